Background: an optimization exercise with open tools, aiming at small area and a short achievable clock period. Do not read the settings as production practice. The RTL was checked by simulation tests, not by an equivalence proof against the original design. The runs stand in the order in which they began. Some may have run side by side, so a run need not build on the results above it, and the first need not be the original design. The series may have gaps, and a smaller design here may also do less where the tests do not look. No activity file was given, so power comes from the tool's default toggle rates.

## design/flow/design.v

```verilog
package mem_wb_stage_pkg;
  localparam int DATA_W     = 32;
  localparam int REG_ADDR_W = 5;
  localparam logic [1:0] WB_SRC_ALU  = 2'b00;
  localparam logic [1:0] WB_SRC_MEM  = 2'b01;
  localparam logic [1:0] WB_SRC_LINK = 2'b10;
  localparam logic [1:0] LD_WORD   = 2'b00;
  localparam logic [1:0] LD_HALF_S = 2'b01;
  localparam logic [1:0] LD_BYTE_S = 2'b10;
  localparam logic [1:0] LD_BYTE_U = 2'b11;
endpackage
module mem_wb_stage_reg_file #(
  parameter int DATA_W     = 32,
  parameter int REG_ADDR_W = 5,
  parameter int NUM_REGS   = 32
) (
  input  logic                  clk,
  input  logic                  rst,
  input  logic                  wr_pend,
  input  logic                  wr_commit,
  input  logic [REG_ADDR_W-1:0] wr_addr,
  input  logic [DATA_W-1:0]     wr_dat,
  input  logic [REG_ADDR_W-1:0] rd_addr1,
  input  logic [REG_ADDR_W-1:0] rd_addr2,
  output logic [DATA_W-1:0]     rd_dat1,
  output logic [DATA_W-1:0]     rd_dat2
);
  logic [DATA_W-1:0] regs [NUM_REGS];
  always_ff @(posedge clk or negedge rst) begin
    if (!rst) begin
      for (int i = 0; i < NUM_REGS; i++) regs[i] <= '0;
    end else if (wr_commit && (wr_addr != '0)) begin
      regs[wr_addr] <= wr_dat;
    end
  end
  always_comb begin
    rd_dat1 = regs[rd_addr1];
    if (rd_addr1 == '0)                          rd_dat1 = '0;
    else if (wr_pend && (rd_addr1 == wr_addr))   rd_dat1 = wr_dat;
    rd_dat2 = regs[rd_addr2];
    if (rd_addr2 == '0)                          rd_dat2 = '0;
    else if (wr_pend && (rd_addr2 == wr_addr))   rd_dat2 = wr_dat;
  end
endmodule
module mem_wb_stage #(
  parameter int DATA_W     = mem_wb_stage_pkg::DATA_W,
  parameter int REG_ADDR_W = mem_wb_stage_pkg::REG_ADDR_W,
  parameter int NUM_REGS   = 32
) (
  input  logic                  clk,
  input  logic                  rst,
  input  logic                  stall,
  input  logic                  flush,
  input  logic                  valid_in,
  input  logic [DATA_W-1:0]     pc_in,
  input  logic [DATA_W-1:0]     alu_result_in,
  input  logic [DATA_W-1:0]     mem_data_in,
  input  logic [REG_ADDR_W-1:0] write_reg_in,
  input  logic                  regwrite_in,
  input  logic [1:0]            memtoreg_in,
  input  logic [1:0]            decodeop_in,
  input  logic [REG_ADDR_W-1:0] read_reg1,
  input  logic [REG_ADDR_W-1:0] read_reg2,
  output logic [DATA_W-1:0]     read_data1,
  output logic [DATA_W-1:0]     read_data2,
  output logic [DATA_W-1:0]     wb_data,
  output logic [REG_ADDR_W-1:0] wb_reg,
  output logic                  wb_en,
  output logic [31:0]           retired
);
  typedef struct packed {
    logic                  valid;
    logic [DATA_W-1:0]     pc;
    logic [DATA_W-1:0]     alu;
    logic [DATA_W-1:0]     mem_data;
    logic [REG_ADDR_W-1:0] wreg;
    logic                  regwrite;
    logic [1:0]            memtoreg;
    logic [1:0]            decodeop;
  } memwb_t;
  memwb_t q;
  logic   fire;
  function automatic logic [DATA_W-1:0] fmt_load(input logic [DATA_W-1:0] w,
                                                 input logic [1:0]        off,
                                                 input logic [1:0]        op);
    logic [15:0] h;
    logic [7:0]  b;
    h = off[1] ? w[31:16] : w[15:0];
    b = w[{off, 3'b000} +: 8];
    case (op)
      mem_wb_stage_pkg::LD_WORD:   fmt_load = w;
      mem_wb_stage_pkg::LD_HALF_S: fmt_load = {{(DATA_W-16){h[15]}}, h};
      mem_wb_stage_pkg::LD_BYTE_S: fmt_load = {{(DATA_W-8){b[7]}}, b};
      default:   fmt_load = {{(DATA_W-8){1'b0}}, b};
    endcase
  endfunction
  always_ff @(posedge clk or negedge rst) begin
    if (!rst) begin
      q <= '0;
    end else if (flush) begin
      q <= '0;
    end else if (!stall) begin
      q.valid    <= valid_in;
      q.pc       <= pc_in;
      q.alu      <= alu_result_in;
      q.mem_data <= mem_data_in;
      q.wreg     <= write_reg_in;
      q.regwrite <= regwrite_in;
      q.memtoreg <= memtoreg_in;
      q.decodeop <= decodeop_in;
    end
  end
  always_comb begin
    case (q.memtoreg)
      mem_wb_stage_pkg::WB_SRC_MEM:  wb_data = fmt_load(q.mem_data, q.alu[1:0], q.decodeop);
      mem_wb_stage_pkg::WB_SRC_LINK: wb_data = q.pc + DATA_W'(4);
      default:     wb_data = q.alu;
    endcase
  end
  assign wb_reg = q.wreg;
  assign wb_en  = q.valid & q.regwrite & (q.wreg != '0);
  assign fire   = q.valid & ~stall;
  always_ff @(posedge clk or negedge rst) begin
    if (!rst)      retired <= '0;
    else if (fire) retired <= retired + 32'd1;
  end
  mem_wb_stage_reg_file #(
    .DATA_W     (DATA_W),
    .REG_ADDR_W (REG_ADDR_W),
    .NUM_REGS   (NUM_REGS)
  ) u_reg_file (
    .clk       (clk),
    .rst       (rst),
    .wr_pend   (wb_en),
    .wr_commit (fire & wb_en),
    .wr_addr   (wb_reg),
    .wr_dat    (wb_data),
    .rd_addr1  (read_reg1),
    .rd_addr2  (read_reg2),
    .rd_dat1   (read_data1),
    .rd_dat2   (read_data2)
  );
endmodule
```

## design/flow/config.mk

```make
export PLATFORM = sky130hd
export DESIGN_NAME = mem_wb_stage
export DESIGN_NICKNAME = mem_wb_stage
export VERILOG_FILES = /design/flow/design.v
export SDC_FILE = /design/flow/constraint.sdc
export NUM_CORES = 8
export LEC_CHECK = 0
export CAP_MARGIN = 20
export CORE_MARGIN = 2
export CORE_UTILIZATION = 40
export SLEW_MARGIN = 20
```

## design/flow/run.sh

```bash
#!/bin/bash
# synth_recipe.tcl (not shown) runs the flow's synth.tcl, then flattens the netlist and writes it again
# the make line also repeats each setting of config.mk as NAME=value (left out here)
make -C /OpenROAD-flow-scripts/flow DESIGN_CONFIG=/design/flow/config.mk WORK_HOME=/design/flow/orfs CLKGATE_MAP_FILE= SYNTH_SCRIPT=/design/flow/synth_recipe.tcl finish
```

## design/flow/constraint.sdc

```tcl
create_clock -name core_clock -period 7.0 [get_ports {clk}]
set_input_delay 1.4000 -clock core_clock [delete_from_list [all_inputs] [get_ports {clk}]]
set_output_delay 1.4000 -clock core_clock [all_outputs]
set_load 0.01 [all_outputs]
```

==> run notes, run 1 <==
cell count after synthesis 6283; Place WS 0.202 ns; Syn Nets 6408; Area growth syn-to-layout 18.5%; Setup TNS Final 0 ns; ratio of cells with drive above 1 in the final layout 11.1%; num rows 137; fin. max-slew vios 0; Worst slew margin 17.4%; cts hold-fix bufs 0; I/O Buffers 254; DR vias 58900; Post-DRT Antenna Nets 0; DP HPWL 211 mm; first-pass iteration count of the detailed router 12; vias in the first global route 54000; Post-synth EDFFs 0; Worst EP required 5.60 ns; final setup fails 0; RSZ-0062 raised after global routing no; DIE AREA 144000 um2; clk root buf clkbuf_16; min cycle time layout 6.83 ns; Worst R2R Setup Slack 3.25 ns; clk sink count 1131; worst skew pair latency 0.82 ns; post-layout util 47.8%; Sequential Area 28300 um2; WL/cell 39.2 um; Worst VDD drop 0.000187 V; CTS tree built; clk_skew 0.0323 ns; Die X-Extent 379 um; sequential share of the synthesized area 50.2%; crit path DAT 5.43 ns; largest net degree at the start of global routing 144; Worst Setup Start Kind input port; synthesized cell area 56400 um2; Die Ht 379 um; final setup margin 0.173 ns; HP Class reg -> reg; initial core utilization 40.3%; status timing/DRC/antenna clean; Peak Freq 146 MHz; core region area 140000 um2; Max-cap violations 0; CTS resizes 0; gpl congestion 1.05; GR Overflow Total 0; PwrDens 228 nW/um2; routed vias/inst 7.04; Worst setup EP type primary output; global-route wire length before repair 448 mm; syn avg cell area 8.97 um2; Distinct cells, synth 71; TritonCTS Buffers 131; Fillers 13300; drt total wl 328 mm; CP Class in -> out; CP Max Fanout 29; Multi-input gate area 26200 um2; Pleak 29.3 nW; initial antenna violation count 31; most frequent cells in the layout 1131 x dfrtp_1, 1077 x nand2_1, 1030 x o21ai_0; Final #Nets 6491; clk slew on worst S/H paths 0.06 ns; Post-CTS Setup Inserts 0; commonest non-fill, non-tap cell in the layout dfrtp_1; Total Routing Usage GR 45.0%; crit share post-route 97.5%; # DRC 0; H-tree levels 4; ys flop type dfrtp_1; maximum clock path buffer count 3; IO Count 255; drt initial violations 11300; Seq cells post-synth 1131; number of synthesis warnings 3; final hold vios 0; PnR Total Power 0.0153 W; Tightest Pin Transition 1.24 ns; post-synthesis async set-or-reset flop share 100%
registers in the layout, indices dropped and copies added, names as in the netlist:
signal,count
q,107
retired,32
u_reg_file.regs,992
power breakdown:
group	switching [W]	internal, W	leakage [nW]
sequential	0.000103	0.00661	15.7
combinational	0.00107	0.000382	11.5
clock	0.00301	0.00408	2.11
total	0.00418	0.0111	29.3
layout make-up:
type                            instances  share of cell area, %
Tap cell                             1876                   3.51
Antenna cell                           28                  0.105
Multi-Input combinational cell       4472                   39.1
Clock inverter                         48                  0.813
Inverter                               47                  0.264
Timing Repair Buffer                  583                   8.14
Clock buffer                          187                   5.66
Sequential cell                      1131                   42.4
worst max-delay path: stages:
cell             delay [ns]
buf_2                  0.13
buf_4                  0.44
and3b_2                0.59
and3_1                 0.33
a2111oi_0              0.79
nand3_1                0.23
nor4_2                 0.68
buf_4                  0.22
o22ai_1                0.07
clkdlybuf4s50_1        0.52
synth_stat cells (47+ instances only):
cell type	number	area [um2]
a21oi_1	57	285
clkbuf_1	555	2080
dfrtp_1	1131	28300
o21ai_1	57	285
o21ai_0	1041	5210
o22ai_1	62	388
inv_1	47	176
nand4_1	140	876
nor2_1	181	679
a22oi_1	611	4590
nand2_1	1100	4130
nand3_1	215	1080
mux2i_1	133	1330
nor4_1	61	382
a2111oi_0	90	788
and3_1	285	1780
worst paths after layout:
check                                   startpoint                                  end  cells past startpoint
min in group asynchronous                      rst  u_reg_file.regs[30][10]$_DFFE_PN0P_                      1
hold / removal             retired[31]$_DFFE_PN0P_              retired[31]$_DFFE_PN0P_                      1
hold reg to reg            retired[31]$_DFFE_PN0P_              retired[31]$_DFFE_PN0P_                      1
setup reg to reg                  q[8]$_DFFE_PN0P_  u_reg_file.regs[24][19]$_DFFE_PN0P_                      6
setup / recovery                      read_reg1[1]                       read_data1[15]                     10
max in group asynchronous                      rst   u_reg_file.regs[14][2]$_DFFE_PN0P_                      2
stage by stage:
stage / cells / hold slack [ns] / area (um2)
floorplan: 6283 / 0.450 / 56400
global placement: 8108 / 0.463 / 62400
detailed placement: 8109 / 0.468 / 62400
CTS: 8344 / 0.484 / 66700
global route: 8348 / 0.518 / 66800
finish: 8372 / 0.483 / 66800
cell families after synthesis:
group | count (synthesis) | synth area share [%]
buffers and inverters | 680 | 4.66
AO/OA/AOI/OAI | 2091 | 23.1
flip-flops | 1131 | 50.2
AND/OR/NAND/NOR | 2156 | 17.9
XOR/XNOR | 67 | 1.04
adder cells (fa/ha/maj) | 4 | 0.0888
multiplexers | 154 | 2.95
layer usage:
metal,up-vias,GRT usage (%),share of wire [%],wire length (um)
met2,5514,62.1,40,131000
met3,1646,17.2,14,46000
met1,28600,57.6,37,123000
met4,18,31.1,8.6,28300
met5,-,0.343,0.064,209
li1,23100,-,-,-
==> run 2: changes to the inputs <==
==> design/flow/design.v (replaced) <==
package mem_wb_stage_pkg;
  localparam int DATA_W     = 32;
  localparam int REG_ADDR_W = 5;
  localparam logic [1:0] WB_SRC_ALU  = 2'b00;
  localparam logic [1:0] WB_SRC_MEM  = 2'b01;
  localparam logic [1:0] WB_SRC_LINK = 2'b10;
  localparam logic [1:0] LD_WORD   = 2'b00;
  localparam logic [1:0] LD_HALF_S = 2'b01;
  localparam logic [1:0] LD_BYTE_S = 2'b10;
  localparam logic [1:0] LD_BYTE_U = 2'b11;
endpackage
module mem_wb_stage_reg_file #(
  parameter int DATA_W     = 32,
  parameter int REG_ADDR_W = 5,
  parameter int NUM_REGS   = 32
) (
  input  logic [REG_ADDR_W-1:0]            rd_addr,
  input  logic [NUM_REGS-1:1]              sel_ok,
  input  logic                             wr_pend,
  input  logic [REG_ADDR_W-1:0]            wr_addr,
  input  logic [DATA_W-1:0]                wr_dat,
  input  logic [NUM_REGS-1:1][DATA_W-1:0]  regs,
  output logic [DATA_W-1:0]                rd_dat
);
  logic [NUM_REGS-1:0] s;
  always_comb begin
    s[0] = wr_pend && (rd_addr == wr_addr);
    for (int i = 1; i < NUM_REGS; i++) s[i] = (rd_addr == REG_ADDR_W'(i)) && sel_ok[i];
  end
  for (genvar b = 0; b < DATA_W; b++) begin : g_bit
    logic [NUM_REGS-1:0] d;
    logic [10:0]         n;
    logic [2:0]          o;
    always_comb begin
      d[0] = wr_dat[b];
      for (int i = 1; i < NUM_REGS; i++) d[i] = regs[i][b];
    end
    for (genvar g = 0; g < 10; g++) begin : g_ao
      mwb_aoi222 u (.a0(s[3*g]), .b0(d[3*g]), .a1(s[3*g+1]), .b1(d[3*g+1]),
                    .a2(s[3*g+2]), .b2(d[3*g+2]), .y(n[g]));
    end
    mwb_aoi22 u_ao10 (.a0(s[30]), .b0(d[30]), .a1(s[31]), .b1(d[31]), .y(n[10]));
    mwb_nand4 u_n0 (.a(n[0]), .b(n[1]), .c(n[2]), .d(n[3]), .y(o[0]));
    mwb_nand4 u_n1 (.a(n[4]), .b(n[5]), .c(n[6]), .d(n[7]), .y(o[1]));
    mwb_nand3 u_n2 (.a(n[8]), .b(n[9]), .c(n[10]), .y(o[2]));
    mwb_or3   u_o  (.a(o[0]), .b(o[1]), .c(o[2]), .y(rd_dat[b]));
  end
endmodule
module mwb_aoi222 (
  input  logic a0, b0, a1, b1, a2, b2,
  output logic y
);
  assign y = ~((a0 & b0) | (a1 & b1) | (a2 & b2));
endmodule
module mwb_aoi22 (
  input  logic a0, b0, a1, b1,
  output logic y
);
  assign y = ~((a0 & b0) | (a1 & b1));
endmodule
module mwb_nand4 (
  input  logic a, b, c, d,
  output logic y
);
  assign y = ~(a & b & c & d);
endmodule
module mwb_nand3 (
  input  logic a, b, c,
  output logic y
);
  assign y = ~(a & b & c);
endmodule
module mwb_or3 (
  input  logic a, b, c,
  output logic y
);
  assign y = a | b | c;
endmodule
module mwb_hold (
  input  logic we, we_n, d, q,
  output logic y
);
  assign y = (we & d) | (we_n & q);
endmodule
module mem_wb_stage #(
  parameter int DATA_W     = mem_wb_stage_pkg::DATA_W,
  parameter int REG_ADDR_W = mem_wb_stage_pkg::REG_ADDR_W,
  parameter int NUM_REGS   = 32
) (
  input  logic                  clk,
  input  logic                  rst,
  input  logic                  stall,
  input  logic                  flush,
  input  logic                  valid_in,
  input  logic [DATA_W-1:0]     pc_in,
  input  logic [DATA_W-1:0]     alu_result_in,
  input  logic [DATA_W-1:0]     mem_data_in,
  input  logic [REG_ADDR_W-1:0] write_reg_in,
  input  logic                  regwrite_in,
  input  logic [1:0]            memtoreg_in,
  input  logic [1:0]            decodeop_in,
  input  logic [REG_ADDR_W-1:0] read_reg1,
  input  logic [REG_ADDR_W-1:0] read_reg2,
  output logic [DATA_W-1:0]     read_data1,
  output logic [DATA_W-1:0]     read_data2,
  output logic [DATA_W-1:0]     wb_data,
  output logic [REG_ADDR_W-1:0] wb_reg,
  output logic                  wb_en,
  output logic [31:0]           retired
);
  logic                  q_valid;
  logic                  q_wen;
  logic [REG_ADDR_W-1:0] q_wreg;
  logic [DATA_W-1:0]     q_wbd;
  logic [DATA_W-1:0]     wbd_in;
  logic                  fire;
  function automatic logic [DATA_W-1:0] fmt_load(input logic [DATA_W-1:0] w,
                                                 input logic [1:0]        off,
                                                 input logic [1:0]        op);
    logic [15:0] h;
    logic [7:0]  b;
    h = off[1] ? w[31:16] : w[15:0];
    b = w[{off, 3'b000} +: 8];
    case (op)
      mem_wb_stage_pkg::LD_WORD:   fmt_load = w;
      mem_wb_stage_pkg::LD_HALF_S: fmt_load = {{(DATA_W-16){h[15]}}, h};
      mem_wb_stage_pkg::LD_BYTE_S: fmt_load = {{(DATA_W-8){b[7]}}, b};
      default:   fmt_load = {{(DATA_W-8){1'b0}}, b};
    endcase
  endfunction
  always_comb begin
    case (memtoreg_in)
      mem_wb_stage_pkg::WB_SRC_MEM:  wbd_in = fmt_load(mem_data_in, alu_result_in[1:0], decodeop_in);
      mem_wb_stage_pkg::WB_SRC_LINK: wbd_in = pc_in + DATA_W'(4);
      default:     wbd_in = alu_result_in;
    endcase
  end
  always_ff @(posedge clk or negedge rst) begin
    if (!rst) begin
      q_valid <= 1'b0;
      q_wen   <= 1'b0;
      q_wreg  <= '0;
      q_wbd   <= '0;
    end else if (flush) begin
      q_valid <= 1'b0;
      q_wen   <= 1'b0;
      q_wreg  <= '0;
      q_wbd   <= '0;
    end else if (!stall) begin
      q_valid <= valid_in;
      q_wen   <= valid_in & regwrite_in & (write_reg_in != '0);
      q_wreg  <= write_reg_in;
      q_wbd   <= wbd_in;
    end
  end
  assign wb_data = q_wbd;
  assign wb_reg  = q_wreg;
  assign wb_en   = q_wen;
  assign fire    = q_valid & ~stall;
  always_ff @(posedge clk or negedge rst) begin
    if (!rst)      retired <= '0;
    else if (fire) retired <= retired + 32'd1;
  end
  logic [NUM_REGS-1:1][DATA_W-1:0] regs, regs_d;
  logic [NUM_REGS-1:1]             written;
  logic [NUM_REGS-1:1]             we, we_n, sel_ok;
  always_comb begin
    for (int i = 1; i < NUM_REGS; i++) begin
      we[i]     = fire && q_wen && (q_wreg == REG_ADDR_W'(i));
      we_n[i]   = ~we[i];
      sel_ok[i] = written[i] && !(q_wen && (q_wreg == REG_ADDR_W'(i)));
    end
  end
  for (genvar i = 1; i < NUM_REGS; i++) begin : g_ent
    for (genvar b = 0; b < DATA_W; b++) begin : g_bit
      mwb_hold u_h (.we(we[i]), .we_n(we_n[i]), .d(q_wbd[b]), .q(regs[i][b]), .y(regs_d[i][b]));
    end
  end
  always_ff @(posedge clk) regs <= regs_d;
  always_ff @(posedge clk or negedge rst) begin
    if (!rst) written <= '0;
    else      written <= written | we;
  end
  mem_wb_stage_reg_file #(
    .DATA_W     (DATA_W),
    .REG_ADDR_W (REG_ADDR_W),
    .NUM_REGS   (NUM_REGS)
  ) u_rd1 (
    .rd_addr (read_reg1),
    .sel_ok  (sel_ok),
    .wr_pend (q_wen),
    .wr_addr (q_wreg),
    .wr_dat  (q_wbd),
    .regs    (regs),
    .rd_dat  (read_data1)
  );
  mem_wb_stage_reg_file #(
    .DATA_W     (DATA_W),
    .REG_ADDR_W (REG_ADDR_W),
    .NUM_REGS   (NUM_REGS)
  ) u_rd2 (
    .rd_addr (read_reg2),
    .sel_ok  (sel_ok),
    .wr_pend (q_wen),
    .wr_addr (q_wreg),
    .wr_dat  (q_wbd),
    .regs    (regs),
    .rd_dat  (read_data2)
  );
endmodule
--- a/design/flow/config.mk
+++ b/design/flow/config.mk
@@ -9,3 +9,4 @@
 export CORE_MARGIN = 2
 export CORE_UTILIZATION = 40
 export SLEW_MARGIN = 20
+export SYNTH_HIERARCHICAL = 1
==> run 2 against run 1 <==
Effect of this change:
- still clean on timing, DRC and antenna
- clock power down 11%
- combinational power down 56%
- sequential power down 5.2%
- maximum frequency down 0.79%
- non-clock buffer count down 163
- setup slack worse by 0.054 ns
- register-to-register slack about the same
- global-route usage down 7.7 points
- utilization up 1.1 points
- hold slack worse by 0.021 ns
- critical path type unchanged
- critical endpoint is now read_data2[9]
- largest power group is now sequential cells
==> run notes, run 2 <==
largest reg by FF count regs (was u_reg_file.regs); crit path DAT 5.48 ns (was 5.43 ns); Area contributors post-synth dfxtp_1 45%, a22o_1 19%, a222oi_1 14%, dfrtp_1 5.7%, nand4_1 1.9% (was dfrtp_1 50%, o21ai_0 9.2%, a22oi_1 8.1%, nand2_1 7.3%, clkbuf_1 3.7%); I/O Buffers 254 (unchanged); Worst EP required 5.60 ns (about the same); Worst R2R Setup Slack 3.26 ns (was 3.25 ns); HP Class reg -> reg (unchanged); final hold vios 0 (unchanged); CTS tree built (unchanged); Post-synth top cells 992 x a22o_1, 992 x dfxtp_1, 640 x a222oi_1 (was 1131 x dfrtp_1, 1100 x nand2_1, 1041 x o21ai_0); clk slew on worst S/H paths 0.07 ns (was 0.06 ns); synthesized cell area 44600 um2 (was 56400 um2); CTS resizes 0 (unchanged); WL met2 87.2 mm (was 131 mm); clock power share 47.4% (was 46.5%); # DRC 0 (unchanged); largest net degree at the start of global routing 73 (was 144); clk sink count 1094 (was 1131); ys flop type dfxtp_1 (was dfrtp_1); gpl congestion 0.983 (was 1.05); fin. max-slew vios 0 (unchanged); Setup TNS Final 0 ns (unchanged); worst-case reg-to-reg path depth 7 (was 6); DR vias 45400 (was 58900); Post-synth EDFFs 0 (unchanged); Peak Freq 145 MHz (was 146 MHz); Seq cells post-synth 1094 (was 1131); GR Overflow Total 0 (unchanged); Syn Nets 3937 (was 6408); vias in the first global route 41800 (was 54000); RSZ-0062 raised after global routing no (unchanged); critical path, cell by cell clkdlybuf4s50_1 > and2_4 > and2b_1 > and3_1 > buf_4 > a222oi_1 > nand4_1 > or3_1 > clkdlybuf4s50_1 (was buf_2 > buf_4 > and3b_2 > and3_1 > a2111oi_0 > nand3_1 > nor4_2 > buf_4 > o22ai_1 > clkdlybuf4s50_1); Comb pwr share 4.8% (was 9.5%); DIE AREA 114000 um2 (was 144000 um2); sequential share of the synthesized area 50.3% (was 50.2%); Total Routing Usage GR 37.3% (was 45.0%); Post-Place Cell Area 50300 um2 (was 62400 um2); Distinct cells, synth 67 (was 71); TritonCTS Buffers 113 (was 131); HP Start written[10]$_DFF_PN0_ (was retired[31]$_DFFE_PN0P_); max FFs per register 992 (unchanged); RR Startpoint q_wreg[4]$_DFFE_PN0P_ (was q[8]$_DFFE_PN0P_); drt initial violations 10300 (was 11300); Worst setup EP type primary output (unchanged); Pleak 20.4 nW (was 29.3 nW); area share of the largest cell type after synthesis 44.5% (was 50.2%); cell count after synthesis 3812 (was 6283); Area growth syn-to-layout 21.4% (was 18.5%); final setup fails 0 (unchanged); DP HPWL 137 mm (was 211 mm); maximum clock path buffer count 3 (unchanged); global-route wire length before repair 311 mm (was 448 mm); CP most frequent cell clkdlybuf4s50_1 (was buf_4); crit path buf inv count 3 (was 4); Psw 0.00317 W (was 0.00418 W); Hold Slack 0.462 ns (was 0.483 ns); Max-cap violations 0 (unchanged); Crit. Startpoint read_reg2[2] (was read_reg1[1]); internal power 0.0102 W (was 0.0111 W); Top delay family on crit path simple AND/OR/NAND/NOR gates (unchanged); WL met3 36.7 mm (was 46.0 mm); clk root buf clkbuf_16 (unchanged); core region area 111000 um2 (was 140000 um2); Die X-Extent 338 um (was 379 um); ratio of cells with drive above 1 in the final layout 12.0% (was 11.1%); CP Max Fanout 14 (was 29); Worst path slowest cell a222oi_1 (was a2111oi_0); post-synthesis async set-or-reset flop share 9.32% (was 100%); worst skew pair latency 0.74 ns (was 0.82 ns); Fillers 9878 (was 13300); hold depth 1 (unchanged); most frequent cells in the layout 992 x a22o_1, 992 x dfxtp_1, 640 x a222oi_1 (was 1131 x dfrtp_1, 1077 x nand2_1, 1030 x o21ai_0); number of synthesis warnings 8 (was 3); Final #Nets 4435 (was 6491); crit share post-route 98.3% (was 97.5%); Sw Share 23.8% (was 27.4%); cts hold-fix bufs 0 (unchanged); Highest Signal Layer met5 (unchanged); status timing/DRC/antenna clean (unchanged); Critical Path Max Stage Delay 0.68 ns (was 0.79 ns); stages on the worst setup path 9 (was 10); PwrDens 246 nW/um2 (was 228 nW/um2); leading area contributor after synthesis dfxtp_1 (was dfrtp_1); num rows 122 (was 137); drt total wl 223 mm (was 328 mm); Post-DRT Antenna Nets 0 (unchanged); Final Cell Area 54100 um2 (was 66800 um2); first-pass iteration count of the detailed router 14 (was 12); placed insts 5682 (was 8109); min cycle time layout 6.88 ns (was 6.83 ns); syn avg cell area 11.7 um2 (was 8.97 um2); Worst slew margin 13.9% (was 17.4%); WL/cell 37.9 um (was 39.2 um); Die Ht 338 um (was 379 um); Tightest Pin Transition 1.29 ns (was 1.24 ns); Reg power frac 47.8% (was 44.0%); IO Count 255 (unchanged); clk_skew 0.0407 ns (was 0.0323 ns); CP Class in -> out (unchanged); Layout Cells excl Fill 5897 (was 8372); initial core utilization 40.3% (about the same); routed vias/inst 7.70 (was 7.04); WL met1 83.6 mm (was 123 mm); largest registers regs x992, q_wbd x32, retired x32 (was u_reg_file.regs x992, q x107, retired x32); Post-CTS Setup Inserts 0 (unchanged); Worst VDD drop 0.000194 V (was 0.000187 V); Worst Setup Start Kind input port (unchanged); initial antenna violation count 23 (was 31); H-tree levels 3 (was 4)
run 2: worst paths after layout:
path | endpoint
setup / recovery | read_data2[9]
hold / removal | written[10]$_DFF_PN0_
setup reg to reg | regs[549]$_DFF_P_
hold reg to reg | written[10]$_DFF_PN0_
max in group asynchronous | q_wbd[29]$_DFFE_PN0P_
min in group asynchronous | q_wbd[14]$_DFFE_PN0P_
run 2: cell type report:
class / instances / area [um2] / area share [%]
Sequential cell: 1094 / 22400 / 41.4
Inverter: 58 / 218 / 0.402
Multi-Input combinational cell: 2623 / 22000 / 40.6
Timing Repair Buffer: 420 / 3840 / 7.09
Clock inverter: 41 / 515 / 0.952
Tap cell: 1488 / 1860 / 3.44
Clock buffer: 162 / 3310 / 6.11
Antenna cell: 11 / 27.5 / 0.0508
run 2: through the flow:
| stage | setup WS [ns] | power [W] | utilization (%) |
|---|---|---|---|
| after detailed placement | 0.469 | 0.00711 | 45.4 |
| after global placement | 0.473 | 0.00711 | 45.4 |
| final | 0.119 | 0.0133 | 48.9 |
| after CTS | 0.464 | 0.0133 | 48.9 |
| after global routing | 0.134 | 0.0136 | 48.9 |
| after floorplan | 2.48 | 0.00670 | - |
run 2: layer usage:
layer	vias to the layer above	GRT usage (%)
li1	18100	-
met2	4164	50.8
met4	18	21.6
met1	22300	48.3
met3	786	16.7
met5	-	0.426
run 2: logic make-up (layout without fill, tap and decap cells):
logic type / after synthesis / count (layout) / share of synthesized area [%]
buffers and inverters: 95 / 681 / 0.859
adder cells (fa/ha/maj): 4 / 4 / 0.112
multiplexers: 32 / 32 / 0.946
other: 0 / 11 / 0
AND/OR/NAND/NOR: 655 / 655 / 8.41
flip-flops: 1094 / 1094 / 50.3
AO/OA/AOI/OAI: 1872 / 1872 / 38.2
XOR/XNOR: 60 / 60 / 1.18
run 2: power by group through the flow:
stage / logic (W) / registers, W / clock network (W)
final: 0.000636 / 0.00637 / 0.00632
after global routing: 0.000659 / 0.00637 / 0.00657
after CTS: 0.000616 / 0.00636 / 0.00632
after detailed placement: 0.000614 / 0.00650 / 0
after global placement: 0.000612 / 0.00650 / 0
after floorplan: 0.000172 / 0.00653 / 0
run 2: per-module statistics from Yosys, one instance, submodules excluded, a selection:
module,times used,area (um2),cells inside,flip-flops and latches
mwb_hold,992,8.76,1,0
mwb_aoi22,64,12.5,1,0
mem_wb_stage,1,26400,1752,1094
mwb_nand4,128,6.26,1,0
mwb_or3,64,6.26,1,0
mwb_aoi222,640,10.0,1,0
==> run 3: changes to the inputs <==
--- a/design/flow/config.mk
+++ b/design/flow/config.mk
@@ -8,5 +8,6 @@
 export CAP_MARGIN = 20
 export CORE_MARGIN = 2
 export CORE_UTILIZATION = 40
+export SETUP_SLACK_MARGIN = 2.5
 export SLEW_MARGIN = 20
 export SYNTH_HIERARCHICAL = 1
==> run 3 against run 2 <==
Effect of this change:
- area after synthesis did not move
- largest power group is now clock
- first-iteration DRC count rose by 14%
- critical path depth rose by 2
- critical path type unchanged
- register-to-register slack got worse by 0.07 ns
- still clean on timing, DRC and antenna
- sequential share of layout area fell by 3.5 points
==> run notes, run 3 <==
status timing/DRC/antenna clean (unchanged); initial antenna violation count 16 (was 23); HP Class reg -> reg (unchanged); Multi-input gate area 22900 um2 (was 22000 um2); Distinct cells, synth 67 (unchanged); I/O Buffers 254 (unchanged); Area growth syn-to-layout 32.6% (was 21.4%); initial core utilization 40.3% (unchanged); Die X-Extent 338 um (unchanged); drt total wl 252 mm (was 223 mm); Peak Freq 173 MHz (was 145 MHz); Hold Slack 0.466 ns (was 0.462 ns); largest reg by FF count regs (unchanged); worst skew pair latency 0.73 ns (was 0.74 ns); Sw Share 23.8% (about the same); Max-cap violations 0 (unchanged); number of synthesis warnings 8 (unchanged); DIE AREA 114000 um2 (unchanged); Final #Nets 4716 (was 4435); internal power 0.0104 W (was 0.0102 W); Post-synth top cells 992 x a22o_1, 992 x dfxtp_1, 640 x a222oi_1 (unchanged); sequential share of the synthesized area 50.3% (unchanged); PwrDens 231 nW/um2 (was 246 nW/um2); Worst R2R Setup Slack 3.19 ns (was 3.26 ns); H-tree levels 3 (unchanged); cts hold-fix bufs 0 (unchanged); largest net degree at the start of global routing 59 (was 73); Worst slew margin 22.7% (was 13.9%); Worst EP required 5.60 ns (about the same); CP Max Fanout 4 (was 14); Worst VDD drop 0.000254 V (was 0.000194 V); Comb pwr share 5.2% (was 4.8%); maximum clock path buffer count 3 (unchanged); syn avg cell area 11.7 um2 (unchanged); GR Overflow Total 0 (unchanged); area share of the largest cell type after synthesis 44.5% (unchanged); max FFs per register 992 (unchanged); largest registers regs x992, q_wbd x32, retired x32 (unchanged); post-synthesis async set-or-reset flop share 9.32% (unchanged); synthesized cell area 44600 um2 (unchanged); DP HPWL 138 mm (was 137 mm); clk sink count 1094 (unchanged); num rows 122 (unchanged); ys flop type dfxtp_1 (unchanged); fin. max-slew vios 0 (unchanged); Total Routing Usage GR 40.9% (was 37.3%); IO Count 255 (unchanged); final hold vios 0 (unchanged); TritonCTS Buffers 112 (was 113); core region area 111000 um2 (unchanged); global-route wire length before repair 336 mm (was 311 mm); CTS tree built (unchanged); Pleak 22.4 nW (was 20.4 nW); Setup TNS Final 0 ns (unchanged); leading area contributor after synthesis dfxtp_1 (unchanged); Worst setup EP type primary output (unchanged); Post-synth EDFFs 0 (unchanged); PnR Total Power 0.0137 W (was 0.0133 W); final setup margin 1.22 ns (was 0.119 ns); Fillers 9339 (was 9878); Die Ht 338 um (unchanged); clk root buf clkbuf_16 (unchanged); crit path DAT 4.38 ns (was 5.48 ns); WL/cell 40.7 um (was 37.9 um); Syn Nets 3937 (unchanged); Reg power frac 46.5% (was 47.8%); drt initial violations 11800 (was 10300); CP Class in -> out (unchanged); clk slew on worst S/H paths 0.06 ns (was 0.07 ns); ratio of cells with drive above 1 in the final layout 21.9% (was 12.0%); Tightest Pin Transition 1.15 ns (was 1.29 ns); Psw 0.00326 W (was 0.00317 W); clk_skew 0.0211 ns (was 0.0407 ns); # DRC 0 (unchanged); gpl congestion 0.985 (was 0.983); vias in the first global route 44100 (was 41800); routed vias/inst 7.90 (was 7.70); Sequential Area 22400 um2 (about the same); Post-DRT Antenna Nets 0 (unchanged); min cycle time layout 5.78 ns (was 6.88 ns); most frequent cells in the layout 992 x a22o_1, 992 x dfxtp_1, 640 x a222oi_1 (unchanged); clock power share 48.2% (was 47.4%); RSZ-0062 raised after global routing yes (was no); final setup fails 0 (unchanged); Worst Setup Start Kind input port (unchanged); Area contributors post-synth dfxtp_1 45%, a22o_1 19%, a222oi_1 14%, dfrtp_1 5.7%, nand4_1 1.9% (unchanged); Place WS 0.568 ns (was 0.469 ns); DR vias 48900 (was 45400); first-pass iteration count of the detailed router 20 (was 14); cell count after synthesis 3812 (unchanged); crit share post-route 82.6% (was 98.3%); Seq cells post-synth 1094 (unchanged)
run 3: modules after synthesis (local to each module, per instance), a selection:
module        flops+latches  copies in the design  cells  cell area, um2
mem_wb_stage           1094                     1   1752           26400
mwb_hold                  0                   992      1            8.76
mwb_aoi222                0                   640      1            10.0
mwb_nand4                 0                   128      1            6.26
mwb_aoi22                 0                    64      1            12.5
mwb_nand3                 0                    64      1            5.00
mwb_or3                   0                    64      1            6.26
run 3: stage by stage:
stage          cells  cell area, um2  util [%]
3_5_place_dp    5696           50500      45.6
6_report        6188           59100      53.4
2_1_floorplan   3812           44600         -
4_1_cts         6069           57600      52.0
5_1_grt         6176           59100      53.4
3_3_place_gp    5696           50500      45.6
run 3: area by class of cell:
cell class	count	share of cell area, %
clock buffer	157	5.46
inverter	58	0.368
multi-input combinational	2641	38.8
antenna	15	0.0635
timing repair buffer	684	12.9
sequential	1094	37.9
tap	1488	3.15
clock inverter	51	1.32
run 3: cells by family (layout without fill, tap and decap cells):
group	count (synthesis)	in the layout	synth area share (%)
adders and majority gates	4	4	0.112
buffers and inverters	95	950	0.859
and+or+nand+nor	655	673	8.41
AOI/OAI and AO/OA	1872	1872	38.2
other	0	15	0
xor gates and xnor gates	60	60	1.18
DFF	1094	1094	50.3
muxes	32	32	0.946
run 3: path summary, 6_finish.rpt:
| path | endpoint | depth (start not counted) | start |
|---|---|---|---|
| worst max-delay path | read_data2[25] | 11 | read_reg2[0] |
| worst min-delay path | written[3]$_DFF_PN0_ | 1 | written[3]$_DFF_PN0_ |
| worst max register to register | regs[445]$_DFF_P_ | 7 | q_valid$_DFFE_PN0P_ |
| worst min register to register | written[3]$_DFF_PN0_ | 1 | written[3]$_DFF_PN0_ |
| max in group asynchronous | q_wbd[11]$_DFFE_PN0P_ | 2 | rst |
| min in group asynchronous | retired[30]$_DFFE_PN0P_ | 1 | rst |
run 3: power groups by stage:
stage               Clock [W]  Combinational [W]  Sequential, W
floorplan                   0           0.000172        0.00653
global placement            0           0.000590        0.00649
detailed placement          0           0.000590        0.00649
CTS                   0.00656           0.000656        0.00635
global route          0.00682           0.000735        0.00636
finish                0.00659           0.000718        0.00636
run 3: what timing repair did:
action,4_1_cts,5_1_grt
setup buffers,128,88
resized for setup,694,128
pin swaps,291,222
gates cloned,37,16
endpoints found under the setup margin,64,64
run 3: worst max-delay path, cell delays in order:
cell and delay (ns):
buf_8 0.10, buf_6 0.12, and2_4 0.13, and2b_4 0.16, and3_4 0.23, buf_12 0.15, buf_16 0.13, a222oi_1 0.36
nand4_1 0.76, or3_4 0.68, buf_6 0.14
run 3: routing by layer:
layer | global-route usage, % | wire length, um
met3 | 19.2 | 45600
met1 | 52.5 | 90200
met5 | 0 | 209
met2 | 54.2 | 94500
met4 | 26.7 | 21500
==> run 4: changes to the inputs <==
--- a/design/flow/design.v
+++ b/design/flow/design.v
@@ -18,45 +18,49 @@
   input  logic [NUM_REGS-1:1]              sel_ok,
   input  logic                             wr_pend,
   input  logic [REG_ADDR_W-1:0]            wr_addr,
-  input  logic [DATA_W-1:0]                wr_dat,
-  input  logic [NUM_REGS-1:1][DATA_W-1:0]  regs,
+  input  logic [DATA_W-1:0]                wr_dat_n,
+  input  logic [NUM_REGS-1:1][DATA_W-1:0]  regs_n,
   output logic [DATA_W-1:0]                rd_dat
 );
-  logic [NUM_REGS-1:0] s;
+  logic [3:0] lo;
+  logic [7:0] hi;
   always_comb begin
-    s[0] = wr_pend && (rd_addr == wr_addr);
-    for (int i = 1; i < NUM_REGS; i++) s[i] = (rd_addr == REG_ADDR_W'(i)) && sel_ok[i];
+    for (int k = 0; k < 4; k++) lo[k] = (rd_addr[1:0] == 2'(k));
+    for (int j = 0; j < 8; j++) hi[j] = (rd_addr[4:2] == 3'(j));
+  end
+  logic [NUM_REGS-1:0] sn;
+  assign sn[0] = ~(wr_pend && (rd_addr == wr_addr));
+  for (genvar i = 1; i < NUM_REGS; i++) begin : g_dec
+    mwb_nand3 u_d (.a(lo[i % 4]), .b(hi[i / 4]), .c(sel_ok[i]), .y(sn[i]));
   end
   for (genvar b = 0; b < DATA_W; b++) begin : g_bit
-    logic [NUM_REGS-1:0] d;
-    logic [10:0]         n;
-    logic [2:0]          o;
+    logic [NUM_REGS-1:0] dn;
+    logic [15:0]         p;
+    logic [3:0]          n;
     always_comb begin
-      d[0] = wr_dat[b];
-      for (int i = 1; i < NUM_REGS; i++) d[i] = regs[i][b];
-    end
-    for (genvar g = 0; g < 10; g++) begin : g_ao
-      mwb_aoi222 u (.a0(s[3*g]), .b0(d[3*g]), .a1(s[3*g+1]), .b1(d[3*g+1]),
-                    .a2(s[3*g+2]), .b2(d[3*g+2]), .y(n[g]));
-    end
-    mwb_aoi22 u_ao10 (.a0(s[30]), .b0(d[30]), .a1(s[31]), .b1(d[31]), .y(n[10]));
-    mwb_nand4 u_n0 (.a(n[0]), .b(n[1]), .c(n[2]), .d(n[3]), .y(o[0]));
-    mwb_nand4 u_n1 (.a(n[4]), .b(n[5]), .c(n[6]), .d(n[7]), .y(o[1]));
-    mwb_nand3 u_n2 (.a(n[8]), .b(n[9]), .c(n[10]), .y(o[2]));
-    mwb_or3   u_o  (.a(o[0]), .b(o[1]), .c(o[2]), .y(rd_dat[b]));
-  end
-endmodule
-module mwb_aoi222 (
-  input  logic a0, b0, a1, b1, a2, b2,
-  output logic y
-);
-  assign y = ~((a0 & b0) | (a1 & b1) | (a2 & b2));
-endmodule
-module mwb_aoi22 (
+      dn[0] = wr_dat_n[b];
+      for (int i = 1; i < NUM_REGS; i++) dn[i] = regs_n[i][b];
+    end
+    for (genvar g = 0; g < 16; g++) begin : g_oa
+      mwb_oai22 u (.a0(sn[2*g]), .b0(dn[2*g]), .a1(sn[2*g+1]), .b1(dn[2*g+1]), .y(p[g]));
+    end
+    for (genvar g = 0; g < 4; g++) begin : g_nor
+      mwb_nor4 u (.a(p[4*g]), .b(p[4*g+1]), .c(p[4*g+2]), .d(p[4*g+3]), .y(n[g]));
+    end
+    mwb_nand4 u_o (.a(n[0]), .b(n[1]), .c(n[2]), .d(n[3]), .y(rd_dat[b]));
+  end
+endmodule
+module mwb_oai22 (
   input  logic a0, b0, a1, b1,
   output logic y
 );
-  assign y = ~((a0 & b0) | (a1 & b1));
+  assign y = ~((a0 | b0) & (a1 | b1));
+endmodule
+module mwb_nor4 (
+  input  logic a, b, c, d,
+  output logic y
+);
+  assign y = ~(a | b | c | d);
 endmodule
 module mwb_nand4 (
   input  logic a, b, c, d,
@@ -69,12 +73,6 @@
   output logic y
 );
   assign y = ~(a & b & c);
-endmodule
-module mwb_or3 (
-  input  logic a, b, c,
-  output logic y
-);
-  assign y = a | b | c;
 endmodule
 module mwb_hold (
   input  logic we, we_n, d, q,
@@ -161,25 +159,37 @@
     if (!rst)      retired <= '0;
     else if (fire) retired <= retired + 32'd1;
   end
-  logic [NUM_REGS-1:1][DATA_W-1:0] regs, regs_d;
-  logic [NUM_REGS-1:1]             written;
-  logic [NUM_REGS-1:1]             we, we_n, sel_ok;
+  logic [NUM_REGS-1:1][DATA_W-1:0] regs_n, regs_d;
+  logic [DATA_W-1:0]               wbd_n;
+  logic [NUM_REGS-1:1]             written, written_d;
+  logic [NUM_REGS-1:1]             sel_ok, sel_ok_d;
+  logic [NUM_REGS-1:1]             we, we_n, pend_d;
   always_comb begin
     for (int i = 1; i < NUM_REGS; i++) begin
-      we[i]     = fire && q_wen && (q_wreg == REG_ADDR_W'(i));
-      we_n[i]   = ~we[i];
-      sel_ok[i] = written[i] && !(q_wen && (q_wreg == REG_ADDR_W'(i)));
-    end
-  end
+      we[i]        = fire && q_wen && (q_wreg == REG_ADDR_W'(i));
+      we_n[i]      = ~we[i];
+      written_d[i] = written[i] | we[i];
+      if (flush)       pend_d[i] = 1'b0;
+      else if (stall)  pend_d[i] = q_wen && (q_wreg == REG_ADDR_W'(i));
+      else             pend_d[i] = valid_in && regwrite_in && (write_reg_in == REG_ADDR_W'(i));
+      sel_ok_d[i]  = written_d[i] & ~pend_d[i];
+    end
+  end
+  assign wbd_n = ~q_wbd;
   for (genvar i = 1; i < NUM_REGS; i++) begin : g_ent
     for (genvar b = 0; b < DATA_W; b++) begin : g_bit
-      mwb_hold u_h (.we(we[i]), .we_n(we_n[i]), .d(q_wbd[b]), .q(regs[i][b]), .y(regs_d[i][b]));
-    end
-  end
-  always_ff @(posedge clk) regs <= regs_d;
+      mwb_hold u_h (.we(we[i]), .we_n(we_n[i]), .d(wbd_n[b]), .q(regs_n[i][b]), .y(regs_d[i][b]));
+    end
+  end
+  always_ff @(posedge clk) regs_n <= regs_d;
   always_ff @(posedge clk or negedge rst) begin
-    if (!rst) written <= '0;
-    else      written <= written | we;
+    if (!rst) begin
+      written <= '0;
+      sel_ok  <= '0;
+    end else begin
+      written <= written_d;
+      sel_ok  <= sel_ok_d;
+    end
   end
   mem_wb_stage_reg_file #(
     .DATA_W     (DATA_W),
@@ -190,8 +200,8 @@
     .sel_ok  (sel_ok),
     .wr_pend (q_wen),
     .wr_addr (q_wreg),
-    .wr_dat  (q_wbd),
-    .regs    (regs),
+    .wr_dat_n(wbd_n),
+    .regs_n  (regs_n),
     .rd_dat  (read_data1)
   );
   mem_wb_stage_reg_file #(
@@ -203,8 +213,8 @@
     .sel_ok  (sel_ok),
     .wr_pend (q_wen),
     .wr_addr (q_wreg),
-    .wr_dat  (q_wbd),
-    .regs    (regs),
+    .wr_dat_n(wbd_n),
+    .regs_n  (regs_n),
     .rd_dat  (read_data2)
   );
 endmodule
==> run 4 against run 3 <==
Effect of this change:
- hold slack got worse by 0.012 ns
- maximum frequency rose by 12%
- setup slack improved by 0.60 ns
- cell count rose by 13%
- utilization rose by 4.6 points
- area after synthesis rose by 5.3%
- design area rose by 14%
- via count rose by 7.7%
- sequential power rose by 3.8%
- clock skew rose by 0.024 ns
- critical path type unchanged
==> run notes, run 4 <==
status timing/DRC/antenna clean (unchanged); clk root buf clkbuf_16 (unchanged); DP HPWL 152 mm (was 138 mm); GR Overflow Total 0 (unchanged); IO Count 255 (unchanged); Layout Cells excl Fill 7020 (was 6188); most frequent cells in the layout 992 x a22o_1, 992 x dfxtp_1, 846 x o22ai_1 (was 992 x a22o_1, 992 x dfxtp_1, 640 x a222oi_1); routed vias/inst 7.50 (was 7.90); area share of the largest cell type after synthesis 42.3% (was 44.5%); mux share of post-synthesis cell area 0.866% (was 0.946%); Worst slew margin 12.1% (was 22.7%); Setup TNS Final 0 ns (unchanged); num rows 125 (was 122); Fillers 9321 (was 9339); clk_skew 0.0452 ns (was 0.0211 ns); Post-Place Cell Area 53900 um2 (was 50500 um2); fin. max-slew vios 0 (unchanged); Die X-Extent 347 um (was 338 um); post-synthesis async set-or-reset flop share 11.8% (was 9.32%); Worst Setup Start Kind input port (unchanged); DR vias 52700 (was 48900); clk sink count 1125 (was 1094); syn avg cell area 10.9 um2 (was 11.7 um2); Post-synth top cells 1029 x o22ai_1, 992 x a22o_1, 992 x dfxtp_1 (was 992 x a22o_1, 992 x dfxtp_1, 640 x a222oi_1); RR Startpoint q_wreg[1]$_DFFE_PN0P_ (was q_valid$_DFFE_PN0P_); PwrDens 213 nW/um2 (was 231 nW/um2); initial antenna violation count 16 (unchanged); count leader, synth o22ai_1; post-synthesis compound-gate area fraction 35.1% (was 38.2%); Final #Nets 5516 (was 4716); Worst VDD drop 0.000222 V (was 0.000254 V); min cycle time layout 5.18 ns (was 5.78 ns); Area contributors post-synth dfxtp_1 42%, a22o_1 19%, o22ai_1 14%, dfrtp_1 7.1%, nor4_2 6.8% (was dfxtp_1 45%, a22o_1 19%, a222oi_1 14%, dfrtp_1 5.7%, nand4_1 1.9%); HP Class reg -> reg (unchanged); Syn Nets 4446 (was 3937); adder-cell share of the synthesized area 0.107% (was 0.112%); largest family of logic cells by synthesized area compound AO/OA/AOI/OAI gates (unchanged); Pleak 27.4 nW (was 22.4 nW); Total Routing Usage GR 41.7% (was 40.9%); hold depth 1 (unchanged); Post-DRT Antenna Nets 0 (unchanged); xor/xnor share of the synthesized area 1.04% (was 1.18%); # DRC 0 (unchanged); Seq cells post-synth 1125 (was 1094); number of synthesis warnings 8 (unchanged); DIE AREA 120000 um2 (was 114000 um2); ys flop type dfxtp_1 (unchanged); Distinct cells, synth 63 (was 67); H-tree levels 3 (unchanged); WL met2 107 mm (was 94.5 mm); WL met3 41.9 mm (was 45.6 mm); Final Cell Area 67500 um2 (was 59100 um2); global-route wire length before repair 365 mm (was 336 mm); placed insts 6321 (was 5696); WL/cell 38.1 um (was 40.7 um); final setup fails 0 (unchanged); worst-case reg-to-reg path depth 7 (unchanged); Die Ht 347 um (was 338 um); largest registers regs_n x992, q_wbd x32, retired x32 (was regs x992, q_wbd x32, retired x32); sequential share of the synthesized area 49.4% (was 50.3%); vias in the first global route 48500 (was 44100); Post-synth EDFFs 0 (unchanged); crit path DAT 3.78 ns (was 4.38 ns); WL met1 93.5 mm (was 90.2 mm); synthesized cell area 47000 um2 (was 44600 um2); CP Max Fanout 6 (was 4); cell count after synthesis 4321 (was 3812); gpl congestion 1.03 (was 0.985); worst skew pair latency 0.75 ns (was 0.73 ns); final hold vios 0 (unchanged); drt initial violations 8993 (was 11800); first-pass iteration count of the detailed router 9 (was 20); Tightest Pin Transition 1.32 ns (was 1.15 ns); Area growth syn-to-layout 43.6% (was 32.6%); CTS tree built (unchanged); post-synthesis simple-gate area fraction 12.2% (was 8.41%); HP Start written[30]$_DFF_PN0_ (was written[3]$_DFF_PN0_); clk slew on worst S/H paths 0.06 ns (about the same); Crit. Startpoint read_reg1[4] (was read_reg2[0]); RSZ-0062 raised after global routing yes (unchanged); Highest Signal Layer met5 (unchanged); TritonCTS Buffers 118 (was 112); largest net degree at the start of global routing 69 (was 59); I/O Buffers 254 (unchanged); Worst EP required 5.60 ns (about the same); leading area contributor after synthesis dfxtp_1 (unchanged); core region area 116000 um2 (was 111000 um2); crit share post-route 74.0% (was 82.6%); max FFs per register 992 (unchanged); Peak Freq 193 MHz (was 173 MHz); ratio of cells with drive above 1 in the final layout 30.1% (was 21.9%); Worst setup EP type primary output (unchanged); CP Class in -> out (unchanged); largest reg by FF count regs_n (was regs); maximum clock path buffer count 3 (unchanged); Max-cap violations 0 (unchanged); initial core utilization 40.4% (was 40.3%); drt total wl 268 mm (was 252 mm)
run 4: area by class of cell:
type / count / area, um2 / area share [%]
Clock inverter: 52 / 721 / 1.07
Clock buffer: 168 / 3490 / 5.18
Sequential cell: 1125 / 23200 / 34.4
Inverter: 99 / 372 / 0.551
Tap cell: 1524 / 1910 / 2.83
Timing Repair Buffer: 993 / 10500 / 15.5
Multi-Input combinational cell: 3054 / 27300 / 40.5
Antenna cell: 5 / 12.5 / 0.0185
run 4: what timing repair did:
item,in CTS,in global routing
pin swaps,231,127
hold buffers,0,0
gates cloned,28,6
setup buffers,319,119
resized for setup,978,200
endpoints found under the setup margin,64,64
run 4: cells by family after synthesis:
group	count (synthesis)
buffers and inverters	157
xor gates and xnor gates	56
and+or+nand+nor	732
muxes	30
AOI/OAI and AO/OA	2217
adders and majority gates	4
DFF	1125
run 4: layer usage:
layer,GRT usage (%),vias to the layer above
met4,29.9,18
met2,58.4,4880
met5,0,-
met1,49.9,25600
li1,-,20700
met3,19.5,1481
run 4: worst max-delay path, cell delays in order:
cell	delay, ns
buf_12	0.11
nor3b_4	0.15
buf_6	0.14
buf_6	0.12
nand3_4	0.21
buf_6	0.17
o22ai_4	0.08
nor4_4	0.66
buf_4	0.23
nand4_1	0.25
buf_2	0.26
run 4: path summary, 6_finish.rpt:
path / endpoint / slack [ns]
max: read_data1[9] / 1.82
min reg2reg: written[30]$_DFF_PN0_ / 0.45
max in group asynchronous: q_wreg[4]$_DFFE_PN0P_ / 4.94
min in group asynchronous: retired[13]$_DFFE_PN0P_ / 0.69
max reg2reg: regs_n[829]$_DFF_P_ / 2.80
min: written[30]$_DFF_PN0_ / 0.45
run 4: where the power goes:
| part | internal (W) | switching (W) | leakage [nW] | total (W) |
|---|---|---|---|---|
| logic | 0.000320 | 0.000567 | 15.5 | 0.000887 |
| registers | 0.00649 | 0.000110 | 9.81 | 0.00660 |
| clock network | 0.00405 | 0.00284 | 2.08 | 0.00689 |
run 4: stage by stage:
stage | setup WS (ns) | utilization, % | total power (W) | hold WS [ns]
5_1_grt | 1.82 | 58.0 | 0.0146 | 0.459
6_report | 1.82 | 58.0 | 0.0144 | 0.454
4_1_cts | 2.12 | 56.0 | 0.0143 | 0.449
3_3_place_gp | 0.546 | 46.3 | 0.00746 | 0.430
3_5_place_dp | 0.519 | 46.3 | 0.00746 | 0.434
2_1_floorplan | 2.52 | - | 0.00703 | 0.415
run 4: Yosys stat by module, one instance, submodules excluded, excerpt:
module        cells  cell area, um2
mem_wb_stage   1877           27600
mwb_nor4          1            12.5
mwb_hold          1            8.76
mwb_nand4         1            6.26
mwb_oai22         1            6.26
mwb_nand3         1            5.00
==> run 5: changes to the inputs <==
--- a/design/flow/config.mk
+++ b/design/flow/config.mk
@@ -7,7 +7,8 @@
 export LEC_CHECK = 0
 export CAP_MARGIN = 20
 export CORE_MARGIN = 2
-export CORE_UTILIZATION = 40
+export CORE_UTILIZATION = 55
+export CTS_BUF_LIST = sky130_fd_sc_hd__clkbuf_4 sky130_fd_sc_hd__clkbuf_8
 export SETUP_SLACK_MARGIN = 2.5
 export SLEW_MARGIN = 20
 export SYNTH_HIERARCHICAL = 1
==> run 5 against run 4 <==
Effect of this change:
- area after synthesis did not move
- setup slack improved by 0.013 ns
- global-route usage rose by 14 points
- design area fell by 3.9%
- clock skew fell by 0.0022 ns
- largest power group is now sequential cells
- clock power fell by 7.8%
- highest routed layer unchanged
- still clean
- non-clock buffer count fell by 174
- hold slack got worse by 0.030 ns
- sequential power barely moved
- cell count fell by 6.3%
- clock-buffer cell count rose by 125
==> run notes, run 5 <==
DR vias 55200 (was 52700); Syn Nets 4446 (unchanged); drt initial violations 10900 (was 8993); Worst EP required 5.60 ns (about the same); final hold vios 0 (unchanged); CP Class in -> out (unchanged); clk slew on worst S/H paths 0.06 ns (about the same); num rows 107 (was 125); post-synthesis async set-or-reset flop share 11.8% (unchanged); most frequent cells in the layout 992 x a22o_1, 992 x dfxtp_1, 874 x o22ai_1 (was 992 x a22o_1, 992 x dfxtp_1, 846 x o22ai_1); Final #Nets 5392 (was 5516); WL/cell 41.0 um (was 38.1 um); initial core utilization 55.3% (was 40.4%); H-tree levels 4 (was 3); crit share post-route 73.8% (was 74.0%); critical path, cell by cell buf_12 > and3b_2 > buf_6 > nand3_4 > buf_4 > buf_16 > o22ai_4 > nor4_4 > buf_4 > nand4_1 > buf_2 (was buf_12 > nor3b_4 > buf_6 > buf_6 > nand3_4 > buf_6 > o22ai_4 > nor4_4 > buf_4 > nand4_1 > buf_2); Worst slew margin 12.8% (was 12.1%); # DRC 0 (unchanged); largest registers regs_n x992, q_wbd x32, retired x32 (unchanged); HP Class in -> async (was reg -> reg); synthesized cell area 47000 um2 (unchanged); Total Routing Usage GR 55.4% (was 41.7%); CP most frequent cell buf_4 (was buf_6); maximum clock path buffer count 3 (unchanged); leading area contributor after synthesis dfxtp_1 (unchanged); clk sink count 1125 (unchanged); routed vias/inst 8.39 (was 7.50); Die X-Extent 296 um (was 347 um); Peak Freq 193 MHz (about the same); status timing/DRC/antenna clean (unchanged); PwrDens 213 nW/um2 (about the same); crit path DAT 3.77 ns (was 3.78 ns); worst flop-to-flop path endpoint regs_n[713]$_DFF_P_ (was regs_n[829]$_DFF_P_); Seq cells post-synth 1125 (unchanged); TritonCTS Buffers 180 (was 118); vias in the first global route 49100 (was 48500); I/O Buffers 254 (unchanged); min cycle time layout 5.17 ns (was 5.18 ns); Post-DRT Antenna Nets 0 (unchanged); clk_skew 0.0429 ns (was 0.0452 ns); initial antenna violation count 23 (was 16); ratio of cells with drive above 1 in the final layout 28.8% (was 30.1%); core region area 84900 um2 (was 116000 um2); Pleak 26.5 nW (was 27.4 nW); final setup fails 0 (unchanged); Critical Path Max Stage Delay 0.52 ns (was 0.66 ns); count leader, synth o22ai_1 (unchanged); IO Count 255 (unchanged); CTS tree built (unchanged); GR Overflow Total 0 (unchanged); DIE AREA 87700 um2 (was 120000 um2); Die Ht 296 um (was 347 um); Crit. Startpoint read_reg1[4] (unchanged); gpl congestion 0.988 (was 1.03); cts hold-fix bufs 0 (unchanged); worst-case reg-to-reg path depth 6 (was 7); Worst R2R Setup Slack 2.60 ns (was 2.80 ns); Tightest Pin Transition 1.30 ns (was 1.32 ns); RSZ-0062 raised after global routing yes (unchanged); Worst setup EP type primary output (unchanged); Worst VDD drop 0.000216 V (was 0.000222 V); max FFs per register 992 (unchanged); fin. max-slew vios 0 (unchanged); Area contributors post-synth dfxtp_1 42%, a22o_1 19%, o22ai_1 14%, dfrtp_1 7.1%, nor4_2 6.8% (unchanged); sequential share of the synthesized area 49.4% (unchanged); first-pass iteration count of the detailed router 15 (was 9); CP Max Fanout 8 (was 6); drt total wl 269 mm (was 268 mm); largest reg by FF count regs_n (unchanged); area share of the largest cell type after synthesis 42.3% (unchanged); Area growth syn-to-layout 38.0% (was 43.6%); number of synthesis warnings 8 (unchanged); PnR Total Power 0.0138 W (was 0.0144 W); Setup TNS Final 0 ns (unchanged); cell count after synthesis 4321 (unchanged); global-route wire length before repair 350 mm (was 365 mm); Post-synth top cells 1029 x o22ai_1, 992 x a22o_1, 992 x dfxtp_1 (unchanged); Fillers 5446 (was 9321); ys flop type dfxtp_1 (unchanged); Distinct cells, synth 63 (unchanged); worst skew pair latency 0.95 ns (was 0.75 ns); clk root buf clkbuf_8 (was clkbuf_16); largest net degree at the start of global routing 80 (was 69); DP HPWL 133 mm (was 152 mm); Worst Setup Start Kind input port (unchanged); Worst path slowest cell nor4_4 (unchanged); RR Startpoint q_wreg[0]$_DFFE_PN0P_ (was q_wreg[1]$_DFFE_PN0P_); Max-cap violations 0 (unchanged); Post-synth EDFFs 0 (unchanged); syn avg cell area 10.9 um2 (unchanged)
-- run 5: cell families after synthesis --
family	after synthesis	share of synthesized area, %
compound gates	2217	35.1
xor+xnor	56	1.04
fa+ha+maj	4	0.107
buf+inv	157	1.33
flops	1125	49.4
mux	30	0.866
simple gates	732	12.2
-- run 5: critical path, delay by kind of cell --
kind,cells,cell delay (ns)
simple gates,4,1.17
compound gates,1,0.09
buf+inv,6,1.10
-- run 5: how the worst max path moves through the flow --
stage / to / cells after the start
after floorplan: read_data1[0] / 5
after global placement: read_data1[17] / 9
after detailed placement: read_data1[17] / 9
after CTS: read_data1[5] / 10
after global routing: read_data1[3] / 11
final: read_data1[0] / 11
-- run 5: stage by stage --
stage / std cells / hold WS, ns / area [um2] / util, % / setup WS, ns
after global routing: 6559 / 0.469 / 64800 / 76.3 / 1.99
after CTS: 6437 / 0.448 / 62200 / 73.3 / 2.27
after detailed placement: 5888 / 0.433 / 53100 / 62.5 / 0.697
after global placement: 5885 / 0.430 / 53000 / 62.5 / 0.779
final: 6575 / 0.424 / 64800 / 76.4 / 1.83
after floorplan: 4321 / 0.415 / 47100 / - / 2.52
-- run 5: power by group --
| part | internal (W) | leakage (nW) | switching, W |
|---|---|---|---|
| combinational | 0.000304 | 14.6 | 0.000538 |
| sequential | 0.00650 | 9.80 | 0.000101 |
| clock | 0.00347 | 2.11 | 0.00288 |
-- run 5: repair_timing --
action,in CTS,in global routing
setup buffers,186,103
endpoints found under the setup margin,64,64
resized for setup,792,221
cloned,38,13
hold endpoints to repair,0,0
pin swaps,179,111
-- run 5: area by class of cell --
cell class | instances | area, um2 | area share, %
antenna | 21 | 52.6 | 0.0811
clock buffer | 293 | 3680 | 5.68
clock inverter | 32 | 298 | 0.459
inverter | 99 | 375 | 0.579
multi-input combinational | 3042 | 26300 | 40.6
sequential | 1125 | 23200 | 35.8
tap | 1144 | 1430 | 2.21
timing repair buffer | 819 | 9470 | 14.6
-- run 5: layer usage --
layer  part of all wire (%)  GRT usage [%]  vias to the layer above
met5                   0.37           2.22                        -
met4                     11           43.6                       38
met3                     19           30.7                     2433
met2                     37           74.2                     6507
met1                     32           64.5                    25800
li1                       -              -                    20400
-- run 5: Yosys stat by module (local to each module, per instance), a selection --
module / area (um2) / flip-flops and latches / cells inside / times used
mwb_hold: 8.76 / 0 / 1 / 992
mwb_oai22: 6.26 / 0 / 1 / 1024
mwb_nor4: 12.5 / 0 / 1 / 256
mem_wb_stage: 27600 / 1125 / 1877 / 1
mwb_nand3: 5.00 / 0 / 1 / 62
mwb_nand4: 6.26 / 0 / 1 / 64
==> run 6: changes to the inputs <==
==> design/flow/config.mk (replaced) <==
export PLATFORM = sky130hd
export DESIGN_NAME = mem_wb_stage
export DESIGN_NICKNAME = mem_wb_stage
export VERILOG_FILES = /design/flow/design.v
export SDC_FILE = /design/flow/constraint.sdc
export NUM_CORES = 8
export LEC_CHECK = 0
export CAP_MARGIN = 20
export CORE_MARGIN = 2
export CORE_UTILIZATION = 40
export PLACE_DENSITY = 0.5
export SETUP_SLACK_MARGIN = 3.0
export SLEW_MARGIN = 20
export SYNTH_HIERARCHICAL = 1
==> run 6 against run 5 <==
Effect of this change:
- die area is 37% higher
- setup slack improved by 0.066 ns
- cell count rose by 7.1%
- maximum frequency increased by 1.3%
- register-to-register slack improved by 0.68 ns
- critical endpoint is now read_data1[5]
- still clean
- highest routed layer unchanged
- combinational power up 7.4%
- clock skew is 0.013 ns lower
==> run notes, run 6 <==
Worst path slowest cell nand4_1 (was nor4_4); CTS tree built (unchanged); cts hold-fix bufs 0 (unchanged); internal power 0.0111 W (was 0.0103 W); ys flop type dfxtp_1 (unchanged); clock power share 49.1% (was 46.1%); xor/xnor share of the synthesized area 1.04% (unchanged); mux share of post-synthesis cell area 0.866% (unchanged); Worst R2R Setup Slack 3.28 ns (was 2.60 ns); post-synthesis async set-or-reset flop share 11.8% (unchanged); Worst slew margin 21.0% (was 12.8%); clk_skew 0.0303 ns (was 0.0429 ns); CP Class in -> out (unchanged); max FFs per register 992 (unchanged); first-pass iteration count of the detailed router 9 (was 15); global-route wire length before repair 392 mm (was 350 mm); Fillers 9537 (was 5446); largest reg by FF count regs_n (unchanged); routed vias/inst 7.34 (was 8.39); ratio of cells with drive above 1 in the final layout 30.8% (was 28.8%); CP Max Fanout 6 (was 8); DR vias 51700 (was 55200); largest registers regs_n x992, q_wbd x32, retired x32 (unchanged); Worst VDD drop 0.000246 V (was 0.000216 V); Area growth syn-to-layout 47.6% (was 38.0%); status timing/DRC/antenna clean (unchanged); Die X-Extent 347 um (was 296 um); Psw 0.00360 W (was 0.00352 W); Pleak 28.3 nW (was 26.5 nW); IO Count 255 (unchanged); TritonCTS Buffers 132 (was 180); PwrDens 213 nW/um2 (about the same); Critical Path Max Stage Delay 0.47 ns (was 0.52 ns); Distinct cells, synth 63 (unchanged); final hold vios 0 (unchanged); GR Overflow Total 0 (unchanged); Layout Cells excl Fill 7043 (was 6575); Syn Nets 4446 (unchanged); initial antenna violation count 15 (was 23); clk root buf clkbuf_16 (was clkbuf_8); synthesized cell area 47000 um2 (unchanged); Sw Share 24.4% (was 25.5%); Worst setup EP type primary output (unchanged); Max-cap violations 0 (unchanged); Setup TNS Final 0 ns (unchanged); Die Ht 347 um (was 296 um); fin. max-slew vios 0 (unchanged); DIE AREA 120000 um2 (was 87700 um2); sequential share of the synthesized area 49.4% (unchanged); drt total wl 289 mm (was 269 mm); # DRC 0 (unchanged); H-tree levels 4 (unchanged); Final Cell Area 69300 um2 (was 64800 um2); Tightest Pin Transition 1.18 ns (was 1.30 ns); clk slew on worst S/H paths 0.06 ns (about the same); Seq cells post-synth 1125 (unchanged); Worst Setup Start Kind input port (unchanged); Peak Freq 196 MHz (was 193 MHz); vias in the first global route 48400 (was 49100); core region area 116000 um2 (was 84900 um2); Final #Nets 5539 (was 5392); final setup fails 0 (unchanged); initial core utilization 40.4% (was 55.3%); syn avg cell area 10.9 um2 (unchanged); leading area contributor after synthesis dfxtp_1 (unchanged); most frequent cells in the layout 992 x a22o_1, 992 x dfxtp_1, 820 x o22ai_1 (was 992 x a22o_1, 992 x dfxtp_1, 874 x o22ai_1); area share of the largest cell type after synthesis 42.3% (unchanged); Area contributors post-synth dfxtp_1 42%, a22o_1 19%, o22ai_1 14%, dfrtp_1 7.1%, nor4_2 6.8% (unchanged); post-synthesis compound-gate area fraction 35.1% (unchanged); min cycle time layout 5.10 ns (was 5.17 ns); number of synthesis warnings 8 (unchanged); Post-synth top cells 1029 x o22ai_1, 992 x a22o_1, 992 x dfxtp_1 (unchanged); Hold Slack 0.446 ns (was 0.424 ns); Post-DRT Antenna Nets 0 (unchanged); HP Class reg -> reg (was in -> async); drt initial violations 7495 (was 10900); I/O Buffers 254 (unchanged); maximum clock path buffer count 3 (unchanged); Total Routing Usage GR 45.8% (was 55.4%); num rows 125 (was 107); clk sink count 1125 (unchanged); DP HPWL 150 mm (was 133 mm); CP most frequent cell buf_12 (was buf_4); Reg power frac 44.8% (was 47.8%); Post-Place Cell Area 54300 um2 (was 53100 um2); largest family of logic cells by synthesized area compound AO/OA/AOI/OAI gates (unchanged); adder-cell share of the synthesized area 0.107% (unchanged); Post-synth EDFFs 0 (unchanged); gpl congestion 0.927 (was 0.988); crit path DAT 3.70 ns (was 3.77 ns); largest net degree at the start of global routing 86 (was 80); Comb pwr share 6.1% (about the same); WL/cell 41.1 um (was 41.0 um); crit share post-route 72.9% (was 73.8%); count leader, synth o22ai_1 (unchanged); worst skew pair latency 0.76 ns (was 0.95 ns); placed insts 6292 (was 5888); post-synthesis simple-gate area fraction 12.2% (unchanged); cell count after synthesis 4321 (unchanged); critical path, cell by cell buf_12 > nor2b_4 > buf_12 > buf_12 > nand3_4 > bufbuf_16 > o22ai_1 > nor4_2 > nand4_1 > buf_2 (was buf_12 > and3b_2 > buf_6 > nand3_4 > buf_4 > buf_16 > o22ai_4 > nor4_4 > buf_4 > nand4_1 > buf_2); RSZ-0062 raised after global routing yes (unchanged); Worst EP required 5.60 ns (about the same)
[run 6: cell counts after synthesis]
Identical to the previous run, type by type.
[run 6: worst paths after layout]
kind / to / cells past startpoint / from
hold / removal: written[17]$_DFF_PN0_ / 2 / written[17]$_DFF_PN0_
setup reg to reg: regs_n[956]$_DFF_P_ / 7 / q_wreg[1]$_DFFE_PN0P_
max in group asynchronous: sel_ok[27]$_DFF_PN0_ / 2 / rst
hold reg to reg: written[17]$_DFF_PN0_ / 2 / written[17]$_DFF_PN0_
setup / recovery: read_data1[5] / 10 / read_reg1[0]
min in group asynchronous: retired[15]$_DFFE_PN0P_ / 1 / rst
[run 6: layout make-up]
class	count	area (um2)	area share, %
sequential	1125	23200	33.4
inverter	99	380	0.549
clock inverter	36	437	0.630
clock buffer	195	4040	5.82
antenna	8	20.0	0.0289
multi-input combinational	3056	27300	39.3
timing repair buffer	1000	12100	17.4
tap	1524	1910	2.75
[run 6: stage by stage]
stage | power [W] | setup slack, ns | utilization (%)
global placement | 0.00747 | 0.626 | 46.6
CTS | 0.0147 | 2.17 | 57.9
floorplan | 0.00705 | 2.61 | -
finish | 0.0147 | 1.90 | 59.6
global route | 0.0150 | 1.98 | 59.6
detailed placement | 0.00747 | 0.623 | 46.7
[run 6: power by group through the flow]
stage,Clock [W],Sequential [W],Combinational (W)
6_report,0.00724,0.00660,0.000904
5_1_grt,0.00749,0.00660,0.000930
4_1_cts,0.00721,0.00659,0.000852
3_5_place_dp,0,0.00672,0.000749
3_3_place_gp,0,0.00672,0.000749
2_1_floorplan,0,0.00671,0.000346
[run 6: per-module statistics from Yosys, one instance, submodules excluded, a selection]
module	copies in the design	flops+latches	cells inside	cell area (um2)
mwb_hold	992	0	1	8.76
mwb_nand4	64	0	1	6.26
mem_wb_stage	1	1125	1877	27600
mwb_oai22	1024	0	1	6.26
mwb_nand3	62	0	1	5.00
mwb_nor4	256	0	1	12.5
[run 6: repair_timing]
action                                  CTS  global route
endpoints found under the setup margin   93           107
setup buffers                           344            89
gates cloned                             73             6
gates resized for setup                 919           163
pin swaps                               270            99
[run 6: cells by family (layout without fill, tap and decap cells)]
logic type / after synthesis / count (layout)
buf+inv: 157 / 1330
xor+xnor: 56 / 56
flops: 1125 / 1125
simple gates: 732 / 749
mux: 30 / 30
fa+ha+maj: 4 / 4
other cells: 0 / 8
compound gates: 2217 / 2217
[run 6: worst max-delay path: cells and delay by family]
| kind | cells | cell delay (ns) |
|---|---|---|
| AO/OA/AOI/OAI | 1 | 0.07 |
| AND/OR/NAND/NOR | 4 | 1.19 |
| buffers and inverters | 5 | 1.02 |
[run 6: routing by layer]
| layer | part of all wire, % | vias to the layer above | GRT usage (%) |
|---|---|---|---|
| met4 | 9.1 | 18 | 34.0 |
| met3 | 13 | 1191 | 17.2 |
| met5 | 0.12 | - | 1.24 |
| met2 | 41 | 4210 | 66.1 |
| li1 | - | 20700 | - |
| met1 | 36 | 25500 | 55.4 |
==> run 7: changes to the inputs <==
--- a/design/flow/config.mk
+++ b/design/flow/config.mk
@@ -8,7 +8,9 @@
 export CAP_MARGIN = 20
 export CORE_MARGIN = 2
 export CORE_UTILIZATION = 40
-export PLACE_DENSITY = 0.5
-export SETUP_SLACK_MARGIN = 3.0
+export CTS_CLUSTER_DIAMETER = 120
+export CTS_CLUSTER_SIZE = 24
+export PLACE_DENSITY = 0.65
+export SETUP_SLACK_MARGIN = 2.0
 export SLEW_MARGIN = 20
 export SYNTH_HIERARCHICAL = 1
==> run 7 against run 6 <==
Effect of this change:
- still clean on timing, DRC and antenna
- global-route usage down 7.6 points
- flip-flop and latch count unchanged
- utilization down 9.6 points
- cell count down 7.8%
- clock skew up 0.0023 ns
- sequential share of layout area up 6.4 points
- wire length down 17%
- clock-buffer cell count down 134
- power down 25%
- design area down 16%
- maximum frequency down 0.96%
- combinational power down 13%
- critical endpoint is now read_data1[22]
- largest power group is now sequential cells
==> run notes, run 7 <==
Top delay family on crit path simple AND/OR/NAND/NOR gates (unchanged); DP HPWL 143 mm (was 150 mm); global-route wire length before repair 339 mm (was 392 mm); critical path, cell by cell buf_2 > nor2b_4 > buf_6 > nand3_2 > buf_6 > o22ai_1 > nor4_2 > nand4_1 > clkdlybuf4s15_2 (was buf_12 > nor2b_4 > buf_12 > buf_12 > nand3_4 > bufbuf_16 > o22ai_1 > nor4_2 > nand4_1 > buf_2); Max-cap violations 0 (unchanged); Post-synth EDFFs 0 (unchanged); IO Count 255 (unchanged); post-synthesis async set-or-reset flop share 11.8% (unchanged); Worst slew margin 19.5% (was 21.0%); max FFs per register 992 (unchanged); Worst setup EP type primary output (unchanged); Worst VDD drop 0.000198 V (was 0.000246 V); Total Routing Usage GR 38.2% (was 45.8%); RSZ-0062 raised after global routing yes (unchanged); Worst R2R Setup Slack 2.34 ns (was 3.28 ns); crit path DAT 3.75 ns (was 3.70 ns); drt total wl 241 mm (was 289 mm); Distinct cells, synth 63 (unchanged); Post-DRT Antenna Nets 0 (unchanged); Worst EP required 5.60 ns (about the same); initial core utilization 40.4% (unchanged); Post-Place Cell Area 53400 um2 (was 54300 um2); CP Max Fanout 18 (was 6); WL/cell 37.1 um (was 41.1 um); PnR Total Power 0.0110 W (was 0.0147 W); Worst Setup Start Kind input port (unchanged); ratio of cells with drive above 1 in the final layout 18.2% (was 30.8%); Die Ht 347 um (unchanged); area share of the largest cell type after synthesis 42.3% (unchanged); Pleak 23.0 nW (was 28.3 nW); vias in the first global route 46300 (was 48400); Place WS 0.604 ns (was 0.623 ns); maximum clock path buffer count 3 (unchanged); crit path buf inv count 4 (was 5); Critical Path Max Stage Delay 0.47 ns (about the same); drt initial violations 8210 (was 7495); num rows 125 (unchanged); final hold vios 0 (unchanged); H-tree levels 2 (was 4); DIE AREA 120000 um2 (unchanged); Setup TNS Final 0 ns (unchanged); clk_skew 0.0326 ns (was 0.0303 ns); clk sink count 1125 (unchanged); final setup margin 1.85 ns (was 1.90 ns); status timing/DRC/antenna clean (unchanged); fin. max-slew vios 0 (unchanged); final setup fails 0 (unchanged); largest registers regs_n x992, q_wbd x32, retired x32 (unchanged); commonest non-fill, non-tap cell in the layout o22ai_1; Final #Nets 5073 (was 5539); CTS tree built (unchanged); Post-synth top cells 1029 x o22ai_1, 992 x a22o_1, 992 x dfxtp_1 (unchanged); routed vias/inst 7.55 (was 7.34); DR vias 49000 (was 51700); PwrDens 189 nW/um2 (was 213 nW/um2); Final Cell Area 58200 um2 (was 69300 um2); syn avg cell area 10.9 um2 (unchanged); Peak Freq 194 MHz (was 196 MHz); Fillers 10300 (was 9537); CP most frequent cell buf_6 (was buf_12); I/O Buffers 254 (unchanged); largest reg by FF count regs_n (unchanged); ys flop type dfxtp_1 (unchanged); CP Class in -> out (unchanged); core region area 116000 um2 (unchanged); crit share post-route 73.6% (was 72.9%); cell count after synthesis 4321 (unchanged); count leader, synth o22ai_1 (unchanged); leading area contributor after synthesis dfxtp_1 (unchanged); # DRC 0 (unchanged); Area growth syn-to-layout 24.0% (was 47.6%); GR Overflow Total 0 (unchanged); HP Class reg -> reg (unchanged); gpl congestion 1.07 (was 0.927); Worst path slowest cell nor4_2 (was nand4_1); Area contributors post-synth dfxtp_1 42%, a22o_1 19%, o22ai_1 14%, dfrtp_1 7.1%, nor4_2 6.8% (unchanged); clk slew on worst S/H paths 0.10 ns (was 0.06 ns); Tightest Pin Transition 1.20 ns (was 1.18 ns); largest net degree at the start of global routing 83 (was 86); sequential share of the synthesized area 49.4% (unchanged); initial antenna violation count 19 (was 15); Seq cells post-synth 1125 (unchanged); synthesized cell area 47000 um2 (unchanged); worst skew pair latency 0.74 ns (was 0.76 ns); min cycle time layout 5.15 ns (was 5.10 ns); most frequent cells in the layout 1022 x o22ai_1, 992 x a22o_1, 992 x dfxtp_1 (was 992 x a22o_1, 992 x dfxtp_1, 820 x o22ai_1); first-pass iteration count of the detailed router 13 (was 9); TritonCTS Buffers 53 (was 132); number of synthesis warnings 8 (unchanged); Die X-Extent 347 um (unchanged); clk root buf clkbuf_16 (unchanged); Syn Nets 4446 (unchanged)
## run 7: final timing paths
check	startpoint	to	cells after the start
setup / recovery	read_reg1[0]	read_data1[22]	9
hold / removal	written[4]$_DFF_PN0_	written[4]$_DFF_PN0_	1
setup reg to reg	q_valid$_DFFE_PN0P_	sel_ok[1]$_DFF_PN0_	10
hold reg to reg	written[4]$_DFF_PN0_	written[4]$_DFF_PN0_	1
max in group asynchronous	rst	written[4]$_DFF_PN0_	2
min in group asynchronous	rst	retired[2]$_DFFE_PN0P_	1
## run 7: layer usage
| metal | GRT usage [%] | vias to the layer above | wire (um) |
|---|---|---|---|
| met5 | 0 | - | 138 |
| met4 | 25.6 | 20 | 19800 |
| met3 | 16.9 | 1187 | 39600 |
| met2 | 53.4 | 4589 | 96300 |
| met1 | 47.1 | 23600 | 85100 |
| li1 | - | 19600 | - |
## run 7: per-module statistics from Yosys, one instance, submodules excluded, a selection
module        copies in the design  flops+latches  cell area, um2  cells inside
mwb_hold                       992              0            8.76             1
mwb_nor4                       256              0            12.5             1
mwb_nand3                       62              0            5.00             1
mwb_oai22                     1024              0            6.26             1
mwb_nand4                       64              0            6.26             1
mem_wb_stage                     1           1125           27600          1877
## run 7: kinds of logic (layout without fill, tap and decap cells)
family | after synthesis | count (layout) | share of synthesized area (%)
simple gates | 732 | 743 | 12.2
compound gates | 2217 | 2217 | 35.1
fa+ha+maj | 4 | 4 | 0.107
buf+inv | 157 | 783 | 1.33
xor+xnor | 56 | 56 | 1.04
flops | 1125 | 1125 | 49.4
other cells | 0 | 9 | 0
mux | 30 | 30 | 0.866
## run 7: timing repair
| action | 4_1_cts | 5_1_grt |
|---|---|---|
| resized for setup | 396 | 73 |
| gates cloned | 28 | 1 |
| pin swaps | 117 | 42 |
| hold buffers | 0 | 0 |
| endpoints found under the setup margin | 64 | 63 |
| setup buffers | 99 | 15 |
## run 7: per-stage QoR
stage | hold WS (ns) | utilization, % | std cells
final | 0.459 | 50.0 | 6491
after global routing | 0.464 | 50.0 | 6485
after CTS | 0.456 | 49.7 | 6465
after detailed placement | 0.431 | 45.9 | 6273
after global placement | 0.428 | 45.9 | 6272
after floorplan | 0.415 | - | 4321
## run 7: power by group
part	internal, W	total [W]	switching (W)
logic	0.000276	0.000785	0.000509
registers	0.00649	0.00659	0.0000971
clock network	0.00143	0.00366	0.00222
total	0.00820	0.0110	0.00283
## run 7: layout make-up
class	count	area [um2]	share of cell area [%]
Sequential cell	1125	23200	39.8
Clock inverter	4	61.3	0.105
Antenna cell	9	22.5	0.0387
Inverter	99	372	0.638
Timing Repair Buffer	619	6410	11.0
Clock buffer	61	1400	2.40
Tap cell	1524	1910	3.28
Multi-Input combinational cell	3050	24800	42.7
## run 7: worst reg2reg max path: stages (launching register included)
cell and delay (ns):
dfrtp_1 0.57, nor2b_1 0.80, nand3_1 0.16, buf_4 0.29, nor3_1 0.27, nand2_1 0.08
buf_4 0.35, inv_1 0.90, buf_4 0.51, nor2_1 0.18, a221oi_1 0.40
==> run 8: changes to the inputs <==
--- a/design/flow/design.v
+++ b/design/flow/design.v
@@ -161,18 +161,23 @@
   end
   logic [NUM_REGS-1:1][DATA_W-1:0] regs_n, regs_d;
   logic [DATA_W-1:0]               wbd_n;
-  logic [NUM_REGS-1:1]             written, written_d;
   logic [NUM_REGS-1:1]             sel_ok, sel_ok_d;
-  logic [NUM_REGS-1:1]             we, we_n, pend_d;
+  logic                            pend_wr, pend_wr_d;
+  logic [NUM_REGS-1:1]             pend, pend_d, written, written_d;
+  logic [NUM_REGS-1:1]             we, we_n;
   always_comb begin
+    pend_wr_d = 1'b0;
     for (int i = 1; i < NUM_REGS; i++) begin
-      we[i]        = fire && q_wen && (q_wreg == REG_ADDR_W'(i));
+      pend[i]      = q_wen && (q_wreg == REG_ADDR_W'(i));
+      written[i]   = sel_ok[i] | (pend[i] & pend_wr);
+      we[i]        = fire && pend[i];
       we_n[i]      = ~we[i];
       written_d[i] = written[i] | we[i];
       if (flush)       pend_d[i] = 1'b0;
-      else if (stall)  pend_d[i] = q_wen && (q_wreg == REG_ADDR_W'(i));
+      else if (stall)  pend_d[i] = pend[i];
       else             pend_d[i] = valid_in && regwrite_in && (write_reg_in == REG_ADDR_W'(i));
       sel_ok_d[i]  = written_d[i] & ~pend_d[i];
+      pend_wr_d    = pend_wr_d | (written_d[i] & pend_d[i]);
     end
   end
   assign wbd_n = ~q_wbd;
@@ -184,11 +189,11 @@
   always_ff @(posedge clk) regs_n <= regs_d;
   always_ff @(posedge clk or negedge rst) begin
     if (!rst) begin
-      written <= '0;
       sel_ok  <= '0;
+      pend_wr <= 1'b0;
     end else begin
-      written <= written_d;
       sel_ok  <= sel_ok_d;
+      pend_wr <= pend_wr_d;
     end
   end
   mem_wb_stage_reg_file #(
==> run 8 against run 7 <==
Effect of this change:
- die area decreased by 1.1%
- setup slack worse by 0.016 ns
- sequential power decreased by 3%
- power decreased by 1.8%
- area after synthesis down 1.1%
- global-route usage up 0.45 points
- critical path type unchanged
- largest power group unchanged
==> run notes, run 8 <==
PwrDens 187 nW/um2 (was 189 nW/um2); maximum clock path buffer count 3 (unchanged); Post-Place Cell Area 52900 um2 (was 53400 um2); Seq cells post-synth 1095 (was 1125); Final #Nets 5068 (was 5073); cell count after synthesis 4284 (was 4321); count leader, synth o22ai_1 (unchanged); H-tree levels 2 (unchanged); largest reg by FF count regs_n (unchanged); I/O Buffers 254 (unchanged); Setup TNS Final 0 ns (unchanged); Peak Freq 193 MHz (was 194 MHz); DP HPWL 144 mm (was 143 mm); cts hold-fix bufs 0 (unchanged); Post-DRT Antenna Nets 0 (unchanged); max FFs per register 992 (unchanged); final setup fails 0 (unchanged); core region area 115000 um2 (was 116000 um2); final hold vios 0 (unchanged); post-synthesis async set-or-reset flop share 9.41% (was 11.8%); initial antenna violation count 15 (was 19); Worst slew margin 17.5% (was 19.5%); sequential share of the synthesized area 48.3% (was 49.4%); crit share post-route 73.8% (was 73.6%); most frequent cells in the layout 1035 x o22ai_1, 993 x a22o_1, 992 x dfxtp_1 (was 1022 x o22ai_1, 992 x a22o_1, 992 x dfxtp_1); drt initial violations 8323 (was 8210); num rows 124 (was 125); CP Class in -> out (unchanged); drt total wl 240 mm (was 241 mm); Worst setup EP type primary output (unchanged); Area growth syn-to-layout 24.6% (was 24.0%); Final Cell Area 57800 um2 (was 58200 um2); Max-cap violations 0 (unchanged); commonest non-fill, non-tap cell in the layout o22ai_1 (unchanged); syn avg cell area 10.8 um2 (was 10.9 um2); RSZ-0062 raised after global routing yes (unchanged); clk sink count 1095 (was 1125); GR Overflow Total 0 (unchanged); first-pass iteration count of the detailed router 8 (was 13); Post-synth EDFFs 0 (unchanged); DIE AREA 119000 um2 (was 120000 um2); Die Ht 345 um (was 347 um); HP Class reg -> reg (unchanged); worst skew pair latency 0.77 ns (was 0.74 ns); Area contributors post-synth dfxtp_1 43%, a22o_1 19%, o22ai_1 14%, nor4_2 6.9%, dfrtp_1 5.6% (was dfxtp_1 42%, a22o_1 19%, o22ai_1 14%, dfrtp_1 7.1%, nor4_2 6.8%); vias in the first global route 45400 (was 46300); clk root buf clkbuf_16 (unchanged); crit path DAT 3.77 ns (was 3.75 ns); min cycle time layout 5.17 ns (was 5.15 ns); clk slew on worst S/H paths 0.08 ns (was 0.10 ns); Total Routing Usage GR 38.6% (was 38.2%); initial core utilization 40.5% (was 40.4%); area share of the largest cell type after synthesis 42.8% (was 42.3%); Worst EP required 5.60 ns (about the same); largest registers regs_n x992, q_wbd x32, retired x32 (unchanged); clk_skew 0.0594 ns (was 0.0326 ns); gpl congestion 1.03 (was 1.07); fin. max-slew vios 0 (unchanged); WL/cell 37.1 um (about the same); DR vias 49000 (about the same); Distinct cells, synth 70 (was 63); ratio of cells with drive above 1 in the final layout 17.9% (was 18.2%); CP Max Fanout 9 (was 18); ys flop type dfxtp_1 (unchanged); routed vias/inst 7.56 (was 7.55); global-route wire length before repair 335 mm (was 339 mm); largest net degree at the start of global routing 53 (was 83); CTS tree built (unchanged); leading area contributor after synthesis dfxtp_1 (unchanged); IO Count 255 (unchanged); Tightest Pin Transition 1.23 ns (was 1.20 ns); Die X-Extent 345 um (was 347 um); Post-synth top cells 1044 x o22ai_1, 993 x a22o_1, 992 x dfxtp_1 (was 1029 x o22ai_1, 992 x a22o_1, 992 x dfxtp_1); Worst Setup Start Kind input port (unchanged); Worst VDD drop 0.000208 V (was 0.000198 V); # DRC 0 (unchanged); synthesized cell area 46400 um2 (was 47000 um2); Pleak 23.0 nW (about the same); status timing/DRC/antenna clean (unchanged); number of synthesis warnings 8 (unchanged); Syn Nets 4409 (was 4446); TritonCTS Buffers 52 (was 53)
-- run 8: cell types whose count changed in the layout (fill, tap and decap cells not counted), moves of 14 or more --
cell	previous run	this run
a211oi_1	29	9
xor2_1	15	29
nor2_1	37	57
nor4_4	56	96
dfrtp_1	132	103
nor2b_1	16	34
nor2_4	28	5
or2_2	28	3
a22oi_1	3	26
buf_4	252	304
nor4_2	203	162
-- run 8: timing repair --
item / 4_1_cts / 5_1_grt
endpoints found under the setup margin: 64 / 57
endpoints found under the hold margin: 0 / 0
pin swaps: 149 / 54
setup buffers: 101 / 27
gates cloned: 21 / 3
gates resized for setup: 457 / 73
-- run 8: worst paths after layout --
| kind | from | to | slack (ns) | cells after the start |
|---|---|---|---|---|
| min in group asynchronous | rst | retired[26]$_DFFE_PN0N_ | 0.71 | 1 |
| max | read_reg1[2] | read_data1[7] | 1.83 | 10 |
| min | retired[31]$_DFFE_PN0N_ | retired[31]$_DFFE_PN0N_ | 0.48 | 1 |
| max in group asynchronous | rst | sel_ok[9]$_DFF_PN0_ | 4.98 | 2 |
| min reg2reg | retired[31]$_DFFE_PN0N_ | retired[31]$_DFFE_PN0N_ | 0.48 | 1 |
| max reg2reg | q_wreg[1]$_DFFE_PN0P_ | regs_n[284]$_DFF_P_ | 3.55 | 7 |
-- run 8: cell families after synthesis --
group | synth area share [%]
adder cells (fa/ha/maj) | 0.108
buffers and inverters | 1.21
AND/OR/NAND/NOR | 12.5
multiplexers | 0.876
XOR/XNOR | 1.30
flip-flops | 48.3
AO/OA/AOI/OAI | 35.7
-- run 8: final cells by class --
| type | count | area, um2 |
|---|---|---|
| clock inverter | 8 | 88.8 |
| timing repair buffer | 661 | 6640 |
| clock buffer | 60 | 1330 |
| antenna | 10 | 25.0 |
| inverter | 76 | 285 |
| sequential | 1095 | 22400 |
| tap | 1512 | 1890 |
| multi-input combinational | 3057 | 25100 |
| fill | 10100 | 56800 |
-- run 8: critical path, stage by stage --
cell	delay [ns]
clkbuf_4	0.20
and3b_2	0.30
buf_4	0.16
nand3_4	0.15
buf_4	0.19
buf_4	0.18
o22ai_1	0.12
nor4_4	0.48
nand4_1	0.35
clkbuf_2	0.23
-- run 8: modules after synthesis (local to each module, per instance), excerpt --
module        times used  cell area, um2  flip-flops and latches  cells inside
mem_wb_stage           1           27100                    1095          1840
mwb_nor4             256            12.5                       0             1
mwb_hold             992            8.76                       0             1
mwb_nand4             64            6.26                       0             1
mwb_oai22           1024            6.26                       0             1
mwb_nand3             62            5.00                       0             1
-- run 8: where the power goes --
part	switching, W	total (W)	internal (W)	leakage (nW)
logic	0.000563	0.000849	0.000286	12.9
registers	0.0000836	0.00640	0.00632	9.39
clock network	0.00220	0.00358	0.00137	0.695
total	0.00285	0.0108	0.00798	23.0
-- run 8: per-stage QoR --
step / worst slack [ns] / cells / hold WS [ns] / util (%) / power (W)
floorplan: 2.47 / 4284 / 0.463 / - / 0.00686
global placement: 0.499 / 6249 / 0.458 / 46.1 / 0.00730
detailed placement: 0.533 / 6249 / 0.461 / 46.1 / 0.00730
CTS: 1.89 / 6439 / 0.480 / 50.0 / 0.0107
global route: 1.88 / 6473 / 0.506 / 50.4 / 0.0110
finish: 1.83 / 6479 / 0.478 / 50.5 / 0.0108
-- run 8: metal layers --
metal	vias up	track usage (%)	part of all wire [%]
li1	19600	-	-
met1	23700	47.7	36
met2	4450	54.2	40
met3	1217	16.0	16
met4	10	27.3	9.0
met5	-	0	0.033
==> run 9: changes to the inputs <==
==> design/flow/flow/run.sh (new file) <==
#!/bin/bash
# Layout flow: the standard synthesis, then the standard ORFS layout with three changes:
#  - the port buffers are plain buf_2 cells (the default picks a delay buffer),
#  - delay cells (clkdlybuf4s*, dlygate*, dlymetal*) are kept out of timing repair,
#  - timing-driven global placement weights the critical nets more.
# Each make run's full output goes to a log file of its own in this folder.
set -euo pipefail
DONT_USE="$(cat flow/dont_use.txt)"
bash standard.sh synth > synth.log 2>&1
bash standard.sh \
  "DONT_USE_CELLS=$DONT_USE" \
  "BUFFER_PORTS_ARGS=-buffer_cell sky130_fd_sc_hd__buf_2" \
  "GLOBAL_PLACEMENT_ARGS=-timing_driven_net_weight_max 10 -timing_driven_nets_percentage 30" \
  finish > layout.log 2>&1
==> design/flow/flow/dont_use.txt (new file) <==
 sky130_fd_sc_hd__probe_p_8 sky130_fd_sc_hd__probec_p_8 sky130_fd_sc_hd__lpflow_bleeder_1 sky130_fd_sc_hd__lpflow_clkbufkapwr_1 sky130_fd_sc_hd__lpflow_clkbufkapwr_16 sky130_fd_sc_hd__lpflow_clkbufkapwr_2 sky130_fd_sc_hd__lpflow_clkbufkapwr_4 sky130_fd_sc_hd__lpflow_clkbufkapwr_8 sky130_fd_sc_hd__lpflow_clkinvkapwr_1 sky130_fd_sc_hd__lpflow_clkinvkapwr_16 sky130_fd_sc_hd__lpflow_clkinvkapwr_2 sky130_fd_sc_hd__lpflow_clkinvkapwr_4 sky130_fd_sc_hd__lpflow_clkinvkapwr_8 sky130_fd_sc_hd__lpflow_decapkapwr_12 sky130_fd_sc_hd__lpflow_decapkapwr_3 sky130_fd_sc_hd__lpflow_decapkapwr_4 sky130_fd_sc_hd__lpflow_decapkapwr_6 sky130_fd_sc_hd__lpflow_decapkapwr_8 sky130_fd_sc_hd__lpflow_inputiso0n_1 sky130_fd_sc_hd__lpflow_inputiso0p_1 sky130_fd_sc_hd__lpflow_inputiso1n_1 sky130_fd_sc_hd__lpflow_inputiso1p_1 sky130_fd_sc_hd__lpflow_inputisolatch_1 sky130_fd_sc_hd__lpflow_isobufsrc_1 sky130_fd_sc_hd__lpflow_isobufsrc_16 sky130_fd_sc_hd__lpflow_isobufsrc_2 sky130_fd_sc_hd__lpflow_isobufsrc_4 sky130_fd_sc_hd__lpflow_isobufsrc_8 sky130_fd_sc_hd__lpflow_isobufsrckapwr_16 sky130_fd_sc_hd__lpflow_lsbuf_lh_hl_isowell_tap_1 sky130_fd_sc_hd__lpflow_lsbuf_lh_hl_isowell_tap_2 sky130_fd_sc_hd__lpflow_lsbuf_lh_hl_isowell_tap_4 sky130_fd_sc_hd__lpflow_lsbuf_lh_isowell_4 sky130_fd_sc_hd__lpflow_lsbuf_lh_isowell_tap_1 sky130_fd_sc_hd__lpflow_lsbuf_lh_isowell_tap_2 sky130_fd_sc_hd__lpflow_lsbuf_lh_isowell_tap_4  sky130_fd_sc_hd__clkdlybuf4s15_1 sky130_fd_sc_hd__clkdlybuf4s15_2 sky130_fd_sc_hd__clkdlybuf4s18_1 sky130_fd_sc_hd__clkdlybuf4s18_2 sky130_fd_sc_hd__clkdlybuf4s25_1 sky130_fd_sc_hd__clkdlybuf4s25_2 sky130_fd_sc_hd__clkdlybuf4s50_1 sky130_fd_sc_hd__clkdlybuf4s50_2 sky130_fd_sc_hd__dlygate4sd1_1 sky130_fd_sc_hd__dlygate4sd2_1 sky130_fd_sc_hd__dlygate4sd3_1 sky130_fd_sc_hd__dlymetal6s2s_1 sky130_fd_sc_hd__dlymetal6s4s_1 sky130_fd_sc_hd__dlymetal6s6s_1
==> design/flow/standard.sh (new file) <==
#!/bin/bash
# synth_recipe.tcl (not shown) runs the flow's synth.tcl, then flattens the netlist and writes it again
# the make line also repeats each setting of config.mk as NAME=value (left out here)
make -C /OpenROAD-flow-scripts/flow DESIGN_CONFIG=/design/flow/config.mk WORK_HOME=/design/flow/orfs CLKGATE_MAP_FILE= SYNTH_SCRIPT=/design/flow/synth_recipe.tcl "${@:-finish}"
removed: design/flow/run.sh
==> run 9 against run 8 <==
Effect of this change:
- hold slack gained 0.014 ns
- clock skew shrank 0.032 ns
- critical path depth down 2
- power increased by 0.22%
- flip-flop and latch count did not move
- area after synthesis stayed put
- clock-buffer cell count rose by 2
- cell count is essentially flat
- combinational power is 7.5% lower
- still clean
- wire length is 14% higher
- design area shrank 4.4%
- die area unchanged
==> run notes, run 9 <==
critical path, cell by cell clkbuf_4 > and3b_4 > nand3_4 > buf_2 > o22ai_1 > nor4_2 > nand4_1 > buf_2 (was clkbuf_4 > and3b_2 > buf_4 > nand3_4 > buf_4 > buf_4 > o22ai_1 > nor4_4 > nand4_1 > clkbuf_2); area share of the largest cell type after synthesis 42.8% (unchanged); Place WS 1.20 ns (was 0.533 ns); cell count after synthesis 4284 (unchanged); core region area 115000 um2 (unchanged); largest registers regs_n x992, q_wbd x32, retired x32 (unchanged); sequential share of the synthesized area 48.3% (unchanged); Max-cap violations 0 (unchanged); DR vias 50700 (was 49000); Worst slew margin 16.4% (was 17.5%); number of synthesis warnings 8 (unchanged); H-tree levels 2 (unchanged); Tightest Pin Transition 1.25 ns (was 1.23 ns); CP Class in -> out (unchanged); RSZ-0062 raised after global routing yes (unchanged); syn avg cell area 10.8 um2 (unchanged); crit path buf inv count 3 (was 5); status timing/DRC/antenna clean (unchanged); initial antenna violation count 18 (was 15); I/O Buffers 254 (unchanged); Final #Nets 5064 (was 5068); Die X-Extent 345 um (unchanged); Peak Freq 191 MHz (was 193 MHz); PwrDens 196 nW/um2 (was 187 nW/um2); final setup margin 1.77 ns (was 1.83 ns); drt initial violations 9278 (was 8323); Critical Path Max Stage Delay 0.50 ns (was 0.48 ns); clk root buf clkbuf_16 (unchanged); global-route wire length before repair 375 mm (was 335 mm); Post-synth EDFFs 0 (unchanged); WL/cell 42.2 um (was 37.1 um); Worst Setup Start Kind input port (unchanged); Total Routing Usage GR 44.1% (was 38.6%); largest net degree at the start of global routing 61 (was 53); worst skew pair latency 0.74 ns (was 0.77 ns); Seq cells post-synth 1095 (unchanged); most frequent cells in the layout 1040 x o22ai_1, 993 x a22o_1, 992 x dfxtp_1 (was 1035 x o22ai_1, 993 x a22o_1, 992 x dfxtp_1); Sequential Area 22400 um2 (unchanged); CTS tree built (unchanged); first-pass iteration count of the detailed router 20 (was 8); routed vias/inst 7.83 (was 7.56); num rows 124 (unchanged); Area contributors post-synth dfxtp_1 43%, a22o_1 19%, o22ai_1 14%, nor4_2 6.9%, dfrtp_1 5.6% (unchanged); Worst path slowest cell nand4_1 (was nor4_4); Die Ht 345 um (unchanged); fin. max-slew vios 0 (unchanged); crit share post-route 74.8% (was 73.8%); Top delay family on crit path simple AND/OR/NAND/NOR gates (unchanged); Distinct cells, synth 70 (unchanged); # DRC 0 (unchanged); Post-DRT Antenna Nets 0 (unchanged); TritonCTS Buffers 52 (unchanged); clk sink count 1095 (unchanged); Hold Slack 0.492 ns (was 0.478 ns); max FFs per register 992 (unchanged); Pleak 21.9 nW (was 23.0 nW); CP Max Fanout 10 (was 9); post-synthesis async set-or-reset flop share 9.41% (unchanged); Multi-input gate area 25200 um2 (was 25100 um2); vias in the first global route 46600 (was 45400); drt total wl 273 mm (was 240 mm); min cycle time layout 5.23 ns (was 5.17 ns); final hold vios 0 (unchanged); Worst VDD drop 0.000210 V (was 0.000208 V); leading area contributor after synthesis dfxtp_1 (unchanged); IO Count 255 (unchanged); synthesized cell area 46400 um2 (unchanged); Worst setup EP type primary output (unchanged); initial core utilization 40.5% (unchanged); Setup TNS Final 0 ns (unchanged); ratio of cells with drive above 1 in the final layout 20.2% (was 17.9%); CP most frequent cell buf_2 (was buf_4); post-layout util 48.2% (was 50.5%); gpl congestion 1.12 (was 1.03); cts hold-fix bufs 0 (unchanged); Fillers 10400 (was 10100); Worst EP required 5.60 ns (about the same); ys flop type dfxtp_1 (unchanged); maximum clock path buffer count 3 (unchanged); DIE AREA 119000 um2 (unchanged); count leader, synth o22ai_1 (unchanged); DP HPWL 178 mm (was 144 mm); GR Overflow Total 0 (unchanged); clk slew on worst S/H paths 0.10 ns (was 0.08 ns); final setup fails 0 (unchanged); HP Class reg -> reg (unchanged); commonest non-fill, non-tap cell in the layout o22ai_1 (unchanged); largest reg by FF count regs_n (unchanged); Syn Nets 4409 (unchanged); Post-synth top cells 1044 x o22ai_1, 993 x a22o_1, 992 x dfxtp_1 (unchanged); crit path DAT 3.83 ns (was 3.77 ns); Area growth syn-to-layout 19.1% (was 24.6%); clk_skew 0.0275 ns (was 0.0594 ns)
==> run 9: per-stage QoR <==
stage / total power, W / cell area (um2) / instances
floorplan: 0.00686 / 46400 / 4284
global placement: 0.00725 / 50800 / 6225
detailed placement: 0.00725 / 50800 / 6226
CTS: 0.0108 / 54100 / 6373
global route: 0.0111 / 55300 / 6468
finish: 0.0108 / 55300 / 6475
==> run 9: cell type report <==
cell class                      instances  area share (%)
Tap cell                             1512            3.42
Inverter                               76           0.516
Clock inverter                          6           0.152
Multi-Input combinational cell       3073            45.7
Timing Repair Buffer                  641            7.12
Clock buffer                           62            2.50
Sequential cell                      1095            40.6
Antenna cell                           10          0.0453
==> run 9: what timing repair did <==
action / CTS / global route
resized for setup: 208 / 135
cloned: 20 / 3
hold endpoints to repair: 0 / 0
setup buffers: 59 / 88
endpoints found under the setup margin: 64 / 62
pin swaps: 41 / 58
==> run 9: where the power goes <==
group / total [W] / switching (W) / internal [W]
Sequential: 0.00643 / 0.000115 / 0.00632
Combinational: 0.000785 / 0.000568 / 0.000216
Clock: 0.00363 / 0.00219 / 0.00145
Total: 0.0108 / 0.00287 / 0.00798
==> run 9: layer usage <==
metal	track usage [%]	up-vias	share of wire, %
met4	34.6	16	10
met3	16.0	1510	14
met1	54.8	24600	36
met2	61.5	4910	39
met5	0.401	-	0.055
li1	-	19700	-
==> run 9: path summary, 6_finish.rpt <==
| check | start | endpoint | slack (ns) | depth (start not counted) |
|---|---|---|---|---|
| setup / recovery | read_reg2[4] | read_data2[25] | 1.77 | 8 |
| hold / removal | retired[9]$_DFFE_PN0N_ | retired[9]$_DFFE_PN0N_ | 0.49 | 1 |
| setup reg to reg | q_wen$_DFFE_PN0P_ | regs_n[726]$_DFF_P_ | 2.95 | 6 |
| hold reg to reg | retired[9]$_DFFE_PN0N_ | retired[9]$_DFFE_PN0N_ | 0.49 | 1 |
| max in group asynchronous | rst | retired[11]$_DFFE_PN0N_ | 5.01 | 2 |
| min in group asynchronous | rst | q_wbd[8]$_DFFE_PN0P_ | 0.75 | 1 |
==> run 9: cells by family (layout without fill, tap and decap cells) <==
logic type,after synthesis,in the layout,share of synthesized area (%)
buffers and inverters,137,785,1.21
DFF,1095,1095,48.3
adders and majority gates,4,4,0.108
AOI/OAI and AO/OA,2229,2229,35.7
muxes,28,28,0.876
xor gates and xnor gates,69,69,1.30
other,0,10,0
and+or+nand+nor,722,743,12.5
==> run 9: per-module statistics from Yosys, one instance, submodules excluded, excerpt <==
module,copies in the design,cells,cell area (um2)
mwb_nand4,64,1,6.26
mwb_oai22,1024,1,6.26
mwb_nand3,62,1,5.00
mwb_nor4,256,1,12.5
mwb_hold,992,1,8.76
mem_wb_stage,1,1840,27100
==> run 10: changes to the inputs <==
--- a/design/flow/design.v
+++ b/design/flow/design.v
@@ -12,7 +12,8 @@
 module mem_wb_stage_reg_file #(
   parameter int DATA_W     = 32,
   parameter int REG_ADDR_W = 5,
-  parameter int NUM_REGS   = 32
+  parameter int NUM_REGS   = 32,
+  parameter int GRP_BITS   = 4
 ) (
   input  logic [REG_ADDR_W-1:0]            rd_addr,
   input  logic [NUM_REGS-1:1]              sel_ok,
@@ -28,16 +29,21 @@
     for (int k = 0; k < 4; k++) lo[k] = (rd_addr[1:0] == 2'(k));
     for (int j = 0; j < 8; j++) hi[j] = (rd_addr[4:2] == 3'(j));
   end
-  logic [NUM_REGS-1:0] sn;
-  assign sn[0] = ~(wr_pend && (rd_addr == wr_addr));
-  for (genvar i = 1; i < NUM_REGS; i++) begin : g_dec
-    mwb_nand3 u_d (.a(lo[i % 4]), .b(hi[i / 4]), .c(sel_ok[i]), .y(sn[i]));
+  logic hit_n;
+  assign hit_n = ~(wr_pend && (rd_addr == wr_addr));
+  logic [DATA_W/GRP_BITS-1:0][NUM_REGS-1:1] sn_g;
+  for (genvar gi = 0; gi < DATA_W / GRP_BITS; gi++) begin : g_grp
+    for (genvar i = 1; i < NUM_REGS; i++) begin : g_dec
+      mwb_nand3 u_d (.a(lo[i % 4]), .b(hi[i / 4]), .c(sel_ok[i]), .y(sn_g[gi][i]));
+    end
   end
   for (genvar b = 0; b < DATA_W; b++) begin : g_bit
+    logic [NUM_REGS-1:0] sn;
     logic [NUM_REGS-1:0] dn;
     logic [15:0]         p;
     logic [3:0]          n;
     always_comb begin
+      sn    = {sn_g[b / GRP_BITS], hit_n};
       dn[0] = wr_dat_n[b];
       for (int i = 1; i < NUM_REGS; i++) dn[i] = regs_n[i][b];
     end
--- a/design/flow/config.mk
+++ b/design/flow/config.mk
@@ -8,8 +8,8 @@
 export CAP_MARGIN = 20
 export CORE_MARGIN = 2
 export CORE_UTILIZATION = 40
-export CTS_CLUSTER_DIAMETER = 120
-export CTS_CLUSTER_SIZE = 24
+export CTS_CLUSTER_DIAMETER = 100
+export CTS_CLUSTER_SIZE = 20
 export PLACE_DENSITY = 0.65
 export SETUP_SLACK_MARGIN = 2.0
 export SLEW_MARGIN = 20
==> run 10 against run 9 <==
Effect of this change:
- combinational power up about 20%
- sequential share of layout area is 0.083 points lower
- critical path depth did not move
- still clean
- wire length is 6.3% higher
- clock power rose by 15%
- largest power group unchanged
- via count increased by 6.8%
- clock-buffer cell count increased by 17
- global-route usage up 1.1 points
==> run notes, run 10 <==
critical path, cell by cell clkbuf_4 > nor3b_4 > buf_4 > nand3_1 > o22ai_1 > nor4_2 > nand4_1 > buf_2 (was clkbuf_4 > and3b_4 > nand3_4 > buf_2 > o22ai_1 > nor4_2 > nand4_1 > buf_2); Worst setup EP type primary output (unchanged); leading area contributor after synthesis dfxtp_1 (unchanged); Worst Setup Start Kind input port (unchanged); number of synthesis warnings 8 (unchanged); global-route wire length before repair 395 mm (was 375 mm); H-tree levels 3 (was 2); Tightest Pin Transition 1.31 ns (was 1.25 ns); status timing/DRC/antenna clean (unchanged); WL/cell 42.4 um (was 42.2 um); maximum clock path buffer count 3 (unchanged); syn avg cell area 10.3 um2 (was 10.8 um2); Syn Nets 4821 (was 4409); largest registers regs_n x992, q_wbd x32, retired x32 (unchanged); clk slew on worst S/H paths 0.09 ns (was 0.10 ns); core region area 120000 um2 (was 115000 um2); stages on the worst setup path 8 (unchanged); Pleak 21.1 nW (was 21.9 nW); Distinct cells, synth 61 (was 70); commonest non-fill, non-tap cell in the layout o22ai_1 (unchanged); count leader, synth o22ai_1 (unchanged); initial antenna violation count 25 (was 18); cell count after synthesis 4696 (was 4284); first-pass iteration count of the detailed router 22 (was 20); Critical Path Max Stage Delay 0.40 ns (was 0.50 ns); clk sink count 1095 (unchanged); largest net degree at the start of global routing 56 (was 61); Worst EP required 5.60 ns (about the same); RSZ-0062 raised after global routing yes (unchanged); fin. max-slew vios 0 (unchanged); Area growth syn-to-layout 14.6% (was 19.1%); crit path buf inv count 3 (unchanged); I/O Buffers 254 (unchanged); TritonCTS Buffers 67 (was 52); most frequent cells in the layout 1038 x o22ai_1, 993 x a22o_1, 992 x dfxtp_1 (was 1040 x o22ai_1, 993 x a22o_1, 992 x dfxtp_1); Top delay family on crit path simple AND/OR/NAND/NOR gates (unchanged); # DRC 0 (unchanged); max FFs per register 992 (unchanged); worst-case reg-to-reg path depth 6 (unchanged); Setup TNS Final 0 ns (unchanged); CP Class in -> out (unchanged); Die X-Extent 352 um (was 345 um); clk root buf clkbuf_16 (unchanged); IO Count 255 (unchanged); worst skew pair latency 0.72 ns (was 0.74 ns); clk_skew 0.0494 ns (was 0.0275 ns); num rows 127 (was 124); DIE AREA 124000 um2 (was 119000 um2); drt total wl 290 mm (was 273 mm); final setup fails 0 (unchanged); Final #Nets 5326 (was 5064); post-layout util 46.2% (was 48.2%); CTS tree built (unchanged); drt initial violations 11000 (was 9278); Area contributors post-synth dfxtp_1 41%, a22o_1 18%, o22ai_1 13%, nor4_2 6.7%, nand3_1 5.5% (was dfxtp_1 43%, a22o_1 19%, o22ai_1 14%, nor4_2 6.9%, dfrtp_1 5.6%); Total Routing Usage GR 45.2% (was 44.1%); final hold vios 0 (unchanged); largest reg by FF count regs_n (unchanged); Post-synth top cells 1040 x o22ai_1, 993 x a22o_1, 992 x dfxtp_1 (was 1044 x o22ai_1, 993 x a22o_1, 992 x dfxtp_1); Seq cells post-synth 1095 (unchanged); Die Ht 352 um (was 345 um); Worst slew margin 12.8% (was 16.4%); routed vias/inst 7.90 (was 7.83); GR Overflow Total 0 (unchanged); gpl congestion 1.13 (was 1.12); DP HPWL 198 mm (was 178 mm); crit share post-route 73.3% (was 74.8%); min cycle time layout 5.13 ns (was 5.23 ns); synthesized cell area 48400 um2 (was 46400 um2); crit path DAT 3.73 ns (was 3.83 ns); vias in the first global route 49800 (was 46600); hold depth 1 (unchanged); Worst VDD drop 0.000178 V (was 0.000210 V); sequential share of the synthesized area 46.4% (was 48.3%); Worst path slowest cell buf_4 (was nand4_1); CP Max Fanout 16 (was 10); Peak Freq 195 MHz (was 191 MHz); ratio of cells with drive above 1 in the final layout 16.9% (was 20.2%); post-synthesis async set-or-reset flop share 9.41% (unchanged); Post-synth EDFFs 0 (unchanged); Max-cap violations 0 (unchanged); DR vias 54100 (was 50700); area share of the largest cell type after synthesis 41.1% (was 42.8%); ys flop type dfxtp_1 (unchanged); PwrDens 208 nW/um2 (was 196 nW/um2); initial core utilization 40.3% (was 40.5%); HP Class reg -> reg (unchanged); Post-DRT Antenna Nets 0 (unchanged)
==> run 10: cell count changes after synthesis, moves of 7 or more <==
cell | before | now
mux4_2 | 1 | 8
and3_1 | 17 | 10
mux4_1 | 7 | 0
o21ai_0 | 33 | 25
o21a_1 | 7 | 0
nor3_1 | 12 | 26
xor2_1 | 29 | 22
buf_2 | 17 | 8
xnor2_1 | 40 | 47
nand3_1 | 88 | 529
==> run 10: path summary, 6_finish.rpt <==
path | to | startpoint | slack (ns)
max | read_data1[30] | read_reg1[2] | 1.87
min | retired[10]$_DFFE_PN0N_ | retired[10]$_DFFE_PN0N_ | 0.49
max reg2reg | regs_n[23]$_DFF_P_ | q_wreg[3]$_DFFE_PN0P_ | 2.77
min reg2reg | retired[10]$_DFFE_PN0N_ | retired[10]$_DFFE_PN0N_ | 0.49
max in group asynchronous | sel_ok[22]$_DFF_PN0_ | rst | 4.89
min in group asynchronous | retired[20]$_DFFE_PN0N_ | rst | 0.77
==> run 10: metal layers <==
layer / track usage, % / share of wire, % / vias up
li1: - / - / 21000
met3: 20.0 / 16 / 1667
met2: 62.0 / 39 / 5451
met1: 54.4 / 36 / 26000
met5: 0.863 / 0.12 / -
met4: 35.8 / 10 / 24
==> run 10: worst reg2reg max path, stage by stage (launching register included) <==
cell	delay (ns)
dfrtp_1	0.54
buf_1	0.34
nor4b_1	0.73
nand3_2	0.79
inv_1	0.94
buf_4	0.57
a22o_1	0.27
==> run 10: layout make-up <==
class                      instances  area (um2)
tap                             1612        2020
sequential                      1095       22500
fill                           11300       64500
clock buffer                      79        1730
timing repair buffer             490        2840
inverter                          72         270
multi-input combinational       3475       25900
clock inverter                    12         191
antenna                           19        47.5
==> run 10: what timing repair did <==
action / in CTS / in global routing
pin swaps: 12 / 14
setup buffers: 35 / 13
gates cloned: 5 / 0
endpoints found under the setup margin: 64 / 51
hold buffers: 0 / 0
resized for setup: 40 / 68
endpoints found under the hold margin: 0 / 0
==> run 10: cell families (layout without fill, tap and decap cells) <==
logic type      Yosys count  count (layout)  share of synthesized area (%)
fa+ha+maj                 4               4                          0.103
compound gates         2222            2222                           34.2
other cells               0              19                              0
simple gates           1146            1151                           16.2
buf+inv                 131             653                           1.09
mux                      29              29                          0.810
xor+xnor                 69              69                           1.25
flops                  1095            1095                           46.4
==> run 10: power by group <==
part | switching (W) | total [W] | internal, W
clock network | 0.00235 | 0.00416 | 0.00181
registers | 0.000133 | 0.00644 | 0.00631
logic | 0.000708 | 0.000942 | 0.000234
==> run 10: metrics by stage <==
| step | instance area [um2] | std cells | power (W) | worst slack, ns | hold WS [ns] |
|---|---|---|---|---|---|
| 2_1_floorplan | 48400 | 4696 | 0.00690 | 2.02 | 0.463 |
| 3_3_place_gp | 52600 | 6688 | 0.00741 | 1.18 | 0.458 |
| 3_5_place_dp | 52700 | 6689 | 0.00740 | 1.24 | 0.474 |
| 4_1_cts | 55000 | 6820 | 0.0114 | 1.93 | 0.492 |
| 5_1_grt | 55400 | 6838 | 0.0117 | 1.96 | 0.503 |
| 6_report | 55400 | 6854 | 0.0115 | 1.87 | 0.491 |
==> run 10: per-module statistics from Yosys (local to each module, per instance), excerpt <==
module | cell area (um2) | copies in the design | flip-flops and latches
mem_wb_stage | 26900 | 1 | 1095
mwb_nor4 | 12.5 | 256 | 0
mwb_hold | 8.76 | 992 | 0
mwb_nand4 | 6.26 | 64 | 0
mwb_oai22 | 6.26 | 1024 | 0
mwb_nand3 | 5.00 | 496 | 0
==> run 11: changes to the inputs <==
==> design/flow/flow/run.sh (replaced) <==
#!/bin/bash
# Layout flow: the standard synthesis, then the standard ORFS layout with these changes:
#  - the port buffers are plain buf_2 cells (the default picks a delay buffer),
#  - delay cells (clkdlybuf4s*, dlygate*, dlymetal*) are kept out of timing repair,
#  - timing-driven global placement weights the critical nets more,
#  - before detailed placement, presize.tcl gives the read trees' last gate (the one that
#    drives each read_data port buffer) a x4 drive; timing repair handles the rest.
# Each make run's full output goes to a log file of its own in this folder.
set -euo pipefail
DONT_USE="$(cat flow/dont_use.txt)"
export PS_L2=sky130_fd_sc_hd__nor4_2
export PS_L3=sky130_fd_sc_hd__nand4_4
bash standard.sh synth > synth.log 2>&1
bash standard.sh \
  "DONT_USE_CELLS=$DONT_USE" \
  "BUFFER_PORTS_ARGS=-buffer_cell sky130_fd_sc_hd__buf_2" \
  "GLOBAL_PLACEMENT_ARGS=-timing_driven_net_weight_max 10 -timing_driven_nets_percentage 30" \
  "PRE_DETAIL_PLACE_TCL=$PWD/flow/presize.tcl" \
  finish > layout.log 2>&1
==> design/flow/flow/presize.tcl (new file) <==
# Upsize the read trees' second and third levels: nor4 gates fed by oai22 gates (L2) and the
# nand4 gates fed by those (L3, driving the output port buffers).
proc ps_drv_master {net} {
  if {$net == "NULL"} { return "" }
  foreach it [$net getITerms] { if {[$it isOutputSignal]} { return [[[$it getInst] getMaster] getName] } }
  return ""
}
set ps_l2 $::env(PS_L2)
set ps_l3 $::env(PS_L3)
set n2 0; set n3 0
foreach inst [[ord::get_db_block] getInsts] {
  set m [[$inst getMaster] getName]
  if {[regexp {__nor4_[124]$} $m]} {
    set ok 1
    foreach it [$inst getITerms] { if {[$it isInputSignal]} { if {![string match "*o22ai*" [ps_drv_master [$it getNet]]]} { set ok 0 } } }
    if {$ok && $m != $ps_l2} { replace_cell [$inst getName] $ps_l2; incr n2 }
  } elseif {[regexp {__nand4_[124]$} $m]} {
    set ok 1
    foreach it [$inst getITerms] { if {[$it isInputSignal]} { if {![string match "*nor4*" [ps_drv_master [$it getNet]]]} { set ok 0 } } }
    if {$ok && $m != $ps_l3} { replace_cell [$inst getName] $ps_l3; incr n3 }
  }
}
puts "presize2: L2 $n2 -> $ps_l2, L3 $n3 -> $ps_l3"
--- a/design/flow/config.mk
+++ b/design/flow/config.mk
@@ -11,6 +11,6 @@
 export CTS_CLUSTER_DIAMETER = 100
 export CTS_CLUSTER_SIZE = 20
 export PLACE_DENSITY = 0.65
-export SETUP_SLACK_MARGIN = 2.0
+export SETUP_SLACK_MARGIN = 2.3
 export SLEW_MARGIN = 20
 export SYNTH_HIERARCHICAL = 1
==> run 11 against run 10 <==
Effect of this change:
- utilization up 2.4 points
- critical path type unchanged
- clock power about the same
- setup slack better by 0.23 ns
- power up 0.42%
- via count about the same
- non-clock buffer count up 9
==> run notes, run 11 <==
drt total wl 294 mm (was 290 mm); final setup fails 0 (unchanged); Worst slew margin 12.4% (was 12.8%); largest registers regs_n x992, q_wbd x32, retired x32 (unchanged); worst skew pair latency 0.69 ns (was 0.72 ns); hold depth 1 (unchanged); WL/cell 42.8 um (was 42.4 um); clk sink count 1095 (unchanged); initial antenna violation count 19 (was 25); Hold EP retired[31]$_DFFE_PN0N_ (was retired[10]$_DFFE_PN0N_); Top delay family on crit path simple AND/OR/NAND/NOR gates (unchanged); drt initial violations 9923 (was 11000); HP Start retired[31]$_DFFE_PN0N_ (was retired[10]$_DFFE_PN0N_); cell count after synthesis 4696 (unchanged); post-synthesis async set-or-reset flop share 9.41% (unchanged); Die X-Extent 352 um (unchanged); Multi-input gate area 28400 um2 (was 25900 um2); crit path DAT 3.50 ns (was 3.73 ns); CP Class in -> out (unchanged); largest reg by FF count regs_n (unchanged); Worst R2R Setup Slack 2.68 ns (was 2.77 ns); leading area contributor after synthesis dfxtp_1 (unchanged); Die Ht 352 um (unchanged); vias in the first global route 50000 (was 49800); final hold vios 0 (unchanged); clock power share 36.0% (about the same); Post-synth top cells 1040 x o22ai_1, 993 x a22o_1, 992 x dfxtp_1 (unchanged); Area growth syn-to-layout 20.5% (was 14.6%); # DRC 0 (unchanged); number of synthesis warnings 8 (unchanged); Setup TNS Final 0 ns (unchanged); Worst Setup Start Kind input port (unchanged); CTS tree built (unchanged); Seq cells post-synth 1095 (unchanged); I/O Buffers 254 (unchanged); largest net degree at the start of global routing 67 (was 56); fin. max-slew vios 0 (unchanged); crit path buf inv count 2 (was 3); num rows 127 (unchanged); Total Routing Usage GR 45.9% (was 45.2%); Sequential Area 22500 um2 (about the same); Critical Path Max Stage Delay 0.75 ns (was 0.40 ns); cts hold-fix bufs 0 (unchanged); routed vias/inst 7.88 (was 7.90); Final #Nets 5337 (was 5326); first-pass iteration count of the detailed router 8 (was 22); Hold Slack 0.481 ns (was 0.491 ns); Post-synth EDFFs 0 (unchanged); RR Startpoint q_wreg[1]$_DFFE_PN0P_ (was q_wreg[3]$_DFFE_PN0P_); Peak Freq 204 MHz (was 195 MHz); Distinct cells, synth 61 (unchanged); Fillers 11000 (was 11300); worst-case reg-to-reg path depth 7 (was 6); sequential share of the synthesized area 46.4% (unchanged); Worst EP required 5.60 ns (about the same); status timing/DRC/antenna clean (unchanged); syn avg cell area 10.3 um2 (unchanged); ys flop type dfxtp_1 (unchanged); Worst path slowest cell and2_4 (was buf_4); clk_skew 0.0392 ns (was 0.0494 ns); CP Max Fanout 26 (was 16); Reg power frac 55.7% (was 55.8%); clk root buf clkbuf_16 (unchanged); Sw Share 27.3% (was 27.7%); clk slew on worst S/H paths 0.07 ns (was 0.09 ns); PwrDens 199 nW/um2 (was 208 nW/um2); Comb pwr share 8.4% (was 8.2%); Tightest Pin Transition 1.31 ns (about the same); Post-DRT Antenna Nets 0 (unchanged); most frequent cells in the layout 993 x a22o_1, 992 x dfxtp_1, 950 x o22ai_1 (was 1038 x o22ai_1, 993 x a22o_1, 992 x dfxtp_1); critical path, cell by cell buf_4 > and2_4 > nand3_1 > o22ai_1 > nor4_2 > nand4_4 > buf_2 (was clkbuf_4 > nor3b_4 > buf_4 > nand3_1 > o22ai_1 > nor4_2 > nand4_1 > buf_2); count leader, synth o22ai_1 (unchanged); Worst VDD drop 0.000191 V (was 0.000178 V); IO Count 255 (unchanged); Max-cap violations 0 (unchanged); maximum clock path buffer count 3 (unchanged); internal power 0.00843 W (was 0.00835 W); min cycle time layout 4.90 ns (was 5.13 ns); initial core utilization 40.3% (unchanged); Worst setup EP type primary output (unchanged); global-route wire length before repair 402 mm (was 395 mm); TritonCTS Buffers 67 (unchanged); max FFs per register 992 (unchanged); DP HPWL 192 mm (was 198 mm); HP Class reg -> reg (unchanged); worst flop-to-flop path endpoint regs_n[339]$_DFF_P_ (was regs_n[23]$_DFF_P_); Pleak 22.3 nW (was 21.1 nW); Area contributors post-synth dfxtp_1 41%, a22o_1 18%, o22ai_1 13%, nor4_2 6.7%, nand3_1 5.5% (unchanged); DIE AREA 124000 um2 (unchanged); Place WS 1.45 ns (was 1.24 ns); GR Overflow Total 0 (unchanged); final setup margin 2.10 ns (was 1.87 ns); ratio of cells with drive above 1 in the final layout 20.7% (was 16.9%); Psw 0.00316 W (was 0.00319 W); area share of the largest cell type after synthesis 41.1% (unchanged); synthesized cell area 48400 um2 (unchanged); core region area 120000 um2 (unchanged); H-tree levels 3 (unchanged); commonest non-fill, non-tap cell in the layout a22o_1 (was o22ai_1); crit share post-route 70.0% (was 73.3%); RSZ-0062 raised after global routing yes (unchanged); Syn Nets 4821 (unchanged); DR vias 54100 (about the same); gpl congestion 1.10 (was 1.13)
run 11: per-module statistics from Yosys (local to each module, per instance), excerpt:
module        cells inside  copies in the design  area [um2]
mwb_nor4                 1                   256        12.5
mem_wb_stage          1818                     1       26900
mwb_nand4                1                    64        6.26
mwb_hold                 1                   992        8.76
mwb_oai22                1                  1024        6.26
mwb_nand3                1                   496        5.00
run 11: cell families after synthesis:
kind of cell / share of synthesized area, %
and+or+nand+nor: 16.2
AOI/OAI and AO/OA: 34.2
muxes: 0.810
xor gates and xnor gates: 1.25
buffers and inverters: 1.09
adders and majority gates: 0.103
DFF: 46.4
run 11: routing by layer:
metal | vias up | GRT usage (%) | wire length (um) | share of wire, %
met5 | - | 1.14 | 118 | 0.040
met4 | 6 | 33.3 | 25600 | 8.7
met3 | 1465 | 21.2 | 46200 | 16
met2 | 5402 | 62.8 | 116000 | 39
met1 | 26200 | 56.0 | 106000 | 36
li1 | 21000 | - | - | -
run 11: repair_timing:
| action | in CTS | in global routing |
|---|---|---|
| gates cloned | 8 | 0 |
| pin swaps | 55 | 55 |
| resized for setup | 171 | 158 |
| setup buffers | 60 | 10 |
| endpoints found under the setup margin | 64 | 64 |
run 11: per-stage QoR:
stage	power, W	utilization [%]	cells	area, um2
after floorplan	0.00690	-	4696	48500
after global placement	0.00741	43.9	6673	52700
after detailed placement	0.00742	44.8	6677	53700
after CTS	0.0115	47.7	6834	57200
after global routing	0.0118	48.6	6854	58200
final	0.0116	48.6	6870	58300
run 11: power groups by stage:
stage / clock network [W] / registers [W] / logic [W]
CTS: 0.00417 / 0.00644 / 0.000895
global placement: 0 / 0.00659 / 0.000824
global route: 0.00437 / 0.00645 / 0.000973
detailed placement: 0 / 0.00658 / 0.000836
finish: 0.00417 / 0.00645 / 0.000970
floorplan: 0 / 0.00653 / 0.000377
run 11: cell type report:
class | instances | area share, %
clock buffer | 82 | 3.14
multi-input combinational | 3477 | 48.8
clock inverter | 7 | 0.148
sequential | 1095 | 38.6
timing repair buffer | 499 | 5.36
antenna | 26 | 0.112
inverter | 72 | 0.464
tap | 1612 | 3.46
run 11: worst max-delay path by stage:
stage | startpoint | slack, ns | end | depth (start not counted)
global route | read_reg1[4] | 2.21 | read_data1[4] | 10
CTS | read_reg2[1] | 2.25 | read_data2[17] | 9
detailed placement | read_reg1[4] | 1.45 | read_data1[12] | 8
floorplan | read_reg1[2] | 2.31 | read_data1[0] | 6
finish | read_reg1[0] | 2.10 | read_data1[28] | 7
global placement | read_reg2[2] | 1.20 | read_data2[30] | 8
==> run 12: changes to the inputs <==
==> design/flow/flow/run.sh (replaced) <==
#!/bin/bash
# Layout flow: the standard synthesis, then the standard ORFS layout with these changes:
#  - the port buffers are plain buf_2 cells (the default picks a delay buffer),
#  - delay cells (clkdlybuf4s*, dlygate*, dlymetal*) are kept out of timing repair,
#  - timing-driven global placement weights the critical nets more,
set -euo pipefail
DONT_USE="$(cat flow/dont_use.txt)"
bash standard.sh synth > synth.log 2>&1
bash standard.sh \
  "DONT_USE_CELLS=$DONT_USE" \
  "BUFFER_PORTS_ARGS=-buffer_cell sky130_fd_sc_hd__buf_2" \
  "GLOBAL_PLACEMENT_ARGS=-timing_driven_net_weight_max 10 -timing_driven_nets_percentage 30" \
  "LAYER_PARASITICS_FILE=$PWD/flow/setRC_est.tcl" \
  finish > layout.log 2>&1
==> design/flow/flow/setRC_est.tcl (new file) <==
# platform setRC.tcl with wire capacitance scaled by 1.2, for timing repair estimates only
# correlateRC.py gcd,ibex,aes,jpeg,chameleon,riscv32i,chameleon_hier
# cap units pf/um
set_layer_rc -layer li1 -capacitance 1.798800e-04 -resistance 7.176e-02
set_layer_rc -layer met1 -capacitance 2.068500e-04 -resistance 8.929e-04
set_layer_rc -layer met2 -capacitance 1.634796e-04 -resistance 8.929e-04
set_layer_rc -layer met3 -capacitance 2.579544e-04 -resistance 1.567e-04
set_layer_rc -layer met4 -capacitance 1.777536e-04 -resistance 1.567e-04
set_layer_rc -layer met5 -capacitance 1.849044e-04 -resistance 1.781e-05
# end correlate

set_layer_rc -via mcon -resistance 9.249146E-3
set_layer_rc -via via -resistance 4.5E-3
set_layer_rc -via via2 -resistance 3.368786E-3
set_layer_rc -via via3 -resistance 0.376635E-3
set_layer_rc -via via4 -resistance 0.00580E-3

set_wire_rc -signal -layer met1
set_wire_rc -clock -layer met3
--- a/design/flow/config.mk
+++ b/design/flow/config.mk
@@ -11,6 +11,6 @@
 export CTS_CLUSTER_DIAMETER = 100
 export CTS_CLUSTER_SIZE = 20
 export PLACE_DENSITY = 0.65
-export SETUP_SLACK_MARGIN = 2.3
+export SETUP_SLACK_MARGIN = 2.0
 export SLEW_MARGIN = 20
 export SYNTH_HIERARCHICAL = 1
removed: design/flow/flow/presize.tcl
==> run 12 against run 11 <==
Effect of this change:
- non-clock buffer count rose by 38
- synthesized cell count unchanged
- critical endpoint is now read_data1[10]
- clock skew is 0.0034 ns higher
- utilization decreased by 1.1 points
- maximum frequency shrank 2.2%
- via count rose by 0.47%
- area after synthesis is the same
- combinational power grew 3.0%
- clock power decreased by 1%
- global-route usage shrank 0.13 points
- still clean
- critical path depth is 3 higher
- first-iteration DRC count is 8.5% higher
==> run notes, run 12 <==
TritonCTS Buffers 66 (was 67); maximum clock path buffer count 3 (unchanged); largest reg by FF count regs_n (unchanged); largest net degree at the start of global routing 58 (was 67); initial core utilization 40.3% (unchanged); num rows 127 (unchanged); post-synthesis async set-or-reset flop share 9.41% (unchanged); Post-DRT Antenna Nets 0 (unchanged); WL/cell 42.7 um (was 42.8 um); Tightest Pin Transition 1.20 ns (was 1.31 ns); RSZ-0062 raised after global routing yes (unchanged); final hold vios 0 (unchanged); DR vias 54400 (was 54100); status timing/DRC/antenna clean (unchanged); synthesized cell area 48400 um2 (unchanged); count leader, synth o22ai_1 (unchanged); max FFs per register 992 (unchanged); Worst Setup Start Kind input port (unchanged); placed insts 6690 (was 6677); area share of the largest cell type after synthesis 41.1% (unchanged); Post-synth top cells 1040 x o22ai_1, 993 x a22o_1, 992 x dfxtp_1 (unchanged); largest registers regs_n x992, q_wbd x32, retired x32 (unchanged); Pleak 21.6 nW (was 22.3 nW); ratio of cells with drive above 1 in the final layout 19.7% (was 20.7%); Distinct cells, synth 61 (unchanged); Multi-input gate area 26700 um2 (was 28400 um2); Max-cap violations 0 (unchanged); drt initial violations 10800 (was 9923); routed vias/inst 7.88 (about the same); Area growth syn-to-layout 17.9% (was 20.5%); vias in the first global route 50000 (about the same); Crit. Startpoint read_reg1[1] (was read_reg1[0]); clk_skew 0.0426 ns (was 0.0392 ns); Worst VDD drop 0.000199 V (was 0.000191 V); Syn Nets 4821 (unchanged); crit share post-route 71.6% (was 70.0%); crit path buf inv count 5 (was 2); Worst slew margin 20.0% (was 12.4%); post-layout util 47.5% (was 48.6%); initial antenna violation count 20 (was 19); Seq cells post-synth 1095 (unchanged); commonest non-fill, non-tap cell in the layout o22ai_1 (was a22o_1); CP Class in -> out (unchanged); RR Startpoint q_wreg[3]$_DFFE_PN0P_ (was q_wreg[1]$_DFFE_PN0P_); crit path DAT 3.61 ns (was 3.50 ns); sequential share of the synthesized area 46.4% (unchanged); first-pass iteration count of the detailed router 13 (was 8); clk slew on worst S/H paths 0.08 ns (was 0.07 ns); worst skew pair latency 0.71 ns (was 0.69 ns); cts hold-fix bufs 0 (unchanged); H-tree levels 3 (unchanged); CP Max Fanout 7 (was 26); IO Count 255 (unchanged); gpl congestion 1.10 (about the same); min cycle time layout 5.01 ns (was 4.90 ns); leading area contributor after synthesis dfxtp_1 (unchanged); Final #Nets 5379 (was 5337); DIE AREA 124000 um2 (unchanged); Worst setup EP type primary output (unchanged); Sequential Area 22500 um2 (about the same); critical path, cell by cell buf_4 > and2_4 > buf_2 > buf_6 > buf_2 > nand3_1 > o22ai_1 > nor4_2 > nand4_1 > buf_4 (was buf_4 > and2_4 > nand3_1 > o22ai_1 > nor4_2 > nand4_4 > buf_2); Top delay family on crit path simple AND/OR/NAND/NOR gates (unchanged); PnR Total Power 0.0116 W (about the same); HP Class reg -> reg (unchanged); Die X-Extent 352 um (unchanged); Worst EP required 5.60 ns (about the same); DP HPWL 194 mm (was 192 mm); clk sink count 1095 (unchanged); Die Ht 352 um (unchanged); Worst path slowest cell nand4_1 (was and2_4); Hold Slack 0.493 ns (was 0.481 ns); syn avg cell area 10.3 um2 (unchanged); I/O Buffers 254 (unchanged); cell count after synthesis 4696 (unchanged); ys flop type dfxtp_1 (unchanged); final setup fails 0 (unchanged); PwrDens 203 nW/um2 (was 199 nW/um2); CTS tree built (unchanged); Area contributors post-synth dfxtp_1 41%, a22o_1 18%, o22ai_1 13%, nor4_2 6.7%, nand3_1 5.5% (unchanged); # DRC 0 (unchanged); Setup TNS Final 0 ns (unchanged); HP Start retired[31]$_DFFE_PN0N_ (unchanged); Critical Path Max Stage Delay 0.39 ns (was 0.75 ns); drt total wl 295 mm (was 294 mm); Layout Cells excl Fill 6907 (was 6870); clk root buf clkbuf_16 (unchanged); Total Routing Usage GR 45.7% (was 45.9%); fin. max-slew vios 0 (unchanged); core region area 120000 um2 (unchanged); Fillers 11200 (was 11000); number of synthesis warnings 8 (unchanged); most frequent cells in the layout 1024 x o22ai_1, 993 x a22o_1, 992 x dfxtp_1 (was 993 x a22o_1, 992 x dfxtp_1, 950 x o22ai_1); Post-synth EDFFs 0 (unchanged); Peak Freq 200 MHz (was 204 MHz); GR Overflow Total 0 (unchanged); global-route wire length before repair 400 mm (was 402 mm)
## run 12: cell counts after synthesis
Identical to the previous run, type by type.
## run 12: worst paths after layout
path	end	slack, ns	cells past startpoint
max	read_data1[10]	1.99	10
max in group asynchronous	sel_ok[26]$_DFF_PN0_	4.90	2
min in group asynchronous	retired[15]$_DFFE_PN0N_	0.76	1
min	retired[31]$_DFFE_PN0N_	0.49	1
max reg2reg	regs_n[584]$_DFF_P_	2.89	6
min reg2reg	retired[31]$_DFFE_PN0N_	0.49	1
## run 12: logic make-up after synthesis
family                   share of synthesized area, %
AO/OA/AOI/OAI                                    34.2
adder cells (fa/ha/maj)                         0.103
multiplexers                                    0.810
XOR/XNOR                                         1.25
flip-flops                                       46.4
buffers and inverters                            1.09
AND/OR/NAND/NOR                                  16.2
## run 12: repair_timing
| item | CTS | global route |
|---|---|---|
| pin swaps | 53 | 57 |
| gates cloned | 15 | 3 |
| endpoints found under the hold margin | 0 | 0 |
| setup buffers | 59 | 29 |
| gates resized for setup | 105 | 145 |
| endpoints found under the setup margin | 64 | 59 |
## run 12: per-module statistics from Yosys (local to each module, per instance), excerpt
module	flip-flops and latches	cells	cell area [um2]	times used
mwb_nand3	0	1	5.00	496
mwb_nor4	0	1	12.5	256
mwb_oai22	0	1	6.26	1024
mwb_hold	0	1	8.76	992
mem_wb_stage	1095	1818	26900	1
mwb_nand4	0	1	6.26	64
## run 12: where the power goes
| part | internal, W | switching (W) |
|---|---|---|
| combinational | 0.000272 | 0.000727 |
| clock | 0.00181 | 0.00232 |
| sequential | 0.00631 | 0.000149 |
| total | 0.00839 | 0.00319 |
## run 12: cell type report
cell class                      instances  area share, %
Sequential cell                      1095           39.4
Inverter                               72          0.494
Tap cell                             1612           3.54
Timing Repair Buffer                  537           6.38
Clock inverter                         13          0.270
Antenna cell                           18         0.0790
Clock buffer                           78           3.01
Multi-Input combinational cell       3482           46.8
## run 12: metal layers
layer | track usage (%) | vias to the layer above | routed length (um)
li1 | - | 21100 | -
met1 | 57.6 | 26400 | 109000
met2 | 63.7 | 5343 | 116000
met3 | 18.1 | 1512 | 43900
met4 | 31.6 | 8 | 26100
met5 | 0 | - | 72
## run 12: worst register-to-register path, delay by kind of cell, from the launching register on
kind	cells	cell delay [ns]
buffers and inverters	2	1.77
and+or+nand+nor	3	1.13
DFF	1	0.74
AOI/OAI and AO/OA	1	0.35
## run 12: per-stage QoR
| step | setup WS (ns) | cell area [um2] |
|---|---|---|
| final | 1.99 | 57000 |
| after global routing | 1.92 | 57000 |
| after CTS | 1.98 | 55900 |
| after detailed placement | 1.36 | 52800 |
| after global placement | 1.11 | 52700 |
| after floorplan | 2.02 | 48400 |
==> run 13: changes to the inputs <==
==> design/flow/flow/run.sh (replaced) <==
#!/bin/bash
# Layout flow: the standard synthesis, then the standard ORFS layout with these changes:
#  - the port buffers are plain buf_1 cells (the default picks a delay buffer); timing repair
#    sizes up the ones on critical paths,
#  - delay cells (clkdlybuf4s*, dlygate*, dlymetal*) are kept out of timing repair,
#  - timing-driven global placement weights the critical nets more,
set -euo pipefail
DONT_USE="$(cat flow/dont_use.txt)"
bash standard.sh synth > synth.log 2>&1
bash standard.sh \
  "DONT_USE_CELLS=$DONT_USE" \
  "BUFFER_PORTS_ARGS=-buffer_cell sky130_fd_sc_hd__buf_1" \
  "GLOBAL_PLACEMENT_ARGS=-timing_driven_net_weight_max 10 -timing_driven_nets_percentage 30" \
  "LAYER_PARASITICS_FILE=$PWD/flow/setRC_est.tcl" \
  finish > layout.log 2>&1
==> design/flow/flow/setRC_est.tcl (replaced) <==
# platform setRC.tcl with wire capacitance x1.2 and resistance x1.3, for the flow's timing repair estimates only
# correlateRC.py gcd,ibex,aes,jpeg,chameleon,riscv32i,chameleon_hier
# cap units pf/um
set_layer_rc -layer li1 -capacitance 1.798800e-04 -resistance 9.328800e-02
set_layer_rc -layer met1 -capacitance 2.068500e-04 -resistance 1.160770e-03
set_layer_rc -layer met2 -capacitance 1.634796e-04 -resistance 1.160770e-03
set_layer_rc -layer met3 -capacitance 2.579544e-04 -resistance 2.037100e-04
set_layer_rc -layer met4 -capacitance 1.777536e-04 -resistance 2.037100e-04
set_layer_rc -layer met5 -capacitance 1.849044e-04 -resistance 2.315300e-05
# end correlate

set_layer_rc -via mcon -resistance 1.202389e-02
set_layer_rc -via via -resistance 5.850000e-03
set_layer_rc -via via2 -resistance 4.379422e-03
set_layer_rc -via via3 -resistance 4.896255e-04
set_layer_rc -via via4 -resistance 7.540000e-06

set_wire_rc -signal -layer met1
set_wire_rc -clock -layer met3
==> run 13 against run 12 <==
Effect of this change:
- still clean
- design area down 0.99%
- clock-buffer cell count unchanged
- power up 0.39%
- die area unchanged
- maximum frequency about the same
- sequential power about the same
- wire length down 4.6%
==> run notes, run 13 <==
status timing/DRC/antenna clean (unchanged); critical path, cell by cell buf_4 > xor2_1 > nor4_2 > nand3_4 > buf_4 > o22ai_1 > nor4_4 > nand4_1 > buf_1 (was buf_4 > and2_4 > buf_2 > buf_6 > buf_2 > nand3_1 > o22ai_1 > nor4_2 > nand4_1 > buf_4); Worst R2R Setup Slack 2.74 ns (was 2.89 ns); Area growth syn-to-layout 16.7% (was 17.9%); clk_skew 0.0560 ns (was 0.0426 ns); crit path DAT 3.61 ns (about the same); count leader, synth o22ai_1 (unchanged); CP Class in -> out (unchanged); Worst VDD drop 0.000206 V (was 0.000199 V); RSZ-0062 raised after global routing yes (unchanged); PwrDens 206 nW/um2 (was 203 nW/um2); syn avg cell area 10.3 um2 (unchanged); initial core utilization 40.3% (unchanged); largest net degree at the start of global routing 61 (was 58); Critical Path Max Stage Delay 0.38 ns (was 0.39 ns); Final #Nets 5375 (was 5379); most frequent cells in the layout 1002 x o22ai_1, 993 x a22o_1, 992 x dfxtp_1 (was 1024 x o22ai_1, 993 x a22o_1, 992 x dfxtp_1); crit share post-route 71.6% (about the same); Fillers 11200 (about the same); drt total wl 281 mm (was 295 mm); min cycle time layout 5.01 ns (about the same); Tightest Pin Transition 1.12 ns (was 1.20 ns); ys flop type dfxtp_1 (unchanged); GR Overflow Total 0 (unchanged); clk sink count 1095 (unchanged); Worst setup EP type primary output (unchanged); routed vias/inst 7.86 (was 7.88); final setup fails 0 (unchanged); Worst slew margin 25.4% (was 20.0%); fin. max-slew vios 0 (unchanged); Die Ht 352 um (unchanged); Die X-Extent 352 um (unchanged); TritonCTS Buffers 67 (was 66); worst-case reg-to-reg path depth 6 (unchanged); Crit. Startpoint read_reg1[2] (was read_reg1[1]); Total Routing Usage GR 43.6% (was 45.7%); CTS tree built (unchanged); DIE AREA 124000 um2 (unchanged); Worst Setup Start Kind input port (unchanged); Syn Nets 4821 (unchanged); Post-synth top cells 1040 x o22ai_1, 993 x a22o_1, 992 x dfxtp_1 (unchanged); Max-cap violations 0 (unchanged); max FFs per register 992 (unchanged); sequential share of the synthesized area 46.4% (unchanged); IO Count 255 (unchanged); leading area contributor after synthesis dfxtp_1 (unchanged); CP most frequent cell buf_4; Area contributors post-synth dfxtp_1 41%, a22o_1 18%, o22ai_1 13%, nor4_2 6.7%, nand3_1 5.5% (unchanged); cell count after synthesis 4696 (unchanged); Post-synth EDFFs 0 (unchanged); area share of the largest cell type after synthesis 41.1% (unchanged); gpl congestion 1.10 (about the same); global-route wire length before repair 386 mm (was 400 mm); ratio of cells with drive above 1 in the final layout 14.7% (was 19.7%); # DRC 0 (unchanged); drt initial violations 11000 (was 10800); final hold vios 0 (unchanged); Peak Freq 200 MHz (about the same); Worst path slowest cell nor4_2 (was nand4_1); Final Cell Area 56500 um2 (was 57000 um2); largest reg by FF count regs_n (unchanged); clk slew on worst S/H paths 0.08 ns (about the same); Post-DRT Antenna Nets 0 (unchanged); DR vias 54100 (was 54400); maximum clock path buffer count 3 (unchanged); first-pass iteration count of the detailed router 10 (was 13); worst skew pair latency 0.70 ns (was 0.71 ns); synthesized cell area 48400 um2 (unchanged); commonest non-fill, non-tap cell in the layout o22ai_1 (unchanged); vias in the first global route 49700 (was 50000); clk root buf clkbuf_16 (unchanged); DP HPWL 188 mm (was 194 mm); crit path buf inv count 3 (was 5); Distinct cells, synth 61 (unchanged); Top delay family on crit path simple AND/OR/NAND/NOR gates (unchanged); RR Startpoint q_valid$_DFFE_PN0P_ (was q_wreg[3]$_DFFE_PN0P_); initial antenna violation count 10 (was 20); num rows 127 (unchanged); CP Max Fanout 10 (was 7); WL/cell 40.8 um (was 42.7 um); HP Start retired[31]$_DFFE_PN0N_ (unchanged); critical path endpoint read_data1[19] (was read_data1[10]); I/O Buffers 254 (unchanged); Setup TNS Final 0 ns (unchanged); number of synthesis warnings 8 (unchanged); core region area 120000 um2 (unchanged); Post-Place Cell Area 52500 um2 (was 52800 um2); worst flop-to-flop path endpoint regs_n[529]$_DFF_P_ (was regs_n[584]$_DFF_P_); Pleak 20.8 nW (was 21.6 nW); cts hold-fix bufs 0 (unchanged); Seq cells post-synth 1095 (unchanged); post-synthesis async set-or-reset flop share 9.41% (unchanged); Worst EP required 5.60 ns (about the same); largest registers regs_n x992, q_wbd x32, retired x32 (unchanged); HP Class reg -> reg (unchanged); stages on the worst setup path 9 (was 10); H-tree levels 3 (unchanged)
## run 13: kinds of logic (layout without fill, tap and decap cells)
| group | after synthesis | in the layout | share of synthesized area, % |
|---|---|---|---|
| compound gates | 2222 | 2222 | 34.2 |
| simple gates | 1146 | 1152 | 16.2 |
| flops | 1095 | 1095 | 46.4 |
| buf+inv | 131 | 701 | 1.09 |
| xor+xnor | 69 | 69 | 1.25 |
| mux | 29 | 29 | 0.810 |
| fa+ha+maj | 4 | 4 | 0.103 |
| other cells | 0 | 6 | 0 |
## run 13: stage by stage
step / power [W] / setup slack, ns / cells / utilization (%) / hold slack [ns]
final: 0.0116 / 1.99 / 6890 / 47.1 / 0.479
after CTS: 0.0118 / 1.93 / 6854 / 46.2 / 0.482
after global placement: 0.00746 / 0.991 / 6696 / 43.8 / 0.465
after global routing: 0.0122 / 1.90 / 6885 / 47.1 / 0.520
after floorplan: 0.00690 / 2.02 / 4696 / - / 0.463
after detailed placement: 0.00738 / 1.23 / 6697 / 43.8 / 0.462
## run 13: layout make-up
cell class,instances,area (um2),share of cell area (%)
flip-flops and latches,1095,22500,39.8
diodes,6,15.0,0.0266
well taps,1612,2020,3.57
inverters,72,287,0.507
multi-input cells,3476,26700,47.2
clock buffers,78,1790,3.17
repair buffers,538,3030,5.37
clock inverters,13,183,0.324
## run 13: modules after synthesis, one instance, submodules excluded, excerpt
module        times used  flip-flops and latches  area [um2]  cells
mem_wb_stage           1                    1095       26900   1818
mwb_nor4             256                       0        12.5      1
mwb_hold             992                       0        8.76      1
mwb_nand4             64                       0        6.26      1
mwb_oai22           1024                       0        6.26      1
mwb_nand3            496                       0        5.00      1
## run 13: how the worst min path moves through the flow
stage | endpoint | slack [ns] | depth (start not counted)
5_1_grt | retired[31]$_DFFE_PN0N_ | 0.52 | 1
3_5_place_dp | retired[31]$_DFFE_PN0N_ | 0.46 | 1
6_report | retired[31]$_DFFE_PN0N_ | 0.48 | 1
3_3_place_gp | retired[31]$_DFFE_PN0N_ | 0.46 | 1
4_1_cts | retired[31]$_DFFE_PN0N_ | 0.48 | 1
2_1_floorplan | regs_n[100]$_DFF_P_ | 0.46 | 1
## run 13: report_power, final
group / leakage, nW / internal [W] / switching [W]
Clock: 0.964 / 0.00192 / 0.00233
Combinational: 10.5 / 0.000238 / 0.000695
Sequential: 9.35 / 0.00631 / 0.000131
Total: 20.8 / 0.00847 / 0.00316
## run 13: per-layer routing
| layer | track usage [%] | share of wire [%] | wire, um |
|---|---|---|---|
| met4 | 31.2 | 9.0 | 25400 |
| met2 | 60.7 | 39 | 110000 |
| met5 | 0.0785 | 0.027 | 75 |
| met3 | 16.0 | 15 | 42700 |
| met1 | 55.1 | 36 | 103000 |
## run 13: worst register-to-register path, cell delays in order, from the launching register on
cell     delay (ns)
dfrtp_1        0.42
nor2b_4        0.81
buf_1          0.68
nand2_2        0.71
inv_1          0.90
buf_4          0.48
a22o_1         0.23
## run 13: timing repair
action,in CTS,in global routing
cloned,6,1
gates resized for setup,81,170
pin swaps,23,40
endpoints found under the hold margin,0,0
endpoints found under the setup margin,64,71
setup buffers,60,27
==> run 14: changes to the inputs <==
==> design/flow/flow/run.sh (replaced) <==
#!/bin/bash
# Layout flow: the standard synthesis, then the standard ORFS layout with these changes:
#  - the port buffers are plain buf_1 cells (the default picks a delay buffer); timing repair
#    sizes up the ones on critical paths,
#  - delay cells (clkdlybuf4s*, dlygate*, dlymetal*) are kept out of timing repair,
#  - timing-driven global placement weights the critical nets more,
#  - timing repair after CTS aims for 1.0 ns of setup slack, the one after global routing (on
#    better parasitics) for 2.0 ns.
# Each make run's full output goes to a log file of its own in this folder.
set -euo pipefail
DONT_USE="$(cat flow/dont_use.txt)"
ARGS=(
  "DONT_USE_CELLS=$DONT_USE"
  "BUFFER_PORTS_ARGS=-buffer_cell sky130_fd_sc_hd__buf_1"
  "GLOBAL_PLACEMENT_ARGS=-timing_driven_net_weight_max 10 -timing_driven_nets_percentage 30"
  "LAYER_PARASITICS_FILE=$PWD/flow/setRC_est.tcl"
)
bash standard.sh synth > synth.log 2>&1
bash standard.sh "${ARGS[@]}" SETUP_SLACK_MARGIN=1.0 cts > layout_to_cts.log 2>&1
bash standard.sh "${ARGS[@]}" SETUP_SLACK_MARGIN=2.0 finish > layout_finish.log 2>&1
--- a/design/flow/config.mk
+++ b/design/flow/config.mk
@@ -11,6 +11,5 @@
 export CTS_CLUSTER_DIAMETER = 100
 export CTS_CLUSTER_SIZE = 20
 export PLACE_DENSITY = 0.65
-export SETUP_SLACK_MARGIN = 2.0
 export SLEW_MARGIN = 20
 export SYNTH_HIERARCHICAL = 1
==> run 14 against run 13 <==
Effect of this change:
- critical path type unchanged
- setup slack got worse by 0.035 ns
- clock power about the same
- flip-flop and latch count unchanged
- still clean on timing, DRC and antenna
- first-iteration DRC count decreased by 0.82%
- critical endpoint is now read_data1[15]
==> run notes, run 14 <==
syn avg cell area 10.3 um2 (unchanged); PwrDens 204 nW/um2 (was 206 nW/um2); Worst slew margin 18.5% (was 25.4%); Worst R2R Setup Slack 3.16 ns (was 2.74 ns); IO Count 255 (unchanged); RSZ-0062 raised after global routing yes (unchanged); vias in the first global route 48600 (was 49700); largest reg by FF count regs_n (unchanged); DR vias 53500 (was 54100); most frequent cells in the layout 993 x a22o_1, 992 x dfxtp_1, 946 x o22ai_1 (was 1002 x o22ai_1, 993 x a22o_1, 992 x dfxtp_1); Fillers 11100 (was 11200); critical path endpoint read_data1[15] (was read_data1[19]); Worst setup EP type primary output (unchanged); H-tree levels 3 (unchanged); cell count after synthesis 4696 (unchanged); I/O Buffers 254 (unchanged); fin. max-slew vios 0 (unchanged); Setup TNS Final 0 ns (unchanged); area share of the largest cell type after synthesis 41.1% (unchanged); HP Class reg -> reg (unchanged); Post-DRT Antenna Nets 0 (unchanged); clk slew on worst S/H paths 0.09 ns (was 0.08 ns); cts hold-fix bufs 0 (unchanged); first-pass iteration count of the detailed router 11 (was 10); GR Overflow Total 0 (unchanged); Distinct cells, synth 61 (unchanged); largest net degree at the start of global routing 68 (was 61); CP Class in -> out (unchanged); gpl congestion 1.11 (was 1.10); Worst EP required 5.60 ns (about the same); final setup fails 0 (unchanged); Area growth syn-to-layout 17.5% (was 16.7%); routed vias/inst 7.77 (was 7.86); Tightest Pin Transition 1.22 ns (was 1.12 ns); initial antenna violation count 17 (was 10); crit path DAT 3.64 ns (was 3.61 ns); Final #Nets 5369 (was 5375); Total Routing Usage GR 43.3% (was 43.6%); Peak Freq 198 MHz (was 200 MHz); DIE AREA 124000 um2 (unchanged); Syn Nets 4821 (unchanged); Die X-Extent 352 um (unchanged); Area contributors post-synth dfxtp_1 41%, a22o_1 18%, o22ai_1 13%, nor4_2 6.7%, nand3_1 5.5% (unchanged); post-synthesis async set-or-reset flop share 9.41% (unchanged); CTS tree built (unchanged); clk_skew 0.0254 ns (was 0.0560 ns); ys flop type dfxtp_1 (unchanged); Crit. Startpoint read_reg1[0] (was read_reg1[2]); commonest non-fill, non-tap cell in the layout a22o_1 (was o22ai_1); clk root buf clkbuf_16 (unchanged); leading area contributor after synthesis dfxtp_1 (unchanged); maximum clock path buffer count 3 (unchanged); TritonCTS Buffers 67 (unchanged); global-route wire length before repair 382 mm (was 386 mm); synthesized cell area 48400 um2 (unchanged); crit share post-route 72.1% (was 71.6%); status timing/DRC/antenna clean (unchanged); Pleak 21.1 nW (was 20.8 nW); largest registers regs_n x992, q_wbd x32, retired x32 (unchanged); final hold vios 0 (unchanged); min cycle time layout 5.04 ns (was 5.01 ns); worst-case reg-to-reg path depth 8 (was 6); worst skew pair latency 0.71 ns (was 0.70 ns); clk sink count 1095 (unchanged); RR Startpoint q_wreg[1]$_DFFE_PN0P_ (was q_valid$_DFFE_PN0P_); DP HPWL 190 mm (was 188 mm); worst flop-to-flop path endpoint regs_n[76]$_DFF_P_ (was regs_n[529]$_DFF_P_); initial core utilization 40.3% (unchanged); Die Ht 352 um (unchanged); hold depth 1 (unchanged); core region area 120000 um2 (unchanged); drt total wl 284 mm (was 281 mm); # DRC 0 (unchanged); count leader, synth o22ai_1 (unchanged); number of synthesis warnings 8 (unchanged); Post-synth top cells 1040 x o22ai_1, 993 x a22o_1, 992 x dfxtp_1 (unchanged); Worst Setup Start Kind input port (unchanged); drt initial violations 10900 (was 11000); max FFs per register 992 (unchanged); Seq cells post-synth 1095 (unchanged); post-layout util 47.4% (was 47.1%); Worst VDD drop 0.000261 V (was 0.000206 V); Max-cap violations 0 (unchanged); num rows 127 (unchanged); Post-synth EDFFs 0 (unchanged); ratio of cells with drive above 1 in the final layout 16.2% (was 14.7%); CP Max Fanout 18 (was 10); WL/cell 41.3 um (was 40.8 um); sequential share of the synthesized area 46.4% (unchanged)
[run 14: what timing repair did]
action                     CTS  global route
cloned                       0             9
pin swaps                    0            56
gates resized for setup      1           349
setup buffers                0            81
setup endpoints to repair    2            64
[run 14: worst min path at each step]
stage | from | end
finish | retired[31]$_DFFE_PN0N_ | retired[31]$_DFFE_PN0N_
global route | regs_n[871]$_DFF_P_ | regs_n[871]$_DFF_P_
CTS | regs_n[100]$_DFF_P_ | regs_n[100]$_DFF_P_
detailed placement | regs_n[159]$_DFF_P_ | regs_n[159]$_DFF_P_
global placement | retired[31]$_DFFE_PN0N_ | retired[31]$_DFFE_PN0N_
floorplan | regs_n[100]$_DFF_P_ | regs_n[100]$_DFF_P_
[run 14: layer usage]
metal	vias to the layer above	GRT usage, %	routed length [um]	part of all wire (%)
met5	-	0.392	421	0.15
met4	16	29.2	24900	8.8
met3	1364	15.1	41400	15
met2	5142	61.5	113000	40
met1	25900	54.9	104000	37
li1	21100	-	-	-
[run 14: power breakdown]
part / switching, W / leakage (nW) / internal (W)
Sequential: 0.000132 / 9.35 / 0.00631
Combinational: 0.000707 / 10.8 / 0.000239
Clock: 0.00233 / 0.948 / 0.00189
Total: 0.00317 / 21.1 / 0.00844
[run 14: through the flow]
stage | area, um2 | setup slack [ns] | power, W | hold slack [ns] | instances
2_1_floorplan | 48400 | 1.18 | 0.00690 | 0.463 | 4696
3_3_place_gp | 52500 | 0.862 | 0.00747 | 0.466 | 6694
3_5_place_dp | 52600 | 1.27 | 0.00739 | 0.479 | 6697
4_1_cts | 54500 | 1.11 | 0.0118 | 0.507 | 6790
5_1_grt | 56800 | 1.81 | 0.0122 | 0.526 | 6880
6_report | 56900 | 1.96 | 0.0116 | 0.494 | 6886
[run 14: kinds of logic (layout without fill, tap and decap cells)]
logic type / count (synthesis) / after routing / synth area share (%)
AO/OA/AOI/OAI: 2222 / 2222 / 34.2
XOR/XNOR: 69 / 69 / 1.25
adder cells (fa/ha/maj): 4 / 4 / 0.103
flip-flops: 1095 / 1095 / 46.4
other: 0 / 6 / 0
buffers and inverters: 131 / 695 / 1.09
AND/OR/NAND/NOR: 1146 / 1154 / 16.2
multiplexers: 29 / 29 / 0.810
[run 14: area by class of cell]
class                           instances  area, um2  share of cell area [%]
Antenna cell                            6       15.0                  0.0264
Sequential cell                      1095      22500                    39.5
Clock buffer                           81       1810                    3.19
Multi-Input combinational cell       3478      27100                    47.7
Timing Repair Buffer                  530       3000                    5.28
Tap cell                             1612       2020                    3.55
Clock inverter                         12        121                   0.213
Inverter                               72        270                   0.475
[run 14: modules after synthesis, one instance, submodules excluded, a selection]
module	times used	cell area [um2]	flip-flops and latches	cells
mwb_nand3	496	5.00	0	1
mwb_nand4	64	6.26	0	1
mem_wb_stage	1	26900	1095	1818
mwb_nor4	256	12.5	0	1
mwb_oai22	1024	6.26	0	1
mwb_hold	992	8.76	0	1
[run 14: worst max-delay path, cell delays in order]
cell and delay [ns]:
buf_4 0.19, and2_4 0.29, buf_6 0.24, nand3_1 0.21, o22ai_1 0.14, nor4_2 0.43, nand4_1 0.40, buf_4 0.28
==> run 15: changes to the inputs <==
--- a/design/flow/design.v
+++ b/design/flow/design.v
@@ -25,9 +25,11 @@
 );
   logic [3:0] lo;
   logic [7:0] hi;
-  always_comb begin
-    for (int k = 0; k < 4; k++) lo[k] = (rd_addr[1:0] == 2'(k));
-    for (int j = 0; j < 8; j++) hi[j] = (rd_addr[4:2] == 3'(j));
+  for (genvar k = 0; k < 4; k++) begin : g_lo
+    assign lo[k] = (rd_addr[1:0] == 2'(k));
+  end
+  for (genvar j = 0; j < 8; j++) begin : g_hi
+    assign hi[j] = (rd_addr[4:2] == 3'(j));
   end
   logic hit_n;
   assign hit_n = ~(wr_pend && (rd_addr == wr_addr));
@@ -42,10 +44,10 @@
     logic [NUM_REGS-1:0] dn;
     logic [15:0]         p;
     logic [3:0]          n;
-    always_comb begin
-      sn    = {sn_g[b / GRP_BITS], hit_n};
-      dn[0] = wr_dat_n[b];
-      for (int i = 1; i < NUM_REGS; i++) dn[i] = regs_n[i][b];
+    assign sn    = {sn_g[b / GRP_BITS], hit_n};
+    assign dn[0] = wr_dat_n[b];
+    for (genvar i = 1; i < NUM_REGS; i++) begin : g_dn
+      assign dn[i] = regs_n[i][b];
     end
     for (genvar g = 0; g < 16; g++) begin : g_oa
       mwb_oai22 u (.a0(sn[2*g]), .b0(dn[2*g]), .a1(sn[2*g+1]), .b1(dn[2*g+1]), .y(p[g]));
==> run 15 against run 14 <==
Effect of this change:
- combinational power is essentially flat
- synthesized cell count grew 0.47%
- sequential power is essentially flat
- clock skew grew 0.016 ns
- design area grew 0.22%
- critical endpoint is now read_data2[11]
- largest cell class unchanged
==> run notes, run 15 <==
Worst setup EP type primary output (unchanged); WL/cell 41.9 um (was 41.3 um); TritonCTS Buffers 66 (was 67); clk slew on worst S/H paths 0.07 ns (was 0.09 ns); clk sink count 1095 (unchanged); Worst EP required 5.60 ns (about the same); Pleak 21.2 nW (was 21.1 nW); GR Overflow Total 0 (unchanged); Syn Nets 4843 (was 4821); xor/xnor share of the synthesized area 1.24% (was 1.25%); commonest non-fill, non-tap cell in the layout a22o_1 (unchanged); leading area contributor after synthesis dfxtp_1 (unchanged); Distinct cells, synth 70 (was 61); ratio of cells with drive above 1 in the final layout 15.3% (was 16.2%); Post-synth top cells 1044 x o22ai_1, 993 x a22o_1, 992 x dfxtp_1 (was 1040 x o22ai_1, 993 x a22o_1, 992 x dfxtp_1); Worst Setup Start Kind input port (unchanged); RSZ-0062 raised after global routing no (was yes); largest reg by FF count regs_n (unchanged); first-pass iteration count of the detailed router 15 (was 11); status timing/DRC/antenna clean (unchanged); HP Class reg -> reg (unchanged); Total Routing Usage GR 43.1% (was 43.3%); Area contributors post-synth dfxtp_1 41%, a22o_1 18%, o22ai_1 13%, nor4_2 6.6%, nand3_1 5.4% (was dfxtp_1 41%, a22o_1 18%, o22ai_1 13%, nor4_2 6.7%, nand3_1 5.5%); Max-cap violations 0 (unchanged); clk root buf clkbuf_16 (unchanged); min cycle time layout 5.03 ns (was 5.04 ns); mux share of post-synthesis cell area 0.837% (was 0.810%); drt total wl 289 mm (was 284 mm); number of synthesis warnings 7 (was 8); post-synthesis compound-gate area fraction 34.1% (was 34.2%); DIE AREA 124000 um2 (about the same); final setup fails 0 (unchanged); Setup TNS Final 0 ns (unchanged); core region area 120000 um2 (about the same); gpl congestion 1.11 (about the same); Die Ht 353 um (was 352 um); Worst slew margin 24.1% (was 18.5%); Final #Nets 5375 (was 5369); Post-synth EDFFs 0 (unchanged); clk_skew 0.0410 ns (was 0.0254 ns); count leader, synth o22ai_1 (unchanged); most frequent cells in the layout 993 x a22o_1, 992 x o22ai_1, 992 x dfxtp_1 (was 993 x a22o_1, 992 x dfxtp_1, 946 x o22ai_1); ys flop type dfxtp_1 (unchanged); Peak Freq 199 MHz (was 198 MHz); post-synthesis simple-gate area fraction 16.4% (was 16.2%); Tightest Pin Transition 1.14 ns (was 1.22 ns); global-route wire length before repair 390 mm (was 382 mm); Area growth syn-to-layout 17.3% (was 17.5%); crit path buf inv count 2 (was 3); Worst path slowest cell and2_2 (was nor4_2); area share of the largest cell type after synthesis 40.9% (was 41.1%); largest family of logic cells by synthesized area compound AO/OA/AOI/OAI gates (unchanged); Top delay family on crit path simple AND/OR/NAND/NOR gates (unchanged); DP HPWL 196 mm (was 190 mm); DR vias 54800 (was 53500); # DRC 0 (unchanged); Critical Path Max Stage Delay 0.75 ns (was 0.43 ns); maximum clock path buffer count 3 (unchanged); largest registers regs_n x992, q_wbd x32, retired x32 (unchanged); syn avg cell area 10.3 um2 (about the same); largest net degree at the start of global routing 67 (was 68); critical path, cell by cell buf_6 > and2_2 > nand3_1 > o22ai_1 > nor4_4 > nand4_1 > buf_4 (was buf_4 > and2_4 > buf_6 > nand3_1 > o22ai_1 > nor4_2 > nand4_1 > buf_4); post-synthesis async set-or-reset flop share 9.41% (unchanged); num rows 127 (unchanged); Worst VDD drop 0.000258 V (was 0.000261 V); CTS tree built (unchanged); PwrDens 203 nW/um2 (was 204 nW/um2); initial antenna violation count 17 (unchanged); routed vias/inst 7.96 (was 7.77); Die X-Extent 353 um (was 352 um); max FFs per register 992 (unchanged); adder-cell share of the synthesized area 0.103% (about the same); synthesized cell area 48600 um2 (was 48400 um2); vias in the first global route 49800 (was 48600); CP Max Fanout 11 (was 18); IO Count 255 (unchanged); crit path DAT 3.63 ns (was 3.64 ns); Post-DRT Antenna Nets 0 (unchanged); worst skew pair latency 0.70 ns (was 0.71 ns); sequential share of the synthesized area 46.2% (was 46.4%); Seq cells post-synth 1095 (unchanged); I/O Buffers 254 (unchanged); cell count after synthesis 4718 (was 4696); Hold Slack 0.484 ns (was 0.494 ns); initial core utilization 40.4% (was 40.3%); final hold vios 0 (unchanged); drt initial violations 10700 (was 10900); H-tree levels 3 (unchanged); crit share post-route 71.9% (was 72.1%); fin. max-slew vios 0 (unchanged); CP Class in -> out (unchanged)
==> run 15: metrics by stage <==
step / util [%] / instances / cell area, um2 / total power (W) / setup WS (ns)
after floorplan: - / 4718 / 48600 / 0.00691 / 1.18
after global placement: 43.7 / 6702 / 52600 / 0.00749 / 0.341
after detailed placement: 43.8 / 6703 / 52600 / 0.00741 / 0.864
after CTS: 45.3 / 6788 / 54500 / 0.0117 / 1.07
after global routing: 47.3 / 6880 / 56900 / 0.0121 / 1.96
final: 47.4 / 6893 / 57000 / 0.0115 / 1.97
==> run 15: layout make-up <==
| type | count | area [um2] |
|---|---|---|
| diodes | 14 | 35.0 |
| inverters | 76 | 287 |
| clock buffers | 80 | 1830 |
| repair buffers | 516 | 2980 |
| well taps | 1612 | 2020 |
| fillers | 11200 | 63300 |
| multi-input cells | 3495 | 27300 |
| clock inverters | 5 | 62.6 |
| flip-flops and latches | 1095 | 22500 |
==> run 15: Yosys stat by module, one instance, submodules excluded, a selection <==
module | cells inside | area, um2 | copies in the design | flops+latches
mwb_nor4 | 1 | 12.5 | 256 | 0
mwb_oai22 | 1 | 6.26 | 1024 | 0
mwb_hold | 1 | 8.76 | 992 | 0
mwb_nand3 | 1 | 5.00 | 496 | 0
mwb_nand4 | 1 | 6.26 | 64 | 0
mem_wb_stage | 1840 | 27100 | 1 | 1095
==> run 15: power by group <==
group	internal, W	switching, W	total, W
registers	0.00631	0.000152	0.00647
logic	0.000243	0.000705	0.000949
clock network	0.00186	0.00227	0.00413
==> run 15: repair_timing <==
action / in CTS / in global routing
hold buffers: 0 / 0
pin swaps: 0 / 60
endpoints found under the setup margin: 9 / 64
setup buffers: 0 / 78
gates resized for setup: 2 / 339
gates cloned: 0 / 11
==> run 15: kinds of logic after synthesis <==
group	after synthesis
DFF	1095
and+or+nand+nor	1156
xor gates and xnor gates	69
muxes	28
adders and majority gates	4
buffers and inverters	137
AOI/OAI and AO/OA	2229
==> run 15: final timing paths <==
kind                       cells after the start                     from  slack (ns)                 endpoint
min in group asynchronous                      1                      rst        0.73   retired[7]$_DFFE_PN0N_
hold reg to reg                                1  retired[31]$_DFFE_PN0N_        0.48  retired[31]$_DFFE_PN0N_
max in group asynchronous                      2                      rst        4.92     sel_ok[21]$_DFF_PN0_
hold / removal                                 1  retired[31]$_DFFE_PN0N_        0.48  retired[31]$_DFFE_PN0N_
setup / recovery                               7             read_reg2[1]        1.97           read_data2[11]
setup reg to reg                               7    q_wreg[4]$_DFFE_PN0P_        2.45      regs_n[473]$_DFF_P_
==> run 15: metal layers <==
| layer | vias up | wire length [um] | GRT usage, % |
|---|---|---|---|
| li1 | 21100 | - | - |
| met1 | 26400 | 103000 | 53.4 |
| met2 | 5565 | 112000 | 59.9 |
| met3 | 1669 | 46400 | 18.6 |
| met4 | 34 | 27000 | 29.6 |
| met5 | - | 585 | 0.308 |
==> run 16: changes to the inputs <==
==> design/flow/flow/run.sh (replaced) <==
#!/bin/bash
# Layout flow: the standard synthesis, then the standard ORFS layout with these changes:
#  - the port buffers are plain buf_1 cells (the default picks a delay buffer); timing repair
#    sizes up the ones on critical paths,
#  - delay cells (clkdlybuf4s*, dlygate*, dlymetal*) are kept out of timing repair,
#  - timing-driven global placement weights the critical nets more,
set -euo pipefail
DONT_USE="$(cat flow/dont_use.txt)"
bash standard.sh synth > synth.log 2>&1
bash standard.sh \
  "DONT_USE_CELLS=$DONT_USE" \
  "BUFFER_PORTS_ARGS=-buffer_cell sky130_fd_sc_hd__buf_1" \
  "GLOBAL_PLACEMENT_ARGS=-timing_driven_net_weight_max 10 -timing_driven_nets_percentage 30" \
  "LAYER_PARASITICS_FILE=$PWD/flow/setRC_est.tcl" \
  finish > layout.log 2>&1
--- a/design/flow/config.mk
+++ b/design/flow/config.mk
@@ -11,5 +11,6 @@
 export CTS_CLUSTER_DIAMETER = 100
 export CTS_CLUSTER_SIZE = 20
 export PLACE_DENSITY = 0.65
+export SETUP_SLACK_MARGIN = 2.0
 export SLEW_MARGIN = 20
 export SYNTH_HIERARCHICAL = 1
==> run 16 against run 15 <==
Effect of this change:
- clock-buffer cell count decreased by 6
- flip-flop and latch count unchanged
- maximum frequency decreased by 0.89%
- critical path depth increased by 4
- highest routed layer unchanged
- non-clock buffer count increased by 16
==> run notes, run 16 <==
largest net degree at the start of global routing 63 (was 67); Distinct cells, synth 70 (unchanged); Peak Freq 197 MHz (was 199 MHz); WL met2 110 mm (was 112 mm); PwrDens 202 nW/um2 (was 203 nW/um2); status timing/DRC/antenna clean (unchanged); GR Overflow Total 0 (unchanged); Tightest Pin Transition 1.18 ns (was 1.14 ns); TritonCTS Buffers 66 (unchanged); Post-DRT Antenna Nets 0 (unchanged); maximum clock path buffer count 3 (unchanged); global-route wire length before repair 390 mm (about the same); ratio of cells with drive above 1 in the final layout 15.7% (was 15.3%); Area growth syn-to-layout 17.4% (was 17.3%); Seq cells post-synth 1095 (unchanged); HP Class reg -> reg (unchanged); Setup TNS Final 0 ns (unchanged); routed vias/inst 7.86 (was 7.96); Hold Slack 0.486 ns (was 0.484 ns); cts hold-fix bufs 0 (unchanged); gpl congestion 1.10 (was 1.11); Worst setup EP type primary output (unchanged); CP Class in -> out (unchanged); Post-synth top cells 1044 x o22ai_1, 993 x a22o_1, 992 x dfxtp_1 (unchanged); largest reg by FF count regs_n (unchanged); synthesized cell area 48600 um2 (unchanged); ys flop type dfxtp_1 (unchanged); Final #Nets 5390 (was 5375); drt initial violations 10900 (was 10700); number of synthesis warnings 7 (unchanged); WL/cell 41.1 um (was 41.9 um); clk slew on worst S/H paths 0.08 ns (was 0.07 ns); final hold vios 0 (unchanged); largest registers regs_n x992, q_wbd x32, retired x32 (unchanged); core region area 120000 um2 (unchanged); min cycle time layout 5.08 ns (was 5.03 ns); DR vias 54300 (was 54800); # DRC 0 (unchanged); commonest non-fill, non-tap cell in the layout a22o_1 (unchanged); area share of the largest cell type after synthesis 40.9% (unchanged); Max-cap violations 0 (unchanged); Total Routing Usage GR 43.2% (was 43.1%); WL met3 46.0 mm (was 46.4 mm); sequential share of the synthesized area 46.2% (unchanged); Post-synth EDFFs 0 (unchanged); initial antenna violation count 24 (was 17); xor/xnor share of the synthesized area 1.24% (unchanged); drt total wl 284 mm (was 289 mm); worst skew pair latency 0.69 ns (was 0.70 ns); post-synthesis simple-gate area fraction 16.4% (unchanged); max FFs per register 992 (unchanged); CTS tree built (unchanged); WL met1 102 mm (was 103 mm); DIE AREA 124000 um2 (unchanged); Area contributors post-synth dfxtp_1 41%, a22o_1 18%, o22ai_1 13%, nor4_2 6.6%, nand3_1 5.4% (unchanged); DP HPWL 188 mm (was 196 mm); clk root buf clkbuf_16 (unchanged); Worst Setup Start Kind input port (unchanged); Worst EP required 5.60 ns (about the same); final setup fails 0 (unchanged); post-synthesis compound-gate area fraction 34.1% (unchanged); most frequent cells in the layout 993 x a22o_1, 992 x dfxtp_1, 985 x o22ai_1 (was 993 x a22o_1, 992 x o22ai_1, 992 x dfxtp_1); IO Count 255 (unchanged); largest family of logic cells by synthesized area compound AO/OA/AOI/OAI gates (unchanged); mux share of post-synthesis cell area 0.837% (unchanged); cell count after synthesis 4718 (unchanged); fin. max-slew vios 0 (unchanged); clk_skew 0.0367 ns (was 0.0410 ns); Die X-Extent 353 um (unchanged); clk sink count 1095 (unchanged); adder-cell share of the synthesized area 0.103% (unchanged); H-tree levels 3 (unchanged); syn avg cell area 10.3 um2 (unchanged); I/O Buffers 254 (unchanged); vias in the first global route 49900 (was 49800); Pleak 21.2 nW (about the same); CP Max Fanout 5 (was 11); leading area contributor after synthesis dfxtp_1 (unchanged); Worst VDD drop 0.000259 V (was 0.000258 V); first-pass iteration count of the detailed router 14 (was 15); post-synthesis async set-or-reset flop share 9.41% (unchanged); Die Ht 353 um (unchanged); Highest Signal Layer met5 (unchanged); Worst slew margin 21.1% (was 24.1%); crit path DAT 3.68 ns (was 3.63 ns); initial core utilization 40.4% (unchanged); RSZ-0062 raised after global routing yes (was no); count leader, synth o22ai_1 (unchanged); Syn Nets 4843 (unchanged); num rows 127 (unchanged); crit share post-route 72.6% (was 71.9%)
run 16: cell count changes in the layout (fill, tap and decap cells not counted), moves of 8 or more:
cell     change
nand3_2     +20
nor4_4       -8
buf_2       +10
buf_1       +19
nand3_1     -21
buf_4       -12
run 16: what timing repair did:
item / 4_1_cts / 5_1_grt
pin swaps: 58 / 69
gates cloned: 10 / 3
endpoints found under the hold margin: 0 / 0
resized for setup: 160 / 176
endpoints found under the setup margin: 64 / 62
setup buffers: 60 / 19
run 16: metal layers:
layer | global-route usage, % | vias to the layer above
met5 | 0.462 | -
met4 | 29.6 | 30
met3 | 18.5 | 1547
met2 | 59.3 | 5503
met1 | 54.3 | 26000
li1 | - | 21200
run 16: critical path, cell delays in order:
cell and delay [ns]:
buf_12 0.11, buf_8 0.12, nor2b_4 0.13, buf_6 0.12
buf_12 0.15, buf_16 0.16, nand3_4 0.12, o22ai_4 0.11
nor4_4 0.38, nand4_1 0.53, buf_2 0.33
run 16: worst paths after layout:
| check | end | cells after the start | startpoint | slack [ns] |
|---|---|---|---|---|
| max | read_data1[10] | 11 | read_reg1[1] | 1.92 |
| min | retired[31]$_DFFE_PN0N_ | 1 | retired[31]$_DFFE_PN0N_ | 0.49 |
| max reg2reg | regs_n[275]$_DFF_P_ | 7 | q_wreg[3]$_DFFE_PN0P_ | 2.91 |
| min reg2reg | retired[31]$_DFFE_PN0N_ | 1 | retired[31]$_DFFE_PN0N_ | 0.49 |
| max in group asynchronous | sel_ok[11]$_DFF_PN0_ | 2 | rst | 5.02 |
| min in group asynchronous | retired[9]$_DFFE_PN0N_ | 1 | rst | 0.84 |
run 16: kinds of logic after synthesis:
kind of cell / after synthesis
and+or+nand+nor: 1156
AOI/OAI and AO/OA: 2229
adders and majority gates: 4
buffers and inverters: 137
xor gates and xnor gates: 69
muxes: 28
DFF: 1095
run 16: power breakdown:
| group | switching (W) | leakage (nW) | total (W) | internal, W |
|---|---|---|---|---|
| Clock | 0.00230 | 0.902 | 0.00410 | 0.00180 |
| Sequential | 0.000150 | 9.34 | 0.00646 | 0.00631 |
| Combinational | 0.000718 | 11.0 | 0.000969 | 0.000251 |
| Total | 0.00317 | 21.2 | 0.0115 | 0.00836 |
run 16: layout make-up:
class	instances	area (um2)
sequential	1095	22500
clock buffer	74	1700
clock inverter	13	145
inverter	76	287
timing repair buffer	532	3050
tap	1612	2020
antenna	12	30.0
multi-input combinational	3494	27400
fill	11300	63200
run 16: per-module statistics from Yosys (local to each module, per instance), excerpt:
module / copies in the design / cells / cell area (um2) / flops+latches
mem_wb_stage: 1 / 1840 / 27100 / 1095
mwb_nor4: 256 / 1 / 12.5 / 0
mwb_hold: 992 / 1 / 8.76 / 0
mwb_nand4: 64 / 1 / 6.26 / 0
mwb_oai22: 1024 / 1 / 6.26 / 0
mwb_nand3: 496 / 1 / 5.00 / 0
run 16: per-stage QoR:
step	utilization [%]	cells	total power (W)	worst slack [ns]	area [um2]
finish	47.4	6908	0.0115	1.92	57100
global route	47.4	6898	0.0121	1.88	57000
CTS	46.5	6874	0.0117	1.97	56000
detailed placement	43.8	6717	0.00741	1.35	52700
global placement	43.8	6716	0.00750	0.411	52700
floorplan	-	4718	0.00691	2.02	48600
==> run 17: changes to the inputs <==
--- a/design/flow/design.v
+++ b/design/flow/design.v
@@ -23,18 +23,18 @@
   input  logic [NUM_REGS-1:1][DATA_W-1:0]  regs_n,
   output logic [DATA_W-1:0]                rd_dat
 );
-  logic [3:0] lo;
-  logic [7:0] hi;
-  for (genvar k = 0; k < 4; k++) begin : g_lo
-    assign lo[k] = (rd_addr[1:0] == 2'(k));
-  end
-  for (genvar j = 0; j < 8; j++) begin : g_hi
-    assign hi[j] = (rd_addr[4:2] == 3'(j));
-  end
   logic hit_n;
   assign hit_n = ~(wr_pend && (rd_addr == wr_addr));
   logic [DATA_W/GRP_BITS-1:0][NUM_REGS-1:1] sn_g;
   for (genvar gi = 0; gi < DATA_W / GRP_BITS; gi++) begin : g_grp
+    logic [3:0] lo;
+    logic [7:0] hi;
+    for (genvar k = 0; k < 4; k++) begin : g_lo
+      mwb_eq2 #(.K(k)) u_lo (.a(rd_addr[1:0]), .y(lo[k]));
+    end
+    for (genvar j = 0; j < 8; j++) begin : g_hi
+      mwb_eq3 #(.K(j)) u_hi (.a(rd_addr[4:2]), .y(hi[j]));
+    end
     for (genvar i = 1; i < NUM_REGS; i++) begin : g_dec
       mwb_nand3 u_d (.a(lo[i % 4]), .b(hi[i / 4]), .c(sel_ok[i]), .y(sn_g[gi][i]));
     end
@@ -75,6 +75,22 @@
   output logic y
 );
   assign y = ~(a & b & c & d);
+endmodule
+module mwb_eq2 #(
+  parameter int K = 0
+) (
+  input  logic [1:0] a,
+  output logic       y
+);
+  assign y = (a == 2'(K));
+endmodule
+module mwb_eq3 #(
+  parameter int K = 0
+) (
+  input  logic [2:0] a,
+  output logic       y
+);
+  assign y = (a == 3'(K));
 endmodule
 module mwb_nand3 (
   input  logic a, b, c,
==> design/flow/flow/run.sh (replaced) <==
#!/bin/bash
# Layout flow: the standard synthesis, then the standard ORFS layout with these changes:
#  - the port buffers are plain buf_1 cells (the default picks a delay buffer); timing repair
#    sizes up the ones on critical paths,
#  - delay cells (clkdlybuf4s*, dlygate*, dlymetal*) are kept out of timing repair,
#  - timing-driven global placement weights the critical nets more,
#  - timing repair after CTS aims for 1.0 ns of setup slack, the one after global routing (on
#    better parasitics) for 2.0 ns.
# Each make run's full output goes to a log file of its own in this folder.
set -euo pipefail
DONT_USE="$(cat flow/dont_use.txt)"
ARGS=(
  "DONT_USE_CELLS=$DONT_USE"
  "BUFFER_PORTS_ARGS=-buffer_cell sky130_fd_sc_hd__buf_1"
  "GLOBAL_PLACEMENT_ARGS=-timing_driven_net_weight_max 10 -timing_driven_nets_percentage 30"
  "LAYER_PARASITICS_FILE=$PWD/flow/setRC_est.tcl"
)
bash standard.sh synth > synth.log 2>&1
bash standard.sh "${ARGS[@]}" SETUP_SLACK_MARGIN=1.0 cts > layout_to_cts.log 2>&1
bash standard.sh "${ARGS[@]}" SETUP_SLACK_MARGIN=2.0 finish > layout_finish.log 2>&1
--- a/design/flow/config.mk
+++ b/design/flow/config.mk
@@ -11,6 +11,5 @@
 export CTS_CLUSTER_DIAMETER = 100
 export CTS_CLUSTER_SIZE = 20
 export PLACE_DENSITY = 0.65
-export SETUP_SLACK_MARGIN = 2.0
 export SLEW_MARGIN = 20
 export SYNTH_HIERARCHICAL = 1
==> run 17 against run 16 <==
Effect of this change:
- clock power rose by 1%
- largest cell class unchanged
- first-iteration DRC count fell by 11%
- cell count rose by 1.6%
- register-to-register slack barely moved
- area after synthesis rose by 3.2%
- utilization fell by 1.4 points
- synthesized cell count rose by 3.7%
- flip-flop and latch count did not move
==> run notes, run 17 <==
sequential share of the synthesized area 44.8% (was 46.2%); worst-case reg-to-reg path depth 5 (was 7); Tightest Pin Transition 1.15 ns (was 1.18 ns); clk_skew 0.0370 ns (was 0.0367 ns); gr busiest metal met2 (unchanged); first-pass iteration count of the detailed router 9 (was 14); Distinct cells, synth 64 (was 70); largest net degree at the start of global routing 65 (was 63); DIE AREA 128000 um2 (was 124000 um2); I/O Buffers 254 (unchanged); final hold vios 0 (unchanged); Area contributors post-synth dfxtp_1 40%, a22o_1 17%, o22ai_1 13%, nor4_2 6.4%, nand3_1 5.2% (was dfxtp_1 41%, a22o_1 18%, o22ai_1 13%, nor4_2 6.6%, nand3_1 5.4%); clk root buf clkbuf_16 (unchanged); Worst setup EP type primary output (unchanged); leading area contributor after synthesis dfxtp_1 (unchanged); Setup TNS Final 0 ns (unchanged); Post-synth top cells 1039 x o22ai_1, 992 x a22o_1, 992 x dfxtp_1 (was 1044 x o22ai_1, 993 x a22o_1, 992 x dfxtp_1); PnR Total Power 0.0115 W (about the same); initial core utilization 40.4% (about the same); Critical Path Max Stage Delay 0.57 ns (was 0.53 ns); Total Routing Usage GR 43.1% (was 43.2%); syn avg cell area 10.2 um2 (was 10.3 um2); routed vias/inst 7.70 (was 7.86); most frequent cells in the layout 1030 x o22ai_1, 992 x a22o_1, 992 x dfxtp_1 (was 993 x a22o_1, 992 x dfxtp_1, 985 x o22ai_1); ys flop type dfxtp_1 (unchanged); gpl congestion 1.08 (was 1.10); final setup fails 0 (unchanged); vias in the first global route 50300 (was 49900); Worst EP required 5.60 ns (about the same); met3 GRT Util 15.5% (was 18.5%); Die Ht 358 um (was 353 um); hold depth 1 (unchanged); Max-cap violations 0 (unchanged); clk sink count 1095 (unchanged); PwrDens 202 nW/um2 (about the same); cts hold-fix bufs 0 (unchanged); min cycle time layout 4.97 ns (was 5.08 ns); CTS tree built (unchanged); Worst VDD drop 0.000218 V (was 0.000259 V); commonest non-fill, non-tap cell in the layout o22ai_1 (was a22o_1); # DRC 0 (unchanged); CP Class in -> out (unchanged); ratio of cells with drive above 1 in the final layout 13.9% (was 15.7%); core region area 124000 um2 (was 120000 um2); largest registers regs_n x992, q_wbd x32, retired x32 (unchanged); status timing/DRC/antenna clean (unchanged); initial antenna violation count 21 (was 24); Syn Nets 5016 (was 4843); cell count after synthesis 4891 (was 4718); number of synthesis warnings 7 (unchanged); global-route wire length before repair 394 mm (was 390 mm); crit path DAT 3.57 ns (was 3.68 ns); Area growth syn-to-layout 13.7% (was 17.4%); crit share post-route 71.0% (was 72.6%); IO Count 255 (unchanged); synthesized cell area 50100 um2 (was 48600 um2); Fillers 11900 (was 11300); maximum clock path buffer count 3 (unchanged); DP HPWL 202 mm (was 188 mm); CP Max Fanout 32 (was 5); DR vias 54100 (was 54300); Die X-Extent 358 um (was 353 um); M2 GR Usage 62.1% (was 59.3%); Peak Freq 201 MHz (was 197 MHz); clk slew on worst S/H paths 0.08 ns (about the same); stages on the worst setup path 8 (was 11); largest reg by FF count regs_n (unchanged); HP Class reg -> reg (unchanged); Sequential Area 22500 um2 (about the same); TritonCTS Buffers 67 (was 66); area share of the largest cell type after synthesis 39.6% (was 40.9%); Post-synth EDFFs 0 (unchanged); Worst path slowest cell and2_1 (was nand4_1); Top delay family on crit path simple AND/OR/NAND/NOR gates (unchanged); Worst slew margin 23.5% (was 21.1%); Seq cells post-synth 1095 (unchanged); WL/cell 41.3 um (was 41.1 um); Multi-input gate area 27800 um2 (was 27400 um2); Final #Nets 5470 (was 5390); Layout Cells excl Fill 7016 (was 6908); count leader, synth o22ai_1 (unchanged); Post-DRT Antenna Nets 0 (unchanged); drt total wl 290 mm (was 284 mm); drt initial violations 9675 (was 10900); RSZ-0062 raised after global routing yes (unchanged); worst skew pair latency 0.73 ns (was 0.69 ns); Pleak 21.1 nW (was 21.2 nW); Worst Setup Start Kind input port (unchanged); post-synthesis async set-or-reset flop share 9.41% (unchanged); GR Overflow Total 0 (unchanged); num rows 129 (was 127); crit path buf inv count 3 (was 6); placed insts 6892 (was 6717); fin. max-slew vios 0 (unchanged); critical path, cell by cell clkbuf_2 > buf_12 > and2_1 > nand3_1 > o22ai_1 > nor4_4 > nand4_1 > buf_1 (was buf_12 > buf_8 > nor2b_4 > buf_6 > buf_12 > buf_16 > nand3_4 > o22ai_4 > nor4_4 > nand4_1 > buf_2); max FFs per register 992 (unchanged); H-tree levels 3 (unchanged); met1 GRT Util 55.0% (was 54.3%)
[run 17: changes by cell type in the layout (fill, tap and decap cells not counted), sizes merged, moves of 15 or more]
cell,change
nor3,+15
nand2,+18
and2,+17
buf,-94
and3b,+40
a21oi,+16
nor3b,+38
nor2b,+29
[run 17: per-stage QoR]
step / instance area, um2 / worst slack (ns) / util (%) / hold WS [ns]
after floorplan: 50100 / 2.61 / - / 0.463
after global placement: 53900 / 1.10 / 43.5 / 0.473
after detailed placement: 54000 / 1.39 / 43.6 / 0.469
after CTS: 55900 / 1.11 / 45.1 / 0.495
after global routing: 57000 / 1.97 / 46.0 / 0.510
final: 57000 / 2.03 / 46.0 / 0.498
[run 17: final timing paths]
path                            slack, ns                   start                       to
worst max-delay path                 2.03            read_reg2[0]            read_data2[9]
worst min-delay path                 0.50  retired[9]$_DFFE_PN0N_   retired[9]$_DFFE_PN0N_
worst max register to register       2.92     q_valid$_DFFE_PN0P_      regs_n[457]$_DFF_P_
worst min register to register       0.50  retired[9]$_DFFE_PN0N_   retired[9]$_DFFE_PN0N_
max in group asynchronous            4.99                     rst     sel_ok[26]$_DFF_PN0_
min in group asynchronous            0.80                     rst  retired[30]$_DFFE_PN0N_
[run 17: area by class of cell]
class                           count  share of cell area [%]
Inverter                           74                   0.492
Clock buffer                       81                    3.11
Tap cell                         1637                    3.59
Clock inverter                     13                   0.246
Multi-Input combinational cell   3667                    48.8
Antenna cell                        9                  0.0395
Sequential cell                  1095                    39.4
Timing Repair Buffer              440                    4.35
[run 17: cell families (layout without fill, tap and decap cells)]
| kind of cell | after synthesis | count (layout) | share of synthesized area, % |
|---|---|---|---|
| adders and majority gates | 4 | 4 | 0.0998 |
| and+or+nand+nor | 1328 | 1328 | 19.2 |
| xor gates and xnor gates | 64 | 64 | 1.15 |
| other | 0 | 9 | 0 |
| AOI/OAI and AO/OA | 2248 | 2248 | 33.1 |
| DFF | 1095 | 1095 | 44.8 |
| muxes | 23 | 23 | 0.659 |
| buffers and inverters | 129 | 608 | 1.02 |
[run 17: modules after synthesis, one instance, submodules excluded, excerpt]
module	area, um2	cells inside	flip-flops and latches
mwb_hold	8.76	1	0
mwb_nand4	6.26	1	0
mem_wb_stage	27000	1853	1095
mwb_nor4	12.5	1	0
mwb_nand3	5.00	1	0
mwb_oai22	6.26	1	0
[run 17: timing repair]
action / CTS / global route
gates resized for setup: 1 / 186
pin swaps: 0 / 22
endpoints found under the setup margin: 1 / 64
cloned: 0 / 5
setup buffers: 0 / 12
[run 17: power by group]
group | switching (W) | total (W) | leakage [nW] | internal, W
combinational | 0.000684 | 0.000930 | 10.8 | 0.000246
sequential | 0.000144 | 0.00646 | 9.35 | 0.00631
clock | 0.00233 | 0.00415 | 0.927 | 0.00183
[run 17: per-layer routing]
| layer | wire (um) | vias to the layer above |
|---|---|---|
| li1 | - | 21600 |
| met5 | 299 | - |
| met1 | 110000 | 26500 |
| met3 | 39800 | 1148 |
| met2 | 118000 | 4794 |
| met4 | 21000 | 20 |

==> what the ideal ports hide <==
In the flow no input, the clock included, has a driving cell. The finished layouts below were timed again as built, in two steps.
Step 1 (the two cells are an assumption about what drives the block):
set clk [get_ports {clk}]
set_driving_cell -lib_cell sky130_fd_sc_hd__clkbuf_16 $clk
set_driving_cell -lib_cell sky130_fd_sc_hd__buf_2 [delete_from_list [all_inputs] $clk]
Step 2, shift: input delay + t, output delay - t, t = (earliest + latest rising clock arrival at the registers) / 2. This alone moves slack from input paths to output paths.
a / b / c = ideal ports / drivers / drivers and shift; a / b = the first two.
run	t, ns	setup WS [ns]	worst setup path at the end
run 1	0.883	0.173 / 0.032 / 0.032	input to output
run 2	0.801	0.119 / 0.055 / 0.072	input to output
run 3	0.802	1.217 / 1.135 / 1.135	input to output
run 4	0.802	1.818 / 1.620 / 1.620	input to output
run 5	0.992	1.831 / 1.687 / 1.687	input to output
run 6	0.817	1.897 / 1.845 / 1.845	input to output
run 7	0.795	1.847 / 1.697 / 1.469	input to register
run 8	0.804	1.832 / 1.711 / 1.711	input to output
run 9	0.799	1.765 / 1.507 / 1.507	input to output
run 10	0.778	1.868 / 1.791 / 1.826	input to register
run 11	0.748	2.097 / 1.954 / 1.522	input to register
run 12	0.766	1.989 / 1.869 / 1.716	input to register
run 13	0.750	1.991 / 1.966 / 1.666	input to register
run 14	0.767	1.957 / 1.898 / 1.898	input to output
run 15	0.756	1.968 / 1.930 / 1.930	input to output
run 16	0.758	1.923 / 1.878 / 1.878	input to output
run 17	0.789	2.033 / 2.001 / 1.477	input to register
After both steps setup and hold are still met in every run listed. For run 11, which loses most, drivers alone change the setup slack by -0.143 ns; drivers and shift together by -0.575 ns.
